From an optimization exercise on the open Yosys and OpenROAD flow, aimed at small area, a short achievable clock period and few clock cycles; shortcuts taken in it are not production practice.
Where RTL was checked, it was by simulation tests only, not by an equivalence proof against the original.
Runs are listed by start time; runs that overlapped did not see each other's results, and the first one shown may already differ from the original design.
Some runs may be left out. An edit can pass the tests and still lose a function that they never use.
The RTL of runs 5 to 8, 10, 11, 15 to 19 and 21 was laid out without a check of its function.

$ cat design/flow/run.sh
#!/bin/bash
# synth_recipe.tcl (not shown) runs the flow's synth.tcl, then flattens the netlist and writes it again
# the make line also repeats each setting of config.mk as NAME=value (left out here)
make -C /OpenROAD-flow-scripts/flow DESIGN_CONFIG=/design/flow/config.mk WORK_HOME=/design/flow/orfs CLKGATE_MAP_FILE= SYNTH_SCRIPT=/design/flow/synth_recipe.tcl finish
$ cat design/flow/constraint.sdc
create_clock -name core_clock -period 5.0 [get_ports {clk_i}]
set_input_delay 1.0000 -clock core_clock [delete_from_list [all_inputs] [get_ports {clk_i}]]
set_output_delay 1.0000 -clock core_clock [all_outputs]
set_load 0.01 [all_outputs]
$ cat design/flow/design.v
package app_pkg;
   localparam int CNT_W = 24;
   localparam int RAM_AW = 10;
   localparam logic [23:0] LFSR_POLY = 24'hE10000;
   localparam logic [31:0] CRC_POLY = 32'h04C11DB7;
   typedef enum logic [7:0] {
      CMD_NO         = 8'd0,
      CMD_IN         = 8'd1,
      CMD_OUT        = 8'd2,
      CMD_ADDR       = 8'd3,
      CMD_WAIT       = 8'd4,
      CMD_LFSR_WRITE = 8'd5,
      CMD_LFSR_READ  = 8'd6,
      CMD_RAM_READ   = 8'd8
   } cmd_e;
   typedef enum logic [3:0] {
      ST_LOOPBACK,
      ST_CMD0,
      ST_CMD1,
      ST_CMD2,
      ST_CMD3,
      ST_IN,
      ST_OUT,
      ST_READ0,
      ST_READ1,
      ST_READ2,
      ST_READ3,
      ST_READ_RAM
   } state_e;
   typedef struct packed {
      logic [7:0] data;
      logic       valid;
   } byte_stream_t;
   typedef struct packed {
      logic              en;
      logic              we;
      logic [RAM_AW-1:0] addr;
   } mem_req_t;
endpackage
`timescale 1ns/1ps
module byte_pacer #(
   parameter int WAIT_W = 8
) (
   input  logic                  clk_i,
   input  logic                  rstn,
   input  logic [7:0]            out_data_i,
   input  logic                  out_valid_i,
   output logic                  out_ready_o,
   input  logic                  in_ready_i,
   output logic [7:0]            in_data_o,
   output logic                  in_valid_o,
   output app_pkg::byte_stream_t out_byte_o,
   input  logic                  out_pop_i,
   input  app_pkg::byte_stream_t in_byte_i,
   output logic                  in_take_o,
   input  logic                  wait_set_i,
   input  logic                  pace_start_i
);
   app_pkg::byte_stream_t out_q;
   logic [WAIT_W-1:0]     wait_q;
   logic [WAIT_W-1:0]     gap_q;
   logic                  pacing;
   assign pacing      = |gap_q;
   assign out_ready_o = (~out_q.valid | out_pop_i) & ~pacing;
   assign out_byte_o  = out_q;
   assign in_data_o  = in_byte_i.data;
   assign in_valid_o = in_byte_i.valid & ~pacing;
   assign in_take_o  = in_valid_o & in_ready_i;
   always_ff @(posedge clk_i or negedge rstn) begin
      if (!rstn) begin
         out_q  <= '0;
         wait_q <= '0;
         gap_q  <= '0;
      end else begin
         if (out_valid_i && out_ready_o) begin
            out_q.data  <= out_data_i;
            out_q.valid <= 1'b1;
         end else if (out_pop_i) begin
            out_q.valid <= 1'b0;
         end
         if (wait_set_i) begin
            wait_q <= WAIT_W'(out_q.data);
         end
         if (pace_start_i) begin
            gap_q <= wait_q;
         end else if (pacing) begin
            gap_q <= gap_q - 1'b1;
         end
      end
   end
endmodule
`timescale 1ns/1ps
module crc32_engine (
   input  logic        clk_i,
   input  logic        rstn,
   input  logic        crc_init_i,
   input  logic        crc_upd_i,
   input  logic [7:0]  crc_data_i,
   output logic [31:0] crc_o
);
   logic [31:0] crc_q;
   function automatic logic [31:0] crc_byte(input logic [31:0] crc, input logic [7:0] data);
      logic [31:0] c;
      c = crc;
      for (int i = 0; i < 8; i++) begin
         if (data[i] ^ c[31]) begin
            c = {c[30:0], 1'b0} ^ app_pkg::CRC_POLY;
         end else begin
            c = {c[30:0], 1'b0};
         end
      end
      crc_byte = c;
   endfunction
   always_ff @(posedge clk_i or negedge rstn) begin
      if (!rstn) begin
         crc_q <= '1;
      end else if (crc_init_i) begin
         crc_q <= '1;
      end else if (crc_upd_i) begin
         crc_q <= crc_byte(crc_q, crc_data_i);
      end
   end
   always_comb begin
      for (int i = 0; i < 32; i++) begin
         crc_o[i] = ~crc_q[31-i];
      end
   end
endmodule
`timescale 1ns/1ps
module lfsr24 (
   input  logic        clk_i,
   input  logic        rstn,
   input  logic        lfsr_load_i,
   input  logic [1:0]  load_idx_i,
   input  logic [7:0]  load_byte_i,
   input  logic        lfsr_step_i,
   output logic [23:0] lfsr_o
);
   logic [23:0] lfsr_q;
   logic        fb;
   assign fb     = ~^(lfsr_q & app_pkg::LFSR_POLY);
   assign lfsr_o = lfsr_q;
   always_ff @(posedge clk_i or negedge rstn) begin
      if (!rstn) begin
         lfsr_q <= '0;
      end else if (lfsr_load_i) begin
         case (load_idx_i)
            2'd0: lfsr_q[7:0]   <= load_byte_i;
            2'd1: lfsr_q[15:8]  <= load_byte_i;
            2'd2: lfsr_q[23:16] <= load_byte_i;
            default: lfsr_q     <= lfsr_q;
         endcase
      end else if (lfsr_step_i) begin
         lfsr_q <= {lfsr_q[22:0], fb};
      end
   end
endmodule
`timescale 1ns/1ps
module byte_ram #(
   parameter int RAM_DEPTH = 1024
) (
   input  logic              clk_i,
   input  app_pkg::mem_req_t mem_req_i,
   input  logic [7:0]        wdata_i,
   output logic [7:0]        rdata_o
);
   localparam int AW = $clog2(RAM_DEPTH);
   logic [7:0]    mem [RAM_DEPTH];
   logic [AW-1:0] idx;
   assign idx = mem_req_i.addr[AW-1:0];
   always_ff @(posedge clk_i) begin
      if (mem_req_i.en) begin
         if (mem_req_i.we) begin
            mem[idx] <= wdata_i;
         end else begin
            rdata_o <= mem[idx];
         end
      end
   end
endmodule
`timescale 1ns/1ps
module app_ctrl (
   input  logic                  clk_i,
   input  logic                  rstn,
   input  app_pkg::byte_stream_t out_byte_i,
   output logic                  out_pop_o,
   output app_pkg::byte_stream_t in_byte_o,
   input  logic                  in_take_i,
   output logic                  wait_set_o,
   output logic                  pace_start_o,
   output logic                  crc_init_o,
   output logic                  crc_upd_o,
   output logic [7:0]            crc_data_o,
   input  logic [31:0]           crc_i,
   output logic                  lfsr_load_o,
   output logic [1:0]            load_idx_o,
   output logic                  lfsr_step_o,
   input  logic [23:0]           lfsr_i,
   output app_pkg::mem_req_t     mem_req_o,
   input  logic [7:0]            rdata_i
);
   app_pkg::state_e            state_q, state_d;
   app_pkg::cmd_e              cmd_q, cmd_d;
   logic [app_pkg::CNT_W-1:0]  cnt_q, cnt_d;
   logic [app_pkg::CNT_W-1:0]  addr_q, addr_d;
   logic                       mem_vld_q, mem_vld_d;
   app_pkg::state_e nxt_state;
   app_pkg::state_e run_state;
   logic [1:0]      sub_idx;
   logic [31:0]     res_word;
   logic            has_count;
   always_comb begin
      sub_idx   = 2'd0;
      nxt_state = app_pkg::ST_LOOPBACK;
      case (state_q)
         app_pkg::ST_CMD1:  nxt_state = app_pkg::ST_CMD2;
         app_pkg::ST_CMD2:  begin sub_idx = 2'd1; nxt_state = app_pkg::ST_CMD3; end
         app_pkg::ST_CMD3:  sub_idx = 2'd2;
         app_pkg::ST_READ0: nxt_state = app_pkg::ST_READ1;
         app_pkg::ST_READ1: begin sub_idx = 2'd1; nxt_state = app_pkg::ST_READ2; end
         app_pkg::ST_READ2: begin sub_idx = 2'd2; nxt_state = app_pkg::ST_READ3; end
         app_pkg::ST_READ3: sub_idx = 2'd3;
         default:           nxt_state = app_pkg::ST_LOOPBACK;
      endcase
   end
   assign has_count = (cmd_q == app_pkg::CMD_IN) || (cmd_q == app_pkg::CMD_OUT) ||
                      (cmd_q == app_pkg::CMD_RAM_READ);
   always_comb begin
      case (cmd_q)
         app_pkg::CMD_IN:       run_state = app_pkg::ST_IN;
         app_pkg::CMD_OUT:      run_state = app_pkg::ST_OUT;
         app_pkg::CMD_RAM_READ: run_state = app_pkg::ST_READ_RAM;
         default:               run_state = app_pkg::ST_LOOPBACK;
      endcase
   end
   assign res_word = (cmd_q == app_pkg::CMD_LFSR_READ) ? {8'd0, lfsr_i} : crc_i;
   always_comb begin
      state_d   = state_q;
      cmd_d     = cmd_q;
      cnt_d     = cnt_q;
      addr_d    = addr_q;
      mem_vld_d = mem_vld_q;
      out_pop_o       = 1'b0;
      in_byte_o.data  = out_byte_i.data;
      in_byte_o.valid = 1'b0;
      wait_set_o      = 1'b0;
      pace_start_o    = 1'b0;
      crc_init_o      = 1'b0;
      crc_upd_o       = 1'b0;
      crc_data_o      = out_byte_i.data;
      lfsr_load_o     = 1'b0;
      load_idx_o      = sub_idx;
      lfsr_step_o     = 1'b0;
      mem_req_o.en    = 1'b0;
      mem_req_o.we    = 1'b0;
      mem_req_o.addr  = addr_q[app_pkg::RAM_AW-1:0];
      case (state_q)
         app_pkg::ST_LOOPBACK: begin
            if (out_byte_i.valid) begin
               if (out_byte_i.data == 8'h00) begin
                  out_pop_o = 1'b1;
                  state_d   = app_pkg::ST_CMD0;
               end else begin
                  in_byte_o.valid = 1'b1;
                  out_pop_o       = in_take_i;
                  if (in_take_i) begin
                     mem_req_o.en = 1'b1;
                     mem_req_o.we = 1'b1;
                     addr_d       = addr_q + 1'b1;
                  end
               end
            end
         end
         app_pkg::ST_CMD0: begin
            out_pop_o = out_byte_i.valid;
            if (out_byte_i.valid) begin
               cmd_d   = app_pkg::cmd_e'(out_byte_i.data);
               state_d = app_pkg::ST_CMD1;
            end
         end
         app_pkg::ST_CMD1, app_pkg::ST_CMD2, app_pkg::ST_CMD3: begin
            if (has_count || cmd_q == app_pkg::CMD_ADDR || cmd_q == app_pkg::CMD_LFSR_WRITE) begin
               out_pop_o = out_byte_i.valid;
               if (out_byte_i.valid) begin
                  if (has_count) begin
                     cnt_d[sub_idx*8 +: 8] = out_byte_i.data;
                  end else if (cmd_q == app_pkg::CMD_ADDR) begin
                     addr_d[sub_idx*8 +: 8] = out_byte_i.data;
                  end else begin
                     lfsr_load_o = 1'b1;
                  end
                  if (state_q == app_pkg::ST_CMD3) begin
                     state_d    = run_state;
                     crc_init_o = (cmd_q == app_pkg::CMD_IN) || (cmd_q == app_pkg::CMD_OUT);
                  end else begin
                     state_d = nxt_state;
                  end
               end
            end else if (cmd_q == app_pkg::CMD_WAIT && state_q == app_pkg::ST_CMD1) begin
               out_pop_o = out_byte_i.valid;
               if (out_byte_i.valid) begin
                  wait_set_o = 1'b1;
                  state_d    = app_pkg::ST_LOOPBACK;
               end
            end else if (cmd_q == app_pkg::CMD_LFSR_READ) begin
               state_d = app_pkg::ST_READ0;
            end else begin
               state_d = app_pkg::ST_LOOPBACK;
            end
         end
         app_pkg::ST_IN: begin
            in_byte_o.data  = lfsr_i[7:0];
            in_byte_o.valid = 1'b1;
            if (in_take_i) begin
               crc_upd_o    = 1'b1;
               crc_data_o   = lfsr_i[7:0];
               lfsr_step_o  = 1'b1;
               pace_start_o = 1'b1;
               if (cnt_q == '0) begin
                  state_d = app_pkg::ST_READ0;
               end else begin
                  cnt_d = cnt_q - 1'b1;
               end
            end
         end
         app_pkg::ST_OUT: begin
            out_pop_o = out_byte_i.valid;
            if (out_byte_i.valid) begin
               crc_upd_o    = 1'b1;
               pace_start_o = 1'b1;
               if (cnt_q == '0) begin
                  state_d = app_pkg::ST_READ0;
               end else begin
                  cnt_d = cnt_q - 1'b1;
               end
            end
         end
         app_pkg::ST_READ0, app_pkg::ST_READ1, app_pkg::ST_READ2, app_pkg::ST_READ3: begin
            in_byte_o.data  = res_word[sub_idx*8 +: 8];
            in_byte_o.valid = 1'b1;
            if (in_take_i) begin
               state_d = nxt_state;
            end
         end
         app_pkg::ST_READ_RAM: begin
            if (!mem_vld_q) begin
               mem_req_o.en = 1'b1;
               mem_vld_d    = 1'b1;
               addr_d       = addr_q + 1'b1;
            end
            in_byte_o.data  = rdata_i;
            in_byte_o.valid = mem_vld_q;
            if (in_take_i && mem_vld_q) begin
               pace_start_o = 1'b1;
               if (cnt_q == '0) begin
                  mem_vld_d = 1'b0;
                  addr_d    = '0;
                  state_d   = app_pkg::ST_LOOPBACK;
               end else begin
                  cnt_d        = cnt_q - 1'b1;
                  mem_req_o.en = 1'b1;
                  addr_d       = addr_q + 1'b1;
               end
            end
         end
         default: state_d = app_pkg::ST_LOOPBACK;
      endcase
   end
   always_ff @(posedge clk_i or negedge rstn) begin
      if (!rstn) begin
         state_q   <= app_pkg::ST_LOOPBACK;
         cmd_q     <= app_pkg::CMD_NO;
         cnt_q     <= '0;
         addr_q    <= '0;
         mem_vld_q <= 1'b0;
      end else begin
         state_q   <= state_d;
         cmd_q     <= cmd_d;
         cnt_q     <= cnt_d;
         addr_q    <= addr_d;
         mem_vld_q <= mem_vld_d;
      end
   end
endmodule
`timescale 1ns/1ps
module usb_app #(
   parameter int RAM_DEPTH = 256,
   parameter int WAIT_W    = 8
) (
   input  logic       clk_i,
   input  logic       rstn_i,
   input  logic [7:0] out_data_i,
   input  logic       out_valid_i,
   output logic       out_ready_o,
   output logic [7:0] in_data_o,
   output logic       in_valid_o,
   input  logic       in_ready_i
);
   logic                  rst_meta;
   logic                  rstn;
   app_pkg::byte_stream_t out_byte;
   app_pkg::byte_stream_t in_byte;
   logic                  out_pop;
   logic                  in_take;
   logic                  wait_set;
   logic                  pace_start;
   logic                  crc_init;
   logic                  crc_upd;
   logic [7:0]            crc_data;
   logic [31:0]           crc;
   logic                  lfsr_load;
   logic [1:0]            load_idx;
   logic                  lfsr_step;
   logic [23:0]           lfsr;
   app_pkg::mem_req_t     mem_req;
   logic [7:0]            rdata;
   always_ff @(posedge clk_i or negedge rstn_i) begin
      if (!rstn_i) begin
         rst_meta <= 1'b0;
         rstn     <= 1'b0;
      end else begin
         rst_meta <= 1'b1;
         rstn     <= rst_meta;
      end
   end
   byte_pacer #(.WAIT_W(WAIT_W)) u_pacer (
      .clk_i, .rstn,
      .out_data_i, .out_valid_i, .out_ready_o,
      .in_ready_i, .in_data_o, .in_valid_o,
      .out_byte_o(out_byte), .out_pop_i(out_pop),
      .in_byte_i(in_byte), .in_take_o(in_take),
      .wait_set_i(wait_set), .pace_start_i(pace_start)
   );
   app_ctrl u_ctrl (
      .clk_i, .rstn,
      .out_byte_i(out_byte), .out_pop_o(out_pop),
      .in_byte_o(in_byte), .in_take_i(in_take),
      .wait_set_o(wait_set), .pace_start_o(pace_start),
      .crc_init_o(crc_init), .crc_upd_o(crc_upd), .crc_data_o(crc_data), .crc_i(crc),
      .lfsr_load_o(lfsr_load), .load_idx_o(load_idx), .lfsr_step_o(lfsr_step), .lfsr_i(lfsr),
      .mem_req_o(mem_req), .rdata_i(rdata)
   );
   crc32_engine u_crc (
      .clk_i, .rstn,
      .crc_init_i(crc_init), .crc_upd_i(crc_upd), .crc_data_i(crc_data), .crc_o(crc)
   );
   lfsr24 u_lfsr (
      .clk_i, .rstn,
      .lfsr_load_i(lfsr_load), .load_idx_i(load_idx), .load_byte_i(out_byte.data),
      .lfsr_step_i(lfsr_step), .lfsr_o(lfsr)
   );
   byte_ram #(.RAM_DEPTH(RAM_DEPTH)) u_ram (
      .clk_i,
      .mem_req_i(mem_req), .wdata_i(out_byte.data), .rdata_o(rdata)
   );
endmodule
$ cat design/flow/config.mk
export PLATFORM = sky130hd
export DESIGN_NAME = usb_app
export DESIGN_NICKNAME = usb_app
export VERILOG_FILES = /design/flow/design.v
export SDC_FILE = /design/flow/constraint.sdc
export NUM_CORES = 4
export LEC_CHECK = 0
export CAP_MARGIN = 20
export CORE_MARGIN = 2
export CORE_UTILIZATION = 40
export SLEW_MARGIN = 20
==> impl_metrics.py, run 1 <==
metrics = {
    "layout": {
        "syn_to_final_growth_pct": 15.68,
        "final_cell_mix": "edfxtp_1, mux4_2, buf_4",
        "fin_util_pct": 46.62,
        "final_common_cell": "edfxtp_1",
        "drive_gt1_share_pct": 28.66,
        "fin_nets": 4890,
    },
    "clocking": {
        "clkTransAtPathRegs_ns": 0.07,
        "post_cts_buffers": 0,
        "cts_tree": "built",
        "htreeDepth": 4,
        "clkLatencyLatePin_ns": 0.89,
        "cts.sinks": 2184,
        "cts-root-buf": "clkbuf_16",
        "cts.path.max_buffers": 3,
        "cts_buffers": 215,
    },
    "detailed_routing": {
        "avgViaCountPerCell": 5.851,
        "via_count": 46237,
        "drtAntennaViolNets": 0,
        "wl_per_cell_um": 29.52,
        "drt-pass1-iter-count": 6,
        "drt_iter0_markers": 5613,
        "totalWireLength_mm": 233.3,
        "route.detailed.drc": 0,
    },
    "critical_path": {
        "cp_top_family": "buffers and inverters",
        "crit_path_cell_trace": "nor2b_1 -> nand4b_1 -> buf_4 -> nand2_1 -> o2bb2ai_1 -> a22o_1 -> a22oi_1 -> a22oi_1 -> clkdlybuf4s50_1",
        "critical_path_class": "flop to output pin",
        "cpMostUsedCell": "a22oi_1",
        "crit_buf_inv": 2,
        "crit_path_max_incr_delay_ns": 0.58,
        "worstPathRequired_ns": 4.00,
        "critPathMaxFanout": 53,
        "cpMaxStageDelayCell": "clkdlybuf4s50_1",
        "end_kind": "output pin",
        "start_kind": "flop",
        "worstPathArrival_ns": 3.70,
    },
    "synthesis": {
        "avgSynthCellArea_sq_um": 19.65,
        "ys_async_sr_fraction_pct": 5.861,
        "synth_ff_type": "edfxtp_1",
        "yosys_warnings": 6,
        "synth_area_sq_mm": 0.08760,
        "ys_types": 82,
        "synth_edf_count": 2056,
        "ys_ff_latch": 2184,
        "syn_inst": 4458,
        "ys_seq_area_share_pct": 74.18,
        "synth_fp_nets": 4480,
    },
    "worst_hold_path": {
        "hold_class": "flop to async pin",
    },
    "floorplanning": {
        "die_h_um": 472.0,
        "io_pins": 22,
        "core_area_sq_mm": 0.2174,
        "core.rowCount": 171,
        "initial_core_util_pct": 40.30,
        "die-area_sq_mm": 0.2227,
        "die_w_um": 472.0,
    },
    "global_route": {
        "grt_max_degree": 220,
        "overflow": 0,
        "grt_pass1_wl_mm": 336.6,
        "antenna_found_initial": 3,
        "grtUsageTotal_pct": 20.78,
        "grt_pass1_vias": 46077,
    },
    "sta": {
        "skew_ns": 0.08786,
        "hold_slack_ns": 0.1124,
        "fin_crit_ns": 4.703,
        "hold_violations": 0,
        "setup_viol": 0,
        "grt_setup_unrepaired": "no",
        "slew_violations": 0,
        "finalCritPeriodShare_pct": 94.05,
        "max_freq_mhz": 212.7,
        "slew_headroom_pct": 21.69,
        "tns_ns": 0,
        "worst_pin_slew_ns": 1.175,
    },
    "placement": {
        "place.gp.congestion": 0.9073,
        "dp_hpwl_mm": 145.4,
        "io_buffers": 21,
    },
    "flow_run": {
        "cap_viol_max_count": 0,
    },
    "status": {
        "outcome": "complete, no violations",
    },
}
-- per-layer routing --
| metal | wire length (um) | vias up | global-route usage, % |
|---|---|---|---|
| met2 | 110700 | 2043 | 32.97 |
| met5 | 13 | - | 0 |
| met3 | 19190 | 413 | 4.589 |
| met1 | 95170 | 24538 | 28.57 |
| li1 | - | 19241 | - |
| met4 | 8224 | 2 | 6.884 |
-- what timing repair did --
action	CTS	global route
hold buffers	0	0
gates resized for setup	0	3
endpoints found under the setup margin	0	6
-- flip-flops by register name (all words and copies together), names as in the netlist --
register          flops
u_ram.mem          2048
u_crc.crc_q          32
u_ctrl.cnt_q         24
u_lfsr.lfsr_q        24
u_pacer.out_q         9
u_ctrl.addr_q         8
u_ctrl.cmd_q          8
u_pacer.gap_q         8
u_pacer.wait_q        8
u_ram.rdata_o         8
u_ctrl.state_q        4
rst_meta              1
rstn                  1
u_ctrl.mem_vld_q      1
-- cells in the mapped netlist (37+ instances only) --
cell type / count / area share [%]
inv_1: 46 / 0.20
buf_1: 37 / 0.16
dfrtp_1: 96 / 2.7
a221oi_1: 53 / 0.53
edfxtp_1: 2056 / 70
mux4_2: 558 / 14
xnor2_1: 37 / 0.37
nor2_1: 344 / 1.5
nand3_1: 42 / 0.24
a21oi_1: 113 / 0.65
clkbuf_1: 179 / 0.77
a22o_1: 52 / 0.52
nor3_1: 47 / 0.27
a22oi_1: 79 / 0.68
buf_2: 63 / 0.36
nand2_1: 135 / 0.58
o21ai_0: 94 / 0.54
o22ai_1: 61 / 0.44
-- area by class of cell --
type	instances	area [sq um]
Fill cell	18061	116000
Sequential cell	2184	65030
Multi-Input combinational cell	1944	21390
Clock buffer	273	5748
Timing Repair Buffer	474	4046
Tap cell	2854	3571
Clock inverter	124	1358
Inverter	49	186.4
Antenna cell	1	2.502
-- path summary, 6_finish.rpt --
path | startpoint | to | slack, ns | depth (start not counted)
min in group core_clock | rst_meta$_DFF_PN0_ | rstn$_DFF_PN0_ | 0.41 | 0
max in group asynchronous | rstn$_DFF_PN0_ | u_ctrl.state_q[2]$_DFFE_PN0P_ | 3.90 | 1
worst min register to register | rstn$_DFF_PN0_ | u_pacer.gap_q[6]$_DFFE_PN0P_ | 0.11 | 0
worst min-delay path | rstn$_DFF_PN0_ | u_pacer.gap_q[6]$_DFFE_PN0P_ | 0.11 | 0
worst max register to register | u_ctrl.addr_q[0]$_DFFE_PN0P_ | u_ram.rdata_o[6]$_DFFE_PP_ | 0.84 | 9
worst max-delay path | u_ctrl.cmd_q[2]$_DFFE_PN0P_ | in_data_o[4] | 0.30 | 9
-- cell families (layout without fill, tap and decap cells) --
family,count (synthesis),in the layout,share of synthesized area (%)
other,1,2,0.004281
AO/OA/AOI/OAI,572,572,4.477
multiplexers,605,605,14.96
adder cells (fa/ha/maj),10,10,0.1428
XOR/XNOR,76,76,1.238
AND/OR/NAND/NOR,680,680,3.485
flip-flops,2184,2184,74.18
buffers and inverters,330,920,1.513
-- per-stage QoR --
stage | area (sq um) | setup WS [ns] | cells
after global placement | 94140 | 0.9047 | 7502
after global routing | 101300 | 0.01108 | 7902
after CTS | 101200 | 0.1433 | 7899
final | 101300 | 0.2974 | 7903
after detailed placement | 94140 | 0.8713 | 7502
after floorplan | 87610 | 0.4648 | 4458
Testbench counts, summed over its fixed seeds: cycles 7,859.
Power of run 1 is not shown: the default activity estimate is doubtful for this run.
==> run 2, diff against run 1 <==
==> design/flow/design.v (replaced) <==
package app_pkg;
   localparam int CNT_W = 24;
   localparam logic [23:0] LFSR_POLY = 24'hE10000;
   localparam logic [31:0] CRC_POLY_REF = 32'hEDB88320;
   typedef enum logic [2:0] {
      P_LOOP,
      P_CODE,
      P_ARG0,
      P_ARG1,
      P_ARG2,
      P_ODATA,
      P_WAIT
   } pstate_e;
   typedef enum logic [2:0] {
      C_IN,
      C_OUT,
      C_ADDR,
      C_LFSRW,
      C_RREAD
   } pcmd_e;
   typedef enum logic [2:0] {
      J_IN,
      J_LOAD,
      J_RREAD,
      J_LREAD,
      J_WORD,
      J_ECHO
   } job_e;
   typedef enum logic [1:0] {
      G_IDLE,
      G_IN,
      G_WORD,
      G_RREAD
   } gstate_e;
endpackage
`timescale 1ns/1ps
module byte_pacer #(
   parameter int WAIT_W = 8
) (
   input  logic              clk_i,
   input  logic              rstn,
   input  logic              wait_set_i,
   input  logic [WAIT_W-1:0] wait_val_i,
   input  logic              paced_i,     
   output logic              wait_nz_o,
   output logic              free_o       
);
   logic [WAIT_W-1:0] wait_q;
   logic [WAIT_W-1:0] gap_q;
   logic [WAIT_W-1:0] gap_d;
   assign wait_nz_o = |wait_q;
   always_comb begin
      if (paced_i)      gap_d = wait_q;
      else if (|gap_q)  gap_d = gap_q - 1'b1;
      else              gap_d = '0;
   end
   assign free_o = ~|gap_d;
   always_ff @(posedge clk_i or negedge rstn) begin
      if (!rstn) begin
         wait_q <= '0;
         gap_q  <= '0;
      end else begin
         if (wait_set_i) wait_q <= wait_val_i;
         gap_q <= gap_d;
      end
   end
endmodule
`timescale 1ns/1ps
module crc32_engine (
   input  logic        clk_i,
   input  logic        rstn,
   input  logic        init_i,    
   input  logic        upd_i,
   input  logic [7:0]  data_i,
   input  logic        load_i,
   input  logic [31:0] load_val_i,
   output logic [31:0] crc_o
);
   logic [31:0] crc_q;
   logic [31:0] base;
   function automatic logic [31:0] crc_byte(input logic [31:0] crc, input logic [7:0] data);
      logic [31:0] c;
      c = crc ^ {24'd0, data};
      for (int i = 0; i < 8; i++) begin
         if (c[0]) c = (c >> 1) ^ app_pkg::CRC_POLY_REF;
         else      c = c >> 1;
      end
      crc_byte = c;
   endfunction
   assign base  = init_i ? 32'hFFFF_FFFF : crc_q;
   assign crc_o = crc_q;
   always_ff @(posedge clk_i or negedge rstn) begin
      if (!rstn) begin
         crc_q <= '1;
      end else if (load_i) begin
         crc_q <= load_val_i;
      end else if (upd_i) begin
         crc_q <= crc_byte(base, data_i);
      end else if (init_i) begin
         crc_q <= '1;
      end
   end
endmodule
`timescale 1ns/1ps
module lfsr24 (
   input  logic        clk_i,
   input  logic        rstn,
   input  logic        load_i,
   input  logic [23:0] load_val_i,
   input  logic        step_i,
   output logic [23:0] lfsr_o
);
   logic [23:0] lfsr_q;
   logic        fb;
   assign fb     = ~^(lfsr_q & app_pkg::LFSR_POLY);
   assign lfsr_o = lfsr_q;
   always_ff @(posedge clk_i or negedge rstn) begin
      if (!rstn) begin
         lfsr_q <= '0;
      end else if (load_i) begin
         lfsr_q <= load_val_i;
      end else if (step_i) begin
         lfsr_q <= {lfsr_q[22:0], fb};
      end
   end
endmodule
`timescale 1ns/1ps
module byte_ram #(
   parameter int TAP_P = 8
) (
   input  logic       clk_i,
   input  logic       rstn,
   input  logic       wr_en_i,
   input  logic [7:0] wr_addr_i,
   input  logic [7:0] wr_data_i,
   input  logic       wr_cont_i,     
   output logic       wr_ok_o,       
   output logic       wr_idle_o,     
   input  logic       rd_start_i,
   input  logic [7:0] rd_addr_i,
   input  logic       rd_take_i,     
   output logic       rd_ok_o,       
   output logic [7:0] rd_data_o
);
   localparam int NT = 256 / TAP_P;
   localparam int SW = $clog2(TAP_P);
   localparam int KW = 8 - SW;
   logic [2047:0]   ring;
   logic [7:0]      ph;
   logic [7:0]      dl_data [TAP_P];
   logic [TAP_P-1:0] dl_v;
   logic [SW-1:0]   w_s;
   logic [KW-1:0]   w_k;
   logic [7:0]      w_d;
   logic            w_en;
   logic [7:0]      wd;
   logic [7:0]      rd_off;
   logic [7:0]      tap [NT];
   assign wr_idle_o = ~|dl_v;
   assign wr_ok_o   = wr_idle_o | wr_cont_i;
   assign wd   = wr_addr_i - ph - 8'd2;
   assign w_en = dl_v[w_s];
   assign w_d  = dl_data[w_s];
   always_ff @(posedge clk_i or negedge rstn) begin
      if (!rstn) begin
         ph     <= '0;
         dl_v   <= '0;
         w_s    <= '0;
         w_k    <= '0;
         rd_off <= '0;
      end else begin
         ph <= ph + 1'b1;
         for (int j = TAP_P - 1; j > 0; j--) begin
            dl_v[j] <= dl_v[j-1] & (w_s != SW'(j - 1));
         end
         dl_v[0] <= wr_en_i;
         if (wr_en_i && wr_idle_o) begin
            w_s <= wd[SW-1:0];
            w_k <= wd[7:SW];
         end
         if (rd_start_i) begin
            rd_off <= rd_addr_i - ph - 8'd1;
         end else if (!rd_take_i) begin
            rd_off <= rd_off - 8'd1;
         end
      end
   end
   always_ff @(posedge clk_i) begin
      dl_data[0] <= wr_data_i;
      for (int j = 1; j < TAP_P; j++) begin
         dl_data[j] <= dl_data[j-1];
      end
   end
   logic [2047:0] ring_d;
   always_comb begin
      ring_d = {ring[7:0], ring[2047:8]};
      for (int k = 0; k < NT; k++) begin
         if (w_en && w_k == KW'(k)) ring_d[k*TAP_P*8 +: 8] = w_d;
      end
   end
   always_ff @(posedge clk_i) begin
      ring <= ring_d;
   end
   always_comb begin
      for (int k = 0; k < NT; k++) begin
         tap[k] = ring[k*TAP_P*8 +: 8];
      end
   end
   assign rd_ok_o   = (rd_off[SW-1:0] == '0);
   assign rd_data_o = tap[rd_off[7:SW]];
endmodule
`timescale 1ns/1ps
module app_ctrl (
   input  logic        clk_i,
   input  logic        rstn,
   input  logic [7:0]  out_data_i,
   input  logic        out_valid_i,
   output logic        out_ready_o,
   output logic [7:0]  in_data_o,
   output logic        in_valid_o,
   input  logic        in_ready_i,
   output logic        wait_set_o,
   output logic [7:0]  wait_val_o,
   output logic        paced_o,
   input  logic        wait_nz_i,
   input  logic        pace_free_i,
   output logic        pcrc_init_o,
   output logic        pcrc_upd_o,
   output logic [7:0]  pcrc_data_o,
   input  logic [31:0] pcrc_i,
   output logic        gcrc_init_o,
   output logic        gcrc_upd_o,
   output logic [7:0]  gcrc_data_o,
   output logic        gcrc_load_o,
   output logic [31:0] gcrc_load_val_o,
   input  logic [31:0] gcrc_i,
   output logic        lfsr_load_o,
   output logic [23:0] lfsr_load_val_o,
   output logic        lfsr_step_o,
   input  logic [23:0] lfsr_i,
   output logic        wr_en_o,
   output logic [7:0]  wr_addr_o,
   output logic [7:0]  wr_data_o,
   output logic        wr_cont_o,
   input  logic        wr_ok_i,
   input  logic        wr_idle_i,
   output logic        rd_start_o,
   output logic [7:0]  rd_addr_o,
   output logic        rd_take_o,
   input  logic        rd_ok_i,
   input  logic [7:0]  rd_data_i
);
   logic        rdy_q;
   logic        sk_v_q;
   logic [7:0]  sk_d_q;
   logic        ov_q;
   logic [7:0]  od_q;
   logic        op_q;         
   app_pkg::pstate_e     ps_q;
   app_pkg::pcmd_e       pc_q;
   logic [23:0] arg_q;
   logic [7:0]  addr_q;
   logic        lb_q;         
   logic        sl_v_q;
   app_pkg::job_e        sl_k_q;
   app_pkg::gstate_e     gs_q;
   logic [23:0] gcnt_q;
   logic [1:0]  gidx_q;
   logic        hs_out;
   logic        b_v;
   logic [7:0]  b;
   logic        b_zero;
   logic        take;         
   assign hs_out = out_valid_i & rdy_q;
   assign b_v    = sk_v_q | hs_out;
   assign b      = sk_v_q ? sk_d_q : out_data_i;
   assign b_zero = (b == 8'h00);
   logic        in_take;
   logic        ofree;        
   logic        oload;
   logic [7:0]  onext;
   logic        opaced;
   assign in_take = ov_q & in_ready_i;
   assign ofree   = (~ov_q | in_take) & pace_free_i;
   logic        pj_v;         
   app_pkg::job_e        pj_k;
   logic        pj_argjob;
   logic        sl_take;      
   logic        g_start;      
   logic        byp;          
   logic        g_ready;      
   logic        rread_busy;
   logic        sl_argjob;
   logic        gen_quiet;
   assign sl_argjob  = sl_v_q & (sl_k_q == app_pkg::J_IN || sl_k_q == app_pkg::J_LOAD || sl_k_q == app_pkg::J_RREAD);
   assign rread_busy = (sl_v_q & sl_k_q == app_pkg::J_RREAD) | (gs_q == app_pkg::G_RREAD);
   assign gen_quiet  = (gs_q == app_pkg::G_IDLE) & ~sl_v_q & ~ov_q;
   always_comb begin
      pj_v = 1'b0;
      pj_k = app_pkg::J_ECHO;
      case (ps_q)
         app_pkg::P_LOOP: begin
            pj_v = ~b_zero;
            pj_k = app_pkg::J_ECHO;
         end
         app_pkg::P_CODE: begin
            pj_v = (b == 8'h06);
            pj_k = app_pkg::J_LREAD;
         end
         app_pkg::P_ARG2: begin
            case (pc_q)
               app_pkg::C_IN:    begin pj_v = 1'b1; pj_k = app_pkg::J_IN;    end
               app_pkg::C_LFSRW: begin pj_v = 1'b1; pj_k = app_pkg::J_LOAD;  end
               app_pkg::C_RREAD: begin pj_v = 1'b1; pj_k = app_pkg::J_RREAD; end
               default: ;
            endcase
         end
         app_pkg::P_ODATA: begin
            pj_v = (arg_q == '0);
            pj_k = app_pkg::J_WORD;
         end
         default: ;
      endcase
   end
   assign g_ready = (gs_q == app_pkg::G_IDLE) & ofree;
   assign sl_take = sl_v_q & g_ready;
   assign byp     = b_v & pj_v & g_ready & ~sl_v_q & (pj_k != app_pkg::J_WORD);
   logic stall;
   always_comb begin
      stall = 1'b0;
      case (ps_q)
         app_pkg::P_LOOP: begin
            if (!b_zero) stall = ~byp | rread_busy | ~wr_ok_i;
         end
         app_pkg::P_CODE: begin
            if (pj_v) stall = ~byp & sl_v_q & ~sl_take;
         end
         app_pkg::P_ARG0: begin
            stall = sl_argjob & ~sl_take;
         end
         app_pkg::P_ARG2: begin
            if (pj_v) stall = ~byp & sl_v_q & ~sl_take;
            else if (pc_q == app_pkg::C_OUT) stall = sl_v_q & (sl_k_q == app_pkg::J_WORD) & ~sl_take;
         end
         app_pkg::P_ODATA: begin
            if (pj_v) stall = sl_v_q & ~sl_take;
         end
         app_pkg::P_WAIT: begin
            stall = ~gen_quiet;
         end
         default: ;
      endcase
   end
   assign take = b_v & ~stall;
   logic sl_fill;
   assign sl_fill = take & pj_v & ~byp;
   app_pkg::job_e        gj_k;
   logic [23:0] gj_arg;
   logic [23:0] gj_argb;
   assign g_start = sl_take | (take & byp);
   assign gj_k    = sl_v_q ? sl_k_q : pj_k;
   assign gj_arg  = sl_v_q ? arg_q : {b, arg_q[15:0]};
   always_comb begin
      oload           = 1'b0;
      onext           = b;
      opaced          = 1'b0;
      gcrc_init_o     = 1'b0;
      gcrc_upd_o      = 1'b0;
      gcrc_data_o     = lfsr_i[7:0];
      gcrc_load_o     = 1'b0;
      gcrc_load_val_o = pcrc_i;
      lfsr_load_o     = 1'b0;
      lfsr_load_val_o = gj_arg;
      lfsr_step_o     = 1'b0;
      rd_start_o      = 1'b0;
      rd_addr_o       = addr_q;
      rd_take_o       = 1'b0;
      case (gs_q)
         app_pkg::G_IDLE: begin
            if (g_start) begin
               case (gj_k)
                  app_pkg::J_ECHO: begin
                     oload = 1'b1;
                     onext = b;
                  end
                  app_pkg::J_LREAD: begin
                     oload           = 1'b1;
                     onext           = lfsr_i[7:0];
                     gcrc_load_o     = 1'b1;
                     gcrc_load_val_o = ~{8'h00, lfsr_i};
                  end
                  app_pkg::J_WORD: begin
                     oload           = 1'b1;
                     onext           = ~pcrc_i[7:0];
                     gcrc_load_o     = 1'b1;
                     gcrc_load_val_o = pcrc_i;
                  end
                  app_pkg::J_IN: begin
                     oload       = 1'b1;
                     onext       = lfsr_i[7:0];
                     opaced      = 1'b1;
                     gcrc_init_o = 1'b1;
                     gcrc_upd_o  = 1'b1;
                     lfsr_step_o = 1'b1;
                  end
                  app_pkg::J_LOAD: begin
                     lfsr_load_o = 1'b1;
                  end
                  app_pkg::J_RREAD: begin
                     rd_start_o = 1'b1;
                  end
                  default: ;
               endcase
            end
         end
         app_pkg::G_IN: begin
            if (ofree) begin
               oload       = 1'b1;
               onext       = lfsr_i[7:0];
               opaced      = 1'b1;
               gcrc_upd_o  = 1'b1;
               lfsr_step_o = 1'b1;
            end
         end
         app_pkg::G_WORD: begin
            if (ofree) begin
               oload = 1'b1;
               onext = ~gcrc_i[gidx_q*8 +: 8];
            end
         end
         app_pkg::G_RREAD: begin
            if (ofree && rd_ok_i && wr_idle_i) begin
               oload     = 1'b1;
               onext     = rd_data_i;
               opaced    = 1'b1;
               rd_take_o = 1'b1;
            end
         end
         default: ;
      endcase
   end
   assign wr_en_o   = take & (ps_q == app_pkg::P_LOOP) & ~b_zero;
   assign wr_addr_o = addr_q;
   assign wr_data_o = b;
   assign wr_cont_o = lb_q;
   assign paced_o    = (in_take & op_q) | (hs_out & (ps_q == app_pkg::P_ODATA) & ~sk_v_q);
   assign wait_set_o = take & (ps_q == app_pkg::P_WAIT);
   assign wait_val_o = b;
   assign pcrc_init_o = take & (ps_q == app_pkg::P_ARG2) & (pc_q == app_pkg::C_OUT);
   assign pcrc_upd_o  = take & (ps_q == app_pkg::P_ODATA);
   assign pcrc_data_o = b;
   assign out_ready_o = rdy_q;
   assign in_valid_o  = ov_q;
   assign in_data_o   = od_q;
   logic sk_v_d;
   assign sk_v_d = b_v & ~take;
   always_ff @(posedge clk_i or negedge rstn) begin
      if (!rstn) begin
         rdy_q  <= 1'b0;
         sk_v_q <= 1'b0;
         sk_d_q <= '0;
         ov_q   <= 1'b0;
         od_q   <= '0;
         op_q   <= 1'b0;
         ps_q   <= app_pkg::P_LOOP;
         pc_q   <= app_pkg::C_IN;
         arg_q  <= '0;
         addr_q <= '0;
         lb_q   <= 1'b0;
         sl_v_q <= 1'b0;
         sl_k_q <= app_pkg::J_IN;
         gs_q   <= app_pkg::G_IDLE;
         gcnt_q <= '0;
         gidx_q <= '0;
      end else begin
         sk_v_q <= sk_v_d;
         if (!sk_v_q) sk_d_q <= out_data_i;
         rdy_q  <= ~sk_v_d & pace_free_i;
         if (oload) begin
            ov_q <= 1'b1;
            od_q <= onext;
            op_q <= opaced;
         end else if (in_take) begin
            ov_q <= 1'b0;
         end
         lb_q <= wr_en_o;
         if (take) begin
            case (ps_q)
               app_pkg::P_LOOP: begin
                  if (b_zero) ps_q <= app_pkg::P_CODE;
                  else        addr_q <= addr_q + 1'b1;
               end
               app_pkg::P_CODE: begin
                  ps_q <= app_pkg::P_ARG0;
                  case (b)
                     8'h01: pc_q <= app_pkg::C_IN;
                     8'h02: pc_q <= app_pkg::C_OUT;
                     8'h03: pc_q <= app_pkg::C_ADDR;
                     8'h05: pc_q <= app_pkg::C_LFSRW;
                     8'h08: pc_q <= app_pkg::C_RREAD;
                     8'h04: ps_q <= app_pkg::P_WAIT;
                     default: ps_q <= app_pkg::P_LOOP;
                  endcase
               end
               app_pkg::P_ARG0: begin
                  arg_q[7:0] <= b;
                  if (pc_q == app_pkg::C_ADDR) addr_q <= b;
                  ps_q <= app_pkg::P_ARG1;
               end
               app_pkg::P_ARG1: begin
                  arg_q[15:8] <= b;
                  ps_q <= app_pkg::P_ARG2;
               end
               app_pkg::P_ARG2: begin
                  arg_q[23:16] <= b;
                  ps_q <= (pc_q == app_pkg::C_OUT) ? app_pkg::P_ODATA : app_pkg::P_LOOP;
               end
               app_pkg::P_ODATA: begin
                  arg_q <= arg_q - 1'b1;
                  if (arg_q == '0) ps_q <= app_pkg::P_LOOP;
               end
               app_pkg::P_WAIT: begin
                  ps_q <= app_pkg::P_LOOP;
               end
               default: ps_q <= app_pkg::P_LOOP;
            endcase
         end
         if (rd_start_o && !(take && ps_q == app_pkg::P_ARG0 && pc_q == app_pkg::C_ADDR)) begin
            addr_q <= '0;
         end
         if (sl_take) begin
            sl_v_q <= 1'b0;
         end
         if (sl_fill) begin
            sl_v_q <= 1'b1;
            sl_k_q <= pj_k;
         end
         case (gs_q)
            app_pkg::G_IDLE: begin
               if (g_start) begin
                  case (gj_k)
                     app_pkg::J_LREAD, app_pkg::J_WORD: begin
                        gs_q   <= app_pkg::G_WORD;
                        gidx_q <= 2'd1;
                     end
                     app_pkg::J_IN: begin
                        gcnt_q <= gj_arg;
                        gidx_q <= 2'd0;
                        gs_q   <= (gj_arg == '0) ? app_pkg::G_WORD : app_pkg::G_IN;
                     end
                     app_pkg::J_RREAD: begin
                        gcnt_q <= gj_arg;
                        gs_q   <= app_pkg::G_RREAD;
                     end
                     default: ;
                  endcase
               end
            end
            app_pkg::G_IN: begin
               if (oload) begin
                  gcnt_q <= gcnt_q - 1'b1;
                  if (gcnt_q == 24'd1) gs_q <= app_pkg::G_WORD;
               end
            end
            app_pkg::G_WORD: begin
               if (oload) begin
                  gidx_q <= gidx_q + 1'b1;
                  if (gidx_q == 2'd3) gs_q <= app_pkg::G_IDLE;
               end
            end
            app_pkg::G_RREAD: begin
               if (oload) begin
                  gcnt_q <= gcnt_q - 1'b1;
                  if (gcnt_q == '0) gs_q <= app_pkg::G_IDLE;
               end
            end
            default: gs_q <= app_pkg::G_IDLE;
         endcase
      end
   end
endmodule
`timescale 1ns/1ps
module usb_app #(
   parameter int RAM_DEPTH = 256,
   parameter int WAIT_W    = 8
) (
   input  logic       clk_i,
   input  logic       rstn_i,
   input  logic [7:0] out_data_i,
   input  logic       out_valid_i,
   output logic       out_ready_o,
   output logic [7:0] in_data_o,
   output logic       in_valid_o,
   input  logic       in_ready_i
);
   logic        rst_meta;
   logic        rstn;
   logic        wait_set;
   logic [7:0]  wait_val;
   logic        paced;
   logic        wait_nz;
   logic        pace_free;
   logic        pcrc_init, pcrc_upd, pcrc_load;
   logic [7:0]  pcrc_data;
   logic [31:0] pcrc;
   logic        gcrc_init, gcrc_upd, gcrc_load;
   logic [7:0]  gcrc_data;
   logic [31:0] gcrc_load_val;
   logic [31:0] gcrc;
   logic        lfsr_load, lfsr_step;
   logic [23:0] lfsr_load_val;
   logic [23:0] lfsr;
   logic        wr_en, wr_cont, wr_ok, wr_idle;
   logic [7:0]  wr_addr, wr_data;
   logic        rd_start, rd_take, rd_ok;
   logic [7:0]  rd_addr, rd_data;
   always_ff @(posedge clk_i or negedge rstn_i) begin
      if (!rstn_i) begin
         rst_meta <= 1'b0;
         rstn     <= 1'b0;
      end else begin
         rst_meta <= 1'b1;
         rstn     <= rst_meta;
      end
   end
   app_ctrl u_ctrl (
      .clk_i, .rstn,
      .out_data_i, .out_valid_i, .out_ready_o,
      .in_data_o, .in_valid_o, .in_ready_i,
      .wait_set_o(wait_set), .wait_val_o(wait_val), .paced_o(paced),
      .wait_nz_i(wait_nz), .pace_free_i(pace_free),
      .pcrc_init_o(pcrc_init), .pcrc_upd_o(pcrc_upd), .pcrc_data_o(pcrc_data), .pcrc_i(pcrc),
      .gcrc_init_o(gcrc_init), .gcrc_upd_o(gcrc_upd), .gcrc_data_o(gcrc_data),
      .gcrc_load_o(gcrc_load), .gcrc_load_val_o(gcrc_load_val), .gcrc_i(gcrc),
      .lfsr_load_o(lfsr_load), .lfsr_load_val_o(lfsr_load_val), .lfsr_step_o(lfsr_step), .lfsr_i(lfsr),
      .wr_en_o(wr_en), .wr_addr_o(wr_addr), .wr_data_o(wr_data), .wr_cont_o(wr_cont),
      .wr_ok_i(wr_ok), .wr_idle_i(wr_idle),
      .rd_start_o(rd_start), .rd_addr_o(rd_addr), .rd_take_o(rd_take),
      .rd_ok_i(rd_ok), .rd_data_i(rd_data)
   );
   byte_pacer #(.WAIT_W(WAIT_W)) u_pacer (
      .clk_i, .rstn,
      .wait_set_i(wait_set), .wait_val_i(WAIT_W'(wait_val)), .paced_i(paced),
      .wait_nz_o(wait_nz), .free_o(pace_free)
   );
   crc32_engine u_pcrc (
      .clk_i, .rstn,
      .init_i(pcrc_init), .upd_i(pcrc_upd), .data_i(pcrc_data),
      .load_i(1'b0), .load_val_i(32'd0), .crc_o(pcrc)
   );
   crc32_engine u_gcrc (
      .clk_i, .rstn,
      .init_i(gcrc_init), .upd_i(gcrc_upd), .data_i(gcrc_data),
      .load_i(gcrc_load), .load_val_i(gcrc_load_val), .crc_o(gcrc)
   );
   lfsr24 u_lfsr (
      .clk_i, .rstn,
      .load_i(lfsr_load), .load_val_i(lfsr_load_val),
      .step_i(lfsr_step), .lfsr_o(lfsr)
   );
   byte_ram u_ram (
      .clk_i, .rstn,
      .wr_en_i(wr_en), .wr_addr_i(wr_addr), .wr_data_i(wr_data), .wr_cont_i(wr_cont),
      .wr_ok_o(wr_ok), .wr_idle_o(wr_idle),
      .rd_start_i(rd_start), .rd_addr_i(rd_addr), .rd_take_i(rd_take),
      .rd_ok_o(rd_ok), .rd_data_o(rd_data)
   );
endmodule
==> run 2 against run 1 <==
  * Utilization increased by 0.26 points
  * Sequential share of layout area increased by 0.73 points
  * Die area decreased by 27%
  * Clock skew increased by 0.0074 ns
  * Synthesized cell count increased by 8.9%
  * First-iteration DRC count decreased by 43%
==> impl_metrics.py, run 2 <==
metrics = {
    "status": {
        "outcome": "complete, no violations",
    },
    "detailed_routing": {
        "drt-pass1-iter-count": 6,
        "totalWireLength_mm": 158.3,
        "via_count": 36013,
        "avgViaCountPerCell": 4.944,
        "drtAntennaViolNets": 0,
        "drt_iter0_markers": 3198,
        "route.detailed.drc": 0,
        "wl_per_cell_um": 21.73,
    },
    "synthesis": {
        "ys_async_sr_fraction_pct": 9.744,
        "avgSynthCellArea_sq_um": 13.10,
        "yosys.area.top_type": "dfxtp_1",
        "syn_inst": 4853,
        "synth.top_cell.area_share_pct": 66.52,
        "ys_top_cells_by_area": "dfxtp_1, dfrtp_1, dfstp_2",
        "synth_edf_count": 0,
        "synth_area_sq_mm": 0.06356,
        "synth_commonest_cells": "dfxtp_1, nand2_1, o21ai_0",
        "synth_fp_nets": 4888,
        "ys_seq_area_share_pct": 75.63,
        "yosys_warnings": 8,
        "synth_ff_type": "dfxtp_1",
        "ys_types": 102,
        "synth.most_common_cell": "dfxtp_1",
        "ys_ff_latch": 2340,
    },
    "critical_path": {
        "critPathMaxFanout": 15,
        "worstPathRequired_ns": 5.69,
        "end_kind": "flop",
        "critical_path_class": "flop to flop",
        "r2r_cells": 10,
        "crit_path_cell_trace": "nand3b_1 -> nor2_1 -> buf_4 -> a22oi_1 -> nand2_1 -> nor4_1 -> a21oi_1 -> a221oi_1 -> mux2i_1 -> mux2_2",
        "cpMaxStageDelayCell": "dfrtp_1",
        "start_kind": "flop",
        "worstPathArrival_ns": 4.70,
        "crit_path_max_incr_delay_ns": 0.73,
    },
    "layout": {
        "top_regs": "u_ram.ring (2048), u_ram.dl_data (64)",
        "design_area_sq_mm": 0.07406,
        "top_register": "u_ram.ring",
        "largest_register_ffs": 2048,
        "final_cell_mix": "dfxtp_1, nand2_1, o21ai_0",
        "syn_to_final_growth_pct": 16.53,
        "drive_gt1_share_pct": 14.11,
        "fin_util_pct": 46.87,
        "final_common_cell": "dfxtp_1",
        "fin_nets": 5062,
    },
    "clocking": {
        "htreeDepth": 4,
        "clkTransAtPathRegs_ns": 0.06,
        "cts_buffers": 211,
        "cts.path.max_buffers": 3,
        "cts-root-buf": "clkbuf_16",
        "cts_tree": "built",
        "cts_resized": 0,
        "cts.sinks": 2340,
        "clkLatencyLatePin_ns": 0.84,
        "postCtsHoldBufs": 0,
        "post_cts_buffers": 0,
    },
    "sta": {
        "max_freq_mhz": 249.2,
        "slew_violations": 0,
        "slew_headroom_pct": 22.33,
        "setup_viol": 0,
        "tns_ns": 0,
        "worst_pin_slew_ns": 1.161,
        "skew_ns": 0.09525,
        "finalCritPeriodShare_pct": 80.26,
        "fin_crit_ns": 4.013,
        "hold_violations": 0,
        "grt_setup_unrepaired": "no",
    },
    "floorplanning": {
        "initial_core_util_pct": 40.22,
        "die_w_um": 402.6,
        "die_h_um": 402.6,
        "die-area_sq_mm": 0.1621,
        "io_pins": 22,
        "core.rowCount": 146,
        "core_area_sq_mm": 0.1580,
    },
    "global_route": {
        "antenna_found_initial": 15,
        "grtUsageTotal_pct": 19.34,
        "grt_pass1_vias": 34597,
        "grt_pass1_wl_mm": 231.5,
        "grt_max_degree": 100,
        "overflow": 0,
    },
    "placement": {
        "dp_hpwl_mm": 109.1,
        "place.gp.congestion": 0.9157,
        "dpl_cell_area_sq_mm": 0.06665,
        "io_buffers": 21,
    },
    "flow_run": {
        "cap_viol_max_count": 0,
    },
    "worst_hold_path": {
        "min_path_cells": 0,
        "hold_class": "flop to flop",
    },
}
## run 2: cell types whose count changed in the layout (fill, tap and decap cells not counted), sizes merged, moves of 47 or more
cell | previous run | this run
edfxtp | 2056 | 0
a22oi | 79 | 129
nor2 | 344 | 293
mux4 | 558 | 11
a21oi | 113 | 199
o21ai | 95 | 324
xnor2 | 37 | 180
xor2 | 18 | 65
mux2 | 24 | 127
nand2 | 135 | 351
buf | 453 | 112
dfxtp | 0 | 2112
dfrtp | 96 | 164
## run 2: layer usage
| layer | part of all wire (%) | global-route usage (%) | routed length [um] |
|---|---|---|---|
| met3 | 7.0 | 4.037 | 11160 |
| met5 | 0.0051 | 0 | 8 |
| met1 | 47 | 27.88 | 74010 |
| met4 | 3.1 | 6.437 | 4900 |
| met2 | 43 | 28.87 | 68240 |
## run 2: path summary, 6_finish.rpt
kind / endpoint / slack (ns) / startpoint
setup / recovery: u_ctrl.od_q[3]$_DFFE_PN0P_ / 0.99 / u_ram.rd_off[5]$_DFFE_PN0P_
hold / removal: u_ram.ring[1103]$_DFF_P_ / 0.26 / u_ram.ring[1111]$_DFF_P_
setup reg to reg: u_ctrl.od_q[3]$_DFFE_PN0P_ / 0.99 / u_ram.rd_off[5]$_DFFE_PN0P_
hold reg to reg: u_ram.ring[1103]$_DFF_P_ / 0.26 / u_ram.ring[1111]$_DFF_P_
max in group asynchronous: u_gcrc.crc_q[25]$_DFF_PN1_ / 3.33 / rstn$_DFF_PN0_
min in group asynchronous: rstn$_DFF_PN0_ / 0.33 / rstn_i
## run 2: cell families after synthesis
kind of cell | Yosys count | synth area share [%]
AO/OA/AOI/OAI | 898 | 8.811
buffers and inverters | 224 | 1.441
adder cells (fa/ha/maj) | 23 | 0.4646
AND/OR/NAND/NOR | 927 | 6.640
XOR/XNOR | 247 | 3.506
flip-flops | 2340 | 75.63
multiplexers | 193 | 3.506
other | 1 | 0.005900
## run 2: layout make-up
cell class / instances / area [sq um]
repair buffers: 133 / 1126
flip-flops and latches: 2340 / 48070
well taps: 2072 / 2592
diodes: 9 / 22.52
clock buffers: 299 / 6083
multi-input cells: 2289 / 14680
clock inverters: 90 / 1294
inverters: 52 / 195.2
fillers: 13783 / 83950
## run 2: per-stage QoR
stage | cells | hold WS [ns] | setup slack (ns)
2_1_floorplan | 4853 | 0.3096 | 0.5986
3_3_place_gp | 6886 | 0.3096 | 0.3259
3_5_place_dp | 6886 | 0.3121 | 0.3208
4_1_cts | 7275 | 0.2617 | 1.029
5_1_grt | 7275 | 0.2676 | 0.6339
6_report | 7284 | 0.2630 | 0.9872
## run 2: critical path, delay by kind of cell, from the launching register on
kind            cells  cell delay [ns]
compound gates      3             1.34
buf+inv             1             0.22
flops               1             0.73
mux                 2             0.37
simple gates        4             1.20
Testbench counts for the RTL of run 2, summed over its fixed seeds: cycles 7,000.
Power of run 2 is not shown: the default activity estimate is doubtful for this run.
==> run 3, diff against run 2 <==
--- a/design/flow/config.mk
+++ b/design/flow/config.mk
@@ -5,7 +5,9 @@
 export SDC_FILE = /design/flow/constraint.sdc
 export NUM_CORES = 4
 export LEC_CHECK = 0
+export ABC_CLOCK_PERIOD_IN_PS = 2400
 export CAP_MARGIN = 20
 export CORE_MARGIN = 2
 export CORE_UTILIZATION = 40
+export SETUP_SLACK_MARGIN = 2.6
 export SLEW_MARGIN = 20
==> run 3 against run 2 <==
  * Via count is 5.4% higher
  * Sequential share of layout area is 4.9 points lower
  * Register-to-register slack better by 0.69 ns
  * Global-route usage is 0.92 points higher
  * Clock skew is 0.016 ns lower
  * Synthesized cell count stayed put
  * Critical path type is now input port to flop
  * Largest cell class unchanged
==> impl_metrics.py, run 3 <==
metrics = {
    "placement": {
        "place.gp.congestion": 0.9423,
        "dp_hpwl_mm": 110.0,
        "io_buffers": 21,
    },
    "critical_path": {
        "r2r_end": "u_ctrl.addr_q[3]$_DFFE_PN0P_",
        "crit_buf_inv": 5,
        "r2r_cells": 14,
        "critical_path_class": "input port to flop",
        "cpMaxStageDelayCell": "or4_4",
        "startpoint": "out_data_i[5]",
        "worstPathArrival_ns": 4.01,
        "r2r_setup_slack_ns": 1.68,
        "crit_end": "u_ctrl.addr_q[3]$_DFFE_PN0P_",
        "crit_path_cell_trace": "clkdlybuf4s15_1 -> or4_4 -> or3_4 -> a21boi_2 -> o211ai_1 -> buf_4 -> a211oi_4 -> buf_6 -> o211ai_4 -> buf_6 -> a211oi_4 -> buf_6 -> o21ai_2 -> a22oi_1 -> nor2_1",
        "cp_top_family": "compound AO/OA/AOI/OAI gates",
        "end_kind": "flop",
        "timing.rr.start": "u_ctrl.sk_v_q$_DFF_PN0_",
        "crit_path_max_incr_delay_ns": 0.56,
        "cpMostUsedCell": "buf_6",
        "start_kind": "input port",
        "path_depth": 15,
        "worstPathRequired_ns": 5.66,
        "critPathMaxFanout": 8,
    },
    "layout": {
        "fin_nets": 5335,
        "final_cell_mix": "dfxtp_1, nand2_1, clkbuf_16",
        "drive_gt1_share_pct": 26.27,
        "syn_to_final_growth_pct": 26.11,
        "seqCellArea_sq_mm": 0.04811,
        "n_fill_cell": 13230,
        "multi_input_area_sq_mm": 0.01740,
        "top_register": "u_ram.ring",
        "final_common_cell": "dfxtp_1",
        "largest_register_ffs": 2048,
        "top_regs": "u_ram.ring (2048), u_ram.dl_data (64)",
    },
    "sta": {
        "worst_pin_slew_ns": 0.9205,
        "max_freq_mhz": 298.8,
        "finalCritPeriodShare_pct": 66.94,
        "fin_crit_ns": 3.347,
        "skew_ns": 0.07946,
        "slew_violations": 0,
        "hold_violations": 0,
        "slew_headroom_pct": 38.43,
        "tns_ns": 0,
        "grt_setup_unrepaired": "yes",
        "setup_viol": 0,
    },
    "synthesis": {
        "yosys.area.top_type": "dfxtp_1",
        "synth_ff_type": "dfxtp_1",
        "yosys_warnings": 8,
        "ys_ff_latch": 2340,
        "synth.most_common_cell": "dfxtp_1",
        "ys_top_cells_by_area": "dfxtp_1, dfrtp_1, dfstp_2",
        "synth_edf_count": 0,
        "ys_seq_area_share_pct": 75.63,
        "synth_commonest_cells": "dfxtp_1, nand2_1, o21ai_0",
        "ys_async_sr_fraction_pct": 9.744,
        "synth_area_sq_mm": 0.06356,
        "ys_types": 102,
        "avgSynthCellArea_sq_um": 13.10,
        "synth.top_cell.area_share_pct": 66.52,
        "synth_fp_nets": 4888,
        "syn_inst": 4853,
    },
    "clocking": {
        "htreeDepth": 4,
        "cts.sinks": 2340,
        "cts.path.max_buffers": 3,
        "cts_buffers": 211,
        "cts_tree": "built",
        "postCtsHoldBufs": 0,
        "clkLatencyLatePin_ns": 0.85,
        "cts-root-buf": "clkbuf_16",
        "clkTransAtPathRegs_ns": 0.06,
    },
    "floorplanning": {
        "io_pins": 22,
        "die_w_um": 402.6,
        "initial_core_util_pct": 40.22,
        "die-area_sq_mm": 0.1621,
        "die_h_um": 402.6,
        "core.rowCount": 146,
        "core_area_sq_mm": 0.1580,
    },
    "status": {
        "outcome": "complete, no violations",
    },
    "detailed_routing": {
        "avgViaCountPerCell": 5.022,
        "via_count": 37955,
        "totalWireLength_mm": 170.7,
        "drt-pass1-iter-count": 6,
        "wl_per_cell_um": 22.59,
        "drt_iter0_markers": 3287,
        "drtAntennaViolNets": 0,
        "route.detailed.drc": 0,
    },
    "global_route": {
        "grt_busiest_layer": "met2",
        "use_met2_pct": 29.75,
        "grt_pass1_wl_mm": 241.8,
        "grt_use_met3_pct": 3.799,
        "overflow": 0,
        "grt_pass1_vias": 35938,
        "antenna_found_initial": 10,
        "grt_max_degree": 112,
        "grtUsageTotal_pct": 20.26,
        "grtUsageMet1_pct": 29.49,
    },
    "worst_hold_path": {
        "hold_class": "flop to flop",
    },
    "flow_run": {
        "cap_viol_max_count": 0,
    },
}
==> run 3: worst min-delay path by stage <==
stage / startpoint / endpoint / slack, ns / cells past startpoint
2_1_floorplan: u_ram.ring[1008]$_DFF_P_ / u_ram.ring[1000]$_DFF_P_ / 0.31 / 0
3_3_place_gp: u_ram.ring[2046]$_DFF_P_ / u_ram.ring[2038]$_DFF_P_ / 0.31 / 0
3_5_place_dp: u_ram.ring[1043]$_DFF_P_ / u_ram.ring[1035]$_DFF_P_ / 0.31 / 0
6_report: u_ram.ring[47]$_DFF_P_ / u_ram.ring[39]$_DFF_P_ / 0.27 / 0
5_1_grt: u_ram.ring[47]$_DFF_P_ / u_ram.ring[39]$_DFF_P_ / 0.28 / 0
4_1_cts: rstn_i / rstn$_DFF_PN0_ / 0.27 / 1
==> run 3: logic make-up (layout without fill, tap and decap cells) <==
| logic type | Yosys count | after routing | synth area share [%] |
|---|---|---|---|
| mux | 193 | 193 | 3.506 |
| flops | 2340 | 2340 | 75.63 |
| xor+xnor | 247 | 247 | 3.506 |
| compound gates | 898 | 900 | 8.811 |
| buf+inv | 224 | 846 | 1.441 |
| fa+ha+maj | 23 | 23 | 0.4646 |
| simple gates | 927 | 932 | 6.640 |
| other cells | 1 | 5 | 0.005900 |
==> run 3: worst register-to-register path: cells and delay by family (launching register included) <==
| kind | cells | cell delay, ns |
|---|---|---|
| DFF | 1 | 0.41 |
| AOI/OAI and AO/OA | 7 | 1.17 |
| buffers and inverters | 4 | 0.68 |
| and+or+nand+nor | 3 | 0.93 |
==> run 3: area by class of cell <==
class	count	share of cell area, %
Sequential cell	2340	60.02
Multi-Input combinational cell	2296	21.71
Clock buffer	316	7.791
Timing Repair Buffer	399	5.632
Tap cell	2072	3.234
Clock inverter	79	1.338
Inverter	52	0.2638
Antenna cell	4	0.01249
==> run 3: metal layers <==
| layer | share of wire, % | up-vias | wire length [um] |
|---|---|---|---|
| li1 | - | 17447 | - |
| met1 | 46 | 18792 | 78900 |
| met2 | 43 | 1367 | 73490 |
| met3 | 6.9 | 347 | 11700 |
| met4 | 3.9 | 2 | 6645 |
| met5 | 0.0094 | - | 16 |
==> run 3: timing repair <==
item	CTS	global route
cloned	22	17
pin swaps	96	139
gates resized for setup	507	339
setup buffers	132	86
endpoints found under the setup margin	461	360
==> run 3: per-stage QoR <==
step / hold WS, ns / setup slack, ns / cell area [sq um] / util, % / cells
finish: 0.2651 / 1.653 / 80150 / 50.73 / 7558
global route: 0.2772 / 1.520 / 80140 / 50.72 / 7554
CTS: 0.2657 / 1.758 / 77920 / 49.31 / 7451
detailed placement: 0.3121 / 0.2865 / 67130 / 42.49 / 6902
global placement: 0.3096 / 0.3279 / 67130 / 42.49 / 6902
floorplan: 0.3096 / 0.7985 / 64120 / - / 4853
Power of run 3 is not shown: the default activity estimate is doubtful for this run.
==> run 4, diff against run 3 <==
--- a/design/flow/config.mk
+++ b/design/flow/config.mk
@@ -8,6 +8,6 @@
 export ABC_CLOCK_PERIOD_IN_PS = 2400
 export CAP_MARGIN = 20
 export CORE_MARGIN = 2
-export CORE_UTILIZATION = 40
+export CORE_UTILIZATION = 65
 export SETUP_SLACK_MARGIN = 2.6
 export SLEW_MARGIN = 20
==> run 4 against run 3 <==
  * Global-route usage up 14 points
  * Maximum frequency down 4.0%
  * Register-to-register slack worse by 0.17 ns
  * Sequential cell count unchanged
  * Critical path depth down 5
  * Critical endpoint is now u_ctrl.od_q[0]$_DFFE_PN0P_
  * Largest cell class unchanged
==> impl_metrics.py, run 4 <==
metrics = {
    "status": {
        "outcome": "complete, no violations",
    },
    "placement": {
        "place.gp.congestion": 0.9645,
        "io_buffers": 21,
        "dp_hpwl_mm": 108.4,
    },
    "synthesis": {
        "synth.most_common_cell": "dfxtp_1",
        "synth_area_sq_mm": 0.06356,
        "ys_types": 102,
        "synth_edf_count": 0,
        "avgSynthCellArea_sq_um": 13.10,
        "yosys.area.top_type": "dfxtp_1",
        "ys_top_cells_by_area": "dfxtp_1, dfrtp_1, dfstp_2",
        "synth_fp_nets": 4888,
        "syn_inst": 4853,
        "ys_async_sr_fraction_pct": 9.744,
        "synth_commonest_cells": "dfxtp_1, nand2_1, o21ai_0",
        "ys_ff_latch": 2340,
        "yosys_warnings": 8,
        "ys_seq_area_share_pct": 75.63,
        "synth_ff_type": "dfxtp_1",
        "synth.top_cell.area_share_pct": 66.52,
    },
    "critical_path": {
        "r2r_setup_slack_ns": 1.51,
        "r2r_end": "u_ctrl.od_q[0]$_DFFE_PN0P_",
        "cp_top_family": "compound AO/OA/AOI/OAI gates",
        "crit_path_max_incr_delay_ns": 0.72,
        "worstPathArrival_ns": 4.15,
        "cpMaxStageDelayCell": "a222oi_1",
        "timing.rr.start": "u_ram.rd_off[4]$_DFFE_PN0P_",
        "r2r_cells": 10,
        "worstPathRequired_ns": 5.66,
        "cpMostUsedCell": "mux2i_1",
        "crit_path_cell_trace": "or3b_4 -> nor2_1 -> buf_6 -> a222oi_1 -> nand4_1 -> nor3_4 -> o32ai_2 -> a221o_1 -> mux2i_1 -> mux2i_1",
        "critPathMaxFanout": 6,
        "end_kind": "flop",
        "critical_path_class": "flop to flop",
        "path_depth": 10,
        "crit_buf_inv": 1,
        "startpoint": "u_ram.rd_off[4]$_DFFE_PN0P_",
        "crit_end": "u_ctrl.od_q[0]$_DFFE_PN0P_",
        "start_kind": "flop",
    },
    "detailed_routing": {
        "via_count": 39840,
        "drt_iter0_markers": 4270,
        "drtAntennaViolNets": 0,
        "wl_per_cell_um": 27.13,
        "avgViaCountPerCell": 5.861,
        "drt-pass1-iter-count": 6,
        "route.detailed.drc": 0,
        "totalWireLength_mm": 184.5,
    },
    "global_route": {
        "grtUsageTotal_pct": 34.62,
        "grt_use_met3_pct": 6.404,
        "use_met2_pct": 56.53,
        "antenna_found_initial": 13,
        "grt_pass1_wl_mm": 251.9,
        "grt_max_degree": 114,
        "grt_pass1_vias": 38821,
        "grt_busiest_layer": "met2",
        "overflow": 0,
        "grtUsageMet1_pct": 43.90,
    },
    "flow_run": {
        "cap_viol_max_count": 0,
    },
    "clocking": {
        "cts.sinks": 2340,
        "htreeDepth": 4,
        "cts-root-buf": "clkbuf_16",
        "cts.path.max_buffers": 3,
        "cts_tree": "built",
        "postCtsHoldBufs": 0,
        "clkTransAtPathRegs_ns": 0.06,
        "clkLatencyLatePin_ns": 0.82,
        "cts_buffers": 203,
    },
    "sta": {
        "max_freq_mhz": 286.7,
        "hold_violations": 0,
        "tns_ns": 0,
        "slew_violations": 0,
        "finalCritPeriodShare_pct": 69.76,
        "slew_headroom_pct": 32.50,
        "worst_pin_slew_ns": 1.009,
        "grt_setup_unrepaired": "yes",
        "setup_viol": 0,
        "fin_crit_ns": 3.488,
        "skew_ns": 0.05164,
    },
    "layout": {
        "syn_to_final_growth_pct": 26.86,
        "fin_nets": 5386,
        "largest_register_ffs": 2048,
        "top_regs": "u_ram.ring (2048), u_ram.dl_data (64)",
        "top_register": "u_ram.ring",
        "fin_util_pct": 83.25,
        "drive_gt1_share_pct": 28.35,
        "final_cell_mix": "dfxtp_1, nand2_1, buf_4",
        "final_common_cell": "dfxtp_1",
        "n_fill_cell": 4817,
    },
    "floorplanning": {
        "core.rowCount": 114,
        "die_w_um": 316.7,
        "die_h_um": 316.7,
        "die-area_sq_mm": 0.1003,
        "io_pins": 22,
        "core_area_sq_mm": 0.09685,
        "initial_core_util_pct": 65.63,
    },
    "worst_hold_path": {
        "hold_class": "flop to flop",
    },
}
-- run 4: changes by cell type in the layout (fill, tap and decap cells not counted), sizes merged, moves of 3 or more --
cell      change
clkinvlp      -5
clkbuf       -12
buf          +63
clkinv       -13
bufbuf        +3
-- run 4: layout make-up --
class	instances	area (sq um)	share of cell area [%]
flip-flops and latches	2340	48110	59.67
multi-input cells	2296	18640	23.11
diodes	6	15.01	0.01862
well taps	1276	1597	1.980
repair buffers	458	5275	6.543
inverters	52	212.7	0.2638
clock buffers	310	6007	7.450
clock inverters	60	774.5	0.9606
-- run 4: kinds of logic (layout without fill, tap and decap cells) --
group / after synthesis / in the layout / share of synthesized area (%)
flip-flops: 2340 / 2340 / 75.63
multiplexers: 193 / 193 / 3.506
AND/OR/NAND/NOR: 927 / 930 / 6.640
adder cells (fa/ha/maj): 23 / 23 / 0.4646
other: 1 / 7 / 0.005900
XOR/XNOR: 247 / 247 / 3.506
buffers and inverters: 224 / 880 / 1.441
AO/OA/AOI/OAI: 898 / 902 / 8.811
-- run 4: routing by layer --
metal,wire (um),share of wire [%],vias to the layer above
li1,-,-,17517
met1,70700,38,19499
met2,86300,47,2124
met3,14700,8.0,694
met4,12640,6.9,6
met5,108,0.059,-
-- run 4: through the flow --
step / hold slack, ns / instance area, sq um / instances / worst slack [ns]
floorplan: 0.3096 / 64120 / 4853 / 0.7985
global placement: 0.3095 / 66030 / 6101 / 0.3626
detailed placement: 0.3121 / 66030 / 6101 / 0.2948
CTS: 0.2778 / 77860 / 6698 / 1.721
global route: 0.2823 / 80610 / 6792 / 1.497
finish: 0.2766 / 80630 / 6798 / 1.512
-- run 4: how the worst min path moves through the flow --
stage | depth (start not counted) | endpoint | slack [ns] | start
after floorplan | 0 | u_ram.ring[1000]$_DFF_P_ | 0.31 | u_ram.ring[1008]$_DFF_P_
after global placement | 0 | u_ram.ring[611]$_DFF_P_ | 0.31 | u_ram.ring[619]$_DFF_P_
after detailed placement | 0 | u_ram.ring[268]$_DFF_P_ | 0.31 | u_ram.ring[276]$_DFF_P_
after CTS | 0 | u_ram.ring[1453]$_DFF_P_ | 0.28 | u_ram.ring[1461]$_DFF_P_
after global routing | 0 | u_ram.ring[1968]$_DFF_P_ | 0.28 | u_ram.ring[1976]$_DFF_P_
final | 0 | u_ram.ring[1453]$_DFF_P_ | 0.28 | u_ram.ring[1461]$_DFF_P_
-- run 4: repair_timing --
| item | CTS | global route |
|---|---|---|
| gates resized for setup | 754 | 486 |
| endpoints found under the setup margin | 462 | 435 |
| pin swaps | 173 | 194 |
| setup buffers | 195 | 86 |
| cloned | 32 | 8 |
-- run 4: worst register-to-register path: stages, from the launching register on --
cell,delay [ns]
dfrtp_2,0.51
or3b_4,0.31
nor2_1,0.08
buf_6,0.15
a222oi_1,0.72
nand4_1,0.32
nor3_4,0.37
o32ai_2,0.16
a221o_1,0.36
mux2i_1,0.26
mux2i_1,0.12
Power of run 4 is not shown: the default activity estimate is doubtful for this run.
==> run 5, diff against run 4 <==
--- a/design/flow/design.v
+++ b/design/flow/design.v
@@ -43,7 +43,8 @@
    input  logic [WAIT_W-1:0] wait_val_i,
    input  logic              paced_i,     
    output logic              wait_nz_o,
-   output logic              free_o       
+   output logic              free_o,      
+   output logic              near_free_o  
 );
    logic [WAIT_W-1:0] wait_q;
    logic [WAIT_W-1:0] gap_q;
@@ -54,7 +55,8 @@
       else if (|gap_q)  gap_d = gap_q - 1'b1;
       else              gap_d = '0;
    end
-   assign free_o = ~|gap_d;
+   assign free_o      = ~|gap_d;
+   assign near_free_o = ~|gap_q[WAIT_W-1:1];
    always_ff @(posedge clk_i or negedge rstn) begin
       if (!rstn) begin
          wait_q <= '0;
@@ -224,6 +226,7 @@
    output logic        paced_o,
    input  logic        wait_nz_i,
    input  logic        pace_free_i,
+   input  logic        pace_near_free_i,
    output logic        pcrc_init_o,
    output logic        pcrc_upd_o,
    output logic [7:0]  pcrc_data_o,
@@ -275,13 +278,16 @@
    assign b_v    = sk_v_q | hs_out;
    assign b      = sk_v_q ? sk_d_q : out_data_i;
    assign b_zero = (b == 8'h00);
+   logic        tv_q;
+   logic [7:0]  td_q;
+   logic        tp_q;
    logic        in_take;
    logic        ofree;        
    logic        oload;
    logic [7:0]  onext;
    logic        opaced;
    assign in_take = ov_q & in_ready_i;
-   assign ofree   = (~ov_q | in_take) & pace_free_i;
+   assign ofree   = wait_nz_i ? (~ov_q & ~tv_q & pace_near_free_i) : ~tv_q;
    logic        pj_v;         
    app_pkg::job_e        pj_k;
    logic        pj_argjob;
@@ -294,7 +300,7 @@
    logic        gen_quiet;
    assign sl_argjob  = sl_v_q & (sl_k_q == app_pkg::J_IN || sl_k_q == app_pkg::J_LOAD || sl_k_q == app_pkg::J_RREAD);
    assign rread_busy = (sl_v_q & sl_k_q == app_pkg::J_RREAD) | (gs_q == app_pkg::G_RREAD);
-   assign gen_quiet  = (gs_q == app_pkg::G_IDLE) & ~sl_v_q & ~ov_q;
+   assign gen_quiet  = (gs_q == app_pkg::G_IDLE) & ~sl_v_q & ~ov_q & ~tv_q;
    always_comb begin
       pj_v = 1'b0;
       pj_k = app_pkg::J_ECHO;
@@ -325,29 +331,23 @@
    assign g_ready = (gs_q == app_pkg::G_IDLE) & ofree;
    assign sl_take = sl_v_q & g_ready;
    assign byp     = b_v & pj_v & g_ready & ~sl_v_q & (pj_k != app_pkg::J_WORD);
+   logic echo_ok;
+   logic slot_busy;
    logic stall;
+   assign echo_ok   = g_ready & ~sl_v_q & ~rread_busy & wr_ok_i;
+   assign slot_busy = sl_v_q & ~g_ready;
    always_comb begin
       stall = 1'b0;
       case (ps_q)
-         app_pkg::P_LOOP: begin
-            if (!b_zero) stall = ~byp | rread_busy | ~wr_ok_i;
-         end
-         app_pkg::P_CODE: begin
-            if (pj_v) stall = ~byp & sl_v_q & ~sl_take;
-         end
-         app_pkg::P_ARG0: begin
-            stall = sl_argjob & ~sl_take;
-         end
-         app_pkg::P_ARG2: begin
-            if (pj_v) stall = ~byp & sl_v_q & ~sl_take;
-            else if (pc_q == app_pkg::C_OUT) stall = sl_v_q & (sl_k_q == app_pkg::J_WORD) & ~sl_take;
-         end
-         app_pkg::P_ODATA: begin
-            if (pj_v) stall = sl_v_q & ~sl_take;
-         end
-         app_pkg::P_WAIT: begin
-            stall = ~gen_quiet;
+         app_pkg::P_LOOP:  stall = ~b_zero & ~echo_ok;
+         app_pkg::P_CODE:  stall = (b == 8'h06) & slot_busy;
+         app_pkg::P_ARG0:  stall = sl_argjob & ~g_ready;
+         app_pkg::P_ARG2:  begin
+            if (pc_q == app_pkg::C_OUT) stall = slot_busy & (sl_k_q == app_pkg::J_WORD);
+            else if (pc_q != app_pkg::C_ADDR) stall = slot_busy;
          end
+         app_pkg::P_ODATA: stall = (arg_q == '0) & slot_busy;
+         app_pkg::P_WAIT:  stall = ~gen_quiet;
          default: ;
       endcase
    end
@@ -462,6 +462,9 @@
          ov_q   <= 1'b0;
          od_q   <= '0;
          op_q   <= 1'b0;
+         tv_q   <= 1'b0;
+         td_q   <= '0;
+         tp_q   <= 1'b0;
          ps_q   <= app_pkg::P_LOOP;
          pc_q   <= app_pkg::C_IN;
          arg_q  <= '0;
@@ -476,12 +479,27 @@
          sk_v_q <= sk_v_d;
          if (!sk_v_q) sk_d_q <= out_data_i;
          rdy_q  <= ~sk_v_d & pace_free_i;
-         if (oload) begin
-            ov_q <= 1'b1;
-            od_q <= onext;
-            op_q <= opaced;
-         end else if (in_take) begin
-            ov_q <= 1'b0;
+         if (!ov_q || in_take) begin
+            if (tv_q) begin
+               ov_q <= 1'b1;
+               od_q <= td_q;
+               op_q <= tp_q;
+            end else begin
+               ov_q <= oload;
+               od_q <= onext;
+               op_q <= opaced;
+            end
+         end
+         if (tv_q) begin
+            if (!ov_q || in_take) tv_q <= oload;
+            if (!ov_q || in_take) begin
+               td_q <= onext;
+               tp_q <= opaced;
+            end
+         end else if (oload && ov_q && !in_take) begin
+            tv_q <= 1'b1;
+            td_q <= onext;
+            tp_q <= opaced;
          end
          lb_q <= wr_en_o;
          if (take) begin
@@ -600,6 +618,7 @@
    logic        paced;
    logic        wait_nz;
    logic        pace_free;
+   logic        pace_near_free;
    logic        pcrc_init, pcrc_upd, pcrc_load;
    logic [7:0]  pcrc_data;
    logic [31:0] pcrc;
@@ -628,7 +647,7 @@
       .out_data_i, .out_valid_i, .out_ready_o,
       .in_data_o, .in_valid_o, .in_ready_i,
       .wait_set_o(wait_set), .wait_val_o(wait_val), .paced_o(paced),
-      .wait_nz_i(wait_nz), .pace_free_i(pace_free),
+      .wait_nz_i(wait_nz), .pace_free_i(pace_free), .pace_near_free_i(pace_near_free),
       .pcrc_init_o(pcrc_init), .pcrc_upd_o(pcrc_upd), .pcrc_data_o(pcrc_data), .pcrc_i(pcrc),
       .gcrc_init_o(gcrc_init), .gcrc_upd_o(gcrc_upd), .gcrc_data_o(gcrc_data),
       .gcrc_load_o(gcrc_load), .gcrc_load_val_o(gcrc_load_val), .gcrc_i(gcrc),
@@ -641,7 +660,7 @@
    byte_pacer #(.WAIT_W(WAIT_W)) u_pacer (
       .clk_i, .rstn,
       .wait_set_i(wait_set), .wait_val_i(WAIT_W'(wait_val)), .paced_i(paced),
-      .wait_nz_o(wait_nz), .free_o(pace_free)
+      .wait_nz_o(wait_nz), .free_o(pace_free), .near_free_o(pace_near_free)
    );
    crc32_engine u_pcrc (
       .clk_i, .rstn,
--- a/design/flow/config.mk
+++ b/design/flow/config.mk
@@ -8,6 +8,6 @@
 export ABC_CLOCK_PERIOD_IN_PS = 2400
 export CAP_MARGIN = 20
 export CORE_MARGIN = 2
-export CORE_UTILIZATION = 65
+export CORE_UTILIZATION = 40
 export SETUP_SLACK_MARGIN = 2.6
 export SLEW_MARGIN = 20
==> run 5 against run 4 <==
  * Still clean on timing, DRC and antenna
  * Clock-buffer cell count shrank 25
  * Cell count grew 13%
  * Maximum frequency shrank 6.5%
  * Synthesized cell count grew 0.91%
  * Non-clock buffer count grew 22
==> impl_metrics.py, run 5 <==
metrics = {
    "status": {
        "outcome": "complete, no violations",
    },
    "critical_path": {
        "worstPathRequired_ns": 5.71,
        "r2r_end": "u_ram.rd_off[6]$_DFFE_PN0P_",
        "timing.rr.start": "u_ctrl.sk_v_q$_DFF_PN0_",
        "start_kind": "input port",
        "critical_path_class": "input port to flop",
        "worstPathArrival_ns": 4.44,
        "r2r_cells": 13,
        "critPathMaxFanout": 3,
        "cp_top_family": "simple AND/OR/NAND/NOR gates",
        "crit_path_cell_trace": "clkdlybuf4s50_1 -> or2_4 -> o2bb2ai_4 -> a2111o_1 -> o31a_1 -> o21a_2 -> nor3b_2 -> nand2_1 -> o21ai_1 -> ha_2 -> or4b_4 -> or3_1 -> xor2_1 -> mux2i_1",
        "crit_path_max_incr_delay_ns": 0.49,
        "end_kind": "flop",
        "cpMaxStageDelayCell": "clkdlybuf4s50_1",
        "crit_buf_inv": 1,
        "r2r_setup_slack_ns": 1.28,
    },
    "layout": {
        "drive_gt1_share_pct": 28.62,
        "top_register": "u_ram.ring",
        "fin_nets": 5433,
        "fin_util_pct": 51.67,
        "syn_to_final_growth_pct": 28.33,
        "largest_register_ffs": 2048,
        "top_regs": "u_ram.ring (2048), u_ram.dl_data (64)",
        "final_common_cell": "dfxtp_1",
        "design_area_sq_mm": 0.08184,
        "final_cell_mix": "dfxtp_1, buf_4, nand2_1",
    },
    "detailed_routing": {
        "drt-pass1-iter-count": 6,
        "drtAntennaViolNets": 0,
        "route.detailed.drc": 0,
        "totalWireLength_mm": 173.9,
        "drt_iter0_markers": 3910,
        "avgViaCountPerCell": 5.095,
        "wl_per_cell_um": 22.69,
        "via_count": 39048,
    },
    "sta": {
        "worst_pin_slew_ns": 1.049,
        "slew_violations": 0,
        "finalCritPeriodShare_pct": 74.63,
        "skew_ns": 0.1024,
        "max_freq_mhz": 268.0,
        "grt_setup_unrepaired": "yes",
        "setup_viol": 0,
        "fin_crit_ns": 3.731,
        "tns_ns": 0,
        "hold_violations": 0,
        "slew_headroom_pct": 29.16,
    },
    "global_route": {
        "grt_max_degree": 118,
        "overflow": 0,
        "grt_pass1_vias": 36738,
        "grtUsageTotal_pct": 20.50,
        "grt_pass1_wl_mm": 245.9,
        "antenna_found_initial": 7,
    },
    "floorplanning": {
        "die_h_um": 403.3,
        "die_w_um": 403.3,
        "die-area_sq_mm": 0.1626,
        "initial_core_util_pct": 40.27,
        "core.rowCount": 146,
        "io_pins": 22,
        "core_area_sq_mm": 0.1584,
    },
    "synthesis": {
        "avgSynthCellArea_sq_um": 13.02,
        "synth_ff_type": "dfxtp_1",
        "yosys_warnings": 8,
        "synth_area_sq_mm": 0.06377,
        "yosys.area.top_type": "dfxtp_1",
        "synth_commonest_cells": "dfxtp_1, o21ai_0, nor2_1",
        "ys_seq_area_share_pct": 75.76,
        "synth.top_cell.area_share_pct": 66.30,
        "ys_top_cells_by_area": "dfxtp_1, dfrtp_1, mux2_2",
        "synth_edf_count": 0,
        "synth.most_common_cell": "dfxtp_1",
        "ys_async_sr_fraction_pct": 10.13,
        "ys_ff_latch": 2350,
        "syn_inst": 4897,
        "synth_fp_nets": 4931,
        "ys_types": 89,
    },
    "flow_run": {
        "cap_viol_max_count": 0,
    },
    "placement": {
        "dpl_cell_area_sq_mm": 0.06698,
        "io_buffers": 21,
        "dp_hpwl_mm": 110.4,
        "place.gp.congestion": 0.9430,
    },
    "clocking": {
        "postCtsHoldBufs": 0,
        "clkLatencyLatePin_ns": 0.86,
        "cts_buffers": 211,
        "cts.sinks": 2350,
        "clkTransAtPathRegs_ns": 0.07,
        "htreeDepth": 4,
        "cts-root-buf": "clkbuf_16",
        "cts_tree": "built",
        "cts.path.max_buffers": 3,
    },
    "worst_hold_path": {
        "hold_class": "flop to async pin",
    },
}
[run 5: changes by cell type in the layout (fill, tap and decap cells not counted), sizes merged, moves of 30 or more]
cell   before  now
nand3      46   85
a22oi     129   55
nor3       56   88
mux2      127  157
nand2     351  303
a32oi       1   32
[run 5: through the flow]
step	hold slack (ns)	setup slack (ns)	instances
floorplan	0.3096	0.8772	4897
global placement	0.3096	0.1652	6916
CTS	0.2608	1.357	7519
detailed placement	0.3121	0.2831	6916
global route	0.2374	1.169	7649
finish	0.2096	1.269	7664
[run 5: layout make-up]
cell class              count  area [sq um]
multi-input cells        2302         18030
repair buffers            480          5054
inverters                  54         203.9
flip-flops and latches   2350         48360
clock inverters           106          1569
fillers                 13107         76540
diodes                     15         37.54
clock buffers             285          5991
well taps                2072          2592
[run 5: routing by layer]
| metal | part of all wire [%] | up-vias | GRT usage [%] |
|---|---|---|---|
| li1 | - | 17718 | - |
| met1 | 47 | 19308 | 30.93 |
| met2 | 41 | 1661 | 29.06 |
| met3 | 8.2 | 357 | 4.024 |
| met4 | 3.5 | 4 | 7.116 |
| met5 | 0.017 | - | 0 |
[run 5: cells by family (layout without fill, tap and decap cells)]
kind of cell / after synthesis / after routing / share of synthesized area, %
buffers and inverters: 256 / 925 / 1.536
other: 1 / 16 / 0.005880
AO/OA/AOI/OAI: 831 / 835 / 7.966
XOR/XNOR: 225 / 225 / 3.090
flip-flops: 2350 / 2350 / 75.76
adder cells (fa/ha/maj): 22 / 22 / 0.4434
multiplexers: 222 / 222 / 3.989
AND/OR/NAND/NOR: 990 / 997 / 7.206
[run 5: worst register-to-register path: stages, from the launching register on]
cell and delay (ns):
dfrtp_4 0.54, nor3b_4 0.18, o21a_1 0.23, a2111o_1 0.40, o31a_1 0.33, o21a_2 0.24
nor3b_2 0.22, nand2_1 0.10, o21ai_1 0.10, ha_2 0.20, or4b_4 0.46, or3_1 0.37
xor2_1 0.15, mux2i_1 0.08
[run 5: timing repair]
item                                    CTS  global route
endpoints found under the setup margin  471           423
setup buffers                           189           111
resized for setup                       667           414
pin swaps                               163           174
cloned                                   23            18
hold endpoints to repair                  0             0
[run 5: how the worst max path moves through the flow]
stage | cells past startpoint | startpoint | to | slack [ns]
floorplan | 13 | out_data_i[4] | u_ram.rd_off[6]$_DFFE_PN0P_ | 0.88
global placement | 14 | out_data_i[3] | u_ram.rd_off[6]$_DFFE_PN0P_ | 0.17
detailed placement | 14 | out_data_i[2] | u_ram.rd_off[6]$_DFFE_PN0P_ | 0.28
CTS | 12 | u_ctrl.sk_v_q$_DFF_PN0_ | u_ram.rd_off[6]$_DFFE_PN0P_ | 1.36
global route | 13 | u_ctrl.sk_v_q$_DFF_PN0_ | u_ram.rd_off[6]$_DFFE_PN0P_ | 1.17
finish | 14 | out_data_i[0] | u_ram.rd_off[6]$_DFFE_PN0P_ | 1.27
Power of run 5 is not shown: the default activity estimate is doubtful for this run.
==> run 6, diff against run 5 <==
--- a/design/flow/config.mk
+++ b/design/flow/config.mk
@@ -8,6 +8,8 @@
 export ABC_CLOCK_PERIOD_IN_PS = 2400
 export CAP_MARGIN = 20
 export CORE_MARGIN = 2
-export CORE_UTILIZATION = 40
+export CORE_UTILIZATION = 50
+export CTS_CLUSTER_DIAMETER = 60
+export CTS_CLUSTER_SIZE = 25
 export SETUP_SLACK_MARGIN = 2.6
 export SLEW_MARGIN = 20
==> run 6 against run 5 <==
  * Sequential share of layout area increased by 4.5 points
  * Via count fell by 3.4%
  * Global-route usage increased by 5.0 points
  * Maximum frequency up 1.7%
  * Clock-buffer cell count is 137 lower
  * Register-to-register slack better by 0.06 ns
==> impl_metrics.py, run 6 <==
metrics = {
    "status": {
        "outcome": "complete, no violations",
    },
    "flow_run": {
        "cap_viol_max_count": 0,
    },
    "sta": {
        "hold_violations": 0,
        "max_freq_mhz": 272.7,
        "worst_pin_slew_ns": 1.121,
        "finalCritPeriodShare_pct": 73.35,
        "setup_viol": 0,
        "fin_crit_ns": 3.668,
        "slew_violations": 0,
        "tns_ns": 0,
        "skew_ns": 0.04437,
        "grt_setup_unrepaired": "yes",
        "slew_headroom_pct": 24.32,
    },
    "layout": {
        "drive_gt1_share_pct": 22.95,
        "final_cell_mix": "dfxtp_1, nand2_1, nor2_1",
        "top_register": "u_ram.ring",
        "largest_register_ffs": 2048,
        "final_common_cell": "dfxtp_1",
        "fin_nets": 5241,
        "n_fill_cell": 9872,
        "top_regs": "u_ram.ring (2048), u_ram.dl_data (64)",
        "syn_to_final_growth_pct": 19.16,
    },
    "critical_path": {
        "r2r_end": "u_ram.rd_off[6]$_DFFE_PN0P_",
        "crit_path_cell_trace": "clkdlybuf4s50_1 -> mux2i_2 -> o21a_1 -> a2111o_1 -> o31a_1 -> o21a_4 -> nor3_4 -> mux2i_1 -> ha_2 -> or4b_4 -> or3_1 -> xor2_1 -> mux2i_1",
        "critPathMaxFanout": 4,
        "end_kind": "flop",
        "r2r_setup_slack_ns": 1.34,
        "crit_path_max_incr_delay_ns": 0.47,
        "r2r_cells": 12,
        "worstPathArrival_ns": 4.38,
        "cpMaxStageDelayCell": "clkdlybuf4s50_1",
        "cpMostUsedCell": "mux2i_1",
        "critical_path_class": "input port to flop",
        "timing.rr.start": "u_ram.dl_v[5]$_DFF_PN0_",
        "start_kind": "input port",
        "worstPathRequired_ns": 5.72,
    },
    "floorplanning": {
        "core.rowCount": 131,
        "core_area_sq_mm": 0.1270,
        "die_w_um": 361.1,
        "die-area_sq_mm": 0.1304,
        "die_h_um": 361.1,
        "io_pins": 22,
        "initial_core_util_pct": 50.20,
    },
    "global_route": {
        "grt_use_met3_pct": 6.249,
        "grt_max_degree": 110,
        "grt_pass1_wl_mm": 241.1,
        "use_met2_pct": 36.17,
        "grt_busiest_layer": "met1",
        "overflow": 0,
        "grtUsageMet1_pct": 38.18,
        "grtUsageTotal_pct": 25.50,
        "antenna_found_initial": 23,
        "grt_pass1_vias": 35317,
    },
    "detailed_routing": {
        "totalWireLength_mm": 169.1,
        "avgViaCountPerCell": 5.435,
        "drt-pass1-iter-count": 7,
        "drtAntennaViolNets": 0,
        "wl_per_cell_um": 24.36,
        "route.detailed.drc": 0,
        "drt_iter0_markers": 4134,
        "via_count": 37721,
    },
    "clocking": {
        "postCtsHoldBufs": 0,
        "htreeDepth": 4,
        "cts.path.max_buffers": 3,
        "clkLatencyLatePin_ns": 0.80,
        "clkTransAtPathRegs_ns": 0.08,
        "cts_buffers": 133,
        "cts.sinks": 2350,
        "cts_tree": "built",
        "cts-root-buf": "clkbuf_16",
    },
    "worst_hold_path": {
        "hold_class": "flop to async pin",
    },
    "synthesis": {
        "yosys_warnings": 8,
        "ys_top_cells_by_area": "dfxtp_1, dfrtp_1, mux2_2",
        "synth.most_common_cell": "dfxtp_1",
        "yosys.area.top_type": "dfxtp_1",
        "synth_area_sq_mm": 0.06377,
        "synth.top_cell.area_share_pct": 66.30,
        "synth_commonest_cells": "dfxtp_1, o21ai_0, nor2_1",
        "avgSynthCellArea_sq_um": 13.02,
        "ys_types": 89,
        "synth_edf_count": 0,
        "syn_inst": 4897,
        "synth_ff_type": "dfxtp_1",
        "ys_async_sr_fraction_pct": 10.13,
        "synth_fp_nets": 4931,
        "ys_seq_area_share_pct": 75.76,
        "ys_ff_latch": 2350,
    },
    "placement": {
        "io_buffers": 21,
        "place.gp.congestion": 0.9571,
        "dp_hpwl_mm": 111.4,
    },
}
run 6: how the worst max path moves through the flow:
stage | from | to | depth (start not counted)
floorplan | out_data_i[4] | u_ram.rd_off[6]$_DFFE_PN0P_ | 13
global placement | out_data_i[3] | u_ram.rd_off[6]$_DFFE_PN0P_ | 14
CTS | u_ram.dl_v[6]$_DFF_PN0_ | u_ram.rd_off[6]$_DFFE_PN0P_ | 12
finish | out_data_i[1] | u_ram.rd_off[6]$_DFFE_PN0P_ | 13
detailed placement | out_data_i[3] | u_ram.rd_off[6]$_DFFE_PN0P_ | 14
global route | u_ram.dl_v[5]$_DFF_PN0_ | u_ram.rd_off[6]$_DFFE_PN0P_ | 12
run 6: layer usage:
layer  up-vias  wire length (um)
met3       339             15080
met4         2              5543
li1      17222                 -
met5         -                 9
met1     18667             78710
met2      1491             69710
run 6: critical path, delay by kind of cell:
kind,cells,cell delay [ns]
fa+ha+maj,1,0.21
mux,3,0.46
compound gates,4,1.15
xor+xnor,1,0.14
buf+inv,1,0.47
simple gates,3,0.96
run 6: timing repair:
action,in CTS,in global routing
cloned,26,2
setup buffers,161,39
pin swaps,153,75
setup endpoints to repair,471,323
gates resized for setup,629,193
run 6: metrics by stage:
| stage | hold WS (ns) | instance area (sq um) | utilization [%] | cells | worst slack [ns] |
|---|---|---|---|---|---|
| after global routing | 0.2648 | 75980 | 59.81 | 6935 | 1.244 |
| final | 0.2403 | 75990 | 59.82 | 6940 | 1.332 |
| after floorplan | 0.3096 | 63930 | - | 4897 | 0.8772 |
| after CTS | 0.2490 | 74790 | 58.88 | 6894 | 1.390 |
| after detailed placement | 0.2425 | 66480 | 52.33 | 6506 | 0.3002 |
| after global placement | 0.2389 | 66480 | 52.33 | 6506 | 0.2539 |
run 6: final cells by class:
| type | count | area, sq um | share of cell area, % |
|---|---|---|---|
| Timing Repair inverter | 1 | 5.005 | 0.006586 |
| Clock inverter | 53 | 837.1 | 1.102 |
| Timing Repair Buffer | 366 | 3747 | 4.931 |
| Tap cell | 1662 | 2079 | 2.736 |
| Sequential cell | 2350 | 48360 | 63.64 |
| Antenna cell | 5 | 12.51 | 0.01646 |
| Inverter | 54 | 211.5 | 0.2783 |
| Clock buffer | 148 | 3467 | 4.562 |
| Multi-Input combinational cell | 2301 | 17270 | 22.73 |
run 6: cells by family after synthesis:
group / after synthesis / synth area share [%]
compound gates: 831 / 7.966
xor+xnor: 225 / 3.090
fa+ha+maj: 22 / 0.4434
buf+inv: 256 / 1.536
flops: 2350 / 75.76
mux: 222 / 3.989
other cells: 1 / 0.005880
simple gates: 990 / 7.206
Power of run 6 is not shown: the default activity estimate is doubtful for this run.
==> run 7, diff against run 6 <==
==> design/flow/design.v (replaced) <==
package app_pkg;
   localparam int CNT_W = 24;
   localparam logic [23:0] LFSR_POLY = 24'hE10000;
   localparam logic [31:0] CRC_POLY_REF = 32'hEDB88320;
   typedef enum logic [2:0] {
      P_LOOP,
      P_CODE,
      P_ARG0,
      P_ARG1,
      P_ARG2,
      P_ODATA,
      P_WAIT
   } pstate_e;
   typedef enum logic [2:0] {
      C_IN,
      C_OUT,
      C_ADDR,
      C_LFSRW,
      C_RREAD
   } pcmd_e;
   typedef enum logic [2:0] {
      J_IN,
      J_LOAD,
      J_RREAD,
      J_LREAD,
      J_WORD,
      J_ECHO
   } job_e;
   typedef enum logic [1:0] {
      G_IDLE,
      G_IN,
      G_WORD,
      G_RREAD
   } gstate_e;
endpackage
`timescale 1ns/1ps
module byte_pacer #(
   parameter int WAIT_W = 8
) (
   input  logic              clk_i,
   input  logic              rstn,
   input  logic              wait_set_i,
   input  logic [WAIT_W-1:0] wait_val_i,
   input  logic              paced_i,     
   output logic              wait_nz_o,
   output logic              free_o,      
   output logic              near_free_o  
);
   logic [WAIT_W-1:0] wait_q;
   logic [WAIT_W-1:0] gap_q;
   logic [WAIT_W-1:0] gap_d;
   assign wait_nz_o = |wait_q;
   always_comb begin
      if (paced_i)      gap_d = wait_q;
      else if (|gap_q)  gap_d = gap_q - 1'b1;
      else              gap_d = '0;
   end
   assign free_o      = ~|gap_d;
   assign near_free_o = ~|gap_q[WAIT_W-1:1];
   always_ff @(posedge clk_i or negedge rstn) begin
      if (!rstn) begin
         wait_q <= '0;
         gap_q  <= '0;
      end else begin
         if (wait_set_i) wait_q <= wait_val_i;
         gap_q <= gap_d;
      end
   end
endmodule
`timescale 1ns/1ps
module crc32_engine (
   input  logic        clk_i,
   input  logic        rstn,
   input  logic        init_i,    
   input  logic        upd_i,
   input  logic [7:0]  data_i,
   input  logic        load_i,
   input  logic [31:0] load_val_i,
   output logic [31:0] crc_o
);
   logic [31:0] crc_q;
   logic [31:0] base;
   function automatic logic [31:0] crc_byte(input logic [31:0] crc, input logic [7:0] data);
      logic [31:0] c;
      c = crc ^ {24'd0, data};
      for (int i = 0; i < 8; i++) begin
         if (c[0]) c = (c >> 1) ^ app_pkg::CRC_POLY_REF;
         else      c = c >> 1;
      end
      crc_byte = c;
   endfunction
   assign base  = init_i ? 32'hFFFF_FFFF : crc_q;
   assign crc_o = crc_q;
   always_ff @(posedge clk_i) begin
      if (load_i) begin
         crc_q <= load_val_i;
      end else if (upd_i) begin
         crc_q <= crc_byte(base, data_i);
      end else if (init_i) begin
         crc_q <= '1;
      end
   end
endmodule
`timescale 1ns/1ps
module lfsr24 (
   input  logic        clk_i,
   input  logic        rstn,
   input  logic        load_i,
   input  logic [23:0] load_val_i,
   input  logic        step_i,
   output logic [23:0] lfsr_o
);
   logic [23:0] lfsr_q;
   logic        fb;
   assign fb     = ~^(lfsr_q & app_pkg::LFSR_POLY);
   assign lfsr_o = lfsr_q;
   always_ff @(posedge clk_i or negedge rstn) begin
      if (!rstn) begin
         lfsr_q <= '0;
      end else if (load_i) begin
         lfsr_q <= load_val_i;
      end else if (step_i) begin
         lfsr_q <= {lfsr_q[22:0], fb};
      end
   end
endmodule
`timescale 1ns/1ps
module byte_ram #(
   parameter int TAP_P = 8
) (
   input  logic       clk_i,
   input  logic       rstn,
   input  logic       set_addr_i,
   input  logic [7:0] set_val_i,
   input  logic       zero_addr_i,
   input  logic       wr_en_i,
   input  logic [7:0] wr_data_i,
   input  logic       wr_cont_i,     
   output logic       wr_ok_o,       
   output logic       wr_idle_o,     
   input  logic       rd_start_i,
   input  logic       rd_take_i,     
   output logic       rd_ok_o,       
   output logic [7:0] rd_data_o
);
   localparam int NT = 256 / TAP_P;
   localparam int SW = $clog2(TAP_P);
   localparam int KW = 8 - SW;
   logic [2047:0]    ring;
   logic [7:0]       ph;
   logic [7:0]       apos;          
   logic [7:0]       dl_data [TAP_P];
   logic [TAP_P-1:0] dl_v;
   logic [SW-1:0]    w_s;
   logic [KW-1:0]    w_k;
   logic [7:0]       w_d;
   logic             w_en;
   logic [7:0]       wd;
   logic [7:0]       rd_off;        
   logic [7:0]       tap [NT];
   assign wr_idle_o = ~|dl_v;
   assign wr_ok_o   = wr_idle_o | wr_cont_i;
   assign wd   = apos - 8'd2;
   assign w_en = dl_v[w_s];
   assign w_d  = dl_data[w_s];
   always_ff @(posedge clk_i or negedge rstn) begin
      if (!rstn) begin
         ph   <= '0;
         apos <= '0;
         dl_v <= '0;
      end else begin
         ph <= ph + 1'b1;
         if (set_addr_i)       apos <= set_val_i - ph - 8'd1;
         else if (wr_en_i)     apos <= apos;
         else if (zero_addr_i) apos <= ~ph;
         else                  apos <= apos - 8'd1;
         for (int j = TAP_P - 1; j > 0; j--) begin
            dl_v[j] <= dl_v[j-1] & (w_s != SW'(j - 1));
         end
         dl_v[0] <= wr_en_i;
      end
   end
   always_ff @(posedge clk_i) begin
      if (wr_en_i && wr_idle_o) begin
         w_s <= wd[SW-1:0];
         w_k <= wd[7:SW];
      end
      if (rd_start_i)      rd_off <= apos - 8'd1;
      else if (!rd_take_i) rd_off <= rd_off - 8'd1;
      dl_data[0] <= wr_data_i;
      for (int j = 1; j < TAP_P; j++) begin
         dl_data[j] <= dl_data[j-1];
      end
   end
   logic [2047:0] ring_d;
   always_comb begin
      ring_d = {ring[7:0], ring[2047:8]};
      for (int k = 0; k < NT; k++) begin
         if (w_en && w_k == KW'(k)) ring_d[k*TAP_P*8 +: 8] = w_d;
      end
   end
   always_ff @(posedge clk_i) begin
      ring <= ring_d;
   end
   always_comb begin
      for (int k = 0; k < NT; k++) begin
         tap[k] = ring[k*TAP_P*8 +: 8];
      end
   end
   assign rd_ok_o   = (rd_off[SW-1:0] == '0);
   assign rd_data_o = tap[rd_off[7:SW]];
endmodule
`timescale 1ns/1ps
module app_ctrl (
   input  logic        clk_i,
   input  logic        rstn,
   input  logic [7:0]  out_data_i,
   input  logic        out_valid_i,
   output logic        out_ready_o,
   output logic [7:0]  in_data_o,
   output logic        in_valid_o,
   input  logic        in_ready_i,
   output logic        wait_set_o,
   output logic [7:0]  wait_val_o,
   output logic        paced_o,
   input  logic        wait_nz_i,
   input  logic        pace_free_i,
   input  logic        pace_near_free_i,
   output logic        pcrc_init_o,
   output logic        pcrc_upd_o,
   output logic [7:0]  pcrc_data_o,
   input  logic [31:0] pcrc_i,
   output logic        gcrc_init_o,
   output logic        gcrc_upd_o,
   output logic [7:0]  gcrc_data_o,
   output logic        gcrc_load_o,
   output logic [31:0] gcrc_load_val_o,
   input  logic [31:0] gcrc_i,
   output logic        lfsr_load_o,
   output logic [23:0] lfsr_load_val_o,
   output logic        lfsr_step_o,
   input  logic [23:0] lfsr_i,
   output logic        set_addr_o,
   output logic [7:0]  set_val_o,
   output logic        zero_addr_o,
   output logic        wr_en_o,
   output logic [7:0]  wr_data_o,
   output logic        wr_cont_o,
   input  logic        wr_ok_i,
   input  logic        wr_idle_i,
   output logic        rd_start_o,
   output logic        rd_take_o,
   input  logic        rd_ok_i,
   input  logic [7:0]  rd_data_i
);
   logic        rdy_q;
   logic        sk_v_q;
   logic [7:0]  sk_d_q;
   logic        ov_q, tv_q;           
   logic [7:0]  od_q, td_q;
   logic        op_q, tp_q;           
   logic        pL_q, pC_q, pA0_q, pA1_q, pA2_q, pD_q, pW_q;
   logic        cIN_q, cOUT_q, cADDR_q, cLW_q, cRR_q;
   logic [23:0] arg_q;
   logic        arg_last_q;           
   logic        lb_q;                 
   logic        sl_v_q;
   logic        sIN_q, sLD_q, sRR_q, sLR_q, sWD_q;
   logic        gI_q, gN_q, gW_q, gR_q;
   logic [23:0] gcnt_q;
   logic        glast_q;              
   logic [1:0]  gidx_q;
   logic        hs_out;
   logic        b_v;
   logic [7:0]  b;
   logic        b_zero;
   logic        b_six;
   assign hs_out = out_valid_i & rdy_q;
   assign b_v    = sk_v_q | hs_out;
   assign b      = sk_v_q ? sk_d_q : out_data_i;
   assign b_zero = (b == 8'h00);
   assign b_six  = (b == 8'h06);
   logic in_take;
   logic ofree;         
   logic g_ready;       
   logic byp_ok;        
   logic slot_busy;     
   logic rread_busy;
   logic echo_ok;
   logic gen_quiet;
   logic sl_arg;
   logic cjob;
   assign in_take    = ov_q & in_ready_i;
   assign ofree      = ~tv_q & ~(wait_nz_i & (ov_q | ~pace_near_free_i));
   assign g_ready    = gI_q & ofree;
   assign byp_ok     = g_ready & ~sl_v_q;
   assign slot_busy  = sl_v_q & ~g_ready;
   assign rread_busy = (sl_v_q & sRR_q) | gR_q;
   assign echo_ok    = byp_ok & ~rread_busy & wr_ok_i;
   assign gen_quiet  = gI_q & ~sl_v_q & ~ov_q & ~tv_q;
   assign sl_arg     = sl_v_q & (sIN_q | sLD_q | sRR_q);
   assign cjob       = cIN_q | cLW_q | cRR_q;
   logic tL, tC, tA0, tA1, tA2, tD, tW;
   logic take;
   logic sl_fill;
   logic c_in, c_out, c_addr, c_wait, c_lw, c_rr;    
   assign tL  = b_v & pL_q & (b_zero | echo_ok);
   assign tC  = b_v & pC_q & ~(b_six & slot_busy);
   assign tA0 = b_v & pA0_q & ~(sl_arg & ~g_ready);
   assign tA1 = b_v & pA1_q;
   assign tA2 = b_v & pA2_q & ~(cjob & slot_busy) & ~(cOUT_q & sl_v_q & sWD_q & ~g_ready);
   assign tD  = b_v & pD_q & ~(arg_last_q & slot_busy);
   assign tW  = b_v & pW_q & gen_quiet;
   assign take = tL | tC | tA0 | tA1 | tA2 | tD | tW;
   assign c_in   = (b == 8'h01);
   assign c_out  = (b == 8'h02);
   assign c_addr = (b == 8'h03);
   assign c_wait = (b == 8'h04);
   assign c_lw   = (b == 8'h05);
   assign c_rr   = (b == 8'h08);
   assign sl_fill = (tC & b_six & ~byp_ok) | (tA2 & cjob & ~byp_ok) | (tD & arg_last_q);
   logic        sl_take;
   logic        st_E, st_LR, st_WD, st_IN, st_LD, st_RR;    
   logic [23:0] gj_arg;
   assign sl_take = sl_v_q & g_ready;
   assign st_E    = b_v & pL_q & ~b_zero & echo_ok;
   assign st_LR   = (sl_take & sLR_q) | (b_v & pC_q & b_six & byp_ok);
   assign st_WD   = sl_take & sWD_q;
   assign st_IN   = (sl_take & sIN_q) | (b_v & pA2_q & cIN_q & byp_ok);
   assign st_LD   = (sl_take & sLD_q) | (b_v & pA2_q & cLW_q & byp_ok);
   assign st_RR   = (sl_take & sRR_q) | (b_v & pA2_q & cRR_q & byp_ok);
   assign gj_arg  = sl_v_q ? arg_q : {b, arg_q[15:0]};
   logic rd_go;
   logic run_in;
   logic run_wd;
   assign rd_go  = gR_q & ofree & rd_ok_i & wr_idle_i;
   assign run_in = gN_q & ofree;
   assign run_wd = gW_q & ofree;
   logic        oload;
   logic [7:0]  onext;
   logic        opaced;
   assign oload  = st_E | st_LR | st_WD | st_IN | run_in | run_wd | rd_go;
   assign opaced = st_IN | run_in | rd_go;
   always_comb begin
      if (gN_q)                          onext = lfsr_i[7:0];
      else if (gW_q)                     onext = ~gcrc_i[gidx_q*8 +: 8];
      else if (gR_q)                     onext = rd_data_i;
      else if (sl_v_q ? sWD_q : 1'b0)    onext = ~pcrc_i[7:0];
      else if (sl_v_q ? 1'b1 : ~pL_q)    onext = lfsr_i[7:0];
      else                               onext = b;
   end
   assign lfsr_step_o     = st_IN | run_in;
   assign lfsr_load_o     = st_LD;
   assign lfsr_load_val_o = gj_arg;
   assign gcrc_init_o     = st_IN;
   assign gcrc_upd_o      = st_IN | run_in;
   assign gcrc_data_o     = lfsr_i[7:0];
   assign gcrc_load_o     = st_LR | st_WD;
   assign gcrc_load_val_o = gI_q & ~(sl_v_q & sWD_q) ? ~{8'h00, lfsr_i} : pcrc_i;
   assign rd_start_o = st_RR;
   assign rd_take_o  = rd_go;
   assign wr_en_o     = st_E;
   assign wr_data_o   = b;
   assign wr_cont_o   = lb_q;
   assign set_addr_o  = tA0 & cADDR_q;
   assign set_val_o   = b;
   assign zero_addr_o = st_RR;
   assign paced_o    = (in_take & op_q) | (hs_out & pD_q & ~sk_v_q);
   assign wait_set_o = tW;
   assign wait_val_o = b;
   assign pcrc_init_o = tA2 & cOUT_q;
   assign pcrc_upd_o  = tD;
   assign pcrc_data_o = b;
   assign out_ready_o = rdy_q;
   assign in_valid_o  = ov_q;
   assign in_data_o   = od_q;
   logic sk_v_d;
   logic omove;
   assign sk_v_d = b_v & ~take;
   assign omove  = ~ov_q | in_take;
   always_ff @(posedge clk_i or negedge rstn) begin
      if (!rstn) begin
         rdy_q  <= 1'b0;
         sk_v_q <= 1'b0;
         sk_d_q <= '0;
         ov_q   <= 1'b0;
         od_q   <= '0;
         op_q   <= 1'b0;
         tv_q   <= 1'b0;
         td_q   <= '0;
         tp_q   <= 1'b0;
      end else begin
         sk_v_q <= sk_v_d;
         if (!sk_v_q) sk_d_q <= out_data_i;
         rdy_q  <= ~sk_v_d & pace_free_i;
         if (omove) begin
            if (tv_q) begin
               ov_q <= 1'b1;
               od_q <= td_q;
               op_q <= tp_q;
            end else begin
               ov_q <= oload;
               od_q <= onext;
               op_q <= opaced;
            end
         end
         if (tv_q) begin
            if (omove) tv_q <= 1'b0;
         end else if (oload && !omove) begin
            tv_q <= 1'b1;
            td_q <= onext;
            tp_q <= opaced;
         end
      end
   end
   always_ff @(posedge clk_i or negedge rstn) begin
      if (!rstn) begin
         pL_q <= 1'b1; pC_q <= 1'b0; pA0_q <= 1'b0; pA1_q <= 1'b0;
         pA2_q <= 1'b0; pD_q <= 1'b0; pW_q <= 1'b0;
         lb_q <= 1'b0;
      end else begin
         lb_q  <= st_E;
         pL_q  <= (pL_q & ~(tL & b_zero)) | tW | (tA2 & ~cOUT_q) | (tD & arg_last_q) |
                  (tC & ~(c_in | c_out | c_addr | c_wait | c_lw | c_rr));
         pC_q  <= (pC_q & ~tC) | (tL & b_zero);
         pA0_q <= (pA0_q & ~tA0) | (tC & (c_in | c_out | c_addr | c_lw | c_rr));
         pA1_q <= (pA1_q & ~tA1) | tA0;
         pA2_q <= (pA2_q & ~tA2) | tA1;
         pD_q  <= (pD_q & ~(tD & arg_last_q)) | (tA2 & cOUT_q);
         pW_q  <= (pW_q & ~tW) | (tC & c_wait);
      end
   end
   always_ff @(posedge clk_i) begin
      if (tC) begin
         cIN_q   <= c_in;
         cOUT_q  <= c_out;
         cADDR_q <= c_addr;
         cLW_q   <= c_lw;
         cRR_q   <= c_rr;
      end
      if (tA0) arg_q[7:0]  <= b;
      if (tA1) arg_q[15:8] <= b;
      if (tA2) begin
         arg_q[23:16] <= b;
         arg_last_q   <= ({b, arg_q[15:0]} == 24'd0);
      end
      if (tD) begin
         arg_q      <= arg_q - 1'b1;
         arg_last_q <= (arg_q == 24'd1);
      end
   end
   always_ff @(posedge clk_i or negedge rstn) begin
      if (!rstn) begin
         sl_v_q <= 1'b0;
         gI_q <= 1'b1; gN_q <= 1'b0; gW_q <= 1'b0; gR_q <= 1'b0;
      end else begin
         if (sl_fill)      sl_v_q <= 1'b1;
         else if (sl_take) sl_v_q <= 1'b0;
         gI_q <= (gI_q & ~(st_LR | st_WD | st_IN | st_RR)) |
                 (run_wd & (gidx_q == 2'd3)) | (rd_go & glast_q);
         gN_q <= (gN_q & ~(run_in & glast_q)) | (st_IN & (gj_arg != 24'd0));
         gW_q <= (gW_q & ~(run_wd & (gidx_q == 2'd3))) | st_LR | st_WD |
                 (st_IN & (gj_arg == 24'd0)) | (run_in & glast_q);
         gR_q <= (gR_q & ~(rd_go & glast_q)) | st_RR;
      end
   end
   always_ff @(posedge clk_i) begin
      if (sl_fill) begin
         sIN_q <= pA2_q & cIN_q;
         sLD_q <= pA2_q & cLW_q;
         sRR_q <= pA2_q & cRR_q;
         sLR_q <= pC_q;
         sWD_q <= pD_q;
      end
      if (st_LR || st_WD) gidx_q <= 2'd1;
      if (st_IN)          gidx_q <= 2'd0;
      if (run_wd)         gidx_q <= gidx_q + 1'b1;
      if (st_IN || st_RR) begin
         gcnt_q  <= gj_arg;
         glast_q <= st_IN ? (gj_arg == 24'd1) : (gj_arg == 24'd0);
      end
      if (run_in || rd_go) begin
         gcnt_q  <= gcnt_q - 1'b1;
         glast_q <= run_in ? (gcnt_q == 24'd2) : (gcnt_q == 24'd1);
      end
   end
endmodule
`timescale 1ns/1ps
module usb_app #(
   parameter int RAM_DEPTH = 256,
   parameter int WAIT_W    = 8
) (
   input  logic       clk_i,
   input  logic       rstn_i,
   input  logic [7:0] out_data_i,
   input  logic       out_valid_i,
   output logic       out_ready_o,
   output logic [7:0] in_data_o,
   output logic       in_valid_o,
   input  logic       in_ready_i
);
   logic        rst_meta;
   logic        rstn;
   logic        wait_set;
   logic [7:0]  wait_val;
   logic        paced;
   logic        wait_nz;
   logic        pace_free;
   logic        pace_near_free;
   logic        pcrc_init, pcrc_upd, pcrc_load;
   logic [7:0]  pcrc_data;
   logic [31:0] pcrc;
   logic        gcrc_init, gcrc_upd, gcrc_load;
   logic [7:0]  gcrc_data;
   logic [31:0] gcrc_load_val;
   logic [31:0] gcrc;
   logic        lfsr_load, lfsr_step;
   logic [23:0] lfsr_load_val;
   logic [23:0] lfsr;
   logic        set_addr, zero_addr;
   logic [7:0]  set_val;
   logic        wr_en, wr_cont, wr_ok, wr_idle;
   logic [7:0]  wr_data;
   logic        rd_start, rd_take, rd_ok;
   logic [7:0]  rd_data;
   always_ff @(posedge clk_i or negedge rstn_i) begin
      if (!rstn_i) begin
         rst_meta <= 1'b0;
         rstn     <= 1'b0;
      end else begin
         rst_meta <= 1'b1;
         rstn     <= rst_meta;
      end
   end
   app_ctrl u_ctrl (
      .clk_i, .rstn,
      .out_data_i, .out_valid_i, .out_ready_o,
      .in_data_o, .in_valid_o, .in_ready_i,
      .wait_set_o(wait_set), .wait_val_o(wait_val), .paced_o(paced),
      .wait_nz_i(wait_nz), .pace_free_i(pace_free), .pace_near_free_i(pace_near_free),
      .pcrc_init_o(pcrc_init), .pcrc_upd_o(pcrc_upd), .pcrc_data_o(pcrc_data), .pcrc_i(pcrc),
      .gcrc_init_o(gcrc_init), .gcrc_upd_o(gcrc_upd), .gcrc_data_o(gcrc_data),
      .gcrc_load_o(gcrc_load), .gcrc_load_val_o(gcrc_load_val), .gcrc_i(gcrc),
      .lfsr_load_o(lfsr_load), .lfsr_load_val_o(lfsr_load_val), .lfsr_step_o(lfsr_step), .lfsr_i(lfsr),
      .set_addr_o(set_addr), .set_val_o(set_val), .zero_addr_o(zero_addr),
      .wr_en_o(wr_en), .wr_data_o(wr_data), .wr_cont_o(wr_cont),
      .wr_ok_i(wr_ok), .wr_idle_i(wr_idle),
      .rd_start_o(rd_start), .rd_take_o(rd_take),
      .rd_ok_i(rd_ok), .rd_data_i(rd_data)
   );
   byte_pacer #(.WAIT_W(WAIT_W)) u_pacer (
      .clk_i, .rstn,
      .wait_set_i(wait_set), .wait_val_i(WAIT_W'(wait_val)), .paced_i(paced),
      .wait_nz_o(wait_nz), .free_o(pace_free), .near_free_o(pace_near_free)
   );
   crc32_engine u_pcrc (
      .clk_i, .rstn,
      .init_i(pcrc_init), .upd_i(pcrc_upd), .data_i(pcrc_data),
      .load_i(1'b0), .load_val_i(32'd0), .crc_o(pcrc)
   );
   crc32_engine u_gcrc (
      .clk_i, .rstn,
      .init_i(gcrc_init), .upd_i(gcrc_upd), .data_i(gcrc_data),
      .load_i(gcrc_load), .load_val_i(gcrc_load_val), .crc_o(gcrc)
   );
   lfsr24 u_lfsr (
      .clk_i, .rstn,
      .load_i(lfsr_load), .load_val_i(lfsr_load_val),
      .step_i(lfsr_step), .lfsr_o(lfsr)
   );
   byte_ram u_ram (
      .clk_i, .rstn,
      .set_addr_i(set_addr), .set_val_i(set_val), .zero_addr_i(zero_addr),
      .wr_en_i(wr_en), .wr_data_i(wr_data), .wr_cont_i(wr_cont),
      .wr_ok_o(wr_ok), .wr_idle_o(wr_idle),
      .rd_start_i(rd_start), .rd_take_i(rd_take),
      .rd_ok_o(rd_ok), .rd_data_o(rd_data)
   );
endmodule
==> run 7 against run 6 <==
  * Still clean
  * Setup slack better by 0.42 ns
  * Worst hold slack better by 0.068 ns
  * Synthesized cell count is 1.6% lower
  * Non-clock buffer count is 126 higher
  * First-iteration DRC count is 5.1% lower
  * Clock skew is 0.0025 ns higher
  * Die area is 0.28% lower
  * Critical path depth is 3 lower
  * Sequential share of layout area is 1.6 points lower
  * Routed wire length is 4.3% higher
  * Clock-buffer cell count is 13 higher
  * Register-to-register slack better by 0.41 ns
  * Critical path type is now flop to flop
  * Highest routed layer unchanged
==> impl_metrics.py, run 7 <==
metrics = {
    "clocking": {
        "cts.path.max_buffers": 3,
        "cts.sinks": 2362,
        "clkTransAtPathRegs_ns": 0.09,
        "htreeDepth": 4,
        "cts_tree": "built",
        "cts-root-buf": "clkbuf_16",
        "cts_buffers": 139,
        "clkLatencyLatePin_ns": 0.79,
        "postCtsHoldBufs": 0,
    },
    "sta": {
        "grt_setup_unrepaired": "yes",
        "skew_ns": 0.04685,
        "slew_violations": 0,
        "hold_violations": 0,
        "setup_ws_ns": 1.751,
        "max_freq_mhz": 307.8,
        "fin_crit_ns": 3.249,
        "slew_headroom_pct": 23.60,
        "finalCritPeriodShare_pct": 64.98,
        "tns_ns": 0,
        "worst_pin_slew_ns": 1.144,
        "setup_viol": 0,
    },
    "synthesis": {
        "synth-compound-area-share_pct": 6.640,
        "synth_ff_type": "dfxtp_1",
        "ys_ff_latch": 2362,
        "synth_edf_count": 78,
        "synth-xor-area-share_pct": 3.569,
        "ys_async_sr_fraction_pct": 4.572,
        "yosys.area.top_type": "dfxtp_1",
        "ys_top_cells_by_area": "dfxtp_1, dfrtp_1, edfxtp_1",
        "synth_commonest_cells": "dfxtp_1, nand2_1, nor2_1",
        "synth_fp_nets": 4850,
        "yosys_warnings": 8,
        "synth.top_cell.area_share_pct": 68.50,
        "yosys.area_share.simple_pct": 7.309,
        "synthMuxAreaShare_pct": 3.998,
        "synthAdderAreaFrac_pct": 0.4250,
        "synth.most_common_cell": "dfxtp_1",
        "synth_area_sq_mm": 0.06359,
        "syn_inst": 4817,
        "avgSynthCellArea_sq_um": 13.20,
        "ys_seq_area_share_pct": 76.44,
        "ys_types": 88,
        "synth_comb_area_leader": "simple AND/OR/NAND/NOR gates",
    },
    "detailed_routing": {
        "totalWireLength_mm": 176.3,
        "drtAntennaViolNets": 0,
        "drt_iter0_markers": 3924,
        "via_count": 37392,
        "avgViaCountPerCell": 5.362,
        "drt-pass1-iter-count": 6,
        "route.detailed.drc": 0,
        "wl_per_cell_um": 25.28,
    },
    "critical_path": {
        "end_kind": "flop",
        "cpMaxStageDelayCell": "a222oi_1",
        "critical_path_class": "flop to flop",
        "timing.rr.start": "u_ram.rd_off[7]$_DFFE_PP_",
        "r2r_cells": 10,
        "crit_path_cell_trace": "buf_6 -> buf_6 -> and3b_1 -> buf_8 -> a22o_1 -> a222oi_1 -> nand4_1 -> a311o_1 -> a22o_1 -> mux2_4",
        "start_kind": "flop",
        "critPathMaxFanout": 4,
        "worstPathRequired_ns": 5.67,
        "r2r_end": "u_ctrl.td_q[3]$_DFFE_PN0P_",
        "crit_buf_inv": 3,
        "r2r_setup_slack_ns": 1.75,
        "worstPathArrival_ns": 3.92,
        "crit_path_max_incr_delay_ns": 0.56,
        "cp_top_family": "compound AO/OA/AOI/OAI gates",
    },
    "global_route": {
        "grt_busiest_layer": "met2",
        "grt_pass1_wl_mm": 245.4,
        "grtUsageMet1_pct": 37.49,
        "grtUsageTotal_pct": 26.12,
        "grt_max_degree": 55,
        "overflow": 0,
        "use_met2_pct": 39.35,
        "grt_use_met3_pct": 4.858,
        "grt_pass1_vias": 34777,
        "antenna_found_initial": 16,
    },
    "placement": {
        "place_ws_ns": 0.8032,
        "io_buffers": 21,
        "place.gp.congestion": 0.9536,
        "dp_cells": 6364,
        "dp_hpwl_mm": 113.3,
    },
    "layout": {
        "drive_gt1_share_pct": 24.82,
        "top_register": "u_ram.ring",
        "final_cell_mix": "dfxtp_1, nand2_1, buf_4",
        "final_common_cell": "dfxtp_1",
        "multi_input_area_sq_mm": 0.01723,
        "largest_register_ffs": 2048,
        "seqCellArea_sq_mm": 0.04863,
        "final_cell_count_no_fill": 6974,
        "n_fill_cell": 9489,
        "syn_to_final_growth_pct": 23.33,
        "top_regs": "u_ram.ring (2048), u_ram.dl_data (64)",
        "fin_nets": 5287,
    },
    "floorplanning": {
        "die_h_um": 360.6,
        "core.rowCount": 130,
        "core_area_sq_mm": 0.1259,
        "die_w_um": 360.6,
        "io_pins": 22,
        "initial_core_util_pct": 50.51,
        "die-area_sq_mm": 0.1301,
    },
    "worst_hold_path": {
        "hold_class": "flop to flop",
        "min_to": "u_ram.ring[494]$_DFF_P_",
        "hp-start": "u_ram.ring[502]$_DFF_P_",
        "min_path_cells": 0,
    },
    "status": {
        "outcome": "complete, no violations",
    },
    "flow_run": {
        "cap_viol_max_count": 0,
    },
}
## run 7: cell types whose count changed after synthesis, moves of 13 or more
cell | previous run | this run
a32oi_1 | 32 | 15
o21ai_0 | 310 | 267
dfrtp_1 | 174 | 106
dfstp_2 | 64 | 2
dfxtp_1 | 2112 | 2176
a21oi_1 | 208 | 167
nor3_1 | 87 | 67
mux2i_1 | 55 | 40
nand3_1 | 83 | 152
and3_1 | 42 | 29
nand2_1 | 302 | 356
edfxtp_1 | 0 | 78
a22oi_1 | 55 | 23
nor2_1 | 306 | 271
## run 7: what timing repair did
action                     4_1_cts  5_1_grt
gates cloned                    36       13
setup endpoints to repair      533      453
setup buffers                  238      112
resized for setup              639      297
pin swaps                      184      137
## run 7: logic make-up after synthesis
family,count (synthesis)
other,1
adders and majority gates,21
xor gates and xnor gates,234
muxes,218
and+or+nand+nor,1023
AOI/OAI and AO/OA,693
DFF,2362
buffers and inverters,265
## run 7: metrics by stage
| step | hold WS [ns] | utilization, % | area (sq um) |
|---|---|---|---|
| 6_report | 0.3086 | 62.30 | 78430 |
| 5_1_grt | 0.3104 | 62.30 | 78430 |
| 4_1_cts | 0.3104 | 60.32 | 75950 |
| 3_5_place_dp | 0.3121 | 52.60 | 66220 |
| 3_3_place_gp | 0.3096 | 52.60 | 66220 |
| 2_1_floorplan | 0.3096 | - | 64180 |
## run 7: area by class of cell
class                           count  area share (%)
Inverter                           50          0.2919
Timing Repair inverter              2         0.02393
Timing Repair Buffer              492           7.308
Multi-Input combinational cell   2207           21.97
Sequential cell                  2362           62.00
Clock buffer                      161           4.915
Antenna cell                        1        0.003191
Tap cell                         1650           2.632
Clock inverter                     49          0.8583
## run 7: layer usage
layer	routed length, um	vias up
li1	-	17090
met1	79230	18414
met2	77110	1492
met3	12790	394
met4	7163	2
met5	11	-
## run 7: worst reg2reg max path, delay by kind of cell (launching register included)
| kind | cells | cell delay (ns) |
|---|---|---|
| AO/OA/AOI/OAI | 4 | 1.40 |
| AND/OR/NAND/NOR | 2 | 0.56 |
| flip-flops | 1 | 0.49 |
| buffers and inverters | 3 | 0.43 |
| multiplexers | 1 | 0.26 |
## run 7: worst max-delay path by stage
stage                                    start                          to  slack, ns  cells after the start
finish               u_ram.rd_off[7]$_DFFE_PP_  u_ctrl.td_q[3]$_DFFE_PN0P_       1.75                     10
global route        u_pacer.gap_q[2]$_DFF_PN0_    u_pcrc.crc_q[23]$_DFF_P_       1.81                     10
CTS                  u_ram.rd_off[7]$_DFFE_PP_  u_ctrl.td_q[3]$_DFFE_PN0P_       1.83                     10
detailed placement                 out_valid_i    u_pcrc.crc_q[23]$_DFF_P_       0.80                      9
global placement                   out_valid_i    u_pcrc.crc_q[18]$_DFF_P_       0.83                     10
floorplan                        out_data_i[5]  u_ctrl.td_q[4]$_DFFE_PN0P_       1.74                     10
Power of run 7 is not shown: the default activity estimate is doubtful for this run.
==> run 8, diff against run 7 <==
==> design/flow/config.mk (replaced) <==
export PLATFORM = sky130hd
export DESIGN_NAME = usb_app
export DESIGN_NICKNAME = usb_app
export VERILOG_FILES = /design/flow/design.v
export SDC_FILE = /design/flow/constraint.sdc
export NUM_CORES = 4
export LEC_CHECK = 0
export ABC_CLOCK_PERIOD_IN_PS = 2000
export CAP_MARGIN = 20
export CORE_MARGIN = 2
export CORE_UTILIZATION = 50
export CTS_CLUSTER_DIAMETER = 60
export CTS_CLUSTER_SIZE = 25
export SETUP_SLACK_MARGIN = 3.0
export SLEW_MARGIN = 20
==> run 8 against run 7 <==
  * Maximum frequency is 2.3% higher
  * Sequential cell count stayed put
  * Critical path depth is 2 higher
  * Global-route usage is 0.59 points higher
  * Routed wire length is 1.1% higher
  * Setup slack better by 0.072 ns
  * Area after synthesis stayed put
  * Critical path type is now input port to flop
  * Largest cell class unchanged
==> impl_metrics.py, run 8 <==
metrics = {
    "sta": {
        "fin_crit_ns": 3.177,
        "skew_ns": 0.04752,
        "slew_headroom_pct": 31.36,
        "setup_viol": 0,
        "worst_pin_slew_ns": 1.030,
        "finalCritPeriodShare_pct": 63.53,
        "tns_ns": 0,
        "hold_violations": 0,
        "max_freq_mhz": 314.8,
        "slew_violations": 0,
        "grt_setup_unrepaired": "yes",
    },
    "detailed_routing": {
        "drt-pass1-iter-count": 8,
        "drt_iter0_markers": 3584,
        "totalWireLength_mm": 178.2,
        "drtAntennaViolNets": 0,
        "via_count": 37778,
        "avgViaCountPerCell": 5.359,
        "route.detailed.drc": 0,
        "wl_per_cell_um": 25.28,
    },
    "clocking": {
        "clkTransAtPathRegs_ns": 0.09,
        "cts_tree": "built",
        "postCtsHoldBufs": 0,
        "cts.path.max_buffers": 3,
        "cts-root-buf": "clkbuf_16",
        "cts_buffers": 141,
        "clkLatencyLatePin_ns": 0.80,
        "cts.sinks": 2362,
        "htreeDepth": 4,
    },
    "worst_hold_path": {
        "hp-start": "u_ram.ring[43]$_DFF_P_",
        "min_to": "u_ram.ring[35]$_DFF_P_",
        "min_path_cells": 0,
        "hold_class": "flop to flop",
    },
    "global_route": {
        "grt_pass1_wl_mm": 251.9,
        "overflow": 0,
        "grt_max_degree": 69,
        "grt_pass1_vias": 36550,
        "grt_use_met3_pct": 4.913,
        "grtUsageMet1_pct": 37.19,
        "grtUsageTotal_pct": 26.70,
        "grt_busiest_layer": "met2",
        "antenna_found_initial": 10,
        "use_met2_pct": 40.28,
    },
    "placement": {
        "dp_hpwl_mm": 106.6,
        "io_buffers": 21,
        "place.gp.congestion": 0.9105,
    },
    "synthesis": {
        "ys_seq_area_share_pct": 76.44,
        "synth_edf_count": 78,
        "synth_ff_type": "dfxtp_1",
        "yosys.area.top_type": "dfxtp_1",
        "avgSynthCellArea_sq_um": 13.20,
        "synth.top_cell.area_share_pct": 68.50,
        "ys_types": 88,
        "yosys_warnings": 8,
        "syn_inst": 4817,
        "ys_async_sr_fraction_pct": 4.572,
        "synth.most_common_cell": "dfxtp_1",
        "synth_fp_nets": 4850,
        "ys_top_cells_by_area": "dfxtp_1, dfrtp_1, edfxtp_1",
        "ys_ff_latch": 2362,
        "synth_area_sq_mm": 0.06359,
        "synth_commonest_cells": "dfxtp_1, nand2_1, nor2_1",
    },
    "layout": {
        "top_register": "u_ram.ring",
        "n_fill_cell": 9248,
        "drive_gt1_share_pct": 29.23,
        "largest_register_ffs": 2048,
        "syn_to_final_growth_pct": 27.09,
        "fin_nets": 5349,
        "final_common_cell": "dfxtp_1",
        "top_regs": "u_ram.ring (2048), u_ram.dl_data (64)",
        "final_cell_mix": "dfxtp_1, buf_4, nand2_1",
    },
    "critical_path": {
        "startpoint": "out_valid_i",
        "start_kind": "input port",
        "timing.rr.start": "u_pacer.gap_q[2]$_DFF_PN0_",
        "critical_path_class": "input port to flop",
        "critPathMaxFanout": 11,
        "end_kind": "flop",
        "r2r_cells": 12,
        "r2r_end": "u_pcrc.crc_q[2]$_DFF_P_",
        "r2r_setup_slack_ns": 1.90,
        "worstPathRequired_ns": 5.65,
        "worstPathArrival_ns": 3.82,
    },
    "floorplanning": {
        "core.rowCount": 130,
        "die_h_um": 360.6,
        "core_area_sq_mm": 0.1259,
        "die-area_sq_mm": 0.1301,
        "initial_core_util_pct": 50.51,
        "die_w_um": 360.6,
        "io_pins": 22,
    },
    "status": {
        "outcome": "complete, no violations",
    },
    "flow_run": {
        "cap_viol_max_count": 0,
    },
}
-- run 8: worst max path at each step --
stage / end / depth (start not counted) / slack [ns]
after floorplan: u_ctrl.td_q[4]$_DFFE_PN0P_ / 10 / 1.74
after global placement: u_pcrc.crc_q[18]$_DFF_P_ / 10 / 0.81
after detailed placement: u_pcrc.crc_q[21]$_DFF_P_ / 9 / 0.79
after CTS: u_pcrc.crc_q[23]$_DFF_P_ / 11 / 1.95
after global routing: u_pcrc.crc_q[20]$_DFF_P_ / 10 / 1.80
final: u_pcrc.crc_q[2]$_DFF_P_ / 12 / 1.82
-- run 8: logic make-up (layout without fill, tap and decap cells) --
| logic type | Yosys count | in the layout | synth area share [%] |
|---|---|---|---|
| flops | 2362 | 2362 | 76.44 |
| other cells | 1 | 9 | 0.005897 |
| simple gates | 1023 | 1037 | 7.309 |
| buf+inv | 265 | 823 | 1.613 |
| mux | 218 | 218 | 3.998 |
| xor+xnor | 234 | 234 | 3.569 |
| fa+ha+maj | 21 | 21 | 0.4250 |
| compound gates | 693 | 695 | 6.640 |
-- run 8: metrics by stage --
step | worst slack (ns) | hold WS [ns] | util (%) | instance area (sq um) | cells
detailed placement | 0.7902 | 0.3121 | 53.23 | 67010 | 6352
CTS | 1.949 | 0.2965 | 62.21 | 78320 | 6944
floorplan | 1.745 | 0.3096 | - | 65500 | 4817
global route | 1.801 | 0.3060 | 64.18 | 80800 | 7041
finish | 1.823 | 0.2945 | 64.20 | 80820 | 7049
global placement | 0.8120 | 0.3096 | 53.23 | 67010 | 6352
-- run 8: worst max-delay path: stages --
cell and delay [ns]:
clkdlybuf4s50_1 0.57, a21o_2 0.34, and3_1 0.42, o31a_4 0.29, buf_6 0.14, buf_12 0.13
buf_6 0.09, nor2_2 0.03, xnor3_1 0.25, xnor2_2 0.20, nor2_1 0.07, a211oi_1 0.28
-- run 8: per-layer routing --
metal / wire length, um / share of wire [%]
met5: 0 / 0
met4: 9276 / 5.2
met3: 11920 / 6.7
met2: 78230 / 44
met1: 78790 / 44
-- run 8: layout make-up --
cell class                 count  area (sq um)  area share, %
antenna                        8         20.02        0.02477
clock buffer                 164          3815          4.720
clock inverter                54         683.2         0.8453
inverter                      50         229.0         0.2833
multi-input combinational   2206         18590          23.00
sequential                  2362         48620          60.16
tap                         1650          2064          2.554
timing repair buffer         555          6798          8.411
-- run 8: repair_timing --
| action | 4_1_cts | 5_1_grt |
|---|---|---|
| setup endpoints to repair | 550 | 535 |
| gates resized for setup | 834 | 418 |
| cloned | 43 | 12 |
| endpoints found under the hold margin | 0 | 0 |
| setup buffers | 331 | 85 |
| pin swaps | 250 | 165 |
Power of run 8 is not shown: the default activity estimate is doubtful for this run.
==> run 9, diff against run 8 <==
--- a/design/flow/design.v
+++ b/design/flow/design.v
@@ -49,6 +49,7 @@
    logic [WAIT_W-1:0] wait_q;
    logic [WAIT_W-1:0] gap_q;
    logic [WAIT_W-1:0] gap_d;
+   logic              near_q;
    assign wait_nz_o = |wait_q;
    always_comb begin
       if (paced_i)      gap_d = wait_q;
@@ -56,14 +57,16 @@
       else              gap_d = '0;
    end
    assign free_o      = ~|gap_d;
-   assign near_free_o = ~|gap_q[WAIT_W-1:1];
+   assign near_free_o = near_q;
    always_ff @(posedge clk_i or negedge rstn) begin
       if (!rstn) begin
          wait_q <= '0;
          gap_q  <= '0;
+         near_q <= 1'b1;
       end else begin
          if (wait_set_i) wait_q <= wait_val_i;
-         gap_q <= gap_d;
+         gap_q  <= gap_d;
+         near_q <= ~|gap_d[WAIT_W-1:1];
       end
    end
 endmodule
@@ -269,6 +272,9 @@
    logic        gI_q, gN_q, gW_q, gR_q;
    logic [23:0] gcnt_q;
    logic        glast_q;              
+   logic        rv_q;                 
+   logic [7:0]  rdat_q;
+   logic        rdone_q;              
    logic [1:0]  gidx_q;
    logic        hs_out;
    logic        b_v;
@@ -331,9 +337,11 @@
    assign st_RR   = (sl_take & sRR_q) | (b_v & pA2_q & cRR_q & byp_ok);
    assign gj_arg  = sl_v_q ? arg_q : {b, arg_q[15:0]};
    logic rd_go;
+   logic rd_iss;
    logic run_in;
    logic run_wd;
-   assign rd_go  = gR_q & ofree & rd_ok_i & wr_idle_i;
+   assign rd_iss = gR_q & ~rdone_q & rd_ok_i & wr_idle_i & (~rv_q | ofree);
+   assign rd_go  = gR_q & rv_q & ofree;
    assign run_in = gN_q & ofree;
    assign run_wd = gW_q & ofree;
    logic        oload;
@@ -344,7 +352,7 @@
    always_comb begin
       if (gN_q)                          onext = lfsr_i[7:0];
       else if (gW_q)                     onext = ~gcrc_i[gidx_q*8 +: 8];
-      else if (gR_q)                     onext = rd_data_i;
+      else if (gR_q)                     onext = rdat_q;
       else if (sl_v_q ? sWD_q : 1'b0)    onext = ~pcrc_i[7:0];
       else if (sl_v_q ? 1'b1 : ~pL_q)    onext = lfsr_i[7:0];
       else                               onext = b;
@@ -358,7 +366,7 @@
    assign gcrc_load_o     = st_LR | st_WD;
    assign gcrc_load_val_o = gI_q & ~(sl_v_q & sWD_q) ? ~{8'h00, lfsr_i} : pcrc_i;
    assign rd_start_o = st_RR;
-   assign rd_take_o  = rd_go;
+   assign rd_take_o  = rd_iss;
    assign wr_en_o     = st_E;
    assign wr_data_o   = b;
    assign wr_cont_o   = lb_q;
@@ -382,35 +390,25 @@
       if (!rstn) begin
          rdy_q  <= 1'b0;
          sk_v_q <= 1'b0;
-         sk_d_q <= '0;
          ov_q   <= 1'b0;
-         od_q   <= '0;
-         op_q   <= 1'b0;
          tv_q   <= 1'b0;
-         td_q   <= '0;
-         tp_q   <= 1'b0;
       end else begin
          sk_v_q <= sk_v_d;
-         if (!sk_v_q) sk_d_q <= out_data_i;
          rdy_q  <= ~sk_v_d & pace_free_i;
-         if (omove) begin
-            if (tv_q) begin
-               ov_q <= 1'b1;
-               od_q <= td_q;
-               op_q <= tp_q;
-            end else begin
-               ov_q <= oload;
-               od_q <= onext;
-               op_q <= opaced;
-            end
-         end
-         if (tv_q) begin
-            if (omove) tv_q <= 1'b0;
-         end else if (oload && !omove) begin
-            tv_q <= 1'b1;
-            td_q <= onext;
-            tp_q <= opaced;
-         end
+         if (omove)     ov_q <= tv_q | oload;
+         if (tv_q)      tv_q <= ~omove;
+         else           tv_q <= oload & ~omove;
+      end
+   end
+   always_ff @(posedge clk_i) begin
+      if (!sk_v_q) sk_d_q <= out_data_i;
+      if (omove) begin
+         od_q <= tv_q ? td_q : onext;
+         op_q <= tv_q ? tp_q : opaced;
+      end
+      if (!tv_q || omove) begin
+         td_q <= onext;
+         tp_q <= opaced;
       end
    end
    always_ff @(posedge clk_i or negedge rstn) begin
@@ -453,15 +451,17 @@
       if (!rstn) begin
          sl_v_q <= 1'b0;
          gI_q <= 1'b1; gN_q <= 1'b0; gW_q <= 1'b0; gR_q <= 1'b0;
+         rv_q <= 1'b0;
       end else begin
          if (sl_fill)      sl_v_q <= 1'b1;
          else if (sl_take) sl_v_q <= 1'b0;
          gI_q <= (gI_q & ~(st_LR | st_WD | st_IN | st_RR)) |
-                 (run_wd & (gidx_q == 2'd3)) | (rd_go & glast_q);
+                 (run_wd & (gidx_q == 2'd3)) | (rd_go & rdone_q);
          gN_q <= (gN_q & ~(run_in & glast_q)) | (st_IN & (gj_arg != 24'd0));
          gW_q <= (gW_q & ~(run_wd & (gidx_q == 2'd3))) | st_LR | st_WD |
                  (st_IN & (gj_arg == 24'd0)) | (run_in & glast_q);
-         gR_q <= (gR_q & ~(rd_go & glast_q)) | st_RR;
+         gR_q <= (gR_q & ~(rd_go & rdone_q)) | st_RR;
+         rv_q <= rd_iss | (rv_q & ~rd_go);
       end
    end
    always_ff @(posedge clk_i) begin
@@ -479,10 +479,13 @@
          gcnt_q  <= gj_arg;
          glast_q <= st_IN ? (gj_arg == 24'd1) : (gj_arg == 24'd0);
       end
-      if (run_in || rd_go) begin
+      if (run_in || rd_iss) begin
          gcnt_q  <= gcnt_q - 1'b1;
          glast_q <= run_in ? (gcnt_q == 24'd2) : (gcnt_q == 24'd1);
       end
+      if (st_RR)       rdone_q <= 1'b0;
+      else if (rd_iss) rdone_q <= glast_q;
+      if (rd_iss)      rdat_q  <= rd_data_i;
    end
 endmodule
 `timescale 1ns/1ps
==> design/flow/config.mk (replaced) <==
export PLATFORM = sky130hd
export DESIGN_NAME = usb_app
export DESIGN_NICKNAME = usb_app
export VERILOG_FILES = /design/flow/design.v
export SDC_FILE = /design/flow/constraint.sdc
export NUM_CORES = 4
export LEC_CHECK = 0
export ABC_CLOCK_PERIOD_IN_PS = 2400
export CAP_MARGIN = 20
export CORE_MARGIN = 2
export CORE_UTILIZATION = 50
export CTS_CLUSTER_DIAMETER = 60
export CTS_CLUSTER_SIZE = 25
export SETUP_SLACK_MARGIN = 2.6
export SLEW_MARGIN = 20
==> run 9 against run 8 <==
  * Still clean
  * Critical path type is now flop to flop
  * Setup slack improved by 0.27 ns
  * Area after synthesis is 0.89% lower
  * Die area down 0.88%
==> impl_metrics.py, run 9 <==
metrics = {
    "synthesis": {
        "syn_inst": 4564,
        "synth.most_common_cell": "dfxtp_1",
        "ys_types": 91,
        "yosys.area_share.simple_pct": 5.924,
        "synth-xor-area-share_pct": 3.802,
        "ys_top_cells_by_area": "dfxtp_1, edfxtp_1, mux2_2",
        "ys_ff_latch": 2365,
        "synth_edf_count": 104,
        "synth-compound-area-share_pct": 6.515,
        "synthAdderAreaFrac_pct": 0.4288,
        "synth_fp_nets": 4597,
        "synth.top_cell.area_share_pct": 69.15,
        "ys_async_sr_fraction_pct": 3.552,
        "avgSynthCellArea_sq_um": 13.81,
        "ys_seq_area_share_pct": 77.44,
        "synthMuxAreaShare_pct": 4.486,
        "synth_comb_area_leader": "compound AO/OA/AOI/OAI gates",
        "synth_ff_type": "dfxtp_1",
        "synth_area_sq_mm": 0.06303,
        "synth_commonest_cells": "dfxtp_1, nor2_1, nand2_1",
        "yosys_warnings": 8,
        "yosys.area.top_type": "dfxtp_1",
    },
    "sta": {
        "hold_slack_ns": 0.1559,
        "fin_crit_ns": 2.907,
        "hold_violations": 0,
        "skew_ns": 0.03462,
        "finalCritPeriodShare_pct": 58.15,
        "grt_setup_unrepaired": "yes",
        "max_freq_mhz": 344.0,
        "tns_ns": 0,
        "setup_ws_ns": 2.093,
        "worst_pin_slew_ns": 1.011,
        "slew_violations": 0,
        "slew_headroom_pct": 32.58,
        "setup_viol": 0,
    },
    "layout": {
        "final_common_cell": "dfxtp_1",
        "top_regs": "u_ram.ring (2048), u_ram.dl_data (64)",
        "fin_nets": 5193,
        "largest_register_ffs": 2048,
        "multi_input_area_sq_mm": 0.01808,
        "drive_gt1_share_pct": 30.54,
        "syn_to_final_growth_pct": 27.52,
        "seqCellArea_sq_mm": 0.04883,
        "top_register": "u_ram.ring",
        "n_fill_cell": 8934,
        "final_cell_mix": "dfxtp_1, buf_4, nor2_1",
    },
    "flow_run": {
        "cap_viol_max_count": 0,
    },
    "status": {
        "outcome": "complete, no violations",
    },
    "global_route": {
        "grt_pass1_wl_mm": 229.7,
        "grt_pass1_vias": 34333,
        "overflow": 0,
        "grt_max_degree": 70,
        "grtUsageTotal_pct": 24.21,
        "antenna_found_initial": 7,
    },
    "worst_hold_path": {
        "hold_class": "flop to async pin",
    },
    "clocking": {
        "cts.sinks": 2365,
        "postCtsHoldBufs": 0,
        "htreeDepth": 4,
        "cts_buffers": 135,
        "clkLatencyLatePin_ns": 0.79,
        "cts_tree": "built",
        "cts-root-buf": "clkbuf_16",
        "cts.path.max_buffers": 3,
        "clkTransAtPathRegs_ns": 0.09,
    },
    "detailed_routing": {
        "route.detailed.drc": 0,
        "avgViaCountPerCell": 5.251,
        "totalWireLength_mm": 167.1,
        "drt_iter0_markers": 3098,
        "drtAntennaViolNets": 0,
        "wl_per_cell_um": 24.28,
        "via_count": 36132,
        "drt-pass1-iter-count": 5,
    },
    "critical_path": {
        "critical_path_class": "flop to flop",
        "end_kind": "flop",
        "r2r_cells": 11,
        "worstPathArrival_ns": 3.55,
        "start_kind": "flop",
        "timing.rr.start": "u_pacer.wait_q[1]$_DFFE_PN0P_",
        "r2r_end": "u_pcrc.crc_q[20]$_DFF_P_",
        "critPathMaxFanout": 4,
        "worstPathRequired_ns": 5.64,
        "r2r_setup_slack_ns": 2.09,
    },
    "placement": {
        "place_ws_ns": 0.9974,
        "place.gp.congestion": 0.8822,
        "dp_hpwl_mm": 97.67,
        "io_buffers": 21,
    },
    "floorplanning": {
        "io_pins": 22,
        "die-area_sq_mm": 0.1289,
        "core_area_sq_mm": 0.1254,
        "initial_core_util_pct": 50.26,
        "die_w_um": 359.0,
        "core.rowCount": 130,
        "die_h_um": 359.0,
    },
}
## run 9: cell type report
class | count | share of cell area [%]
Sequential cell | 2365 | 60.75
Multi-Input combinational cell | 2008 | 22.50
Timing Repair Buffer | 599 | 8.505
Clock buffer | 160 | 4.594
Tap cell | 1650 | 2.569
Clock inverter | 47 | 0.7986
Inverter | 50 | 0.2724
Timing Repair inverter | 1 | 0.009341
Antenna cell | 1 | 0.003114
## run 9: per-layer routing
| metal | track usage (%) | part of all wire [%] | vias up |
|---|---|---|---|
| li1 | - | - | 16609 |
| met1 | 32.23 | 42 | 17788 |
| met2 | 38.49 | 46 | 1276 |
| met3 | 3.828 | 5.6 | 457 |
| met4 | 12.29 | 5.7 | 2 |
| met5 | 0 | 0.0078 | - |
## run 9: worst max path at each step
stage | slack (ns) | to | cells after the start | start
floorplan | 1.98 | u_ctrl.gidx_q[0]$_DFFE_PP_ | 9 | out_data_i[6]
global placement | 1.0 | u_gcrc.crc_q[19]$_DFF_P_ | 9 | out_data_i[6]
detailed placement | 1.0 | u_gcrc.crc_q[13]$_DFF_P_ | 8 | out_data_i[6]
CTS | 2.12 | u_pcrc.crc_q[20]$_DFF_P_ | 11 | u_pacer.wait_q[2]$_DFFE_PN0P_
global route | 2.00 | u_pcrc.crc_q[23]$_DFF_P_ | 11 | u_pacer.wait_q[2]$_DFFE_PN0P_
finish | 2.09 | u_pcrc.crc_q[20]$_DFF_P_ | 11 | u_pacer.wait_q[1]$_DFFE_PN0P_
## run 9: worst max-delay path, cell delays in order, from the launching register on
cell and delay [ns]:
dfrtp_2 0.44, nor4_4 0.34, a21oi_4 0.15, buf_6 0.17
o211ai_4 0.26, buf_6 0.15, a21oi_4 0.06, xnor2_4 0.18
xnor3_2 0.51, xor2_2 0.22, o31ai_1 0.22, a31oi_1 0.06
## run 9: timing repair
action | 4_1_cts | 5_1_grt
gates resized for setup | 702 | 555
pin swaps | 227 | 225
setup buffers | 308 | 160
cloned | 35 | 22
hold endpoints to repair | 0 | 0
setup endpoints to repair | 549 | 487
## run 9: cell families (layout without fill, tap and decap cells)
logic type,after synthesis,count (layout)
compound gates,647,654
xor+xnor,247,247
fa+ha+maj,21,21
buf+inv,218,857
flops,2365,2365
mux,242,242
other cells,1,2
simple gates,823,843
## run 9: metrics by stage
| step | utilization, % | instances | instance area [sq um] |
|---|---|---|---|
| 2_1_floorplan | - | 4564 | 63660 |
| 3_3_place_gp | 52.47 | 6147 | 65800 |
| 3_5_place_dp | 52.47 | 6147 | 65800 |
| 4_1_cts | 60.86 | 6697 | 76330 |
| 5_1_grt | 64.09 | 6880 | 80370 |
| 6_report | 64.09 | 6881 | 80370 |
Testbench counts for the RTL of run 9, summed over its fixed seeds: cycles 7,021.
Power of run 9 is not shown: the default activity estimate is doubtful for this run.
==> run 10, diff against run 9 <==
--- a/design/flow/design.v
+++ b/design/flow/design.v
@@ -50,7 +50,8 @@
    logic [WAIT_W-1:0] gap_q;
    logic [WAIT_W-1:0] gap_d;
    logic              near_q;
-   assign wait_nz_o = |wait_q;
+   logic              wait_nz_q;
+   assign wait_nz_o = wait_nz_q;
    always_comb begin
       if (paced_i)      gap_d = wait_q;
       else if (|gap_q)  gap_d = gap_q - 1'b1;
@@ -60,11 +61,15 @@
    assign near_free_o = near_q;
    always_ff @(posedge clk_i or negedge rstn) begin
       if (!rstn) begin
-         wait_q <= '0;
-         gap_q  <= '0;
-         near_q <= 1'b1;
+         wait_q    <= '0;
+         wait_nz_q <= 1'b0;
+         gap_q     <= '0;
+         near_q    <= 1'b1;
       end else begin
-         if (wait_set_i) wait_q <= wait_val_i;
+         if (wait_set_i) begin
+            wait_q    <= wait_val_i;
+            wait_nz_q <= |wait_val_i;
+         end
          gap_q  <= gap_d;
          near_q <= ~|gap_d[WAIT_W-1:1];
       end
@@ -74,6 +79,7 @@
 module crc32_engine (
    input  logic        clk_i,
    input  logic        rstn,
+   input  logic        en_i,
    input  logic        init_i,    
    input  logic        upd_i,
    input  logic [7:0]  data_i,
@@ -95,12 +101,10 @@
    assign base  = init_i ? 32'hFFFF_FFFF : crc_q;
    assign crc_o = crc_q;
    always_ff @(posedge clk_i) begin
-      if (load_i) begin
-         crc_q <= load_val_i;
-      end else if (upd_i) begin
-         crc_q <= crc_byte(base, data_i);
-      end else if (init_i) begin
-         crc_q <= '1;
+      if (en_i) begin
+         if (load_i)     crc_q <= load_val_i;
+         else if (upd_i) crc_q <= crc_byte(base, data_i);
+         else            crc_q <= '1;
       end
    end
 endmodule
@@ -229,10 +233,12 @@
    input  logic        wait_nz_i,
    input  logic        pace_free_i,
    input  logic        pace_near_free_i,
+   output logic        pcrc_en_o,
    output logic        pcrc_init_o,
    output logic        pcrc_upd_o,
    output logic [7:0]  pcrc_data_o,
    input  logic [31:0] pcrc_i,
+   output logic        gcrc_en_o,
    output logic        gcrc_init_o,
    output logic        gcrc_upd_o,
    output logic [7:0]  gcrc_data_o,
@@ -360,10 +366,13 @@
    assign lfsr_step_o     = st_IN | run_in;
    assign lfsr_load_o     = st_LD;
    assign lfsr_load_val_o = gj_arg;
-   assign gcrc_init_o     = st_IN;
-   assign gcrc_upd_o      = st_IN | run_in;
+   logic g_ld_sel;
+   assign g_ld_sel        = gI_q & (sl_v_q ? (sLR_q | sWD_q) : pC_q);
+   assign gcrc_en_o       = st_LR | st_WD | st_IN | run_in;
+   assign gcrc_init_o     = gI_q;
+   assign gcrc_upd_o      = ~g_ld_sel;
    assign gcrc_data_o     = lfsr_i[7:0];
-   assign gcrc_load_o     = st_LR | st_WD;
+   assign gcrc_load_o     = g_ld_sel;
    assign gcrc_load_val_o = gI_q & ~(sl_v_q & sWD_q) ? ~{8'h00, lfsr_i} : pcrc_i;
    assign rd_start_o = st_RR;
    assign rd_take_o  = rd_iss;
@@ -376,8 +385,11 @@
    assign paced_o    = (in_take & op_q) | (hs_out & pD_q & ~sk_v_q);
    assign wait_set_o = tW;
    assign wait_val_o = b;
-   assign pcrc_init_o = tA2 & cOUT_q;
-   assign pcrc_upd_o  = tD;
+   logic p_init;
+   assign p_init      = pA2_q & cOUT_q & ~(sl_v_q & sWD_q & ~g_ready);
+   assign pcrc_en_o   = p_init | tD;
+   assign pcrc_init_o = p_init;
+   assign pcrc_upd_o  = pD_q;
    assign pcrc_data_o = b;
    assign out_ready_o = rdy_q;
    assign in_valid_o  = ov_q;
@@ -510,10 +522,10 @@
    logic        wait_nz;
    logic        pace_free;
    logic        pace_near_free;
-   logic        pcrc_init, pcrc_upd, pcrc_load;
+   logic        pcrc_en, pcrc_init, pcrc_upd, pcrc_load;
    logic [7:0]  pcrc_data;
    logic [31:0] pcrc;
-   logic        gcrc_init, gcrc_upd, gcrc_load;
+   logic        gcrc_en, gcrc_init, gcrc_upd, gcrc_load;
    logic [7:0]  gcrc_data;
    logic [31:0] gcrc_load_val;
    logic [31:0] gcrc;
@@ -541,8 +553,8 @@
       .in_data_o, .in_valid_o, .in_ready_i,
       .wait_set_o(wait_set), .wait_val_o(wait_val), .paced_o(paced),
       .wait_nz_i(wait_nz), .pace_free_i(pace_free), .pace_near_free_i(pace_near_free),
-      .pcrc_init_o(pcrc_init), .pcrc_upd_o(pcrc_upd), .pcrc_data_o(pcrc_data), .pcrc_i(pcrc),
-      .gcrc_init_o(gcrc_init), .gcrc_upd_o(gcrc_upd), .gcrc_data_o(gcrc_data),
+      .pcrc_en_o(pcrc_en), .pcrc_init_o(pcrc_init), .pcrc_upd_o(pcrc_upd), .pcrc_data_o(pcrc_data), .pcrc_i(pcrc),
+      .gcrc_en_o(gcrc_en), .gcrc_init_o(gcrc_init), .gcrc_upd_o(gcrc_upd), .gcrc_data_o(gcrc_data),
       .gcrc_load_o(gcrc_load), .gcrc_load_val_o(gcrc_load_val), .gcrc_i(gcrc),
       .lfsr_load_o(lfsr_load), .lfsr_load_val_o(lfsr_load_val), .lfsr_step_o(lfsr_step), .lfsr_i(lfsr),
       .set_addr_o(set_addr), .set_val_o(set_val), .zero_addr_o(zero_addr),
@@ -558,12 +570,12 @@
    );
    crc32_engine u_pcrc (
       .clk_i, .rstn,
-      .init_i(pcrc_init), .upd_i(pcrc_upd), .data_i(pcrc_data),
+      .en_i(pcrc_en), .init_i(pcrc_init), .upd_i(pcrc_upd), .data_i(pcrc_data),
       .load_i(1'b0), .load_val_i(32'd0), .crc_o(pcrc)
    );
    crc32_engine u_gcrc (
       .clk_i, .rstn,
-      .init_i(gcrc_init), .upd_i(gcrc_upd), .data_i(gcrc_data),
+      .en_i(gcrc_en), .init_i(gcrc_init), .upd_i(gcrc_upd), .data_i(gcrc_data),
       .load_i(gcrc_load), .load_val_i(gcrc_load_val), .crc_o(gcrc)
    );
    lfsr24 u_lfsr (
==> run 10 against run 9 <==
  * Still clean
  * Cell count is 4.7% lower
  * First-iteration DRC count shrank 1.2%
  * Design area is 5.6% lower
  * Sequential share of layout area is 4.5 points higher
  * Setup slack gained 0.21 ns
  * Highest routed layer unchanged
==> impl_metrics.py, run 10 <==
metrics = {
    "status": {
        "outcome": "complete, no violations",
    },
    "clocking": {
        "postCtsHoldBufs": 0,
        "htreeDepth": 4,
        "cts.path.max_buffers": 3,
        "cts_buffers": 138,
        "cts-root-buf": "clkbuf_16",
        "clkTransAtPathRegs_ns": 0.07,
        "clkLatencyLatePin_ns": 0.80,
        "cts_tree": "built",
        "cts.sinks": 2366,
    },
    "sta": {
        "fin_crit_ns": 2.698,
        "finalCritPeriodShare_pct": 53.96,
        "setup_viol": 0,
        "slew_headroom_pct": 14.65,
        "worst_pin_slew_ns": 1.278,
        "max_freq_mhz": 370.7,
        "skew_ns": 0.03745,
        "slew_violations": 0,
        "hold_violations": 0,
        "hold_slack_ns": 0.1674,
        "setup_ws_ns": 2.302,
        "tns_ns": 0,
        "grt_setup_unrepaired": "yes",
    },
    "global_route": {
        "antenna_found_initial": 16,
        "grtUsageTotal_pct": 23.83,
        "grt_pass1_vias": 32085,
        "grt_pass1_wl_mm": 222.7,
        "overflow": 0,
        "grt_max_degree": 72,
    },
    "layout": {
        "final_common_cell": "dfxtp_1",
        "top_regs": "u_ram.ring (2048), u_ram.dl_data (64)",
        "final_cell_mix": "dfxtp_1, buf_4, nand2_1",
        "syn_to_final_growth_pct": 19.33,
        "top_register": "u_ram.ring",
        "fin_nets": 4862,
        "drive_gt1_share_pct": 23.46,
        "n_fill_cell": 9651,
        "fin_util_pct": 60.24,
        "largest_register_ffs": 2048,
    },
    "detailed_routing": {
        "drt-pass1-iter-count": 8,
        "drt_iter0_markers": 3062,
        "via_count": 34125,
        "drtAntennaViolNets": 0,
        "avgViaCountPerCell": 5.206,
        "wl_per_cell_um": 24.24,
        "totalWireLength_mm": 158.9,
        "route.detailed.drc": 0,
    },
    "worst_hold_path": {
        "hold_class": "flop to async pin",
    },
    "flow_run": {
        "cap_viol_max_count": 0,
    },
    "synthesis": {
        "synth_area_sq_mm": 0.06355,
        "ys_types": 97,
        "syn_inst": 4469,
        "synth_edf_count": 168,
        "synth_commonest_cells": "dfxtp_1, nand2_1, nor2_1",
        "avgSynthCellArea_sq_um": 14.22,
        "ys_top_cells_by_area": "dfxtp_1, edfxtp_1, mux2_2",
        "ys_async_sr_fraction_pct": 3.593,
        "ys_ff_latch": 2366,
        "synth.top_cell.area_share_pct": 66.56,
        "yosys_warnings": 8,
        "yosys.area.top_type": "dfxtp_1",
        "ys_seq_area_share_pct": 77.85,
        "synth_ff_type": "dfxtp_1",
        "synth_fp_nets": 4502,
        "synth.most_common_cell": "dfxtp_1",
    },
    "floorplanning": {
        "core_area_sq_mm": 0.1259,
        "die_w_um": 360.5,
        "core.rowCount": 130,
        "die-area_sq_mm": 0.1300,
        "io_pins": 22,
        "initial_core_util_pct": 50.48,
        "die_h_um": 360.5,
    },
    "critical_path": {
        "end_kind": "flop",
        "crit_path_cell_trace": "buf_8 -> or4_4 -> o22a_4 -> buf_6 -> o41ai_4 -> nand3_4 -> buf_12 -> nand2_8",
        "start_kind": "flop",
        "worstPathRequired_ns": 5.48,
        "cpMaxStageDelayCell": "dfrtp_4",
        "critical_path_class": "flop to flop",
        "r2r_cells": 8,
        "worstPathArrival_ns": 3.18,
        "crit_path_max_incr_delay_ns": 0.54,
        "critPathMaxFanout": 8,
    },
    "placement": {
        "place.gp.congestion": 0.9930,
        "dp_hpwl_mm": 106.1,
        "place_ws_ns": 1.118,
        "io_buffers": 21,
    },
}
==> run 10: cell count changes in the layout (fill, tap and decap cells not counted), sizes merged, moves of 29 or more <==
cell,before,now
edfxtp,104,168
dfxtp,2177,2113
mux2,181,210
buf,576,358
a21oi,216,152
nor2,298,244
==> run 10: timing repair <==
action | 4_1_cts | 5_1_grt
endpoints found under the setup margin | 611 | 450
pin swaps | 74 | 96
setup buffers | 169 | 115
resized for setup | 377 | 262
gates cloned | 12 | 5
hold endpoints to repair | 0 | 0
==> run 10: kinds of logic after synthesis <==
kind of cell             Yosys count  share of synthesized area, %
AO/OA/AOI/OAI                    562                         5.680
other                              1                      0.005901
buffers and inverters            220                         1.390
AND/OR/NAND/NOR                  778                         5.782
XOR/XNOR                         234                         3.654
flip-flops                      2366                         77.85
multiplexers                     287                         5.209
adder cells (fa/ha/maj)           21                        0.4253
==> run 10: through the flow <==
step / cell area, sq um / instances
floorplan: 63970 / 4469
global placement: 66000 / 6038
detailed placement: 66000 / 6038
CTS: 73520 / 6433
global route: 75830 / 6553
finish: 75830 / 6555
==> run 10: metal layers <==
layer | GRT usage [%] | up-vias | wire (um)
li1 | - | 15797 | -
met1 | 31.65 | 16777 | 68630
met2 | 37.66 | 1139 | 72110
met3 | 4.338 | 408 | 9087
met4 | 11.76 | 4 | 9054
met5 | 0 | - | 24
==> run 10: final cells by class <==
type	count	area (sq um)	share of cell area [%]
inverter	58	260.3	0.3432
tap	1650	2064	2.722
multi-input combinational	1891	15770	20.79
clock buffer	153	3593	4.739
timing repair buffer	374	3856	5.085
antenna	2	5.005	0.006600
clock inverter	61	794.5	1.048
sequential	2366	49500	65.27
==> run 10: worst max-delay path, delay by kind of cell, from the launching register on <==
| family | cells | cell delay [ns] |
|---|---|---|
| flops | 1 | 0.54 |
| buf+inv | 3 | 0.47 |
| simple gates | 3 | 0.71 |
| compound gates | 2 | 0.67 |
==> run 10: path summary, 6_finish.rpt <==
check,startpoint,to,slack [ns]
hold / removal,rstn$_DFF_PN0_,u_pacer.gap_q[2]$_DFF_PN0_,0.17
setup reg to reg,u_ctrl.sk_v_q$_DFF_PN0_,u_gcrc.crc_q[27]$_DFFE_PP_,2.30
setup / recovery,u_ctrl.sk_v_q$_DFF_PN0_,u_gcrc.crc_q[27]$_DFFE_PP_,2.30
hold reg to reg,rstn$_DFF_PN0_,u_pacer.gap_q[2]$_DFF_PN0_,0.17
min in group core_clock,u_ram.ring[1556]$_DFF_P_,u_ram.ring[1548]$_DFF_P_,0.31
max in group asynchronous,rstn$_DFF_PN0_,u_ctrl.gR_q$_DFF_PN0_,3.55
Power of run 10 is not shown: the default activity estimate is doubtful for this run.
==> run 11, diff against run 10 <==
--- a/design/flow/config.mk
+++ b/design/flow/config.mk
@@ -8,7 +8,7 @@
 export ABC_CLOCK_PERIOD_IN_PS = 2400
 export CAP_MARGIN = 20
 export CORE_MARGIN = 2
-export CORE_UTILIZATION = 50
+export CORE_UTILIZATION = 65
 export CTS_CLUSTER_DIAMETER = 60
 export CTS_CLUSTER_SIZE = 25
 export SETUP_SLACK_MARGIN = 2.6
==> run 11 against run 10 <==
  * Routed wire length grew 1.7%
  * Global-route usage grew 7.0 points
  * Highest routed layer unchanged
  * Largest cell class unchanged
  * Critical path depth grew 1
==> impl_metrics.py, run 11 <==
metrics = {
    "detailed_routing": {
        "via_count": 34889,
        "avgViaCountPerCell": 5.636,
        "totalWireLength_mm": 161.6,
        "drtAntennaViolNets": 0,
        "drt-pass1-iter-count": 6,
        "wl_per_cell_um": 26.11,
        "route.detailed.drc": 0,
        "drt_iter0_markers": 3540,
    },
    "sta": {
        "skew_ns": 0.02742,
        "slew_violations": 0,
        "fin_crit_ns": 2.681,
        "max_freq_mhz": 373.0,
        "worst_pin_slew_ns": 1.063,
        "finalCritPeriodShare_pct": 53.62,
        "tns_ns": 0,
        "grt_setup_unrepaired": "yes",
        "slew_headroom_pct": 28.80,
        "hold_violations": 0,
        "setup_viol": 0,
    },
    "synthesis": {
        "synth.most_common_cell": "dfxtp_1",
        "yosys.area.top_type": "dfxtp_1",
        "synth_fp_nets": 4502,
        "syn_inst": 4469,
        "ys_seq_area_share_pct": 77.85,
        "ys_types": 97,
        "synth.top_cell.area_share_pct": 66.56,
        "yosys_warnings": 8,
        "synth_edf_count": 168,
        "ys_async_sr_fraction_pct": 3.593,
        "avgSynthCellArea_sq_um": 14.22,
        "synth_commonest_cells": "dfxtp_1, nand2_1, nor2_1",
        "synth_area_sq_mm": 0.06355,
        "synth_ff_type": "dfxtp_1",
        "ys_top_cells_by_area": "dfxtp_1, edfxtp_1, mux2_2",
        "ys_ff_latch": 2366,
    },
    "flow_run": {
        "cap_viol_max_count": 0,
    },
    "critical_path": {
        "critical_path_class": "flop to flop",
        "startpoint": "u_ctrl.ov_q$_DFFE_PN0N_",
        "worstPathArrival_ns": 3.15,
        "timing.rr.start": "u_ctrl.ov_q$_DFFE_PN0N_",
        "start_kind": "flop",
        "end_kind": "flop",
        "worstPathRequired_ns": 5.47,
        "critPathMaxFanout": 5,
    },
    "global_route": {
        "grt_pass1_wl_mm": 220.7,
        "grt_max_degree": 65,
        "overflow": 0,
        "antenna_found_initial": 11,
        "grtUsageTotal_pct": 30.84,
        "grt_pass1_vias": 33100,
    },
    "worst_hold_path": {
        "hold_class": "flop to async pin",
    },
    "layout": {
        "n_fill_cell": 5636,
        "top_register": "u_ram.ring",
        "largest_register_ffs": 2048,
        "drive_gt1_share_pct": 25.33,
        "top_regs": "u_ram.ring (2048), u_ram.dl_data (64)",
        "syn_to_final_growth_pct": 19.35,
        "final_cell_mix": "dfxtp_1, nand2_1, buf_4",
        "final_common_cell": "dfxtp_1",
        "fin_nets": 4889,
    },
    "floorplanning": {
        "die-area_sq_mm": 0.1003,
        "die_h_um": 316.7,
        "initial_core_util_pct": 65.62,
        "io_pins": 22,
        "die_w_um": 316.7,
        "core.rowCount": 114,
        "core_area_sq_mm": 0.09685,
    },
    "clocking": {
        "cts.path.max_buffers": 3,
        "cts_tree": "built",
        "cts-root-buf": "clkbuf_16",
        "clkTransAtPathRegs_ns": 0.09,
        "clkLatencyLatePin_ns": 0.77,
        "cts_buffers": 130,
        "htreeDepth": 4,
        "cts.sinks": 2366,
    },
    "status": {
        "outcome": "complete, no violations",
    },
    "placement": {
        "io_buffers": 21,
        "dp_hpwl_mm": 102.7,
        "place.gp.congestion": 0.9686,
    },
}
[run 11: changes by cell type in the layout (fill, tap and decap cells not counted), sizes merged, moves of 2 or more]
cell          delta
dlygate4sd2      +3
clkinv          -12
buf             +22
inv              -9
dlymetal6s2s     -2
nand2            +5
clkbuf           -4
clkinvlp         +3
[run 11: repair_timing]
item	4_1_cts	5_1_grt
hold buffers	0	0
setup buffers	169	136
resized for setup	411	385
gates cloned	11	19
endpoints found under the setup margin	606	468
pin swaps	78	135
endpoints found under the hold margin	0	0
[run 11: per-stage QoR]
stage	instances	hold slack (ns)	util, %	instance area [sq um]	setup slack (ns)
2_1_floorplan	4469	0.3096	-	63970	1.960
3_3_place_gp	5664	0.2334	67.64	65510	1.192
3_5_place_dp	5665	0.2325	67.66	65520	1.152
4_1_cts	6033	0.2339	75.04	72680	2.385
5_1_grt	6189	0.2647	78.31	75840	2.264
6_report	6190	0.2333	78.31	75850	2.319
[run 11: routing by layer]
metal,track usage [%],routed length (um),up-vias
met5,0,32,-
met3,5.029,11180,460
met1,40.47,65640,17122
li1,-,-,15827
met4,15.37,9809,4
met2,50.06,74930,1476
[run 11: path summary, 6_finish.rpt]
check / depth (start not counted) / slack, ns / to
worst max-delay path: 9 / 2.32 / u_pcrc.crc_q[23]$_SDFFCE_PN1P_
worst min-delay path: 0 / 0.23 / u_pacer.gap_q[0]$_DFF_PN0_
worst max register to register: 9 / 2.32 / u_pcrc.crc_q[23]$_SDFFCE_PN1P_
worst min register to register: 0 / 0.23 / u_pacer.gap_q[0]$_DFF_PN0_
max in group asynchronous: 1 / 3.44 / u_lfsr.lfsr_q[0]$_DFFE_PN0P_
min in group core_clock: 0 / 0.32 / u_ram.ring[887]$_DFF_P_
[run 11: logic make-up (layout without fill, tap and decap cells)]
group           count (synthesis)  count (layout)  share of synthesized area (%)
other cells                     1               3                       0.005901
xor+xnor                      234             234                          3.654
mux                           287             287                          5.209
buf+inv                       220             646                          1.390
flops                        2366            2366                          77.85
fa+ha+maj                      21              21                         0.4253
compound gates                562             563                          5.680
simple gates                  778             794                          5.782
[run 11: critical path: stages, from the launching register on]
cell and delay [ns]:
dfrtp_2 0.40, nand2b_4 0.16, a2111oi_4 0.08, buf_4 0.15, buf_6 0.13, or4_4 0.54
a211o_1 0.33, a211oi_4 0.37, nor3_1 0.07, nand3b_1 0.18
[run 11: layout make-up]
| cell class | count | area (sq um) | area share (%) |
|---|---|---|---|
| tap | 1276 | 1597 | 2.105 |
| antenna | 2 | 5.005 | 0.006599 |
| clock buffer | 145 | 3413 | 4.500 |
| clock inverter | 43 | 565.5 | 0.7457 |
| sequential | 2366 | 49510 | 65.27 |
| inverter | 58 | 257.7 | 0.3398 |
| multi-input combinational | 1900 | 16350 | 21.56 |
| timing repair buffer | 400 | 4146 | 5.467 |
Power of run 11 is not shown: the default activity estimate is doubtful for this run.
==> run 12, diff against run 11 <==
--- a/design/flow/design.v
+++ b/design/flow/design.v
@@ -156,6 +156,8 @@
    logic [2047:0]    ring;
    logic [7:0]       ph;
    logic [7:0]       apos;          
+   logic             aset_q;        
+   logic [7:0]       aval_q;
    logic [7:0]       dl_data [TAP_P];
    logic [TAP_P-1:0] dl_v;
    logic [SW-1:0]    w_s;
@@ -172,12 +174,14 @@
    assign w_d  = dl_data[w_s];
    always_ff @(posedge clk_i or negedge rstn) begin
       if (!rstn) begin
-         ph   <= '0;
-         apos <= '0;
-         dl_v <= '0;
+         ph     <= '0;
+         apos   <= '0;
+         aset_q <= 1'b0;
+         dl_v   <= '0;
       end else begin
-         ph <= ph + 1'b1;
-         if (set_addr_i)       apos <= set_val_i - ph - 8'd1;
+         ph     <= ph + 1'b1;
+         aset_q <= set_addr_i;
+         if (aset_q)           apos <= aval_q - ph - 8'd1;
          else if (wr_en_i)     apos <= apos;
          else if (zero_addr_i) apos <= ~ph;
          else                  apos <= apos - 8'd1;
@@ -188,7 +192,8 @@
       end
    end
    always_ff @(posedge clk_i) begin
-      if (wr_en_i && wr_idle_o) begin
+      if (set_addr_i) aval_q <= set_val_i;
+      if (wr_idle_o) begin
          w_s <= wd[SW-1:0];
          w_k <= wd[7:SW];
       end
@@ -265,7 +270,9 @@
    logic        rdy_q;
    logic        sk_v_q;
    logic [7:0]  sk_d_q;
+   logic        sk_six_q;
    logic        ov_q, tv_q;           
+   logic        ovo_q, rdyo_q;        
    logic [7:0]  od_q, td_q;
    logic        op_q, tp_q;           
    logic        pL_q, pC_q, pA0_q, pA1_q, pA2_q, pD_q, pW_q;
@@ -287,11 +294,19 @@
    logic [7:0]  b;
    logic        b_zero;
    logic        b_six;
+   logic [6:0]  sk_dec_q;
+   logic [6:0]  in_dec;
+   logic [6:0]  b_dec;
+   function automatic logic [6:0] decode(input logic [7:0] x);
+      decode = {x == 8'h08, x == 8'h05, x == 8'h04, x == 8'h03, x == 8'h02, x == 8'h01, x == 8'h00};
+   endfunction
    assign hs_out = out_valid_i & rdy_q;
    assign b_v    = sk_v_q | hs_out;
    assign b      = sk_v_q ? sk_d_q : out_data_i;
-   assign b_zero = (b == 8'h00);
-   assign b_six  = (b == 8'h06);
+   assign in_dec = decode(out_data_i);
+   assign b_dec  = sk_v_q ? sk_dec_q : in_dec;
+   assign b_zero = b_dec[0];
+   assign b_six  = sk_v_q ? sk_six_q : (out_data_i == 8'h06);
    logic in_take;
    logic ofree;         
    logic g_ready;       
@@ -324,12 +339,12 @@
    assign tD  = b_v & pD_q & ~(arg_last_q & slot_busy);
    assign tW  = b_v & pW_q & gen_quiet;
    assign take = tL | tC | tA0 | tA1 | tA2 | tD | tW;
-   assign c_in   = (b == 8'h01);
-   assign c_out  = (b == 8'h02);
-   assign c_addr = (b == 8'h03);
-   assign c_wait = (b == 8'h04);
-   assign c_lw   = (b == 8'h05);
-   assign c_rr   = (b == 8'h08);
+   assign c_in   = b_dec[1];
+   assign c_out  = b_dec[2];
+   assign c_addr = b_dec[3];
+   assign c_wait = b_dec[4];
+   assign c_lw   = b_dec[5];
+   assign c_rr   = b_dec[6];
    assign sl_fill = (tC & b_six & ~byp_ok) | (tA2 & cjob & ~byp_ok) | (tD & arg_last_q);
    logic        sl_take;
    logic        st_E, st_LR, st_WD, st_IN, st_LD, st_RR;    
@@ -368,7 +383,7 @@
    assign lfsr_load_val_o = gj_arg;
    logic g_ld_sel;
    assign g_ld_sel        = gI_q & (sl_v_q ? (sLR_q | sWD_q) : pC_q);
-   assign gcrc_en_o       = st_LR | st_WD | st_IN | run_in;
+   assign gcrc_en_o       = gI_q | run_in;
    assign gcrc_init_o     = gI_q;
    assign gcrc_upd_o      = ~g_ld_sel;
    assign gcrc_data_o     = lfsr_i[7:0];
@@ -391,8 +406,8 @@
    assign pcrc_init_o = p_init;
    assign pcrc_upd_o  = pD_q;
    assign pcrc_data_o = b;
-   assign out_ready_o = rdy_q;
-   assign in_valid_o  = ov_q;
+   assign out_ready_o = rdyo_q;
+   assign in_valid_o  = ovo_q;
    assign in_data_o   = od_q;
    logic sk_v_d;
    logic omove;
@@ -413,7 +428,20 @@
       end
    end
    always_ff @(posedge clk_i) begin
-      if (!sk_v_q) sk_d_q <= out_data_i;
+      if (!rstn) begin
+         ovo_q  <= 1'b0;
+         rdyo_q <= 1'b0;
+      end else begin
+         rdyo_q <= ~sk_v_d & pace_free_i;
+         if (omove) ovo_q <= tv_q | oload;
+      end
+   end
+   always_ff @(posedge clk_i) begin
+      if (!sk_v_q) begin
+         sk_d_q   <= out_data_i;
+         sk_dec_q <= in_dec;
+         sk_six_q <= (out_data_i == 8'h06);
+      end
       if (omove) begin
          od_q <= tv_q ? td_q : onext;
          op_q <= tv_q ? tp_q : opaced;
--- a/design/flow/config.mk
+++ b/design/flow/config.mk
@@ -8,7 +8,7 @@
 export ABC_CLOCK_PERIOD_IN_PS = 2400
 export CAP_MARGIN = 20
 export CORE_MARGIN = 2
-export CORE_UTILIZATION = 65
+export CORE_UTILIZATION = 50
 export CTS_CLUSTER_DIAMETER = 60
 export CTS_CLUSTER_SIZE = 25
 export SETUP_SLACK_MARGIN = 2.6
==> run 12 against run 11 <==
  * Maximum frequency grew 5.6%
  * Register-to-register slack gained 0.14 ns
  * Cell count grew 7.8%
  * Die area grew 31%
  * Sequential share of layout area grew 0.46 points
  * Utilization shrank 19 points
  * Area after synthesis grew 0.79%
  * Critical path type unchanged
==> impl_metrics.py, run 12 <==
metrics = {
    "synthesis": {
        "ys_async_sr_fraction_pct": 3.606,
        "synth_area_sq_mm": 0.06405,
        "synth_ff_type": "dfxtp_1",
        "ys_top_cells_by_area": "dfxtp_1, edfxtp_1, dfrtp_1",
        "ys_types": 84,
        "ys_seq_area_share_pct": 77.97,
        "synth_fp_nets": 4619,
        "synth.most_common_cell": "dfxtp_1",
        "ys_ff_latch": 2385,
        "syn_inst": 4586,
        "synth.top_cell.area_share_pct": 66.35,
        "synth_commonest_cells": "dfxtp_1, nand2_1, nor2_1",
        "yosys.area.top_type": "dfxtp_1",
        "avgSynthCellArea_sq_um": 13.97,
        "synth_edf_count": 176,
        "yosys_warnings": 8,
    },
    "detailed_routing": {
        "route.detailed.drc": 0,
        "totalWireLength_mm": 159.8,
        "drtAntennaViolNets": 0,
        "drt-pass1-iter-count": 6,
        "via_count": 34648,
        "avgViaCountPerCell": 5.191,
        "drt_iter0_markers": 2985,
        "wl_per_cell_um": 23.94,
    },
    "placement": {
        "place_ws_ns": 1.274,
        "dp_cells": 6163,
        "place.gp.congestion": 0.9890,
        "dp_hpwl_mm": 106.4,
        "io_buffers": 21,
    },
    "critical_path": {
        "cp_top_family": "compound AO/OA/AOI/OAI gates",
        "worstPathArrival_ns": 3.07,
        "timing.rr.start": "u_ram.rd_off[6]$_DFFE_PP_",
        "start_kind": "flop",
        "critical_path_class": "flop to flop",
        "crit_path_cell_trace": "buf_6 -> buf_12 -> buf_16 -> or3b_4 -> nor2_4 -> a221oi_4 -> nand4_1 -> o32a_1",
        "startpoint": "u_ram.rd_off[6]$_DFFE_PP_",
        "crit_path_max_incr_delay_ns": 0.39,
        "cpMaxStageDelayCell": "o32a_1",
        "worstPathRequired_ns": 5.53,
        "end_kind": "flop",
        "critPathMaxFanout": 8,
        "crit_buf_inv": 3,
    },
    "global_route": {
        "grtUsageTotal_pct": 23.89,
        "grt_pass1_wl_mm": 226.1,
        "grt_max_degree": 62,
        "antenna_found_initial": 14,
        "overflow": 0,
        "grt_pass1_vias": 32749,
    },
    "sta": {
        "max_freq_mhz": 393.9,
        "hold_violations": 0,
        "worst_pin_slew_ns": 0.8353,
        "grt_setup_unrepaired": "yes",
        "tns_ns": 0,
        "fin_crit_ns": 2.539,
        "finalCritPeriodShare_pct": 50.78,
        "slew_violations": 0,
        "setup_ws_ns": 2.461,
        "slew_headroom_pct": 44.32,
        "setup_viol": 0,
        "skew_ns": 0.03550,
    },
    "clocking": {
        "htreeDepth": 4,
        "postCtsHoldBufs": 0,
        "cts-root-buf": "clkbuf_16",
        "cts_buffers": 138,
        "clkLatencyLatePin_ns": 0.80,
        "cts.sinks": 2385,
        "cts.path.max_buffers": 3,
        "cts_tree": "built",
        "clkTransAtPathRegs_ns": 0.09,
    },
    "status": {
        "outcome": "complete, no violations",
    },
    "floorplanning": {
        "die_h_um": 361.9,
        "die_w_um": 361.9,
        "core.rowCount": 131,
        "die-area_sq_mm": 0.1310,
        "initial_core_util_pct": 50.29,
        "core_area_sq_mm": 0.1274,
        "io_pins": 22,
    },
    "layout": {
        "fin_nets": 4970,
        "final_common_cell": "dfxtp_1",
        "largest_register_ffs": 2048,
        "top_regs": "u_ram.ring (2048), u_ram.dl_data (64)",
        "final_cell_count_no_fill": 6674,
        "drive_gt1_share_pct": 21.82,
        "syn_to_final_growth_pct": 18.67,
        "final_cell_mix": "dfxtp_1, nand2_1, buf_4",
        "top_register": "u_ram.ring",
    },
    "flow_run": {
        "cap_viol_max_count": 0,
    },
    "worst_hold_path": {
        "hold_class": "flop to flop",
        "hp-start": "u_ram.ring[1272]$_DFF_P_",
    },
}
-- run 12: cells by family after synthesis --
group,count (synthesis),share of synthesized area [%]
flops,2385,77.97
simple gates,848,5.999
compound gates,616,5.989
xor+xnor,244,3.807
mux,242,4.403
buf+inv,229,1.403
fa+ha+maj,21,0.4219
other cells,1,0.005855
-- run 12: worst paths after layout --
check | to | slack (ns) | cells past startpoint
worst max-delay path | u_ctrl.rdat_q[7]$_DFFE_PP_ | 2.46 | 8
worst min-delay path | u_ram.ring[1264]$_DFF_P_ | 0.30 | 0
worst max register to register | u_ctrl.rdat_q[7]$_DFFE_PP_ | 2.46 | 8
worst min register to register | u_ram.ring[1264]$_DFF_P_ | 0.30 | 0
max in group asynchronous | u_ctrl.gI_q$_DFF_PN1_ | 3.64 | 1
min in group asynchronous | rstn$_DFF_PN0_ | 0.38 | 1
-- run 12: worst reg2reg max path: cells and delay by family (launching register included) --
kind                   cells  cell delay [ns]
AO/OA/AOI/OAI              2             0.78
buffers and inverters      3             0.49
AND/OR/NAND/NOR            3             0.64
flip-flops                 1             0.38
-- run 12: through the flow --
stage	hold slack [ns]	util, %	cell area, sq um
finish	0.2990	59.68	76010
global route	0.3076	59.68	76010
CTS	0.2965	58.24	74180
detailed placement	0.3121	52.23	66520
global placement	0.3095	52.23	66510
floorplan	0.3096	-	64440
-- run 12: repair_timing --
item                                   4_1_cts  5_1_grt
resized for setup                          373      175
endpoints found under the hold margin        0        0
gates cloned                                10        8
setup buffers                              181       97
setup endpoints to repair                  609      285
pin swaps                                   75       80
-- run 12: layout make-up --
cell class	count	area (sq um)
fillers	9774	51340
flip-flops and latches	2385	49960
multi-input cells	1977	15360
repair buffers	369	3787
clock buffers	152	3640
well taps	1662	2079
clock inverters	61	890.9
inverters	65	281.5
repair inverters	1	5.005
diodes	2	5.005
-- run 12: metal layers --
layer	GRT usage [%]	up-vias	wire [um]
met5	0	-	0
li1	-	16118	-
met4	10.90	0	7870
met2	36.90	1168	70990
met3	4.060	347	9765
met1	33.03	17015	71150
Testbench counts for the RTL of run 12, summed over its fixed seeds: cycles 7,021.
Power of run 12 is not shown: the default activity estimate is doubtful for this run.
==> run 13, diff against run 12 <==
--- a/design/flow/config.mk
+++ b/design/flow/config.mk
@@ -9,7 +9,7 @@
 export CAP_MARGIN = 20
 export CORE_MARGIN = 2
 export CORE_UTILIZATION = 50
-export CTS_CLUSTER_DIAMETER = 60
-export CTS_CLUSTER_SIZE = 25
+export CTS_CLUSTER_DIAMETER = 70
+export CTS_CLUSTER_SIZE = 32
 export SETUP_SLACK_MARGIN = 2.6
 export SLEW_MARGIN = 20
==> run 13 against run 12 <==
  * Via count down 1.3%
  * Die area stayed put
  * Sequential cell count unchanged
  * Global-route usage shrank 0.41 points
  * Clock skew rose by 0.0078 ns
  * Critical path type unchanged
  * Highest routed layer is now met5
==> impl_metrics.py, run 13 <==
metrics = {
    "synthesis": {
        "yosys.area.top_type": "dfxtp_1",
        "avgSynthCellArea_sq_um": 13.97,
        "ys_seq_area_share_pct": 77.97,
        "synth.top_cell.area_share_pct": 66.35,
        "synth_edf_count": 176,
        "ys_top_cells_by_area": "dfxtp_1, edfxtp_1, dfrtp_1",
        "ys_types": 84,
        "ys_async_sr_fraction_pct": 3.606,
        "synth_area_sq_mm": 0.06405,
        "synth.most_common_cell": "dfxtp_1",
        "yosys_warnings": 8,
        "synth_commonest_cells": "dfxtp_1, nand2_1, nor2_1",
        "syn_inst": 4586,
        "synth_fp_nets": 4619,
        "synth_ff_type": "dfxtp_1",
        "ys_ff_latch": 2385,
    },
    "clocking": {
        "cts.sinks": 2385,
        "cts.path.max_buffers": 3,
        "cts-root-buf": "clkbuf_16",
        "clkLatencyLatePin_ns": 0.78,
        "htreeDepth": 3,
        "cts_buffers": 108,
        "cts_tree": "built",
        "clkTransAtPathRegs_ns": 0.11,
    },
    "placement": {
        "place.gp.congestion": 0.9890,
        "dp_hpwl_mm": 106.4,
        "io_buffers": 21,
    },
    "global_route": {
        "grtUsageTotal_pct": 23.48,
        "grt_max_degree": 62,
        "overflow": 0,
        "grt_pass1_vias": 32173,
        "antenna_found_initial": 18,
        "grt_pass1_wl_mm": 222.8,
    },
    "detailed_routing": {
        "via_count": 34213,
        "avgViaCountPerCell": 5.148,
        "route.detailed.drc": 0,
        "drtAntennaViolNets": 0,
        "wl_per_cell_um": 23.76,
        "totalWireLength_mm": 157.9,
        "drt_iter0_markers": 3162,
        "drt-pass1-iter-count": 6,
    },
    "sta": {
        "fin_crit_ns": 2.596,
        "tns_ns": 0,
        "slew_violations": 0,
        "finalCritPeriodShare_pct": 51.93,
        "skew_ns": 0.04329,
        "setup_viol": 0,
        "hold_violations": 0,
        "worst_pin_slew_ns": 0.8627,
        "slew_headroom_pct": 41.88,
        "grt_setup_unrepaired": "yes",
        "max_freq_mhz": 385.1,
    },
    "critical_path": {
        "end_kind": "flop",
        "worstPathRequired_ns": 5.50,
        "worstPathArrival_ns": 3.10,
        "critical_path_class": "flop to flop",
        "critPathMaxFanout": 22,
        "start_kind": "flop",
    },
    "floorplanning": {
        "die-area_sq_mm": 0.1310,
        "core.rowCount": 131,
        "die_h_um": 361.9,
        "io_pins": 22,
        "core_area_sq_mm": 0.1274,
        "die_w_um": 361.9,
        "initial_core_util_pct": 50.29,
    },
    "layout": {
        "final_common_cell": "dfxtp_1",
        "final_cell_mix": "dfxtp_1, nand2_1, buf_4",
        "top_regs": "u_ram.ring (2048), u_ram.dl_data (64)",
        "syn_to_final_growth_pct": 17.46,
        "top_register": "u_ram.ring",
        "n_fill_cell": 9919,
        "multi_input_area_sq_mm": 0.01537,
        "fin_nets": 4941,
        "drive_gt1_share_pct": 21.13,
        "fin_util_pct": 59.07,
        "largest_register_ffs": 2048,
        "seqCellArea_sq_mm": 0.04996,
    },
    "status": {
        "outcome": "complete, no violations",
    },
    "flow_run": {
        "cap_viol_max_count": 0,
    },
    "worst_hold_path": {
        "hold_class": "flop to flop",
    },
}
-- run 13: cell type report --
cell class / instances / area share, %
sequential: 2385 / 66.41
multi-input combinational: 1976 / 20.43
timing repair buffer: 369 / 4.833
clock buffer: 116 / 3.700
tap: 1662 / 2.764
clock inverter: 65 / 1.440
inverter: 65 / 0.3775
timing repair inverter: 3 / 0.03326
antenna: 5 / 0.01663
-- run 13: per-stage QoR --
| step | instance area, sq um | instances | hold WS (ns) | worst slack, ns |
|---|---|---|---|---|
| floorplan | 64440 | 4586 | 0.3096 | 2.206 |
| global placement | 66510 | 6162 | 0.3095 | 1.325 |
| detailed placement | 66520 | 6163 | 0.3121 | 1.274 |
| CTS | 73120 | 6496 | 0.3053 | 2.439 |
| global route | 75220 | 6641 | 0.3014 | 2.400 |
| finish | 75230 | 6646 | 0.3028 | 2.404 |
-- run 13: final timing paths --
check | to | slack [ns] | depth (start not counted) | from
worst min register to register | u_ram.ring[415]$_DFF_P_ | 0.30 | 0 | u_ram.ring[423]$_DFF_P_
max in group asynchronous | u_ctrl.gI_q$_DFF_PN1_ | 3.62 | 1 | rstn$_DFF_PN0_
worst max-delay path | u_ctrl.rdat_q[2]$_DFFE_PP_ | 2.40 | 9 | u_ram.rd_off[3]$_DFFE_PP_
worst max register to register | u_ctrl.rdat_q[2]$_DFFE_PP_ | 2.40 | 9 | u_ram.rd_off[3]$_DFFE_PP_
worst min-delay path | u_ram.ring[415]$_DFF_P_ | 0.30 | 0 | u_ram.ring[423]$_DFF_P_
min in group asynchronous | rst_meta$_DFF_PN0_ | 0.40 | 1 | rstn_i
-- run 13: worst max-delay path, cell delays in order (launching register included) --
cell and delay, ns:
edfxtp_1 0.43, buf_4 0.18, buf_12 0.16, nand2b_4 0.10, nand2b_4 0.15, nor2_1 0.12
a22o_4 0.33, a221oi_4 0.23, nand4_1 0.14, o32a_1 0.48
-- run 13: logic make-up after synthesis --
group | Yosys count | share of synthesized area (%)
and+or+nand+nor | 848 | 5.999
DFF | 2385 | 77.97
muxes | 242 | 4.403
buffers and inverters | 229 | 1.403
other | 1 | 0.005855
adders and majority gates | 21 | 0.4219
AOI/OAI and AO/OA | 616 | 5.989
xor gates and xnor gates | 244 | 3.807
-- run 13: what timing repair did --
| action | in CTS | in global routing |
|---|---|---|
| setup endpoints to repair | 610 | 389 |
| pin swaps | 59 | 83 |
| endpoints found under the hold margin | 0 | 0 |
| setup buffers | 145 | 135 |
| resized for setup | 358 | 192 |
| hold buffers | 0 | 0 |
| cloned | 7 | 10 |
-- run 13: per-layer routing --
| layer | up-vias | track usage, % | routed length, um |
|---|---|---|---|
| met3 | 333 | 3.528 | 8794 |
| met5 | - | 0 | 13 |
| met1 | 16768 | 32.88 | 70930 |
| met2 | 1059 | 36.52 | 70390 |
| li1 | 16051 | - | - |
| met4 | 2 | 9.886 | 7792 |
Power of run 13 is not shown: the default activity estimate is doubtful for this run.
==> run 14, diff against run 13 <==
--- a/design/flow/config.mk
+++ b/design/flow/config.mk
@@ -9,7 +9,7 @@
 export CAP_MARGIN = 20
 export CORE_MARGIN = 2
 export CORE_UTILIZATION = 50
-export CTS_CLUSTER_DIAMETER = 70
-export CTS_CLUSTER_SIZE = 32
-export SETUP_SLACK_MARGIN = 2.6
+export CTS_CLUSTER_DIAMETER = 60
+export CTS_CLUSTER_SIZE = 25
+export SETUP_SLACK_MARGIN = 2.45
 export SLEW_MARGIN = 20
==> run 14 against run 13 <==
  * Still clean
  * Via count is 2.1% lower
  * First-iteration DRC count is 2.5% lower
  * Sequential share of layout area is 1.7 points higher
  * Non-clock buffer count is 160 lower
  * Clock-buffer cell count is 41 higher
  * Cell count is 2.0% lower
  * Die area stayed put
  * Clock skew is 0.010 ns lower
  * Critical endpoint is now u_ctrl.rdat_q[3]$_DFFE_PP_
==> impl_metrics.py, run 14 <==
metrics = {
    "clocking": {
        "cts.sinks": 2385,
        "cts-root-buf": "clkbuf_16",
        "htreeDepth": 4,
        "postCtsHoldBufs": 0,
        "cts_buffers": 137,
        "clkTransAtPathRegs_ns": 0.09,
        "cts_tree": "built",
        "clkLatencyLatePin_ns": 0.79,
        "cts.path.max_buffers": 3,
    },
    "floorplanning": {
        "io_pins": 22,
        "die_h_um": 361.9,
        "initial_core_util_pct": 50.29,
        "core_area_sq_mm": 0.1274,
        "die_w_um": 361.9,
        "die-area_sq_mm": 0.1310,
        "core.rowCount": 131,
    },
    "sta": {
        "worst_pin_slew_ns": 0.8697,
        "hold_slack_ns": 0.3015,
        "tns_ns": 0,
        "slew_violations": 0,
        "hold_violations": 0,
        "skew_ns": 0.03330,
        "finalCritPeriodShare_pct": 54.00,
        "fin_crit_ns": 2.700,
        "max_freq_mhz": 370.3,
        "slew_headroom_pct": 41.41,
        "setup_viol": 0,
        "grt_setup_unrepaired": "yes",
    },
    "critical_path": {
        "critical_path_class": "flop to flop",
        "end_kind": "flop",
        "crit_path_max_incr_delay_ns": 0.49,
        "crit_path_cell_trace": "buf_4 -> buf_4 -> mux2i_2 -> nor3_1 -> a31oi_1 -> nand4_1 -> a221oi_1 -> a31oi_1",
        "worstPathArrival_ns": 3.18,
        "startpoint": "u_ram.rd_off[3]$_DFFE_PP_",
        "start_kind": "flop",
        "crit_buf_inv": 2,
        "cp_top_family": "compound AO/OA/AOI/OAI gates",
        "timing.rr.start": "u_ram.rd_off[3]$_DFFE_PP_",
        "critPathMaxFanout": 13,
        "worstPathRequired_ns": 5.48,
        "cpMaxStageDelayCell": "mux2i_2",
    },
    "global_route": {
        "overflow": 0,
        "grt_pass1_vias": 32080,
        "antenna_found_initial": 18,
        "grt_max_degree": 63,
        "grt_pass1_wl_mm": 217.3,
        "grtUsageTotal_pct": 22.88,
    },
    "synthesis": {
        "syn_inst": 4586,
        "ys_types": 84,
        "synth.most_common_cell": "dfxtp_1",
        "ys_ff_latch": 2385,
        "yosys_warnings": 8,
        "synth_ff_type": "dfxtp_1",
        "yosys.area.top_type": "dfxtp_1",
        "synth_fp_nets": 4619,
        "ys_async_sr_fraction_pct": 3.606,
        "synth_edf_count": 176,
        "synth_area_sq_mm": 0.06405,
        "ys_top_cells_by_area": "dfxtp_1, edfxtp_1, dfrtp_1",
        "synth_commonest_cells": "dfxtp_1, nand2_1, nor2_1",
        "avgSynthCellArea_sq_um": 13.97,
        "synth.top_cell.area_share_pct": 66.35,
        "ys_seq_area_share_pct": 77.97,
    },
    "layout": {
        "syn_to_final_growth_pct": 14.50,
        "final_cell_mix": "dfxtp_1, nand2_1, nor2_1",
        "final_common_cell": "dfxtp_1",
        "largest_register_ffs": 2048,
        "top_regs": "u_ram.ring (2048), u_ram.dl_data (64)",
        "n_fill_cell": 10150,
        "design_area_sq_mm": 0.07334,
        "top_register": "u_ram.ring",
        "drive_gt1_share_pct": 17.15,
        "fin_util_pct": 57.59,
        "fin_nets": 4806,
    },
    "detailed_routing": {
        "wl_per_cell_um": 23.27,
        "totalWireLength_mm": 151.5,
        "avgViaCountPerCell": 5.146,
        "via_count": 33501,
        "drt_iter0_markers": 3084,
        "drtAntennaViolNets": 0,
        "route.detailed.drc": 0,
        "drt-pass1-iter-count": 6,
    },
    "placement": {
        "place.gp.congestion": 0.9841,
        "dpl_cell_area_sq_mm": 0.06639,
        "dp_hpwl_mm": 103.6,
        "io_buffers": 21,
    },
    "status": {
        "outcome": "complete, no violations",
    },
    "worst_hold_path": {
        "hold_class": "flop to flop",
        "hp-start": "u_ram.ring[1256]$_DFF_P_",
    },
    "flow_run": {
        "cap_viol_max_count": 0,
    },
}
==> run 14: cell counts after synthesis <==
No cell type changed its count.
==> run 14: through the flow <==
stage          setup WS [ns]  instances
5_1_grt                2.393       6503
4_1_cts                2.293       6438
6_report               2.300       6510
3_3_place_gp           1.199       6162
2_1_floorplan          2.206       4586
3_5_place_dp           1.140       6162
==> run 14: timing repair <==
item	4_1_cts	5_1_grt
gates resized for setup	199	123
gates cloned	2	3
endpoints found under the setup margin	531	306
pin swaps	24	31
setup buffers	67	62
==> run 14: metal layers <==
| metal | vias up | wire, um | track usage (%) | part of all wire (%) |
|---|---|---|---|---|
| met4 | 4 | 6819 | 10.12 | 4.5 |
| met2 | 1006 | 68890 | 35.96 | 45 |
| met3 | 316 | 8461 | 4.351 | 5.6 |
| met5 | - | 23 | 0 | 0.015 |
| li1 | 15768 | - | - | - |
| met1 | 16407 | 67300 | 30.90 | 44 |
==> run 14: area by class of cell <==
class	instances	area (sq um)	share of cell area [%]
clock inverters	50	661.9	0.9025
well taps	1662	2079	2.835
flip-flops and latches	2385	49960	68.12
repair inverters	1	5.005	0.006824
repair buffers	209	2019	2.754
clock buffers	157	3745	5.106
multi-input cells	1974	14590	19.89
diodes	7	17.52	0.02388
inverters	65	267.8	0.3651
==> run 14: logic make-up (layout without fill, tap and decap cells) <==
| group | count (synthesis) | in the layout | synth area share (%) |
|---|---|---|---|
| flops | 2385 | 2385 | 77.97 |
| other cells | 1 | 8 | 0.005855 |
| mux | 242 | 242 | 4.403 |
| compound gates | 616 | 616 | 5.989 |
| fa+ha+maj | 21 | 21 | 0.4219 |
| simple gates | 848 | 850 | 5.999 |
| buf+inv | 229 | 482 | 1.403 |
| xor+xnor | 244 | 244 | 3.807 |
==> run 14: worst paths after layout <==
kind | slack, ns | depth (start not counted) | end
min in group asynchronous | 0.38 | 1 | rst_meta$_DFF_PN0_
max | 2.30 | 8 | u_ctrl.rdat_q[3]$_DFFE_PP_
min | 0.30 | 0 | u_ram.ring[1248]$_DFF_P_
min reg2reg | 0.30 | 0 | u_ram.ring[1248]$_DFF_P_
max reg2reg | 2.30 | 8 | u_ctrl.rdat_q[3]$_DFFE_PP_
max in group asynchronous | 3.67 | 1 | u_ctrl.sl_v_q$_DFFE_PN0P_
==> run 14: worst register-to-register path: stages, from the launching register on <==
cell and delay (ns):
edfxtp_1 0.33, buf_4 0.20, buf_4 0.30, mux2i_2 0.50, nor3_1 0.17, a31oi_1 0.21, nand4_1 0.11, a221oi_1 0.33
a31oi_1 0.23
Power of run 14 is not shown: the default activity estimate is doubtful for this run.
==> run 15, diff against run 14 <==
--- a/design/flow/design.v
+++ b/design/flow/design.v
@@ -273,6 +273,7 @@
    logic        sk_six_q;
    logic        ov_q, tv_q;           
    logic        ovo_q, rdyo_q;        
+   logic [7:0]  odo_q;                
    logic [7:0]  od_q, td_q;
    logic        op_q, tp_q;           
    logic        pL_q, pC_q, pA0_q, pA1_q, pA2_q, pD_q, pW_q;
@@ -408,7 +409,7 @@
    assign pcrc_data_o = b;
    assign out_ready_o = rdyo_q;
    assign in_valid_o  = ovo_q;
-   assign in_data_o   = od_q;
+   assign in_data_o   = odo_q;
    logic sk_v_d;
    logic omove;
    assign sk_v_d = b_v & ~take;
@@ -431,9 +432,11 @@
       if (!rstn) begin
          ovo_q  <= 1'b0;
          rdyo_q <= 1'b0;
+         odo_q  <= '0;
       end else begin
+         odo_q  <= omove ? (tv_q ? td_q : onext) : od_q;
          rdyo_q <= ~sk_v_d & pace_free_i;
-         if (omove) ovo_q <= tv_q | oload;
+         ovo_q  <= (ov_q & ~in_ready_i) | tv_q | oload;
       end
    end
    always_ff @(posedge clk_i) begin
--- a/design/flow/config.mk
+++ b/design/flow/config.mk
@@ -11,5 +11,5 @@
 export CORE_UTILIZATION = 50
 export CTS_CLUSTER_DIAMETER = 60
 export CTS_CLUSTER_SIZE = 25
-export SETUP_SLACK_MARGIN = 2.45
+export SETUP_SLACK_MARGIN = 2.6
 export SLEW_MARGIN = 20
==> run 15 against run 14 <==
  * Still clean
  * Setup slack gained 0.15 ns
  * Cell count rose by 0.84%
  * Sequential cell count is 8 higher
  * Register-to-register slack better by 0.15 ns
  * Non-clock buffer count grew 84
  * Global-route usage up 0.60 points
  * First-iteration DRC count is 1.5% lower
  * Sequential share of layout area down 1.8 points
  * Critical path depth is 3 higher
  * Critical endpoint unchanged
==> impl_metrics.py, run 15 <==
metrics = {
    "synthesis": {
        "syn_inst": 4555,
        "avgSynthCellArea_sq_um": 14.10,
        "synth.top_cell.area_share_pct": 66.67,
        "ys_top_cells_by_area": "dfxtp_1, edfxtp_1, dfrtp_1",
        "synth_edf_count": 168,
        "ys_types": 96,
        "ys_async_sr_fraction_pct": 3.594,
        "yosys_warnings": 8,
        "ys_seq_area_share_pct": 77.88,
        "ys_ff_latch": 2393,
        "synth_area_sq_mm": 0.06423,
        "synth.most_common_cell": "dfxtp_1",
        "yosys.area.top_type": "dfxtp_1",
        "synth_fp_nets": 4588,
        "synth_commonest_cells": "dfxtp_1, nand2_1, nor2_1",
        "synth_ff_type": "dfxtp_1",
    },
    "critical_path": {
        "worstPathArrival_ns": 3.17,
        "r2r_cells": 11,
        "timing.rr.start": "u_ram.rd_off[4]$_DFFE_PP_",
        "worstPathRequired_ns": 5.62,
        "r2r_end": "u_ctrl.rdat_q[3]$_DFFE_PP_",
        "end_kind": "flop",
        "critical_path_class": "flop to flop",
        "critPathMaxFanout": 7,
        "r2r_setup_slack_ns": 2.45,
        "start_kind": "flop",
    },
    "layout": {
        "fin_util_pct": 59.18,
        "top_regs": "u_ram.ring (2048), u_ram.dl_data (64)",
        "final_cell_mix": "dfxtp_1, nand2_1, nor2_1",
        "fin_nets": 4867,
        "syn_to_final_growth_pct": 17.50,
        "n_fill_cell": 9988,
        "final_common_cell": "dfxtp_1",
        "drive_gt1_share_pct": 20.56,
        "top_register": "u_ram.ring",
        "largest_register_ffs": 2048,
    },
    "clocking": {
        "cts.sinks": 2393,
        "cts_tree": "built",
        "clkTransAtPathRegs_ns": 0.10,
        "cts.path.max_buffers": 3,
        "htreeDepth": 4,
        "clkLatencyLatePin_ns": 0.79,
        "postCtsHoldBufs": 0,
        "cts-root-buf": "clkbuf_16",
        "cts_buffers": 138,
    },
    "global_route": {
        "antenna_found_initial": 19,
        "overflow": 0,
        "grt_max_degree": 50,
        "grt_pass1_vias": 31954,
        "grtUsageTotal_pct": 23.48,
        "grt_pass1_wl_mm": 222.4,
    },
    "sta": {
        "finalCritPeriodShare_pct": 50.92,
        "grt_setup_unrepaired": "yes",
        "hold_violations": 0,
        "slew_headroom_pct": 40.32,
        "setup_viol": 0,
        "worst_pin_slew_ns": 0.8950,
        "tns_ns": 0,
        "skew_ns": 0.03759,
        "slew_violations": 0,
        "max_freq_mhz": 392.7,
        "fin_crit_ns": 2.546,
    },
    "floorplanning": {
        "initial_core_util_pct": 50.37,
        "core_area_sq_mm": 0.1275,
        "core.rowCount": 131,
        "die_w_um": 362.4,
        "die-area_sq_mm": 0.1313,
        "die_h_um": 362.4,
        "io_pins": 22,
    },
    "detailed_routing": {
        "totalWireLength_mm": 157.7,
        "drt-pass1-iter-count": 6,
        "avgViaCountPerCell": 5.185,
        "route.detailed.drc": 0,
        "drt_iter0_markers": 3038,
        "drtAntennaViolNets": 0,
        "wl_per_cell_um": 24.02,
        "via_count": 34039,
    },
    "worst_hold_path": {
        "min_path_cells": 0,
        "min_to": "u_ram.ring[1968]$_DFF_P_",
        "hp-start": "u_ram.ring[1976]$_DFF_P_",
        "hold_class": "flop to flop",
    },
    "status": {
        "outcome": "complete, no violations",
    },
    "flow_run": {
        "cap_viol_max_count": 0,
    },
    "placement": {
        "dp_hpwl_mm": 103.5,
        "io_buffers": 21,
        "place.gp.congestion": 0.9748,
    },
}
-- run 15: cells by family after synthesis --
family | Yosys count | synth area share [%]
AO/OA/AOI/OAI | 584 | 5.680
XOR/XNOR | 233 | 3.760
adder cells (fa/ha/maj) | 21 | 0.4208
buffers and inverters | 219 | 1.383
flip-flops | 2393 | 77.88
multiplexers | 263 | 4.741
other | 1 | 0.005838
AND/OR/NAND/NOR | 841 | 6.129
-- run 15: worst max path at each step --
stage	start	to	slack, ns
after floorplan	out_data_i[2]	u_pcrc.crc_q[21]$_SDFFCE_PN1P_	2.45
after global placement	out_valid_i	u_ram.apos[3]$_DFFE_PN0P_	1.31
after detailed placement	out_valid_i	u_ram.apos[4]$_DFFE_PN0P_	1.32
after CTS	u_ctrl.gI_q$_DFF_PN1_	u_pcrc.crc_q[18]$_SDFFCE_PN1P_	2.52
after global routing	u_ram.w_s[0]$_DFFE_PN_	u_ram.ring[903]$_DFF_P_	2.44
final	u_ram.rd_off[4]$_DFFE_PP_	u_ctrl.rdat_q[3]$_DFFE_PP_	2.45
-- run 15: what timing repair did --
item	in CTS	in global routing
gates cloned	14	13
hold endpoints to repair	0	0
endpoints found under the setup margin	629	343
pin swaps	81	85
resized for setup	348	172
setup buffers	135	83
-- run 15: metrics by stage --
stage | setup WS (ns) | hold slack (ns) | area [sq um] | cells
final | 2.454 | 0.2965 | 75470 | 6565
after global routing | 2.439 | 0.2920 | 75460 | 6562
after CTS | 2.516 | 0.2961 | 73660 | 6465
after detailed placement | 1.322 | 0.3121 | 66510 | 6111
after global placement | 1.306 | 0.3095 | 66480 | 6110
after floorplan | 2.448 | 0.3096 | 64510 | 4555
-- run 15: area by class of cell --
class	count	area, sq um	area share (%)
antenna	4	10.01	0.01326
clock buffer	153	3689	4.887
clock inverter	52	658.1	0.8720
inverter	46	188.9	0.2503
multi-input combinational	1962	15630	20.71
sequential	2393	50070	66.35
tap	1662	2079	2.755
timing repair buffer	293	3139	4.160
-- run 15: routing by layer --
layer,track usage (%),wire (um)
met5,0,0
met4,8.559,5952
met3,4.380,9443
met2,36.01,70300
met1,33.28,71990
-- run 15: worst max-delay path, cell delays in order, from the launching register on --
cell and delay, ns:
edfxtp_1 0.38, buf_12 0.15, clkinvlp_4 0.09, buf_6 0.14, buf_4 0.13, buf_4 0.13
nor2_2 0.37, a22oi_1 0.23, nor2_1 0.29, a21oi_1 0.07, o2111ai_1 0.15, o22a_1 0.23
Power of run 15 is not shown: the default activity estimate is doubtful for this run.
==> run 16, diff against run 15 <==
--- a/design/flow/config.mk
+++ b/design/flow/config.mk
@@ -11,5 +11,5 @@
 export CORE_UTILIZATION = 50
 export CTS_CLUSTER_DIAMETER = 60
 export CTS_CLUSTER_SIZE = 25
-export SETUP_SLACK_MARGIN = 2.6
+export SETUP_SLACK_MARGIN = 2.85
 export SLEW_MARGIN = 20
==> run 16 against run 15 <==
  * Still clean
  * Worst hold slack worse by 0.0085 ns
  * First-iteration DRC count grew 0.39%
  * Utilization rose by 4.3 points
  * Register-to-register slack worse by 0.04 ns
  * Non-clock buffer count increased by 268
  * Via count increased by 5.4%
  * Die area unchanged
  * Cell count up 4.4%
  * Routed wire length grew 9.4%
  * Sequential share of layout area decreased by 4.5 points
  * Maximum frequency is 1.5% lower
  * Highest routed layer unchanged
==> impl_metrics.py, run 16 <==
metrics = {
    "status": {
        "outcome": "complete, no violations",
    },
    "worst_hold_path": {
        "min_path_cells": 0,
        "hold_class": "flop to flop",
    },
    "global_route": {
        "grt_pass1_vias": 33961,
        "overflow": 0,
        "antenna_found_initial": 20,
        "grt_max_degree": 51,
        "grtUsageTotal_pct": 25.34,
        "grt_pass1_wl_mm": 238.5,
    },
    "clocking": {
        "cts_tree": "built",
        "htreeDepth": 4,
        "postCtsHoldBufs": 0,
        "clkLatencyLatePin_ns": 0.80,
        "clkTransAtPathRegs_ns": 0.09,
        "cts.sinks": 2393,
        "cts_buffers": 141,
        "cts-root-buf": "clkbuf_16",
        "cts.path.max_buffers": 3,
    },
    "synthesis": {
        "yosys.area.top_type": "dfxtp_1",
        "synth_area_sq_mm": 0.06423,
        "synth_fp_nets": 4588,
        "synth_edf_count": 168,
        "synth.most_common_cell": "dfxtp_1",
        "synth_commonest_cells": "dfxtp_1, nand2_1, nor2_1",
        "yosys_warnings": 8,
        "ys_ff_latch": 2393,
        "ys_top_cells_by_area": "dfxtp_1, edfxtp_1, dfrtp_1",
        "syn_inst": 4555,
        "ys_seq_area_share_pct": 77.88,
        "avgSynthCellArea_sq_um": 14.10,
        "ys_types": 96,
        "synth_ff_type": "dfxtp_1",
        "ys_async_sr_fraction_pct": 3.594,
        "synth.top_cell.area_share_pct": 66.67,
    },
    "detailed_routing": {
        "drt-pass1-iter-count": 5,
        "avgViaCountPerCell": 5.238,
        "route.detailed.drc": 0,
        "drtAntennaViolNets": 0,
        "totalWireLength_mm": 172.5,
        "drt_iter0_markers": 3050,
        "wl_per_cell_um": 25.18,
        "via_count": 35891,
    },
    "critical_path": {
        "crit_path_cell_trace": "buf_6 -> buf_12 -> buf_4 -> mux2i_1 -> nor3_1 -> nor3_2 -> o311ai_2 -> o32a_1",
        "critPathMaxFanout": 4,
        "end_kind": "flop",
        "start_kind": "flop",
        "cpMaxStageDelayCell": "mux2i_1",
        "r2r_cells": 8,
        "worstPathArrival_ns": 3.12,
        "critical_path_class": "flop to flop",
        "worstPathRequired_ns": 5.54,
        "crit_path_max_incr_delay_ns": 0.58,
    },
    "sta": {
        "max_freq_mhz": 386.8,
        "worst_pin_slew_ns": 1.071,
        "grt_setup_unrepaired": "yes",
        "slew_headroom_pct": 28.61,
        "tns_ns": 0,
        "hold_slack_ns": 0.2880,
        "setup_viol": 0,
        "slew_violations": 0,
        "hold_violations": 0,
        "finalCritPeriodShare_pct": 51.71,
        "fin_crit_ns": 2.586,
        "skew_ns": 0.04416,
        "setup_ws_ns": 2.414,
    },
    "floorplanning": {
        "die_w_um": 362.4,
        "initial_core_util_pct": 50.37,
        "die-area_sq_mm": 0.1313,
        "io_pins": 22,
        "core.rowCount": 131,
        "die_h_um": 362.4,
        "core_area_sq_mm": 0.1275,
    },
    "layout": {
        "top_regs": "u_ram.ring (2048), u_ram.dl_data (64)",
        "final_common_cell": "dfxtp_1",
        "largest_register_ffs": 2048,
        "top_register": "u_ram.ring",
        "final_cell_mix": "dfxtp_1, buf_4, nand2_1",
        "fin_nets": 5143,
        "syn_to_final_growth_pct": 26.11,
        "n_fill_cell": 9311,
        "drive_gt1_share_pct": 30.83,
    },
    "placement": {
        "place.gp.congestion": 1.001,
        "dp_hpwl_mm": 106.9,
        "io_buffers": 21,
        "place_ws_ns": 1.439,
    },
    "flow_run": {
        "cap_viol_max_count": 0,
    },
}
==> run 16: per-stage QoR <==
stage	util, %	instance area [sq um]	instances
after floorplan	-	64850	4555
after global placement	52.36	66780	6118
after detailed placement	52.37	66780	6118
after CTS	60.82	77560	6685
after global routing	63.51	80990	6848
final	63.52	81000	6852
==> run 16: layer usage <==
layer	global-route usage [%]	share of wire, %	up-vias
li1	-	-	16520
met2	40.42	46	1217
met4	10.54	5.1	0
met1	34.39	43	17774
met5	0	0	-
met3	4.227	5.9	380
==> run 16: area by class of cell <==
type / count / area [sq um] / share of cell area [%]
multi-input cells: 1967 / 17720 / 21.87
repair buffers: 561 / 6319 / 7.801
clock inverters: 53 / 671.9 / 0.8295
diodes: 6 / 15.01 / 0.01854
clock buffers: 164 / 3909 / 4.826
inverters: 46 / 212.7 / 0.2626
well taps: 1662 / 2079 / 2.567
flip-flops and latches: 2393 / 50080 / 61.82
==> run 16: kinds of logic (layout without fill, tap and decap cells) <==
family,after synthesis,count (layout),synth area share (%)
buffers and inverters,219,824,1.383
AOI/OAI and AO/OA,584,587,5.680
other,1,7,0.005838
and+or+nand+nor,841,862,6.129
muxes,263,263,4.741
DFF,2393,2393,77.88
xor gates and xnor gates,233,233,3.760
adders and majority gates,21,21,0.4208
==> run 16: worst paths after layout <==
kind	from	to	slack, ns
worst max-delay path	u_ram.rd_off[6]$_DFFE_PP_	u_ctrl.rdat_q[1]$_DFFE_PP_	2.41
worst min-delay path	u_ram.ring[1363]$_DFF_P_	u_ram.ring[1355]$_DFF_P_	0.29
worst max register to register	u_ram.rd_off[6]$_DFFE_PP_	u_ctrl.rdat_q[1]$_DFFE_PP_	2.41
worst min register to register	u_ram.ring[1363]$_DFF_P_	u_ram.ring[1355]$_DFF_P_	0.29
max in group asynchronous	rstn$_DFF_PN0_	u_ctrl.pA2_q$_DFF_PN0_	3.48
min in group asynchronous	rstn$_DFF_PN0_	u_lfsr.lfsr_q[12]$_DFFE_PN0P_	0.35
==> run 16: repair_timing <==
action | 4_1_cts | 5_1_grt
gates cloned | 35 | 11
pin swaps | 182 | 214
setup buffers | 315 | 150
endpoints found under the setup margin | 625 | 555
gates resized for setup | 684 | 526
==> run 16: worst max-delay path: cells and delay by family, from the launching register on <==
family | cells | cell delay (ns)
buffers and inverters | 3 | 0.45
AO/OA/AOI/OAI | 2 | 0.59
AND/OR/NAND/NOR | 2 | 0.29
flip-flops | 1 | 0.41
multiplexers | 1 | 0.58
Power of run 16 is not shown: the default activity estimate is doubtful for this run.
==> run 17, diff against run 16 <==
==> design/flow/config.mk (replaced) <==
export PLATFORM = sky130hd
export DESIGN_NAME = usb_app
export DESIGN_NICKNAME = usb_app
export VERILOG_FILES = /design/flow/design.v
export SDC_FILE = /design/flow/constraint.sdc
export NUM_CORES = 4
export LEC_CHECK = 0
export ABC_CLOCK_PERIOD_IN_PS = 3200
export CAP_MARGIN = 20
export CORE_MARGIN = 2
export CORE_UTILIZATION = 50
export CTS_CLUSTER_DIAMETER = 60
export CTS_CLUSTER_SIZE = 25
export SETUP_SLACK_MARGIN = 2.6
export SLEW_MARGIN = 20
==> run 17 against run 16 <==
  * Still clean
  * Area after synthesis stayed put
  * First-iteration DRC count fell by 0.39%
  * Via count decreased by 5.2%
  * Utilization fell by 4.3 points
  * Setup slack better by 0.039 ns
  * Non-clock buffer count decreased by 268
  * Clock skew shrank 0.0066 ns
  * Synthesized cell count stayed put
  * Highest routed layer unchanged
==> impl_metrics.py, run 17 <==
metrics = {
    "critical_path": {
        "worstPathArrival_ns": 3.17,
        "cpMostUsedCell": "buf_4",
        "r2r_setup_slack_ns": 2.45,
        "startpoint": "u_ram.rd_off[4]$_DFFE_PP_",
        "critical_path_class": "flop to flop",
        "r2r_cells": 11,
        "cpMaxStageDelayCell": "edfxtp_1",
        "worstPathRequired_ns": 5.62,
        "crit_path_max_incr_delay_ns": 0.38,
        "crit_path_cell_trace": "buf_12 -> clkinvlp_4 -> buf_6 -> buf_4 -> buf_4 -> nor2_2 -> a22oi_1 -> nor2_1 -> a21oi_1 -> o2111ai_1 -> o22a_1",
        "timing.rr.start": "u_ram.rd_off[4]$_DFFE_PP_",
        "start_kind": "flop",
        "end_kind": "flop",
        "critPathMaxFanout": 7,
        "r2r_end": "u_ctrl.rdat_q[3]$_DFFE_PP_",
    },
    "detailed_routing": {
        "wl_per_cell_um": 24.02,
        "route.detailed.drc": 0,
        "drt_iter0_markers": 3038,
        "totalWireLength_mm": 157.7,
        "drtAntennaViolNets": 0,
        "avgViaCountPerCell": 5.185,
        "via_count": 34039,
        "drt-pass1-iter-count": 6,
    },
    "synthesis": {
        "synth.top_cell.area_share_pct": 66.67,
        "avgSynthCellArea_sq_um": 14.10,
        "synth_edf_count": 168,
        "yosys.area.top_type": "dfxtp_1",
        "synth_ff_type": "dfxtp_1",
        "ys_types": 96,
        "synth_commonest_cells": "dfxtp_1, nand2_1, nor2_1",
        "ys_async_sr_fraction_pct": 3.594,
        "ys_ff_latch": 2393,
        "ys_seq_area_share_pct": 77.88,
        "ys_top_cells_by_area": "dfxtp_1, edfxtp_1, dfrtp_1",
        "synth.most_common_cell": "dfxtp_1",
        "synth_area_sq_mm": 0.06423,
        "syn_inst": 4555,
        "yosys_warnings": 8,
        "synth_fp_nets": 4588,
    },
    "global_route": {
        "grt_pass1_vias": 31954,
        "grtUsageTotal_pct": 23.48,
        "overflow": 0,
        "grt_max_degree": 50,
        "antenna_found_initial": 19,
        "grt_pass1_wl_mm": 222.4,
    },
    "floorplanning": {
        "core.rowCount": 131,
        "initial_core_util_pct": 50.37,
        "die_h_um": 362.4,
        "die_w_um": 362.4,
        "die-area_sq_mm": 0.1313,
        "core_area_sq_mm": 0.1275,
        "io_pins": 22,
    },
    "clocking": {
        "clkTransAtPathRegs_ns": 0.10,
        "cts.path.max_buffers": 3,
        "htreeDepth": 4,
        "cts_buffers": 138,
        "postCtsHoldBufs": 0,
        "cts-root-buf": "clkbuf_16",
        "cts.sinks": 2393,
        "clkLatencyLatePin_ns": 0.79,
        "cts_tree": "built",
    },
    "sta": {
        "tns_ns": 0,
        "slew_headroom_pct": 40.32,
        "finalCritPeriodShare_pct": 50.92,
        "setup_viol": 0,
        "skew_ns": 0.03759,
        "fin_crit_ns": 2.546,
        "max_freq_mhz": 392.7,
        "grt_setup_unrepaired": "yes",
        "worst_pin_slew_ns": 0.8950,
        "slew_violations": 0,
        "hold_violations": 0,
    },
    "layout": {
        "syn_to_final_growth_pct": 17.50,
        "fin_nets": 4867,
        "drive_gt1_share_pct": 20.56,
        "top_regs": "u_ram.ring (2048), u_ram.dl_data (64)",
        "final_cell_count_no_fill": 6565,
        "final_cell_mix": "dfxtp_1, nand2_1, nor2_1",
        "top_register": "u_ram.ring",
        "final_common_cell": "dfxtp_1",
        "largest_register_ffs": 2048,
    },
    "flow_run": {
        "cap_viol_max_count": 0,
    },
    "worst_hold_path": {
        "hold_class": "flop to flop",
        "min_path_cells": 0,
        "min_to": "u_ram.ring[1968]$_DFF_P_",
        "hp-start": "u_ram.ring[1976]$_DFF_P_",
    },
    "placement": {
        "dp_hpwl_mm": 103.5,
        "io_buffers": 21,
        "dp_cells": 6111,
        "place.gp.congestion": 0.9748,
    },
    "status": {
        "outcome": "complete, no violations",
    },
}
-- run 17: kinds of logic after synthesis --
kind of cell	after synthesis	share of synthesized area [%]
AO/OA/AOI/OAI	584	5.680
XOR/XNOR	233	3.760
adder cells (fa/ha/maj)	21	0.4208
buffers and inverters	219	1.383
flip-flops	2393	77.88
multiplexers	263	4.741
other	1	0.005838
AND/OR/NAND/NOR	841	6.129
-- run 17: metal layers --
layer	vias to the layer above	track usage [%]	part of all wire, %
met1	16722	33.28	46
li1	15947	-	-
met2	1066	36.01	45
met4	0	8.559	3.8
met3	304	4.380	6.0
met5	-	0	0
-- run 17: cell type report --
class                   count  area [sq um]
inverters                  46         188.9
multi-input cells        1962         15630
fillers                  9988         52050
repair buffers            293          3139
well taps                1662          2079
clock buffers             153          3689
diodes                      4         10.01
clock inverters            52         658.1
flip-flops and latches   2393         50070
-- run 17: worst max-delay path: cells and delay by family, from the launching register on --
kind	cells	cell delay (ns)
buffers and inverters	5	0.64
AO/OA/AOI/OAI	4	0.68
flip-flops	1	0.38
AND/OR/NAND/NOR	2	0.66
-- run 17: per-stage QoR --
stage	hold WS [ns]	worst slack, ns	utilization (%)	instance area [sq um]
4_1_cts	0.2961	2.516	57.77	73660
6_report	0.2965	2.454	59.18	75470
2_1_floorplan	0.3096	2.448	-	64510
5_1_grt	0.2920	2.439	59.18	75460
3_5_place_dp	0.3121	1.322	52.16	66510
3_3_place_gp	0.3095	1.306	52.14	66480
-- run 17: worst max-delay path by stage --
| stage | slack, ns | depth (start not counted) | end |
|---|---|---|---|
| after detailed placement | 1.32 | 8 | u_ram.apos[4]$_DFFE_PN0P_ |
| after CTS | 2.52 | 8 | u_pcrc.crc_q[18]$_SDFFCE_PN1P_ |
| after global placement | 1.31 | 8 | u_ram.apos[3]$_DFFE_PN0P_ |
| after global routing | 2.44 | 7 | u_ram.ring[903]$_DFF_P_ |
| final | 2.45 | 11 | u_ctrl.rdat_q[3]$_DFFE_PP_ |
| after floorplan | 2.45 | 5 | u_pcrc.crc_q[21]$_SDFFCE_PN1P_ |
-- run 17: what timing repair did --
item,4_1_cts,5_1_grt
endpoints found under the setup margin,629,343
setup buffers,135,83
gates cloned,14,13
gates resized for setup,348,172
pin swaps,81,85
Power of run 17 is not shown: the default activity estimate is doubtful for this run.
==> run 18, diff against run 17 <==
--- a/design/flow/design.v
+++ b/design/flow/design.v
@@ -170,14 +170,20 @@
    assign wr_idle_o = ~|dl_v;
    assign wr_ok_o   = wr_idle_o | wr_cont_i;
    assign wd   = apos - 8'd2;
-   assign w_en = dl_v[w_s];
-   assign w_d  = dl_data[w_s];
+   logic [SW-1:0] s_n;
+   logic          we_q;
+   logic [7:0]    wdat_q;
+   logic [KW-1:0] wk_q;
+   assign s_n  = wr_idle_o ? wd[SW-1:0] : w_s;
+   assign w_en = we_q;
+   assign w_d  = wdat_q;
    always_ff @(posedge clk_i or negedge rstn) begin
       if (!rstn) begin
          ph     <= '0;
          apos   <= '0;
          aset_q <= 1'b0;
          dl_v   <= '0;
+         we_q   <= 1'b0;
       end else begin
          ph     <= ph + 1'b1;
          aset_q <= set_addr_i;
@@ -189,10 +195,13 @@
             dl_v[j] <= dl_v[j-1] & (w_s != SW'(j - 1));
          end
          dl_v[0] <= wr_en_i;
+         we_q    <= (s_n == '0) ? wr_en_i : dl_v[s_n - 1'b1];
       end
    end
    always_ff @(posedge clk_i) begin
       if (set_addr_i) aval_q <= set_val_i;
+      wdat_q <= (s_n == '0) ? wr_data_i : dl_data[s_n - 1'b1];
+      wk_q   <= wr_idle_o ? wd[7:SW] : w_k;
       if (wr_idle_o) begin
          w_s <= wd[SW-1:0];
          w_k <= wd[7:SW];
@@ -208,7 +217,7 @@
    always_comb begin
       ring_d = {ring[7:0], ring[2047:8]};
       for (int k = 0; k < NT; k++) begin
-         if (w_en && w_k == KW'(k)) ring_d[k*TAP_P*8 +: 8] = w_d;
+         if (w_en && wk_q == KW'(k)) ring_d[k*TAP_P*8 +: 8] = w_d;
       end
    end
    always_ff @(posedge clk_i) begin
@@ -271,6 +280,7 @@
    logic        sk_v_q;
    logic [7:0]  sk_d_q;
    logic        sk_six_q;
+   logic        sk_vb_q;              
    logic        ov_q, tv_q;           
    logic        ovo_q, rdyo_q;        
    logic [7:0]  odo_q;                
@@ -303,11 +313,11 @@
    endfunction
    assign hs_out = out_valid_i & rdy_q;
    assign b_v    = sk_v_q | hs_out;
-   assign b      = sk_v_q ? sk_d_q : out_data_i;
+   assign b      = sk_vb_q ? sk_d_q : out_data_i;
    assign in_dec = decode(out_data_i);
-   assign b_dec  = sk_v_q ? sk_dec_q : in_dec;
+   assign b_dec  = sk_vb_q ? sk_dec_q : in_dec;
    assign b_zero = b_dec[0];
-   assign b_six  = sk_v_q ? sk_six_q : (out_data_i == 8'h06);
+   assign b_six  = sk_vb_q ? sk_six_q : (out_data_i == 8'h06);
    logic in_take;
    logic ofree;         
    logic g_ready;       
@@ -433,7 +443,9 @@
          ovo_q  <= 1'b0;
          rdyo_q <= 1'b0;
          odo_q  <= '0;
+         sk_vb_q <= 1'b0;
       end else begin
+         sk_vb_q <= sk_v_d;
          odo_q  <= omove ? (tv_q ? td_q : onext) : od_q;
          rdyo_q <= ~sk_v_d & pace_free_i;
          ovo_q  <= (ov_q & ~in_ready_i) | tv_q | oload;
--- a/design/flow/config.mk
+++ b/design/flow/config.mk
@@ -5,7 +5,7 @@
 export SDC_FILE = /design/flow/constraint.sdc
 export NUM_CORES = 4
 export LEC_CHECK = 0
-export ABC_CLOCK_PERIOD_IN_PS = 3200
+export ABC_CLOCK_PERIOD_IN_PS = 2400
 export CAP_MARGIN = 20
 export CORE_MARGIN = 2
 export CORE_UTILIZATION = 50
==> run 18 against run 17 <==
  * Design area increased by 1.2%
  * Die area up 1.1%
  * Worst hold slack gained 0.0031 ns
  * Maximum frequency is 7.5% lower
  * Register-to-register slack worse by 0.21 ns
  * Setup slack worse by 0.21 ns
  * Largest cell class unchanged
  * Critical path depth grew 4
  * Synthesized cell count decreased by 1.1%
  * Sequential cell count grew 18
==> impl_metrics.py, run 18 <==
metrics = {
    "status": {
        "outcome": "complete, no violations",
    },
    "sta": {
        "hold_violations": 0,
        "setup_ws_ns": 2.247,
        "slew_headroom_pct": 31.56,
        "worst_pin_slew_ns": 1.027,
        "setup_viol": 0,
        "hold_slack_ns": 0.2996,
        "tns_ns": 0,
        "max_freq_mhz": 363.3,
        "fin_crit_ns": 2.753,
        "finalCritPeriodShare_pct": 55.06,
        "slew_violations": 0,
        "grt_setup_unrepaired": "yes",
        "skew_ns": 0.04434,
    },
    "synthesis": {
        "synth.most_common_cell": "dfxtp_1",
        "synth_ff_type": "dfxtp_1",
        "synth_edf_count": 181,
        "yosys.area_share.simple_pct": 5.470,
        "synth_fp_nets": 4544,
        "synthMuxAreaShare_pct": 6.172,
        "ys_async_sr_fraction_pct": 3.608,
        "ys_ff_latch": 2411,
        "synth-compound-area-share_pct": 4.980,
        "ys_seq_area_share_pct": 77.82,
        "yosys_warnings": 8,
        "synth_commonest_cells": "dfxtp_1, nor2_1, mux2_2",
        "synth.top_cell.area_share_pct": 66.09,
        "ys_top_cells_by_area": "dfxtp_1, edfxtp_1, mux2_2",
        "synthAdderAreaFrac_pct": 0.5127,
        "synth-xor-area-share_pct": 3.745,
        "avgSynthCellArea_sq_um": 14.41,
        "ys_types": 85,
        "syn_inst": 4506,
        "synth_area_sq_mm": 0.06492,
        "yosys.area.top_type": "dfxtp_1",
        "synth_comb_area_leader": "multiplexers",
    },
    "floorplanning": {
        "core_area_sq_mm": 0.1292,
        "io_pins": 22,
        "die_h_um": 364.3,
        "die_w_um": 364.3,
        "initial_core_util_pct": 50.26,
        "die-area_sq_mm": 0.1327,
        "core.rowCount": 132,
    },
    "critical_path": {
        "worstPathRequired_ns": 5.71,
        "crit_buf_inv": 4,
        "crit_path_max_incr_delay_ns": 0.41,
        "critPathMaxFanout": 4,
        "worstPathArrival_ns": 3.46,
        "r2r_end": "u_ram.wdat_q[6]$_DFF_P_",
        "path_depth": 15,
        "startpoint": "u_ram.dl_v[4]$_DFF_PN0_",
        "cpMaxStageDelayCell": "dfrtp_1",
        "cpMostUsedCell": "buf_6",
        "cp_top_family": "simple AND/OR/NAND/NOR gates",
        "r2r_setup_slack_ns": 2.25,
        "critical_path_class": "flop to flop",
        "crit_path_cell_trace": "nor4_4 -> nand2_2 -> buf_6 -> nor2_2 -> a21o_1 -> inv_2 -> buf_6 -> ha_4 -> nor3_4 -> buf_6 -> nor2_4 -> o21a_1 -> mux2i_1 -> a311oi_2 -> o22ai_1",
        "timing.rr.start": "u_ram.dl_v[4]$_DFF_PN0_",
        "start_kind": "flop",
        "crit_end": "u_ram.wdat_q[6]$_DFF_P_",
        "r2r_cells": 15,
        "end_kind": "flop",
    },
    "flow_run": {
        "cap_viol_max_count": 0,
    },
    "layout": {
        "syn_to_final_growth_pct": 17.60,
        "final_cell_mix": "dfxtp_1, mux2_2, buf_4",
        "drive_gt1_share_pct": 23.39,
        "top_regs": "u_ram.ring (2048), u_ram.dl_data (64)",
        "largest_register_ffs": 2048,
        "top_register": "u_ram.ring",
        "final_common_cell": "dfxtp_1",
        "fin_nets": 4878,
        "final_cell_count_no_fill": 6657,
    },
    "clocking": {
        "cts.sinks": 2411,
        "cts_tree": "built",
        "htreeDepth": 4,
        "cts-root-buf": "clkbuf_16",
        "postCtsHoldBufs": 0,
        "clkLatencyLatePin_ns": 0.80,
        "clkTransAtPathRegs_ns": 0.09,
        "cts.path.max_buffers": 3,
        "cts_buffers": 138,
    },
    "detailed_routing": {
        "route.detailed.drc": 0,
        "drt-pass1-iter-count": 7,
        "totalWireLength_mm": 160.5,
        "drtAntennaViolNets": 0,
        "drt_iter0_markers": 3001,
        "via_count": 34362,
        "avgViaCountPerCell": 5.162,
        "wl_per_cell_um": 24.11,
    },
    "placement": {
        "io_buffers": 21,
        "place.gp.congestion": 0.9315,
        "place_ws_ns": 1.250,
        "dp_hpwl_mm": 105.6,
        "dp_cells": 6161,
    },
    "worst_hold_path": {
        "hold_class": "flop to flop",
    },
    "global_route": {
        "grt_max_degree": 57,
        "grt_pass1_wl_mm": 226.8,
        "overflow": 0,
        "antenna_found_initial": 14,
        "grt_pass1_vias": 33061,
        "grtUsageTotal_pct": 23.82,
    },
}
run 18: metal layers:
| layer | vias to the layer above | routed length [um] | share of wire, % | track usage [%] |
|---|---|---|---|---|
| li1 | 15908 | - | - | - |
| met1 | 16919 | 69250 | 43 | 31.65 |
| met2 | 1160 | 73890 | 46 | 38.41 |
| met3 | 375 | 9399 | 5.9 | 4.088 |
| met4 | 0 | 7944 | 5.0 | 10.47 |
| met5 | - | 0 | 0 | 0 |
run 18: cell families (layout without fill, tap and decap cells):
logic type | Yosys count | count (layout)
multiplexers | 349 | 349
buffers and inverters | 220 | 616
AO/OA/AOI/OAI | 493 | 496
flip-flops | 2411 | 2411
adder cells (fa/ha/maj) | 26 | 26
XOR/XNOR | 253 | 254
AND/OR/NAND/NOR | 753 | 759
other | 1 | 4
run 18: final cells by class:
class | count | area (sq um)
sequential | 2411 | 50570
antenna | 3 | 7.507
timing repair buffer | 349 | 3411
inverter | 55 | 222.7
clock inverter | 56 | 683.2
clock buffer | 156 | 3561
fill | 10190 | 52810
multi-input combinational | 1885 | 15700
tap | 1742 | 2180
run 18: worst min-delay path by stage:
| stage | startpoint | to | slack (ns) | cells after the start |
|---|---|---|---|---|
| final | u_ram.ring[1968]$_DFF_P_ | u_ram.ring[1960]$_DFF_P_ | 0.30 | 0 |
| after global placement | u_ram.ring[316]$_DFF_P_ | u_ram.ring[308]$_DFF_P_ | 0.31 | 0 |
| after floorplan | u_ram.ring[1008]$_DFF_P_ | u_ram.ring[1000]$_DFF_P_ | 0.31 | 0 |
| after CTS | rstn_i | rstn$_DFF_PN0_ | 0.30 | 1 |
| after detailed placement | u_ram.ring[273]$_DFF_P_ | u_ram.ring[265]$_DFF_P_ | 0.31 | 0 |
| after global routing | rstn_i | rstn$_DFF_PN0_ | 0.31 | 1 |
run 18: per-stage QoR:
step,util [%],area [sq um]
2_1_floorplan,-,65280
3_3_place_gp,52.21,67440
3_5_place_dp,52.26,67500
4_1_cts,57.77,74610
5_1_grt,59.10,76330
6_report,59.11,76340
run 18: what timing repair did:
item | in CTS | in global routing
setup endpoints to repair | 430 | 223
gates resized for setup | 346 | 163
setup buffers | 166 | 94
gates cloned | 10 | 11
pin swaps | 85 | 113
run 18: worst register-to-register path, delay by kind of cell, from the launching register on:
kind / cells / cell delay [ns]
buffers and inverters: 4 / 0.53
AOI/OAI and AO/OA: 4 / 0.55
and+or+nand+nor: 5 / 0.84
adders and majority gates: 1 / 0.19
DFF: 1 / 0.41
muxes: 1 / 0.16
Power of run 18 is not shown: the default activity estimate is doubtful for this run.
==> run 19, diff against run 18 <==
--- a/design/flow/design.v
+++ b/design/flow/design.v
@@ -166,6 +166,10 @@
    logic             w_en;
    logic [7:0]       wd;
    logic [7:0]       rd_off;        
+   logic [7:0]       rd_off_d;
+   logic [7:0]       rsel_lo;       
+   logic [3:0]       rsel_hi;       
+   logic [7:0]       rgrp [4];
    logic [7:0]       tap [NT];
    assign wr_idle_o = ~|dl_v;
    assign wr_ok_o   = wr_idle_o | wr_cont_i;
@@ -198,6 +202,11 @@
          we_q    <= (s_n == '0) ? wr_en_i : dl_v[s_n - 1'b1];
       end
    end
+   always_comb begin
+      if (rd_start_i)      rd_off_d = apos - 8'd1;
+      else if (!rd_take_i) rd_off_d = rd_off - 8'd1;
+      else                 rd_off_d = rd_off;
+   end
    always_ff @(posedge clk_i) begin
       if (set_addr_i) aval_q <= set_val_i;
       wdat_q <= (s_n == '0) ? wr_data_i : dl_data[s_n - 1'b1];
@@ -206,8 +215,9 @@
          w_s <= wd[SW-1:0];
          w_k <= wd[7:SW];
       end
-      if (rd_start_i)      rd_off <= apos - 8'd1;
-      else if (!rd_take_i) rd_off <= rd_off - 8'd1;
+      rd_off <= rd_off_d;
+      rsel_lo <= 8'd1 << rd_off_d[5:3];
+      rsel_hi <= 4'd1 << rd_off_d[7:6];
       dl_data[0] <= wr_data_i;
       for (int j = 1; j < TAP_P; j++) begin
          dl_data[j] <= dl_data[j-1];
@@ -229,7 +239,18 @@
       end
    end
    assign rd_ok_o   = (rd_off[SW-1:0] == '0);
-   assign rd_data_o = tap[rd_off[7:SW]];
+   always_comb begin
+      for (int h = 0; h < 4; h++) begin
+         rgrp[h] = '0;
+         for (int l = 0; l < 8; l++) begin
+            rgrp[h] = rgrp[h] | (tap[h*8 + l] & {8{rsel_lo[l]}});
+         end
+      end
+      rd_data_o = '0;
+      for (int h = 0; h < 4; h++) begin
+         rd_data_o = rd_data_o | (rgrp[h] & {8{rsel_hi[h]}});
+      end
+   end
 endmodule
 `timescale 1ns/1ps
 module app_ctrl (
==> run 19 against run 18 <==
  * Clock skew down 0.0097 ns
  * Die area is essentially flat
  * Register-to-register slack worse by 0.07 ns
  * Cell count decreased by 2.3%
  * Still clean on timing, DRC and antenna
==> impl_metrics.py, run 19 <==
metrics = {
    "detailed_routing": {
        "via_count": 32546,
        "totalWireLength_mm": 136.6,
        "avgViaCountPerCell": 5.002,
        "drtAntennaViolNets": 0,
        "wl_per_cell_um": 21.00,
        "route.detailed.drc": 0,
        "drt-pass1-iter-count": 5,
        "drt_iter0_markers": 2160,
    },
    "global_route": {
        "overflow": 0,
        "antenna_found_initial": 1,
        "grt_max_degree": 65,
        "grt_pass1_vias": 32098,
        "grtUsageTotal_pct": 20.42,
        "grt_pass1_wl_mm": 201.6,
    },
    "layout": {
        "syn_to_final_growth_pct": 15.52,
        "n_fill_cell": 10263,
        "fin_nets": 4720,
        "top_regs": "u_ram.ring (2048), u_ram.dl_data (64)",
        "drive_gt1_share_pct": 21.51,
        "final_cell_mix": "dfxtp_1, mux2_2, nor2_1",
        "final_common_cell": "dfxtp_1",
        "top_register": "u_ram.ring",
        "seqCellArea_sq_mm": 0.05077,
        "multi_input_area_sq_mm": 0.01482,
        "design_area_sq_mm": 0.07497,
        "largest_register_ffs": 2048,
    },
    "floorplanning": {
        "io_pins": 22,
        "core.rowCount": 132,
        "initial_core_util_pct": 50.25,
        "die_h_um": 364.3,
        "die-area_sq_mm": 0.1327,
        "core_area_sq_mm": 0.1292,
        "die_w_um": 364.3,
    },
    "worst_hold_path": {
        "min_path_cells": 0,
        "hold_class": "flop to flop",
        "min_to": "u_ram.ring[101]$_DFF_P_",
        "hp-start": "u_ram.ring[109]$_DFF_P_",
    },
    "clocking": {
        "cts-root-buf": "clkbuf_16",
        "clkTransAtPathRegs_ns": 0.09,
        "cts.sinks": 2423,
        "cts_tree": "built",
        "cts.path.max_buffers": 3,
        "clkLatencyLatePin_ns": 0.78,
        "cts_buffers": 144,
        "htreeDepth": 4,
        "postCtsHoldBufs": 0,
    },
    "sta": {
        "tns_ns": 0,
        "fin_crit_ns": 2.827,
        "setup_viol": 0,
        "grt_setup_unrepaired": "yes",
        "hold_violations": 0,
        "worst_pin_slew_ns": 0.9921,
        "skew_ns": 0.03466,
        "slew_violations": 0,
        "finalCritPeriodShare_pct": 56.55,
        "slew_headroom_pct": 33.77,
        "max_freq_mhz": 353.7,
    },
    "critical_path": {
        "r2r_cells": 13,
        "cp_top_family": "simple AND/OR/NAND/NOR gates",
        "end_kind": "flop",
        "worstPathArrival_ns": 3.46,
        "start_kind": "flop",
        "r2r_setup_slack_ns": 2.17,
        "timing.rr.start": "u_ram.dl_v[1]$_DFF_PN0_",
        "crit_path_cell_trace": "nor4_4 -> nand2_4 -> nand2_2 -> a21boi_4 -> ha_4 -> nor2_1 -> o211ai_1 -> buf_4 -> nand2b_4 -> buf_12 -> and3_4 -> a311oi_2 -> a41oi_1",
        "worstPathRequired_ns": 5.64,
        "critical_path_class": "flop to flop",
        "crit_buf_inv": 2,
        "crit_path_max_incr_delay_ns": 0.43,
        "critPathMaxFanout": 7,
        "cpMaxStageDelayCell": "dfrtp_1",
        "r2r_end": "u_ram.wdat_q[3]$_DFF_P_",
    },
    "synthesis": {
        "yosys_warnings": 9,
        "synth_ff_type": "dfxtp_1",
        "ys_types": 95,
        "ys_ff_latch": 2423,
        "synth.top_cell.area_share_pct": 66.63,
        "synth_commonest_cells": "dfxtp_1, mux2_2, nor2_1",
        "ys_seq_area_share_pct": 78.13,
        "ys_top_cells_by_area": "dfxtp_1, edfxtp_1, mux2_2",
        "syn_inst": 4452,
        "yosys.area.top_type": "dfxtp_1",
        "synth_area_sq_mm": 0.06490,
        "synth.most_common_cell": "dfxtp_1",
        "synth_edf_count": 176,
        "synth_fp_nets": 4490,
        "avgSynthCellArea_sq_um": 14.58,
        "ys_async_sr_fraction_pct": 3.591,
    },
    "placement": {
        "dp_hpwl_mm": 82.82,
        "io_buffers": 21,
        "place.gp.congestion": 0.8528,
        "dpl_cell_area_sq_mm": 0.06733,
    },
    "status": {
        "outcome": "complete, no violations",
    },
    "flow_run": {
        "cap_viol_max_count": 0,
    },
}
==> run 19: cell count changes in the layout (fill, tap and decap cells not counted), sizes merged, moves of 17 or more <==
cell,change
a21oi,-32
a22oi,+84
buf,-81
dfxtp,+17
nor2,-18
nor3,-28
==> run 19: layout make-up <==
cell class              count  share of cell area, %
flip-flops and latches   2423                  67.72
multi-input cells        1809                  19.77
clock buffers             165                  5.188
repair buffers            260                  3.259
well taps                1742                  2.907
clock inverters            60                 0.9012
inverters                  44                 0.2470
diodes                      3                0.01001
==> run 19: how the worst max path moves through the flow <==
stage / start / cells after the start / slack (ns) / endpoint
6_report: u_ram.dl_v[1]$_DFF_PN0_ / 13 / 2.17 / u_ram.wdat_q[3]$_DFF_P_
3_3_place_gp: out_data_i[2] / 8 / 1.17 / u_ram.apos[3]$_DFFE_PN0P_
2_1_floorplan: out_data_i[7] / 6 / 2.19 / u_ctrl.gidx_q[0]$_DFFE_PP_
3_5_place_dp: out_valid_i / 8 / 1.18 / u_ram.apos[0]$_DFFE_PN0P_
4_1_cts: u_ram.dl_v[1]$_DFF_PN0_ / 10 / 2.20 / u_ram.wdat_q[2]$_DFF_P_
5_1_grt: u_ram.dl_v[5]$_DFF_PN0_ / 14 / 2.07 / u_ram.wdat_q[5]$_DFF_P_
==> run 19: cell families after synthesis <==
family | count (synthesis) | synth area share, %
other | 1 | 0.005778
xor gates and xnor gates | 238 | 3.551
buffers and inverters | 227 | 1.411
adders and majority gates | 26 | 0.5128
muxes | 335 | 5.976
AOI/OAI and AO/OA | 513 | 5.271
and+or+nand+nor | 689 | 5.140
DFF | 2423 | 78.13
==> run 19: stage by stage <==
step | util (%) | hold slack [ns] | worst slack, ns | instances
final | 58.05 | 0.3143 | 2.173 | 6506
after global routing | 58.04 | 0.3128 | 2.067 | 6503
after CTS | 56.89 | 0.3103 | 2.201 | 6404
after detailed placement | 52.13 | 0.3121 | 1.179 | 6089
after global placement | 52.13 | 0.3096 | 1.173 | 6089
after floorplan | - | 0.3096 | 2.194 | 4452
==> run 19: repair_timing <==
item	4_1_cts	5_1_grt
gates resized for setup	208	129
pin swaps	46	69
endpoints found under the setup margin	387	192
endpoints found under the hold margin	0	0
setup buffers	82	93
gates cloned	8	6
==> run 19: per-layer routing <==
metal	routed length, um	GRT usage (%)	vias to the layer above
met5	0	0	-
met4	5013	8.078	0
met3	5534	3.329	265
met2	64310	33.28	764
met1	61740	27.29	15973
li1	-	-	15544
Power of run 19 is not shown: the default activity estimate is doubtful for this run.
==> run 20, diff against run 19 <==
--- a/design/flow/design.v
+++ b/design/flow/design.v
@@ -174,11 +174,13 @@
    assign wr_idle_o = ~|dl_v;
    assign wr_ok_o   = wr_idle_o | wr_cont_i;
    assign wd   = apos - 8'd2;
-   logic [SW-1:0] s_n;
+   logic          sel0;
+   logic [SW-1:0] w_sm1;
    logic          we_q;
    logic [7:0]    wdat_q;
    logic [KW-1:0] wk_q;
-   assign s_n  = wr_idle_o ? wd[SW-1:0] : w_s;
+   assign sel0  = wr_idle_o ? (apos[SW-1:0] == SW'(2)) : (w_s == '0);
+   assign w_sm1 = w_s - 1'b1;
    assign w_en = we_q;
    assign w_d  = wdat_q;
    always_ff @(posedge clk_i or negedge rstn) begin
@@ -199,7 +201,7 @@
             dl_v[j] <= dl_v[j-1] & (w_s != SW'(j - 1));
          end
          dl_v[0] <= wr_en_i;
-         we_q    <= (s_n == '0) ? wr_en_i : dl_v[s_n - 1'b1];
+         we_q    <= sel0 ? wr_en_i : (~wr_idle_o & dl_v[w_sm1]);
       end
    end
    always_comb begin
@@ -209,7 +211,7 @@
    end
    always_ff @(posedge clk_i) begin
       if (set_addr_i) aval_q <= set_val_i;
-      wdat_q <= (s_n == '0) ? wr_data_i : dl_data[s_n - 1'b1];
+      wdat_q <= sel0 ? wr_data_i : dl_data[w_sm1];
       wk_q   <= wr_idle_o ? wd[7:SW] : w_k;
       if (wr_idle_o) begin
          w_s <= wd[SW-1:0];
@@ -321,6 +323,10 @@
    logic [7:0]  rdat_q;
    logic        rdone_q;              
    logic [1:0]  gidx_q;
+   function automatic logic [23:0] dec24(input logic [23:0] x);
+      dec24[11:0]  = x[11:0] - 1'b1;
+      dec24[23:12] = (x[11:0] == 12'd0) ? x[23:12] - 1'b1 : x[23:12];
+   endfunction
    logic        hs_out;
    logic        b_v;
    logic [7:0]  b;
@@ -519,7 +525,7 @@
          arg_last_q   <= ({b, arg_q[15:0]} == 24'd0);
       end
       if (tD) begin
-         arg_q      <= arg_q - 1'b1;
+         arg_q      <= dec24(arg_q);
          arg_last_q <= (arg_q == 24'd1);
       end
    end
@@ -556,7 +562,7 @@
          glast_q <= st_IN ? (gj_arg == 24'd1) : (gj_arg == 24'd0);
       end
       if (run_in || rd_iss) begin
-         gcnt_q  <= gcnt_q - 1'b1;
+         gcnt_q  <= dec24(gcnt_q);
          glast_q <= run_in ? (gcnt_q == 24'd2) : (gcnt_q == 24'd1);
       end
       if (st_RR)       rdone_q <= 1'b0;
==> run 20 against run 19 <==
  * Still clean on timing, DRC and antenna
  * Routed wire length fell by 0.42%
  * Sequential cell count unchanged
  * First-iteration DRC count rose by 14%
  * Via count shrank 1.9%
  * Sequential share of layout area grew 1.2 points
  * Critical path type unchanged
  * Critical endpoint is now u_pcrc.crc_q[20]$_SDFFCE_PN1P_
  * Highest routed layer unchanged
==> impl_metrics.py, run 20 <==
metrics = {
    "status": {
        "outcome": "complete, no violations",
    },
    "critical_path": {
        "critPathMaxFanout": 5,
        "start_kind": "flop",
        "cpMaxStageDelayCell": "xnor3_2",
        "critical_path_class": "flop to flop",
        "r2r_setup_slack_ns": 2.42,
        "crit_path_max_incr_delay_ns": 0.55,
        "crit_path_cell_trace": "nor2b_4 -> o2111a_2 -> or3_4 -> xnor2_4 -> xnor3_2 -> xnor3_1 -> nand2_1",
        "worstPathArrival_ns": 3.07,
        "end_kind": "flop",
        "worstPathRequired_ns": 5.50,
    },
    "sta": {
        "fin_crit_ns": 2.577,
        "finalCritPeriodShare_pct": 51.53,
        "max_freq_mhz": 388.1,
        "slew_headroom_pct": 29.18,
        "setup_ws_ns": 2.424,
        "hold_violations": 0,
        "setup_viol": 0,
        "worst_pin_slew_ns": 1.062,
        "skew_ns": 0.04530,
        "tns_ns": 0,
        "grt_setup_unrepaired": "yes",
        "slew_violations": 0,
    },
    "layout": {
        "largest_register_ffs": 2048,
        "final_common_cell": "dfxtp_1",
        "n_fill_cell": 9954,
        "fin_nets": 4607,
        "design_area_sq_mm": 0.07371,
        "drive_gt1_share_pct": 19.66,
        "final_cell_mix": "dfxtp_1, mux2_2, nor2_1",
        "top_regs": "u_ram.ring (2048), u_ram.dl_data (64)",
        "seqCellArea_sq_mm": 0.05078,
        "top_register": "u_ram.ring",
        "syn_to_final_growth_pct": 14.46,
        "fin_util_pct": 57.73,
        "multi_input_area_sq_mm": 0.01414,
    },
    "global_route": {
        "grt_pass1_wl_mm": 200.5,
        "grtUsageTotal_pct": 20.55,
        "grt_pass1_vias": 31576,
        "antenna_found_initial": 10,
        "grt_max_degree": 68,
        "overflow": 0,
    },
    "detailed_routing": {
        "wl_per_cell_um": 21.58,
        "drt_iter0_markers": 2453,
        "via_count": 31920,
        "drt-pass1-iter-count": 6,
        "drtAntennaViolNets": 0,
        "totalWireLength_mm": 136.0,
        "route.detailed.drc": 0,
        "avgViaCountPerCell": 5.065,
    },
    "floorplanning": {
        "core.rowCount": 131,
        "io_pins": 22,
        "die_w_um": 362.9,
        "core_area_sq_mm": 0.1277,
        "initial_core_util_pct": 50.44,
        "die_h_um": 362.9,
        "die-area_sq_mm": 0.1317,
    },
    "synthesis": {
        "syn_inst": 4355,
        "avgSynthCellArea_sq_um": 14.79,
        "ys_async_sr_fraction_pct": 3.591,
        "ys_ff_latch": 2423,
        "ys_seq_area_share_pct": 78.79,
        "synth.most_common_cell": "dfxtp_1",
        "synth_commonest_cells": "dfxtp_1, mux2_2, nor2_1",
        "yosys.area.top_type": "dfxtp_1",
        "synth_area_sq_mm": 0.06440,
        "synth_fp_nets": 4396,
        "synth_ff_type": "dfxtp_1",
        "yosys_warnings": 9,
        "synth_edf_count": 179,
        "ys_types": 72,
        "synth.top_cell.area_share_pct": 67.05,
        "ys_top_cells_by_area": "dfxtp_1, edfxtp_1, mux2_2",
    },
    "clocking": {
        "cts.path.max_buffers": 3,
        "postCtsHoldBufs": 0,
        "cts_tree": "built",
        "htreeDepth": 4,
        "cts.sinks": 2423,
        "cts-root-buf": "clkbuf_16",
        "clkTransAtPathRegs_ns": 0.06,
        "clkLatencyLatePin_ns": 0.80,
        "cts_buffers": 137,
    },
    "placement": {
        "place.gp.congestion": 0.8781,
        "dpl_cell_area_sq_mm": 0.06666,
        "dp_hpwl_mm": 80.64,
        "io_buffers": 21,
        "place_ws_ns": 1.124,
    },
    "worst_hold_path": {
        "hold_class": "flop to async pin",
    },
    "flow_run": {
        "cap_viol_max_count": 0,
    },
}
[run 20: cell type report]
class                   instances  area share [%]
flip-flops and latches       2423           68.89
multi-input cells            1731           19.18
clock buffers                 159           5.064
repair buffers                225           2.938
well taps                    1662           2.821
clock inverters                53          0.8352
inverters                      48          0.2648
diodes                          1        0.003395
[run 20: per-stage QoR]
step,hold WS (ns),std cells
2_1_floorplan,0.3096,4355
3_3_place_gp,0.2150,5921
3_5_place_dp,0.2153,5921
4_1_cts,0.2281,6247
5_1_grt,0.2429,6301
6_report,0.2166,6302
[run 20: kinds of logic (layout without fill, tap and decap cells)]
family                   Yosys count  after routing  share of synthesized area (%)
flip-flops                      2423           2423                          78.79
other                              1              2                       0.005823
adder cells (fa/ha/maj)           29             29                         0.5751
AND/OR/NAND/NOR                  626            632                          4.640
AO/OA/AOI/OAI                    485            487                          4.956
XOR/XNOR                         247            247                          3.756
multiplexers                     335            335                          6.013
buffers and inverters            209            485                          1.267
[run 20: per-layer routing]
layer | part of all wire [%] | routed length [um] | track usage, % | vias up
met2 | 45 | 61490 | 32.18 | 758
li1 | - | - | - | 15175
met5 | 0 | 0 | 0 | -
met1 | 47 | 63660 | 28.78 | 15755
met3 | 5.1 | 6961 | 3.893 | 232
met4 | 2.9 | 3919 | 6.859 | 0
[run 20: path summary, 6_finish.rpt]
| path | start | to | depth (start not counted) |
|---|---|---|---|
| worst max register to register | u_ctrl.gI_q$_DFF_PN1_ | u_pcrc.crc_q[20]$_SDFFCE_PN1P_ | 7 |
| worst max-delay path | u_ctrl.gI_q$_DFF_PN1_ | u_pcrc.crc_q[20]$_SDFFCE_PN1P_ | 7 |
| max in group asynchronous | rstn$_DFF_PN0_ | u_ctrl.sl_v_q$_DFFE_PN0P_ | 1 |
| worst min-delay path | rstn$_DFF_PN0_ | u_ctrl.pA1_q$_DFF_PN0_ | 0 |
| min in group core_clock | u_ram.ring[603]$_DFF_P_ | u_ram.ring[595]$_DFF_P_ | 0 |
| worst min register to register | rstn$_DFF_PN0_ | u_ctrl.pA1_q$_DFF_PN0_ | 0 |
[run 20: worst max-delay path: cells and delay by family, from the launching register on]
family | cells | cell delay (ns)
XOR/XNOR | 3 | 1.00
AND/OR/NAND/NOR | 3 | 0.61
flip-flops | 1 | 0.50
AO/OA/AOI/OAI | 1 | 0.21
[run 20: what timing repair did]
action | CTS | global route
gates cloned | 7 | 7
setup buffers | 107 | 47
setup endpoints to repair | 404 | 303
gates resized for setup | 177 | 90
pin swaps | 42 | 48
Testbench counts for the RTL of run 20, summed over its fixed seeds: cycles 7,021.
Power of run 20 is not shown: the default activity estimate is doubtful for this run.
==> run 21, diff against run 20 <==
--- a/design/flow/design.v
+++ b/design/flow/design.v
@@ -178,7 +178,10 @@
    logic [SW-1:0] w_sm1;
    logic          we_q;
    logic [7:0]    wdat_q;
-   logic [KW-1:0] wk_q;
+   logic [KW-1:0] wk_d;
+   logic [7:0]    wlo_q;            
+   logic [3:0]    whi_q;
+   assign wk_d  = wr_idle_o ? wd[7:SW] : w_k;
    assign sel0  = wr_idle_o ? (apos[SW-1:0] == SW'(2)) : (w_s == '0);
    assign w_sm1 = w_s - 1'b1;
    assign w_en = we_q;
@@ -212,7 +215,8 @@
    always_ff @(posedge clk_i) begin
       if (set_addr_i) aval_q <= set_val_i;
       wdat_q <= sel0 ? wr_data_i : dl_data[w_sm1];
-      wk_q   <= wr_idle_o ? wd[7:SW] : w_k;
+      wlo_q  <= 8'd1 << wk_d[2:0];
+      whi_q  <= 4'd1 << wk_d[4:3];
       if (wr_idle_o) begin
          w_s <= wd[SW-1:0];
          w_k <= wd[7:SW];
@@ -229,7 +233,7 @@
    always_comb begin
       ring_d = {ring[7:0], ring[2047:8]};
       for (int k = 0; k < NT; k++) begin
-         if (w_en && wk_q == KW'(k)) ring_d[k*TAP_P*8 +: 8] = w_d;
+         if (w_en && wlo_q[k % 8] && whi_q[k / 8]) ring_d[k*TAP_P*8 +: 8] = w_d;
       end
    end
    always_ff @(posedge clk_i) begin
@@ -359,7 +363,11 @@
    assign ofree      = ~tv_q & ~(wait_nz_i & (ov_q | ~pace_near_free_i));
    assign g_ready    = gI_q & ofree;
    assign byp_ok     = g_ready & ~sl_v_q;
-   assign slot_busy  = sl_v_q & ~g_ready;
+   logic wd_wait;
+   logic pv_q;
+   logic [7:0] pd_q;
+   assign wd_wait    = sWD_q & pv_q;
+   assign slot_busy  = sl_v_q & ~(g_ready & ~wd_wait);
    assign rread_busy = (sl_v_q & sRR_q) | gR_q;
    assign echo_ok    = byp_ok & ~rread_busy & wr_ok_i;
    assign gen_quiet  = gI_q & ~sl_v_q & ~ov_q & ~tv_q;
@@ -373,7 +381,7 @@
    assign tC  = b_v & pC_q & ~(b_six & slot_busy);
    assign tA0 = b_v & pA0_q & ~(sl_arg & ~g_ready);
    assign tA1 = b_v & pA1_q;
-   assign tA2 = b_v & pA2_q & ~(cjob & slot_busy) & ~(cOUT_q & sl_v_q & sWD_q & ~g_ready);
+   assign tA2 = b_v & pA2_q & ~(cjob & slot_busy) & ~(cOUT_q & sl_v_q & sWD_q & slot_busy);
    assign tD  = b_v & pD_q & ~(arg_last_q & slot_busy);
    assign tW  = b_v & pW_q & gen_quiet;
    assign take = tL | tC | tA0 | tA1 | tA2 | tD | tW;
@@ -387,7 +395,7 @@
    logic        sl_take;
    logic        st_E, st_LR, st_WD, st_IN, st_LD, st_RR;    
    logic [23:0] gj_arg;
-   assign sl_take = sl_v_q & g_ready;
+   assign sl_take = sl_v_q & g_ready & ~wd_wait;
    assign st_E    = b_v & pL_q & ~b_zero & echo_ok;
    assign st_LR   = (sl_take & sLR_q) | (b_v & pC_q & b_six & byp_ok);
    assign st_WD   = sl_take & sWD_q;
@@ -439,11 +447,11 @@
    assign wait_set_o = tW;
    assign wait_val_o = b;
    logic p_init;
-   assign p_init      = pA2_q & cOUT_q & ~(sl_v_q & sWD_q & ~g_ready);
-   assign pcrc_en_o   = p_init | tD;
+   assign p_init      = pA2_q & cOUT_q & ~(sl_v_q & sWD_q & slot_busy);
+   assign pcrc_en_o   = p_init | pv_q;
    assign pcrc_init_o = p_init;
-   assign pcrc_upd_o  = pD_q;
-   assign pcrc_data_o = b;
+   assign pcrc_upd_o  = pv_q;
+   assign pcrc_data_o = pd_q;
    assign out_ready_o = rdyo_q;
    assign in_valid_o  = ovo_q;
    assign in_data_o   = odo_q;
@@ -498,7 +506,9 @@
          pL_q <= 1'b1; pC_q <= 1'b0; pA0_q <= 1'b0; pA1_q <= 1'b0;
          pA2_q <= 1'b0; pD_q <= 1'b0; pW_q <= 1'b0;
          lb_q <= 1'b0;
+         pv_q <= 1'b0;
       end else begin
+         pv_q  <= tD;
          lb_q  <= st_E;
          pL_q  <= (pL_q & ~(tL & b_zero)) | tW | (tA2 & ~cOUT_q) | (tD & arg_last_q) |
                   (tC & ~(c_in | c_out | c_addr | c_wait | c_lw | c_rr));
@@ -518,6 +528,7 @@
          cLW_q   <= c_lw;
          cRR_q   <= c_rr;
       end
+      pd_q <= b;
       if (tA0) arg_q[7:0]  <= b;
       if (tA1) arg_q[15:8] <= b;
       if (tA2) begin
==> run 21 against run 20 <==
  * Area after synthesis rose by 0.83%
  * First-iteration DRC count decreased by 1.7%
  * Cell count up 1.8%
  * Clock skew shrank 0.0096 ns
  * Sequential share of layout area decreased by 0.45 points
  * Register-to-register slack worse by 0.17 ns
  * Maximum frequency down 6.3%
  * Global-route usage hardly changed
  * Setup slack lost 0.17 ns
  * Critical path depth up 2
  * Clock-buffer cell count down 6
  * Design area is 1.2% higher
==> impl_metrics.py, run 21 <==
metrics = {
    "placement": {
        "place.gp.congestion": 0.8387,
        "dp_cells": 6044,
        "place_ws_ns": 1.132,
        "dp_hpwl_mm": 83.33,
        "io_buffers": 21,
    },
    "layout": {
        "multi_input_area_sq_mm": 0.01469,
        "final_cell_mix": "dfxtp_1, mux2_2, nor2_1",
        "fin_nets": 4649,
        "seqCellArea_sq_mm": 0.05103,
        "drive_gt1_share_pct": 21.02,
        "largest_register_ffs": 2048,
        "final_common_cell": "dfxtp_1",
        "top_register": "u_ram.ring",
        "fin_util_pct": 57.74,
        "top_regs": "u_ram.ring (2048), u_ram.dl_data (64)",
        "n_fill_cell": 10230,
        "syn_to_final_growth_pct": 14.84,
        "final_cell_count_no_fill": 6415,
    },
    "detailed_routing": {
        "via_count": 32415,
        "totalWireLength_mm": 137.3,
        "wl_per_cell_um": 21.41,
        "drt_iter0_markers": 2412,
        "drt-pass1-iter-count": 7,
        "avgViaCountPerCell": 5.053,
        "route.detailed.drc": 0,
        "drtAntennaViolNets": 0,
    },
    "floorplanning": {
        "core.rowCount": 132,
        "die-area_sq_mm": 0.1328,
        "initial_core_util_pct": 50.28,
        "die_w_um": 364.4,
        "die_h_um": 364.4,
        "core_area_sq_mm": 0.1292,
        "io_pins": 22,
    },
    "sta": {
        "slew_headroom_pct": 24.09,
        "slew_violations": 0,
        "finalCritPeriodShare_pct": 54.99,
        "tns_ns": 0,
        "setup_ws_ns": 2.251,
        "setup_viol": 0,
        "worst_pin_slew_ns": 1.139,
        "max_freq_mhz": 363.7,
        "hold_violations": 0,
        "skew_ns": 0.03573,
        "fin_crit_ns": 2.749,
        "grt_setup_unrepaired": "yes",
    },
    "synthesis": {
        "synth.top_cell.area_share_pct": 67.03,
        "synth.most_common_cell": "dfxtp_1",
        "syn_inst": 4408,
        "ys_ff_latch": 2436,
        "synth_ff_type": "dfxtp_1",
        "synth_fp_nets": 4449,
        "synth_commonest_cells": "dfxtp_1, mux2_2, nor2_1",
        "ys_types": 94,
        "synth_edf_count": 174,
        "ys_async_sr_fraction_pct": 3.612,
        "ys_seq_area_share_pct": 78.47,
        "yosys.area.top_type": "dfxtp_1",
        "yosys_warnings": 9,
        "ys_top_cells_by_area": "dfxtp_1, edfxtp_1, mux2_2",
        "synth_area_sq_mm": 0.06493,
        "avgSynthCellArea_sq_um": 14.73,
    },
    "critical_path": {
        "critPathMaxFanout": 5,
        "worstPathArrival_ns": 3.26,
        "end_kind": "flop",
        "r2r_cells": 9,
        "start_kind": "flop",
        "critical_path_class": "flop to flop",
        "worstPathRequired_ns": 5.51,
    },
    "global_route": {
        "antenna_found_initial": 10,
        "grt_max_degree": 51,
        "grt_pass1_wl_mm": 201.7,
        "grtUsageTotal_pct": 20.55,
        "overflow": 0,
        "grt_pass1_vias": 31233,
    },
    "clocking": {
        "clkLatencyLatePin_ns": 0.79,
        "cts_tree": "built",
        "cts.sinks": 2436,
        "htreeDepth": 4,
        "clkTransAtPathRegs_ns": 0.09,
        "cts-root-buf": "clkbuf_16",
        "cts.path.max_buffers": 3,
        "cts_buffers": 137,
    },
    "flow_run": {
        "cap_viol_max_count": 0,
    },
    "worst_hold_path": {
        "hold_class": "flop to flop",
        "min_path_cells": 0,
    },
    "status": {
        "outcome": "complete, no violations",
    },
}
-- run 21: cell types whose count changed after synthesis, sizes merged, moves of 17 or more --
| cell | previous run | this run |
|---|---|---|
| nand3 | 29 | 50 |
| mux2 | 272 | 294 |
| dfxtp | 2157 | 2174 |
| a21oi | 136 | 115 |
| xnor2 | 189 | 161 |
| o21ai | 67 | 88 |
-- run 21: cell type report --
type | instances | area share (%)
Antenna cell | 1 | 0.003356
Clock buffer | 153 | 4.816
Clock inverter | 50 | 0.8943
Inverter | 54 | 0.2936
Multi-Input combinational cell | 1761 | 19.70
Sequential cell | 2436 | 68.44
Tap cell | 1742 | 2.923
Timing Repair Buffer | 218 | 2.930
-- run 21: worst paths after layout --
| path | startpoint | endpoint | slack [ns] |
|---|---|---|---|
| worst max register to register | u_pacer.near_q$_DFF_PN1_ | u_pcrc.crc_q[19]$_SDFFCE_PN1P_ | 2.25 |
| worst min-delay path | u_ram.ring[737]$_DFF_P_ | u_ram.ring[729]$_DFF_P_ | 0.30 |
| worst max-delay path | u_pacer.near_q$_DFF_PN1_ | u_pcrc.crc_q[19]$_SDFFCE_PN1P_ | 2.25 |
| max in group asynchronous | rstn$_DFF_PN0_ | u_lfsr.lfsr_q[7]$_DFFE_PN0P_ | 3.50 |
| min in group asynchronous | rstn$_DFF_PN0_ | u_ram.ph[7]$_DFF_PN0_ | 0.36 |
| worst min register to register | u_ram.ring[737]$_DFF_P_ | u_ram.ring[729]$_DFF_P_ | 0.30 |
-- run 21: worst max-delay path, stage by stage (launching register included) --
cell	delay, ns
dfstp_2	0.56
nand2b_4	0.10
a211o_4	0.41
buf_12	0.15
buf_4	0.13
a21oi_4	0.16
nor2_4	0.08
xnor3_1	0.41
xnor3_1	0.42
nand2_1	0.06
-- run 21: stage by stage --
stage | area, sq um | hold WS (ns)
floorplan | 65380 | 0.3096
global placement | 67330 | 0.3095
detailed placement | 67330 | 0.3121
CTS | 73490 | 0.2846
global route | 74570 | 0.2836
finish | 74570 | 0.2980
-- run 21: cells by family after synthesis --
kind of cell    after synthesis  share of synthesized area (%)
compound gates              518                          5.473
xor+xnor                    228                          3.368
fa+ha+maj                    29                         0.5704
buf+inv                     218                          1.312
flops                      2436                          78.47
mux                         348                          6.130
other cells                   1                       0.005775
simple gates                630                          4.671
-- run 21: repair_timing --
item,in CTS,in global routing
setup buffers,100,51
hold buffers,0,0
setup endpoints to repair,533,284
cloned,10,6
gates resized for setup,257,134
pin swaps,64,70
-- run 21: layer usage --
metal	track usage [%]	vias up	wire (um)
met3	3.267	216	6866
met4	5.996	2	3265
met1	31.61	16027	69120
li1	-	15371	-
met5	0	-	11
met2	29.80	799	58090
Power of run 21 is not shown: the default activity estimate is doubtful for this run.
==> run 22, diff against run 21 <==
==> design/flow/design.v: back to that of run 20 <==
--- a/design/flow/config.mk
+++ b/design/flow/config.mk
@@ -13,3 +13,4 @@
 export CTS_CLUSTER_SIZE = 25
 export SETUP_SLACK_MARGIN = 2.6
 export SLEW_MARGIN = 20
+export TNS_END_PERCENT = 10
==> run 22 against run 21 <==
  * Non-clock buffer count is 67 lower
  * Worst hold slack lost 0.075 ns
  * Synthesized cell count shrank 1.2%
  * Sequential share of layout area up 1.7 points
  * Via count down 2.7%
==> impl_metrics.py, run 22 <==
metrics = {
    "synthesis": {
        "ys_ff_latch": 2423,
        "ys_seq_area_share_pct": 78.79,
        "synth.most_common_cell": "dfxtp_1",
        "synth_ff_type": "dfxtp_1",
        "syn_inst": 4355,
        "ys_async_sr_fraction_pct": 3.591,
        "synth_fp_nets": 4396,
        "synth_edf_count": 179,
        "yosys_warnings": 9,
        "synth.top_cell.area_share_pct": 67.05,
        "ys_top_cells_by_area": "dfxtp_1, edfxtp_1, mux2_2",
        "yosys.area.top_type": "dfxtp_1",
        "avgSynthCellArea_sq_um": 14.79,
        "synth_area_sq_mm": 0.06440,
        "synth_commonest_cells": "dfxtp_1, mux2_2, nor2_1",
        "ys_types": 72,
    },
    "critical_path": {
        "crit_end": "u_ctrl.rdat_q[5]$_DFFE_PP_",
        "worstPathArrival_ns": 3.17,
        "crit_path_cell_trace": "buf_4 -> a22oi_1 -> nand4_1 -> a22oi_1 -> nand2_1",
        "cp_top_family": "compound AO/OA/AOI/OAI gates",
        "cpMostUsedCell": "a22oi_1",
        "worstPathRequired_ns": 5.50,
        "cpMaxStageDelayCell": "dfxtp_2",
        "end_kind": "flop",
        "critical_path_class": "flop to flop",
        "start_kind": "flop",
        "critPathMaxFanout": 17,
        "r2r_cells": 5,
        "crit_buf_inv": 1,
        "r2r_end": "u_ctrl.rdat_q[5]$_DFFE_PP_",
        "startpoint": "u_ram.rsel_lo[0]$_SDFF_PP0_",
        "path_depth": 5,
        "crit_path_max_incr_delay_ns": 0.56,
        "r2r_setup_slack_ns": 2.33,
        "timing.rr.start": "u_ram.rsel_lo[0]$_SDFF_PP0_",
    },
    "global_route": {
        "grt_pass1_vias": 31103,
        "grt_max_degree": 63,
        "grtUsageTotal_pct": 20.12,
        "grt_pass1_wl_mm": 197.0,
        "overflow": 0,
        "antenna_found_initial": 7,
    },
    "clocking": {
        "cts_buffers": 136,
        "cts_tree": "built",
        "clkTransAtPathRegs_ns": 0.09,
        "htreeDepth": 4,
        "cts-root-buf": "clkbuf_16",
        "clkLatencyLatePin_ns": 0.78,
        "cts.sinks": 2423,
        "cts.path.max_buffers": 3,
    },
    "layout": {
        "final_cell_mix": "dfxtp_1, mux2_2, nor2_1",
        "largest_register_ffs": 2048,
        "final_common_cell": "dfxtp_1",
        "n_fill_cell": 10235,
        "top_register": "u_ram.ring",
        "drive_gt1_share_pct": 16.69,
        "top_regs": "u_ram.ring (2048), u_ram.dl_data (64)",
        "syn_to_final_growth_pct": 12.35,
        "fin_nets": 4530,
        "diodes": 0,
    },
    "status": {
        "outcome": "complete, no violations",
    },
    "sta": {
        "slew_violations": 0,
        "tns_ns": 0,
        "worst_pin_slew_ns": 1.127,
        "hold_violations": 0,
        "setup_viol": 0,
        "finalCritPeriodShare_pct": 53.48,
        "skew_ns": 0.03980,
        "grt_setup_unrepaired": "yes",
        "max_freq_mhz": 374.0,
        "fin_crit_ns": 2.674,
        "slew_headroom_pct": 24.57,
    },
    "detailed_routing": {
        "totalWireLength_mm": 132.8,
        "drt_iter0_markers": 2424,
        "via_count": 31553,
        "drtAntennaViolNets": 0,
        "avgViaCountPerCell": 5.072,
        "wl_per_cell_um": 21.35,
        "route.detailed.drc": 0,
        "drt-pass1-iter-count": 8,
    },
    "placement": {
        "dp_hpwl_mm": 80.95,
        "place.gp.congestion": 0.8700,
        "io_buffers": 21,
    },
    "flow_run": {
        "cap_viol_max_count": 0,
    },
    "worst_hold_path": {
        "hold_class": "flop to async pin",
    },
    "floorplanning": {
        "io_pins": 22,
        "die-area_sq_mm": 0.1317,
        "die_w_um": 362.9,
        "core.rowCount": 131,
        "die_h_um": 362.9,
        "core_area_sq_mm": 0.1277,
        "initial_core_util_pct": 50.44,
    },
}
[run 22: cell types whose count changed in the layout (fill, tap and decap cells not counted), sizes merged, moves of 16 or more]
cell   change
mux2      -21
buf       -74
o21ai     -22
dfxtp     -17
nor3      +16
a21oi     +23
nand3     -21
xnor2     +28
[run 22: logic make-up after synthesis]
family	synth area share [%]
adders and majority gates	0.5751
DFF	78.79
other	0.005823
and+or+nand+nor	4.640
AOI/OAI and AO/OA	4.956
buffers and inverters	1.267
muxes	6.013
xor gates and xnor gates	3.756
[run 22: layout make-up]
cell class / count / area, sq um / area share (%)
flip-flops and latches: 2423 / 50780 / 70.19
multi-input cells: 1729 / 13630 / 18.83
clock buffers: 159 / 3709 / 5.126
well taps: 1662 / 2079 / 2.874
repair buffers: 151 / 1385 / 1.914
clock inverters: 49 / 584.3 / 0.8076
inverters: 48 / 187.7 / 0.2594
[run 22: through the flow]
step	setup slack [ns]	area, sq um	util [%]	std cells	hold slack (ns)
after floorplan	2.300	64530	-	4355	0.3096
after global placement	1.305	66550	52.12	5922	0.2518
after detailed placement	1.281	66550	52.12	5922	0.2579
after CTS	2.424	71810	56.24	6197	0.2443
after global routing	2.312	72350	56.66	6221	0.2542
final	2.326	72350	56.66	6221	0.2226
[run 22: timing repair]
item,4_1_cts,5_1_grt
pin swaps,29,12
setup endpoints to repair,408,421
hold endpoints to repair,0,0
resized for setup,94,69
setup buffers,64,19
cloned,3,5
hold buffers,0,0
[run 22: worst min path at each step]
stage | to | slack (ns) | depth (start not counted)
floorplan | u_ram.ring[1000]$_DFF_P_ | 0.31 | 0
global placement | u_ctrl.pA0_q$_DFF_PN0_ | 0.25 | 0
detailed placement | u_ctrl.pA0_q$_DFF_PN0_ | 0.26 | 0
CTS | u_ctrl.sl_v_q$_DFFE_PN0P_ | 0.24 | 0
global route | u_ctrl.sl_v_q$_DFFE_PN0P_ | 0.25 | 0
finish | u_ctrl.sl_v_q$_DFFE_PN0P_ | 0.22 | 0
[run 22: metal layers]
metal | vias up | global-route usage [%] | wire, um
met2 | 712 | 30.79 | 58520
met3 | 276 | 3.543 | 6150
met1 | 15530 | 28.79 | 63770
met5 | - | 0 | 25
li1 | 15031 | - | -
met4 | 4 | 7.143 | 4326
Testbench counts for the RTL of run 22, summed over its fixed seeds: cycles 7,021.
Power of run 22 is not shown: the default activity estimate is doubtful for this run.

port drivers added, routing unchanged:
The flow's constraints put no driver on any port. The routed layouts listed below were extracted and timed again, unchanged, in two steps. Step 1 assumes that a clkbuf_16 drives the clock port and a buf_2 every other input. Step 2, shift: input delay + t, output delay - t, t = (earliest + latest rising clock arrival at the registers) / 2. This alone moves slack from input paths to output paths. Three values: ideal, step 1, step 2; two values: the first two.
run | t (ns) | setup slack, ns | worst hold slack (ns) | worst setup path after step 2 | slew at the worst register clock pin (ns)
run 1 | 0.934 | 0.297 / 0.211 / 0.838 | 0.112 / 0.112 / 0.112 | register to register | 0.07 / 0.07
run 2 | 0.881 | 0.987 / 0.987 / 0.305 | 0.263 / 0.263 / 0.263 | input to register | 0.07 / 0.07
run 3 | 0.890 | 1.653 / 1.678 / 0.819 | 0.265 / 0.265 / 0.265 | input to register | 0.07 / 0.07
run 4 | 0.863 | 1.512 / 1.512 / 0.802 | 0.277 / 0.277 / 0.277 | input to register | 0.07 / 0.07
run 5 | 0.883 | 1.269 / 1.277 / 0.436 | 0.210 / 0.210 / 0.210 | input to register | 0.07 / 0.07
run 6 | 0.860 | 1.332 / 1.337 / 0.504 | 0.240 / 0.240 / 0.240 | input to register | 0.09 / 0.09
run 7 | 0.845 | 1.751 / 1.751 / 1.236 | 0.309 / 0.309 / 0.309 | input to register | 0.10 / 0.10
run 8 | 0.849 | 1.823 / 1.864 / 1.015 | 0.294 / 0.294 / 0.294 | input to register | 0.11 / 0.11
run 9 | 0.849 | 2.093 / 2.093 / 1.462 | 0.156 / 0.156 / 0.156 | input to register | 0.10 / 0.10
run 10 | 0.844 | 2.302 / 2.302 / 1.590 | 0.167 / 0.167 / 0.167 | input to register | 0.10 / 0.10
run 11 | 0.821 | 2.319 / 2.319 / 1.622 | 0.233 / 0.233 / 0.233 | input to register | 0.10 / 0.10
run 12 | 0.855 | 2.461 / 2.426 / 1.814 | 0.299 / 0.299 / 0.299 | input to register | 0.09 / 0.09
run 13 | 0.825 | 2.404 / 2.404 / 1.755 | 0.303 / 0.303 / 0.303 | input to register | 0.12 / 0.12
run 14 | 0.852 | 2.300 / 2.300 / 1.689 | 0.301 / 0.301 / 0.301 | input to register | 0.09 / 0.09
run 15 | 0.847 | 2.454 / 2.454 / 1.823 | 0.297 / 0.297 / 0.297 | input to register | 0.10 / 0.10
run 16 | 0.859 | 2.414 / 2.414 / 1.918 | 0.288 / 0.288 / 0.288 | input to register | 0.10 / 0.10
run 17 | 0.847 | 2.454 / 2.454 / 1.823 | 0.297 / 0.297 / 0.297 | input to register | 0.10 / 0.10
run 18 | 0.859 | 2.247 / 2.247 / 1.814 | 0.300 / 0.300 / 0.300 | input to register | 0.10 / 0.10
run 19 | 0.843 | 2.173 / 2.173 / 1.809 | 0.314 / 0.314 / 0.314 | input to register | 0.10 / 0.10
run 20 | 0.853 | 2.424 / 2.424 / 1.817 | 0.217 / 0.217 / 0.217 | input to register | 0.09 / 0.09
run 21 | 0.851 | 2.251 / 2.251 / 1.728 | 0.298 / 0.298 / 0.298 | input to register | 0.09 / 0.09
run 22 | 0.840 | 2.326 / 2.326 / 1.830 | 0.223 / 0.223 / 0.223 | input to register | 0.10 / 0.10
After both steps every run listed still meets setup and hold. The setup slack of run 3, which loses most, moves by +0.025 ns with the drivers and by -0.834 ns with both steps.
